This is an optimization exercise on Yosys and OpenROAD, whose aim is small area, a short achievable clock period and few clock cycles per item, not a production implementation. Function was checked by simulation only, so behaviour that the tests miss may differ from the original. Order is by start time. A run may have started before the one above it ended, and the first run may already hold edits. Not every run is shown, and edits may drop behaviour that the tests do not exercise.

**flow/constraint.sdc**
```tcl
create_clock -name core_clock -period 10.0 [get_ports {clk}]
set_input_delay 2.0000 -clock core_clock [delete_from_list [all_inputs] [get_ports {clk}]]
set_output_delay 2.0000 -clock core_clock [all_outputs]
set_load 0.01 [all_outputs]
```
**flow/config.mk**
```make
export PLATFORM = sky130hd
export DESIGN_NAME = gyro_bias_calibrate_convert
export DESIGN_NICKNAME = gyro_bias_calibrate_convert
export VERILOG_FILES = /design/flow/design.v
export SDC_FILE = /design/flow/constraint.sdc
export NUM_CORES = 4
export LEC_CHECK = 0
export CAP_MARGIN = 20
export CORE_MARGIN = 2
export CORE_UTILIZATION = 40
export SLEW_MARGIN = 20
```
**flow/run.sh**
```bash
#!/bin/bash
# synth_recipe.tcl (not shown) runs the flow's synth.tcl, then flattens the netlist and writes it again
# the make line also repeats each setting of config.mk as NAME=value (left out here)
make -C /OpenROAD-flow-scripts/flow DESIGN_CONFIG=/design/flow/config.mk WORK_HOME=/design/flow/orfs CLKGATE_MAP_FILE= SYNTH_SCRIPT=/design/flow/synth_recipe.tcl finish
```
**flow/design.v**
```verilog
`default_nettype none
package gbcc_pkg;
	localparam int RAW_W      = 16;
	localparam int CFG_W      = 16;
	localparam int CFG_ADDR_W = 2;
	localparam int RATE_W     = 25;
	localparam int TEMP_W     = 17;
	localparam int STATUS_W   = 3;
	localparam int NUM_AXES   = 3;
	localparam int IN_DATA_W  = 64;
	localparam int IN_USER_W  = 2;
	localparam int OUT_DATA_W = 96;
	localparam int FRAC_BITS_DEF  = 8;
	localparam int COUNT_BITS_DEF = 16;
	localparam logic [CFG_W-1:0] CAL_SAMPLES_RST = 16'd100;
	localparam logic [CFG_W-1:0] DPS_RST         = 16'd4559;
	localparam logic [CFG_ADDR_W-1:0] REG_CAL_SAMPLES = 2'd0;
	localparam logic [CFG_ADDR_W-1:0] REG_DPS_PER_LSB = 2'd1;
	localparam int RATE_MAX = (1 << (RATE_W - 1)) - 1;
	localparam int RATE_MIN = -(1 << (RATE_W - 1));
	localparam int RATE_NEG_MAG = 1 << (RATE_W - 1);
	localparam int TEMP_MAX = (1 << (TEMP_W - 1)) - 1;
	localparam int TEMP_MIN = -(1 << (TEMP_W - 1));
	localparam int TEMP_OFFSET_RAW = 13200;
	localparam int TEMP_DIV        = 280;
	localparam int TEMP_DIV_W      = 9;
	localparam int TEMP_BASE_C     = 35;
	localparam int DPS_SHIFT       = 16;
	localparam logic [1:0] AX_LAST = 2'd2;
	typedef enum logic [STATUS_W-1:0] {
		STS_READING    = 3'd0,
		STS_READ_FAIL  = 3'd1,
		STS_CAL_SAMPLE = 3'd2,
		STS_CAL_OK     = 3'd3,
		STS_CAL_FAIL   = 3'd4,
		STS_CAL_START  = 3'd5
	} status_t;
	typedef enum logic [3:0] {
		ST_IDLE,
		ST_DIFF,
		ST_MUL,
		ST_SAT,
		ST_TLOAD,
		ST_TDIV,
		ST_TFIX,
		ST_BLOAD,
		ST_BDIV,
		ST_BFIX,
		ST_DONE
	} seq_state_t;
	typedef struct packed {
		logic take;
		logic temp_load;
		logic bias_load;
		logic div_step;
		logic emit;
	} seq_ctrl_t;
endpackage
`default_nettype wire
`default_nettype none
module gyro_bias_calibrate_convert #(
	parameter int FRAC_BITS  = gbcc_pkg::FRAC_BITS_DEF,
	parameter int COUNT_BITS = gbcc_pkg::COUNT_BITS_DEF
) (
	input  wire logic                  clk,
	input  wire logic                  arst_n,
	input  wire logic                  cfg_valid,
	output logic                       cfg_ready,
	input  wire logic [gbcc_pkg::CFG_ADDR_W-1:0] cfg_addr,
	input  wire logic [gbcc_pkg::CFG_W-1:0]      cfg_data,
	input  wire logic                  s_tvalid,
	output logic                       s_tready,
	input  wire logic [gbcc_pkg::IN_DATA_W-1:0]  s_tdata,
	input  wire logic [gbcc_pkg::IN_USER_W-1:0]  s_tuser,
	output logic                       m_tvalid,
	input  wire logic                  m_tready,
	output logic [gbcc_pkg::OUT_DATA_W-1:0]      m_tdata,
	output logic [gbcc_pkg::STATUS_W-1:0]        m_tuser
);
	localparam int SUM_W     = gbcc_pkg::RAW_W + COUNT_BITS + 1;
	localparam int DIV_W     = SUM_W + FRAC_BITS;
	localparam int DVS_W     = (COUNT_BITS > gbcc_pkg::TEMP_DIV_W) ? COUNT_BITS : gbcc_pkg::TEMP_DIV_W;
	localparam int CNT_W     = $clog2(DIV_W + 1);
	localparam int DIFF_W    = ((gbcc_pkg::RAW_W + FRAC_BITS > gbcc_pkg::RATE_W) ? gbcc_pkg::RAW_W + FRAC_BITS : gbcc_pkg::RATE_W) + 1;
	localparam int PROD_W    = DIFF_W + gbcc_pkg::CFG_W + 1;
	localparam int TQ_W      = gbcc_pkg::RAW_W + FRAC_BITS;
	localparam int TSUM_W    = TQ_W + 2;
	localparam int TN_W      = gbcc_pkg::RAW_W + 1;
	localparam int COUNT_MAX = (1 << COUNT_BITS) - 1;
	logic [gbcc_pkg::CFG_W-1:0] cal_samples_q;
	logic [gbcc_pkg::CFG_W-1:0] dps_q;
	logic                    cal_q;
	logic [COUNT_BITS-1:0]   left_q;
	logic [COUNT_BITS-1:0]   good_q;
	logic signed [SUM_W-1:0] sum_q [gbcc_pkg::NUM_AXES];
	logic signed [gbcc_pkg::RATE_W-1:0] bias_q [gbcc_pkg::NUM_AXES];
	gbcc_pkg::seq_state_t state_q, state_d;
	gbcc_pkg::seq_ctrl_t  ctrl;
	logic [1:0] ax_q;
	logic signed [gbcc_pkg::RAW_W-1:0]  raw_q [gbcc_pkg::NUM_AXES];
	logic signed [gbcc_pkg::RAW_W-1:0]  traw_q;
	logic signed [DIFF_W-1:0] diff_q;
	logic signed [PROD_W-1:0] prod_q;
	logic signed [gbcc_pkg::RATE_W-1:0] rate_q [gbcc_pkg::NUM_AXES];
	logic signed [gbcc_pkg::TEMP_W-1:0] temp_q;
	gbcc_pkg::status_t                  status_q;
	logic [DIV_W-1:0] quo_q;
	logic [DVS_W-1:0] rem_q;
	logic [DVS_W-1:0] dvs_q;
	logic [CNT_W-1:0] cnt_q;
	logic             neg_q;
	logic                  m_tvalid_q;
	logic [gbcc_pkg::OUT_DATA_W-1:0] m_tdata_q;
	logic [gbcc_pkg::STATUS_W-1:0]   m_tuser_q;
	logic                    in_req;
	logic                    in_ok;
	logic signed [gbcc_pkg::RAW_W-1:0] in_gyro [gbcc_pkg::NUM_AXES];
	logic signed [gbcc_pkg::RAW_W-1:0] in_temp;
	logic [COUNT_BITS-1:0]   start_cnt;
	logic [COUNT_BITS-1:0]   good_nxt;
	logic                    run_ends;
	always_comb begin
		in_req     = s_tuser[0];
		in_ok      = s_tuser[1];
		in_gyro[0] = s_tdata[15:0];
		in_gyro[1] = s_tdata[31:16];
		in_gyro[2] = s_tdata[47:32];
		in_temp    = s_tdata[63:48];
		start_cnt  = (cal_samples_q > gbcc_pkg::CFG_W'(COUNT_MAX)) ? COUNT_BITS'(COUNT_MAX)
		                                                 : cal_samples_q[COUNT_BITS-1:0];
		good_nxt   = good_q + COUNT_BITS'(in_ok);
		run_ends   = (left_q == COUNT_BITS'(1));
	end
	logic [DVS_W:0] div_rem_w;
	logic           div_ge;
	logic [DVS_W:0] div_rem_nxt;
	always_comb begin
		div_rem_w   = {rem_q, quo_q[DIV_W-1]};
		div_ge      = (div_rem_w >= {1'b0, dvs_q});
		div_rem_nxt = div_ge ? (div_rem_w - {1'b0, dvs_q}) : div_rem_w;
	end
	logic signed [TN_W-1:0]  tn;
	logic [gbcc_pkg::RAW_W-1:0]        tn_mag;
	logic signed [SUM_W-1:0] bsum;
	logic [SUM_W-1:0]        bsum_mag;
	always_comb begin
		tn       = TN_W'(traw_q) + TN_W'(gbcc_pkg::TEMP_OFFSET_RAW);
		tn_mag   = tn[TN_W-1] ? gbcc_pkg::RAW_W'(-tn) : gbcc_pkg::RAW_W'(tn);
		bsum     = sum_q[ax_q];
		bsum_mag = bsum[SUM_W-1] ? SUM_W'(-bsum) : SUM_W'(bsum);
	end
	logic signed [PROD_W-1:0] prod_shr;
	logic signed [gbcc_pkg::RATE_W-1:0] rate_sat;
	always_comb begin
		prod_shr = prod_q >>> gbcc_pkg::DPS_SHIFT;
		if (prod_shr > PROD_W'(gbcc_pkg::RATE_MAX)) begin
			rate_sat = gbcc_pkg::RATE_W'(gbcc_pkg::RATE_MAX);
		end else if (prod_shr < PROD_W'(gbcc_pkg::RATE_MIN)) begin
			rate_sat = gbcc_pkg::RATE_W'(gbcc_pkg::RATE_MIN);
		end else begin
			rate_sat = gbcc_pkg::RATE_W'(prod_shr);
		end
	end
	logic signed [gbcc_pkg::RATE_W-1:0] bias_sat;
	always_comb begin
		if (neg_q) begin
			if (quo_q > DIV_W'(gbcc_pkg::RATE_NEG_MAG)) begin
				bias_sat = gbcc_pkg::RATE_W'(gbcc_pkg::RATE_MIN);
			end else begin
				bias_sat = -$signed(quo_q[gbcc_pkg::RATE_W-1:0]);
			end
		end else begin
			if (quo_q > DIV_W'(gbcc_pkg::RATE_MAX)) begin
				bias_sat = gbcc_pkg::RATE_W'(gbcc_pkg::RATE_MAX);
			end else begin
				bias_sat = $signed(quo_q[gbcc_pkg::RATE_W-1:0]);
			end
		end
	end
	logic signed [TSUM_W-1:0] tq_floor;
	logic signed [TSUM_W-1:0] t_sum;
	logic signed [gbcc_pkg::TEMP_W-1:0] temp_sat;
	always_comb begin
		if (neg_q) begin
			tq_floor = -(TSUM_W'(quo_q[TQ_W-1:0]) + TSUM_W'(rem_q != '0));
		end else begin
			tq_floor = TSUM_W'(quo_q[TQ_W-1:0]);
		end
		t_sum = (TSUM_W'(gbcc_pkg::TEMP_BASE_C) <<< FRAC_BITS) + tq_floor;
		if (t_sum > TSUM_W'(gbcc_pkg::TEMP_MAX)) begin
			temp_sat = gbcc_pkg::TEMP_W'(gbcc_pkg::TEMP_MAX);
		end else if (t_sum < TSUM_W'(gbcc_pkg::TEMP_MIN)) begin
			temp_sat = gbcc_pkg::TEMP_W'(gbcc_pkg::TEMP_MIN);
		end else begin
			temp_sat = gbcc_pkg::TEMP_W'(t_sum);
		end
	end
	assign cfg_ready = 1'b1;
	always_ff @(posedge clk or negedge arst_n) begin
		if (!arst_n) begin
			cal_samples_q <= gbcc_pkg::CAL_SAMPLES_RST;
			dps_q         <= gbcc_pkg::DPS_RST;
		end else if (cfg_valid && cfg_ready) begin
			case (cfg_addr)
				gbcc_pkg::REG_CAL_SAMPLES: cal_samples_q <= cfg_data;
				gbcc_pkg::REG_DPS_PER_LSB: dps_q         <= cfg_data;
				default: begin
				end
			endcase
		end
	end
	always_comb begin
		state_d = state_q;
		case (state_q)
			gbcc_pkg::ST_IDLE: begin
				if (s_tvalid) begin
					if (in_req) begin
						state_d = gbcc_pkg::ST_DONE;
					end else if (cal_q) begin
						state_d = (run_ends && good_nxt != '0) ? gbcc_pkg::ST_BLOAD : gbcc_pkg::ST_DONE;
					end else if (!in_ok) begin
						state_d = gbcc_pkg::ST_DONE;
					end else begin
						state_d = gbcc_pkg::ST_DIFF;
					end
				end
			end
			gbcc_pkg::ST_DIFF:  state_d = gbcc_pkg::ST_MUL;
			gbcc_pkg::ST_MUL:   state_d = gbcc_pkg::ST_SAT;
			gbcc_pkg::ST_SAT:   state_d = (ax_q == gbcc_pkg::AX_LAST) ? gbcc_pkg::ST_TLOAD : gbcc_pkg::ST_DIFF;
			gbcc_pkg::ST_TLOAD: state_d = gbcc_pkg::ST_TDIV;
			gbcc_pkg::ST_TDIV:  state_d = (cnt_q == CNT_W'(1)) ? gbcc_pkg::ST_TFIX : gbcc_pkg::ST_TDIV;
			gbcc_pkg::ST_TFIX:  state_d = gbcc_pkg::ST_DONE;
			gbcc_pkg::ST_BLOAD: state_d = gbcc_pkg::ST_BDIV;
			gbcc_pkg::ST_BDIV:  state_d = (cnt_q == CNT_W'(1)) ? gbcc_pkg::ST_BFIX : gbcc_pkg::ST_BDIV;
			gbcc_pkg::ST_BFIX:  state_d = (ax_q == gbcc_pkg::AX_LAST) ? gbcc_pkg::ST_DONE : gbcc_pkg::ST_BLOAD;
			gbcc_pkg::ST_DONE:  state_d = (!m_tvalid_q || m_tready) ? gbcc_pkg::ST_IDLE : gbcc_pkg::ST_DONE;
			default:  state_d = gbcc_pkg::ST_IDLE;
		endcase
	end
	always_comb begin
		ctrl = '0;
		case (state_q)
			gbcc_pkg::ST_IDLE:  ctrl.take      = 1'b1;
			gbcc_pkg::ST_TLOAD: ctrl.temp_load = 1'b1;
			gbcc_pkg::ST_BLOAD: ctrl.bias_load = 1'b1;
			gbcc_pkg::ST_TDIV:  ctrl.div_step  = 1'b1;
			gbcc_pkg::ST_BDIV:  ctrl.div_step  = 1'b1;
			gbcc_pkg::ST_DONE:  ctrl.emit      = !m_tvalid_q || m_tready;
			default: begin
			end
		endcase
	end
	assign s_tready = ctrl.take;
	always_ff @(posedge clk or negedge arst_n) begin
		if (!arst_n) begin
			state_q <= gbcc_pkg::ST_IDLE;
		end else begin
			state_q <= state_d;
		end
	end
	always_ff @(posedge clk or negedge arst_n) begin
		if (!arst_n) begin
			cal_q      <= 1'b0;
			left_q     <= '0;
			good_q     <= '0;
			ax_q       <= '0;
			cnt_q      <= '0;
			m_tvalid_q <= 1'b0;
			for (int i = 0; i < gbcc_pkg::NUM_AXES; i++) begin
				sum_q[i]  <= '0;
				bias_q[i] <= '0;
			end
		end else begin
			if (ctrl.take && s_tvalid) begin
				ax_q <= '0;
				if (in_req) begin
					good_q <= '0;
					left_q <= start_cnt;
					cal_q  <= (start_cnt != '0);
					for (int i = 0; i < gbcc_pkg::NUM_AXES; i++) begin
						sum_q[i] <= '0;
					end
				end else if (cal_q) begin
					if (in_ok) begin
						for (int i = 0; i < gbcc_pkg::NUM_AXES; i++) begin
							sum_q[i] <= sum_q[i] + SUM_W'(in_gyro[i]);
						end
					end
					good_q <= good_nxt;
					left_q <= left_q - COUNT_BITS'(1);
					if (run_ends) begin
						cal_q <= 1'b0;
					end
				end
			end
			if (state_q == gbcc_pkg::ST_SAT) begin
				ax_q <= (ax_q == gbcc_pkg::AX_LAST) ? 2'd0 : ax_q + 2'd1;
			end
			if (state_q == gbcc_pkg::ST_BFIX) begin
				bias_q[ax_q] <= bias_sat;
				ax_q         <= (ax_q == gbcc_pkg::AX_LAST) ? 2'd0 : ax_q + 2'd1;
			end
			if (ctrl.temp_load || ctrl.bias_load) begin
				cnt_q <= CNT_W'(DIV_W);
			end else if (ctrl.div_step) begin
				cnt_q <= cnt_q - CNT_W'(1);
			end
			if (ctrl.emit) begin
				m_tvalid_q <= 1'b1;
			end else if (m_tready) begin
				m_tvalid_q <= 1'b0;
			end
		end
	end
	always_ff @(posedge clk) begin
		if (ctrl.take && s_tvalid) begin
			for (int i = 0; i < gbcc_pkg::NUM_AXES; i++) begin
				raw_q[i]  <= in_gyro[i];
				rate_q[i] <= '0;
			end
			traw_q <= in_temp;
			temp_q <= '0;
			if (in_req) begin
				status_q <= (start_cnt != '0) ? gbcc_pkg::STS_CAL_START : gbcc_pkg::STS_CAL_FAIL;
			end else if (cal_q) begin
				if (run_ends) begin
					status_q <= (good_nxt == '0) ? gbcc_pkg::STS_CAL_FAIL : gbcc_pkg::STS_CAL_OK;
				end else begin
					status_q <= gbcc_pkg::STS_CAL_SAMPLE;
				end
			end else if (!in_ok) begin
				status_q <= gbcc_pkg::STS_READ_FAIL;
			end else begin
				status_q <= gbcc_pkg::STS_READING;
			end
		end
		if (state_q == gbcc_pkg::ST_DIFF) begin
			diff_q <= (DIFF_W'(raw_q[ax_q]) <<< FRAC_BITS) - DIFF_W'(bias_q[ax_q]);
		end
		if (state_q == gbcc_pkg::ST_MUL) begin
			prod_q <= PROD_W'(diff_q) * PROD_W'($signed({1'b0, dps_q}));
		end
		if (state_q == gbcc_pkg::ST_SAT) begin
			rate_q[ax_q] <= rate_sat;
		end
		if (ctrl.temp_load) begin
			neg_q <= tn[TN_W-1];
			quo_q <= DIV_W'(tn_mag) << FRAC_BITS;
			rem_q <= '0;
			dvs_q <= DVS_W'(gbcc_pkg::TEMP_DIV);
		end else if (ctrl.bias_load) begin
			neg_q <= bsum[SUM_W-1];
			quo_q <= DIV_W'(bsum_mag) << FRAC_BITS;
			rem_q <= '0;
			dvs_q <= DVS_W'(good_q);
		end else if (ctrl.div_step) begin
			quo_q <= {quo_q[DIV_W-2:0], div_ge};
			rem_q <= div_rem_nxt[DVS_W-1:0];
		end
		if (state_q == gbcc_pkg::ST_TFIX) begin
			temp_q <= temp_sat;
		end
		if (ctrl.emit) begin
			m_tdata_q <= gbcc_pkg::OUT_DATA_W'({temp_q, rate_q[2], rate_q[1], rate_q[0]});
			m_tuser_q <= status_q;
		end
	end
	assign m_tvalid = m_tvalid_q;
	assign m_tdata  = m_tdata_q;
	assign m_tuser  = m_tuser_q;
endmodule
`default_nettype wire
```
==> results of run 1 <==
-- stage by stage --
step                      area (sq um)  utilization, %  hold WS (ns)
after global routing             55820           45.15        0.3942
after CTS                        55800           45.13        0.3895
after global placement           53160           42.99        0.4008
after floorplan                  49800               -        0.4003
after detailed placement         53160           43.00        0.4045
final                            55820           45.15        0.3968
-- kinds of logic (layout without fill, tap and decap cells) --
group,count (synthesis),after routing,share of synthesized area [%]
AND/OR/NAND/NOR,1567,1567,14.47
AO/OA/AOI/OAI,1180,1180,14.93
buffers and inverters,851,984,6.511
adder cells (fa/ha/maj),727,727,24.41
flip-flops,633,633,34.52
XOR/XNOR,206,206,3.639
multiplexers,70,70,1.505
other,2,5,0.01508
-- routing by layer --
layer / vias up / part of all wire, % / GRT usage [%]
met3: 180 / 4.8 / 2.638
met4: 2 / 2.7 / 5.891
met1: 18420 / 44 / 27.90
met2: 887 / 49 / 36.00
met5: - / 0.0083 / 0
li1: 17830 / - / -
-- worst reg2reg max path, stage by stage, from the launching register on --
cell and delay [ns]:
dfrtp_1 1.04, nand2_1 0.19, fa_1 0.60, fa_1 0.43, fa_1 0.52, inv_1 0.05
fa_1 0.47, fa_1 0.55, inv_1 0.06, fa_1 0.53, inv_1 0.04, ha_1 0.30
a211o_1 0.32, o22ai_1 0.14, o21ai_1 0.12, and3_1 0.21, a221oi_1 0.71, o21ai_1 0.37
a22oi_1 0.44, a211oi_1 0.21, o21a_1 0.24, o21a_1 0.22, o41ai_1 0.35, xnor2_1 0.11
-- worst min-delay path by stage --
stage	start	end	slack (ns)	cells past startpoint
5_1_grt	temp_q[5]	m_tdata_q[80]	0.39	0
3_3_place_gp	rate_q[1][18]	m_tdata[43]	0.40	0
6_report	rate_q[2][16]	m_tdata[66]	0.40	0
4_1_cts	temp_q[3]	m_tdata_q[78]	0.39	0
2_1_floorplan	rate_q[0][0]	m_tdata[0]	0.40	0
3_5_place_dp	rate_q[0][17]	m_tdata[17]	0.40	0
-- Yosys cell counts, drive strengths merged, types with 26 or more instances --
cell type    n  area, sq um
a211oi      27        217.7
inv        613         2301
clkbuf     207        777.0
nor3        69        350.3
nand2      696         2613
nor2       329         1235
a31oi       42        284.0
a22o        36        315.3
a21oi      288         1490
fa         407         8148
nand3       73        365.4
o21ai      401         2007
and2       165         1032
ha         320         4004
edfxtp     324         9729
buf         29        156.4
and3        41        256.5
mux2i       31        310.3
dfrtp      241         6031
xnor2      134         1181
dfxtp       57         1141
o21bai      32        240.2
a21o        88        660.6
o22ai       26        162.7
nor4        36        255.2
nand4       28        175.2
a22oi       65        506.7
o31ai       43        341.6
xor2        72        630.6
mux2        39        439.2
-- cell usage in the layout (no fill, tap or decap), types with 43 or more instances in the layout --
master | netlist | final
o21ai_0 | 394 | 393
clkdlybuf4s50_1 | 0 | 183
xor2_1 | 72 | 72
inv_1 | 611 | 611
xnor2_1 | 133 | 133
dfxtp_1 | 57 | 57
nand3_1 | 73 | 73
nor3_1 | 68 | 66
dfrtp_1 | 241 | 241
a21oi_1 | 275 | 274
clkbuf_16 | 0 | 78
edfxtp_1 | 324 | 324
ha_1 | 320 | 317
a21o_1 | 88 | 88
buf_4 | 5 | 43
a22oi_1 | 63 | 63
fa_1 | 407 | 407
nand2_1 | 696 | 695
and2_1 | 165 | 165
nor2_1 | 329 | 327
-- sequential cells by signal, indices dropped and copies added, names as in the netlist, 17 cells and up --
register,count
raw_q,48
m_tdata,75
prod_q,27
m_tdata_q,17
temp_q,17
sum_q,99
bias_q,75
diff_q,26
rate_q,75
quo_q,41
-- layout make-up --
cell class                      count  area share, %
Clock buffer                      100          3.806
Clock inverter                     40         0.9212
Inverter                          615          4.140
Multi-Input combinational cell   3755          52.73
Sequential cell                   633          30.79
Tap cell                         1637          3.669
Timing Repair Buffer              229          3.945
==> qor.yml, run 1 <==
grt:
  grt_pass1_wl_um: 210800
  antenna_found_initial: 4
  track_usage_pct: 20.99
  grt_overflow: 0
  grt_pass1_vias: 37540
  grt_max_degree: 89
outcome:
  outcome: "complete, no violations"
sta:
  finalCritPeriodShare_pct: 84.52
  rsz0062_at_grt: "no"
  setup_slack_ns: 1.548
  slew_headroom_pct: 25.22
  finalHoldViolCount: 0
  skew_ns: 0.03433
  worstMarginPinSlew_ns: 1.122
  fin_tns_setup_ns: 0
  fin_crit_ns: 8.452
  setup_viol: 0
  fmaxAchievable_mhz: 118.3
  drv_slew: 0
detailed_routing:
  via_count: 37320
  drtPass1Iterations: 6
  routed_wl_um: 132200
  drc: 0
  drt-initial-drc-count: 2560
  via_per_inst: 5.325
  ant_nets: 0
  routedWlPerCell_um: 18.86
clock_tree:
  cts_sinks: 633
  hold_buffers: 0
  clk_pin_slew_ns: 0.06
  clock_tree.buffer_depth: 3
  cts-root-buf: "clkbuf_16"
  cts_tree: "done"
  postCtsSetupRepairBufs: 0
  htree_levels: 3
  numCtsBuffers: 75
  ctsResizeCount: 0
  clk_latency_ns: 0.65
floorplan:
  dieArea_sq_mm: 0.1273
  die_w_um: 356.8
  rows: 129
  io_pins: 191
  initial_core_util_pct: 40.27
  fp.dieH_um: 356.8
  core_sq_mm: 0.1236
logic_synthesis:
  synth-edff-count: 324
  synthArstFlopShare_pct: 39.81
  synth_seq_area_share_pct: 34.52
  synthCells: 5236
  ys.flop_type: "edfxtp_1"
  avgSynthCellArea_sq_um: 9.509
  synth_seq_cells: 633
  yosysWarningCount: 5
  synth_area_sq_mm: 0.04979
  yosys.cell_types.count: 107
worst_setup_path:
  crit_path_end: "prod_q[42]"
  criticalPathCategory: "flip-flop to flip-flop"
  slowest_stage: "dfrtp_1"
  crit_path_frequent_cell: "fa_1"
  timing.rr.start: "dps_q[4]"
  cp_num_buf_inv: 3
  critPathArrivalTime_ns: 8.83
  worstPathRequired_ns: 10.38
  r2r_slack_ns: 1.55
  startpoint: "dps_q[4]"
  cp_cell_sequence: "nand2_1, fa_1, fa_1, fa_1, inv_1, fa_1, fa_1, inv_1, fa_1, inv_1, ha_1, a211o_1, o22ai_1, o21ai_1, and3_1, a221oi_1, o21ai_1, a22oi_1, a211oi_1, o21a_1, o21a_1, o41ai_1, xnor2_1"
  critPathMaxFanout: 27
  r2r_cells: 23
  critPathTopFamily: "adder cells"
  worst_path_largest_cell_delay_ns: 1.04
  crit_path_start_kind: "flip-flop"
  reg2reg_to: "prod_q[42]"
  cp-end-kind: "flip-flop"
  worstSetupPathDepth: 23
place:
  numPortBuffers: 185
  dpl.hpwl_um: 99250
  dp_slack_ns: 1.538
  place_inst: 6868
  routabilityCongestion: 0.8805
finish:
  fillers: 11910
  drive_gt1_share_pct: 5.585
  syn2layout_area_growth_pct: 12.12
  multiInputGateArea_sq_mm: 0.02943
  diodes: 0
  fin_nets: 6125
  seq_area_sq_mm: 0.01719
  final_cells: 7009
worst_hold_path:
  hold_class: "flip-flop to flip-flop"
job:
  drv_cap: 0
Testbench counts, summed over its fixed seeds: cycles 77,572, items 1,848.
Power of run 1 is left out: the tool's default activity adds up to more than one toggle a clock period on the data nets, which glitch-free logic cannot reach.
==> run 2: changes to the inputs <==
==> flow/design.v (replaced) <==
`default_nettype none
module gbcc_rate_mul (
	input  wire logic [16:0] x,
	input  wire logic [15:0] c,
	input  wire logic [8:0]  one,    
	input  wire logic [8:0]  two,    
	input  wire logic [8:0]  neg,
	output logic [24:0] p
);
	wire [17:0] xx = {x[16], x};
	wire [17:0] r0;
	assign r0[0] = ((xx[0] & one[0]) | (1'b0 & two[0])) ^ neg[0];
	assign r0[1] = ((xx[1] & one[0]) | (xx[0] & two[0])) ^ neg[0];
	assign r0[2] = ((xx[2] & one[0]) | (xx[1] & two[0])) ^ neg[0];
	assign r0[3] = ((xx[3] & one[0]) | (xx[2] & two[0])) ^ neg[0];
	assign r0[4] = ((xx[4] & one[0]) | (xx[3] & two[0])) ^ neg[0];
	assign r0[5] = ((xx[5] & one[0]) | (xx[4] & two[0])) ^ neg[0];
	assign r0[6] = ((xx[6] & one[0]) | (xx[5] & two[0])) ^ neg[0];
	assign r0[7] = ((xx[7] & one[0]) | (xx[6] & two[0])) ^ neg[0];
	assign r0[8] = ((xx[8] & one[0]) | (xx[7] & two[0])) ^ neg[0];
	assign r0[9] = ((xx[9] & one[0]) | (xx[8] & two[0])) ^ neg[0];
	assign r0[10] = ((xx[10] & one[0]) | (xx[9] & two[0])) ^ neg[0];
	assign r0[11] = ((xx[11] & one[0]) | (xx[10] & two[0])) ^ neg[0];
	assign r0[12] = ((xx[12] & one[0]) | (xx[11] & two[0])) ^ neg[0];
	assign r0[13] = ((xx[13] & one[0]) | (xx[12] & two[0])) ^ neg[0];
	assign r0[14] = ((xx[14] & one[0]) | (xx[13] & two[0])) ^ neg[0];
	assign r0[15] = ((xx[15] & one[0]) | (xx[14] & two[0])) ^ neg[0];
	assign r0[16] = ((xx[16] & one[0]) | (xx[15] & two[0])) ^ neg[0];
	assign r0[17] = ((xx[17] & one[0]) | (xx[16] & two[0])) ^ neg[0];
	wire [17:0] r1;
	assign r1[0] = ((xx[0] & one[1]) | (1'b0 & two[1])) ^ neg[1];
	assign r1[1] = ((xx[1] & one[1]) | (xx[0] & two[1])) ^ neg[1];
	assign r1[2] = ((xx[2] & one[1]) | (xx[1] & two[1])) ^ neg[1];
	assign r1[3] = ((xx[3] & one[1]) | (xx[2] & two[1])) ^ neg[1];
	assign r1[4] = ((xx[4] & one[1]) | (xx[3] & two[1])) ^ neg[1];
	assign r1[5] = ((xx[5] & one[1]) | (xx[4] & two[1])) ^ neg[1];
	assign r1[6] = ((xx[6] & one[1]) | (xx[5] & two[1])) ^ neg[1];
	assign r1[7] = ((xx[7] & one[1]) | (xx[6] & two[1])) ^ neg[1];
	assign r1[8] = ((xx[8] & one[1]) | (xx[7] & two[1])) ^ neg[1];
	assign r1[9] = ((xx[9] & one[1]) | (xx[8] & two[1])) ^ neg[1];
	assign r1[10] = ((xx[10] & one[1]) | (xx[9] & two[1])) ^ neg[1];
	assign r1[11] = ((xx[11] & one[1]) | (xx[10] & two[1])) ^ neg[1];
	assign r1[12] = ((xx[12] & one[1]) | (xx[11] & two[1])) ^ neg[1];
	assign r1[13] = ((xx[13] & one[1]) | (xx[12] & two[1])) ^ neg[1];
	assign r1[14] = ((xx[14] & one[1]) | (xx[13] & two[1])) ^ neg[1];
	assign r1[15] = ((xx[15] & one[1]) | (xx[14] & two[1])) ^ neg[1];
	assign r1[16] = ((xx[16] & one[1]) | (xx[15] & two[1])) ^ neg[1];
	assign r1[17] = ((xx[17] & one[1]) | (xx[16] & two[1])) ^ neg[1];
	wire [17:0] r2;
	assign r2[0] = ((xx[0] & one[2]) | (1'b0 & two[2])) ^ neg[2];
	assign r2[1] = ((xx[1] & one[2]) | (xx[0] & two[2])) ^ neg[2];
	assign r2[2] = ((xx[2] & one[2]) | (xx[1] & two[2])) ^ neg[2];
	assign r2[3] = ((xx[3] & one[2]) | (xx[2] & two[2])) ^ neg[2];
	assign r2[4] = ((xx[4] & one[2]) | (xx[3] & two[2])) ^ neg[2];
	assign r2[5] = ((xx[5] & one[2]) | (xx[4] & two[2])) ^ neg[2];
	assign r2[6] = ((xx[6] & one[2]) | (xx[5] & two[2])) ^ neg[2];
	assign r2[7] = ((xx[7] & one[2]) | (xx[6] & two[2])) ^ neg[2];
	assign r2[8] = ((xx[8] & one[2]) | (xx[7] & two[2])) ^ neg[2];
	assign r2[9] = ((xx[9] & one[2]) | (xx[8] & two[2])) ^ neg[2];
	assign r2[10] = ((xx[10] & one[2]) | (xx[9] & two[2])) ^ neg[2];
	assign r2[11] = ((xx[11] & one[2]) | (xx[10] & two[2])) ^ neg[2];
	assign r2[12] = ((xx[12] & one[2]) | (xx[11] & two[2])) ^ neg[2];
	assign r2[13] = ((xx[13] & one[2]) | (xx[12] & two[2])) ^ neg[2];
	assign r2[14] = ((xx[14] & one[2]) | (xx[13] & two[2])) ^ neg[2];
	assign r2[15] = ((xx[15] & one[2]) | (xx[14] & two[2])) ^ neg[2];
	assign r2[16] = ((xx[16] & one[2]) | (xx[15] & two[2])) ^ neg[2];
	assign r2[17] = ((xx[17] & one[2]) | (xx[16] & two[2])) ^ neg[2];
	wire [17:0] r3;
	assign r3[0] = ((xx[0] & one[3]) | (1'b0 & two[3])) ^ neg[3];
	assign r3[1] = ((xx[1] & one[3]) | (xx[0] & two[3])) ^ neg[3];
	assign r3[2] = ((xx[2] & one[3]) | (xx[1] & two[3])) ^ neg[3];
	assign r3[3] = ((xx[3] & one[3]) | (xx[2] & two[3])) ^ neg[3];
	assign r3[4] = ((xx[4] & one[3]) | (xx[3] & two[3])) ^ neg[3];
	assign r3[5] = ((xx[5] & one[3]) | (xx[4] & two[3])) ^ neg[3];
	assign r3[6] = ((xx[6] & one[3]) | (xx[5] & two[3])) ^ neg[3];
	assign r3[7] = ((xx[7] & one[3]) | (xx[6] & two[3])) ^ neg[3];
	assign r3[8] = ((xx[8] & one[3]) | (xx[7] & two[3])) ^ neg[3];
	assign r3[9] = ((xx[9] & one[3]) | (xx[8] & two[3])) ^ neg[3];
	assign r3[10] = ((xx[10] & one[3]) | (xx[9] & two[3])) ^ neg[3];
	assign r3[11] = ((xx[11] & one[3]) | (xx[10] & two[3])) ^ neg[3];
	assign r3[12] = ((xx[12] & one[3]) | (xx[11] & two[3])) ^ neg[3];
	assign r3[13] = ((xx[13] & one[3]) | (xx[12] & two[3])) ^ neg[3];
	assign r3[14] = ((xx[14] & one[3]) | (xx[13] & two[3])) ^ neg[3];
	assign r3[15] = ((xx[15] & one[3]) | (xx[14] & two[3])) ^ neg[3];
	assign r3[16] = ((xx[16] & one[3]) | (xx[15] & two[3])) ^ neg[3];
	assign r3[17] = ((xx[17] & one[3]) | (xx[16] & two[3])) ^ neg[3];
	wire [17:0] r4;
	assign r4[0] = ((xx[0] & one[4]) | (1'b0 & two[4])) ^ neg[4];
	assign r4[1] = ((xx[1] & one[4]) | (xx[0] & two[4])) ^ neg[4];
	assign r4[2] = ((xx[2] & one[4]) | (xx[1] & two[4])) ^ neg[4];
	assign r4[3] = ((xx[3] & one[4]) | (xx[2] & two[4])) ^ neg[4];
	assign r4[4] = ((xx[4] & one[4]) | (xx[3] & two[4])) ^ neg[4];
	assign r4[5] = ((xx[5] & one[4]) | (xx[4] & two[4])) ^ neg[4];
	assign r4[6] = ((xx[6] & one[4]) | (xx[5] & two[4])) ^ neg[4];
	assign r4[7] = ((xx[7] & one[4]) | (xx[6] & two[4])) ^ neg[4];
	assign r4[8] = ((xx[8] & one[4]) | (xx[7] & two[4])) ^ neg[4];
	assign r4[9] = ((xx[9] & one[4]) | (xx[8] & two[4])) ^ neg[4];
	assign r4[10] = ((xx[10] & one[4]) | (xx[9] & two[4])) ^ neg[4];
	assign r4[11] = ((xx[11] & one[4]) | (xx[10] & two[4])) ^ neg[4];
	assign r4[12] = ((xx[12] & one[4]) | (xx[11] & two[4])) ^ neg[4];
	assign r4[13] = ((xx[13] & one[4]) | (xx[12] & two[4])) ^ neg[4];
	assign r4[14] = ((xx[14] & one[4]) | (xx[13] & two[4])) ^ neg[4];
	assign r4[15] = ((xx[15] & one[4]) | (xx[14] & two[4])) ^ neg[4];
	assign r4[16] = ((xx[16] & one[4]) | (xx[15] & two[4])) ^ neg[4];
	assign r4[17] = ((xx[17] & one[4]) | (xx[16] & two[4])) ^ neg[4];
	wire [17:0] r5;
	assign r5[0] = ((xx[0] & one[5]) | (1'b0 & two[5])) ^ neg[5];
	assign r5[1] = ((xx[1] & one[5]) | (xx[0] & two[5])) ^ neg[5];
	assign r5[2] = ((xx[2] & one[5]) | (xx[1] & two[5])) ^ neg[5];
	assign r5[3] = ((xx[3] & one[5]) | (xx[2] & two[5])) ^ neg[5];
	assign r5[4] = ((xx[4] & one[5]) | (xx[3] & two[5])) ^ neg[5];
	assign r5[5] = ((xx[5] & one[5]) | (xx[4] & two[5])) ^ neg[5];
	assign r5[6] = ((xx[6] & one[5]) | (xx[5] & two[5])) ^ neg[5];
	assign r5[7] = ((xx[7] & one[5]) | (xx[6] & two[5])) ^ neg[5];
	assign r5[8] = ((xx[8] & one[5]) | (xx[7] & two[5])) ^ neg[5];
	assign r5[9] = ((xx[9] & one[5]) | (xx[8] & two[5])) ^ neg[5];
	assign r5[10] = ((xx[10] & one[5]) | (xx[9] & two[5])) ^ neg[5];
	assign r5[11] = ((xx[11] & one[5]) | (xx[10] & two[5])) ^ neg[5];
	assign r5[12] = ((xx[12] & one[5]) | (xx[11] & two[5])) ^ neg[5];
	assign r5[13] = ((xx[13] & one[5]) | (xx[12] & two[5])) ^ neg[5];
	assign r5[14] = ((xx[14] & one[5]) | (xx[13] & two[5])) ^ neg[5];
	assign r5[15] = ((xx[15] & one[5]) | (xx[14] & two[5])) ^ neg[5];
	assign r5[16] = ((xx[16] & one[5]) | (xx[15] & two[5])) ^ neg[5];
	assign r5[17] = ((xx[17] & one[5]) | (xx[16] & two[5])) ^ neg[5];
	wire [17:0] r6;
	assign r6[0] = ((xx[0] & one[6]) | (1'b0 & two[6])) ^ neg[6];
	assign r6[1] = ((xx[1] & one[6]) | (xx[0] & two[6])) ^ neg[6];
	assign r6[2] = ((xx[2] & one[6]) | (xx[1] & two[6])) ^ neg[6];
	assign r6[3] = ((xx[3] & one[6]) | (xx[2] & two[6])) ^ neg[6];
	assign r6[4] = ((xx[4] & one[6]) | (xx[3] & two[6])) ^ neg[6];
	assign r6[5] = ((xx[5] & one[6]) | (xx[4] & two[6])) ^ neg[6];
	assign r6[6] = ((xx[6] & one[6]) | (xx[5] & two[6])) ^ neg[6];
	assign r6[7] = ((xx[7] & one[6]) | (xx[6] & two[6])) ^ neg[6];
	assign r6[8] = ((xx[8] & one[6]) | (xx[7] & two[6])) ^ neg[6];
	assign r6[9] = ((xx[9] & one[6]) | (xx[8] & two[6])) ^ neg[6];
	assign r6[10] = ((xx[10] & one[6]) | (xx[9] & two[6])) ^ neg[6];
	assign r6[11] = ((xx[11] & one[6]) | (xx[10] & two[6])) ^ neg[6];
	assign r6[12] = ((xx[12] & one[6]) | (xx[11] & two[6])) ^ neg[6];
	assign r6[13] = ((xx[13] & one[6]) | (xx[12] & two[6])) ^ neg[6];
	assign r6[14] = ((xx[14] & one[6]) | (xx[13] & two[6])) ^ neg[6];
	assign r6[15] = ((xx[15] & one[6]) | (xx[14] & two[6])) ^ neg[6];
	assign r6[16] = ((xx[16] & one[6]) | (xx[15] & two[6])) ^ neg[6];
	assign r6[17] = ((xx[17] & one[6]) | (xx[16] & two[6])) ^ neg[6];
	wire [17:0] r7;
	assign r7[0] = ((xx[0] & one[7]) | (1'b0 & two[7])) ^ neg[7];
	assign r7[1] = ((xx[1] & one[7]) | (xx[0] & two[7])) ^ neg[7];
	assign r7[2] = ((xx[2] & one[7]) | (xx[1] & two[7])) ^ neg[7];
	assign r7[3] = ((xx[3] & one[7]) | (xx[2] & two[7])) ^ neg[7];
	assign r7[4] = ((xx[4] & one[7]) | (xx[3] & two[7])) ^ neg[7];
	assign r7[5] = ((xx[5] & one[7]) | (xx[4] & two[7])) ^ neg[7];
	assign r7[6] = ((xx[6] & one[7]) | (xx[5] & two[7])) ^ neg[7];
	assign r7[7] = ((xx[7] & one[7]) | (xx[6] & two[7])) ^ neg[7];
	assign r7[8] = ((xx[8] & one[7]) | (xx[7] & two[7])) ^ neg[7];
	assign r7[9] = ((xx[9] & one[7]) | (xx[8] & two[7])) ^ neg[7];
	assign r7[10] = ((xx[10] & one[7]) | (xx[9] & two[7])) ^ neg[7];
	assign r7[11] = ((xx[11] & one[7]) | (xx[10] & two[7])) ^ neg[7];
	assign r7[12] = ((xx[12] & one[7]) | (xx[11] & two[7])) ^ neg[7];
	assign r7[13] = ((xx[13] & one[7]) | (xx[12] & two[7])) ^ neg[7];
	assign r7[14] = ((xx[14] & one[7]) | (xx[13] & two[7])) ^ neg[7];
	assign r7[15] = ((xx[15] & one[7]) | (xx[14] & two[7])) ^ neg[7];
	assign r7[16] = ((xx[16] & one[7]) | (xx[15] & two[7])) ^ neg[7];
	assign r7[17] = ((xx[17] & one[7]) | (xx[16] & two[7])) ^ neg[7];
	wire [17:0] r8;
	assign r8[0] = ((xx[0] & one[8]) | (1'b0 & two[8])) ^ neg[8];
	assign r8[1] = ((xx[1] & one[8]) | (xx[0] & two[8])) ^ neg[8];
	assign r8[2] = ((xx[2] & one[8]) | (xx[1] & two[8])) ^ neg[8];
	assign r8[3] = ((xx[3] & one[8]) | (xx[2] & two[8])) ^ neg[8];
	assign r8[4] = ((xx[4] & one[8]) | (xx[3] & two[8])) ^ neg[8];
	assign r8[5] = ((xx[5] & one[8]) | (xx[4] & two[8])) ^ neg[8];
	assign r8[6] = ((xx[6] & one[8]) | (xx[5] & two[8])) ^ neg[8];
	assign r8[7] = ((xx[7] & one[8]) | (xx[6] & two[8])) ^ neg[8];
	assign r8[8] = ((xx[8] & one[8]) | (xx[7] & two[8])) ^ neg[8];
	assign r8[9] = ((xx[9] & one[8]) | (xx[8] & two[8])) ^ neg[8];
	assign r8[10] = ((xx[10] & one[8]) | (xx[9] & two[8])) ^ neg[8];
	assign r8[11] = ((xx[11] & one[8]) | (xx[10] & two[8])) ^ neg[8];
	assign r8[12] = ((xx[12] & one[8]) | (xx[11] & two[8])) ^ neg[8];
	assign r8[13] = ((xx[13] & one[8]) | (xx[12] & two[8])) ^ neg[8];
	assign r8[14] = ((xx[14] & one[8]) | (xx[13] & two[8])) ^ neg[8];
	assign r8[15] = ((xx[15] & one[8]) | (xx[14] & two[8])) ^ neg[8];
	assign r8[16] = ((xx[16] & one[8]) | (xx[15] & two[8])) ^ neg[8];
	assign r8[17] = ((xx[17] & one[8]) | (xx[16] & two[8])) ^ neg[8];
	wire m_1, m_2;
	assign m_1 = r0[14] ^ r1[12];
	assign m_2 = r0[14] & r1[12];
	wire m_3, m_4;
	assign m_3 = r0[15] ^ r1[13];
	assign m_4 = r0[15] & r1[13];
	wire m_5, m_6;
	assign m_5 = r0[16] ^ r1[14] ^ r2[12];
	assign m_6 = (r0[16] & r1[14]) | (r0[16] & r2[12]) | (r1[14] & r2[12]);
	wire m_7, m_8;
	assign m_7 = ~r0[17] ^ r1[15] ^ r2[13];
	assign m_8 = (~r0[17] & r1[15]) | (~r0[17] & r2[13]) | (r1[15] & r2[13]);
	wire m_9, m_10;
	assign m_9 = r1[16] ^ r2[14];
	assign m_10 = r1[16] & r2[14];
	wire m_11, m_12;
	assign m_11 = r0[8] ^ r1[6];
	assign m_12 = r0[8] & r1[6];
	wire m_13, m_14;
	assign m_13 = r0[9] ^ r1[7];
	assign m_14 = r0[9] & r1[7];
	wire m_15, m_16;
	assign m_15 = r0[10] ^ r1[8] ^ r2[6];
	assign m_16 = (r0[10] & r1[8]) | (r0[10] & r2[6]) | (r1[8] & r2[6]);
	wire m_17, m_18;
	assign m_17 = r3[4] ^ r4[2];
	assign m_18 = r3[4] & r4[2];
	wire m_19, m_20;
	assign m_19 = r0[11] ^ r1[9] ^ r2[7];
	assign m_20 = (r0[11] & r1[9]) | (r0[11] & r2[7]) | (r1[9] & r2[7]);
	wire m_21, m_22;
	assign m_21 = r3[5] ^ r4[3];
	assign m_22 = r3[5] & r4[3];
	wire m_23, m_24;
	assign m_23 = r0[12] ^ r1[10] ^ r2[8];
	assign m_24 = (r0[12] & r1[10]) | (r0[12] & r2[8]) | (r1[10] & r2[8]);
	wire m_25, m_26;
	assign m_25 = r3[6] ^ r4[4] ^ r5[2];
	assign m_26 = (r3[6] & r4[4]) | (r3[6] & r5[2]) | (r4[4] & r5[2]);
	wire m_27, m_28;
	assign m_27 = r6[0] ^ neg[6];
	assign m_28 = r6[0] & neg[6];
	wire m_29, m_30;
	assign m_29 = r0[13] ^ r1[11] ^ r2[9];
	assign m_30 = (r0[13] & r1[11]) | (r0[13] & r2[9]) | (r1[11] & r2[9]);
	wire m_31, m_32;
	assign m_31 = r3[7] ^ r4[5] ^ r5[3];
	assign m_32 = (r3[7] & r4[5]) | (r3[7] & r5[3]) | (r4[5] & r5[3]);
	wire m_33, m_34;
	assign m_33 = r6[1] ^ c[13];
	assign m_34 = r6[1] & c[13];
	wire m_35, m_36;
	assign m_35 = r2[10] ^ r3[8] ^ r4[6];
	assign m_36 = (r2[10] & r3[8]) | (r2[10] & r4[6]) | (r3[8] & r4[6]);
	wire m_37, m_38;
	assign m_37 = r5[4] ^ r6[2] ^ r7[0];
	assign m_38 = (r5[4] & r6[2]) | (r5[4] & r7[0]) | (r6[2] & r7[0]);
	wire m_39, m_40;
	assign m_39 = neg[7] ^ c[14] ^ m_1;
	assign m_40 = (neg[7] & c[14]) | (neg[7] & m_1) | (c[14] & m_1);
	wire m_41, m_42;
	assign m_41 = r2[11] ^ r3[9] ^ r4[7];
	assign m_42 = (r2[11] & r3[9]) | (r2[11] & r4[7]) | (r3[9] & r4[7]);
	wire m_43, m_44;
	assign m_43 = r5[5] ^ r6[3] ^ r7[1];
	assign m_44 = (r5[5] & r6[3]) | (r5[5] & r7[1]) | (r6[3] & r7[1]);
	wire m_45, m_46;
	assign m_45 = c[15] ^ m_3 ^ m_2;
	assign m_46 = (c[15] & m_3) | (c[15] & m_2) | (m_3 & m_2);
	wire m_47, m_48;
	assign m_47 = r3[10] ^ r4[8] ^ r5[6];
	assign m_48 = (r3[10] & r4[8]) | (r3[10] & r5[6]) | (r4[8] & r5[6]);
	wire m_49, m_50;
	assign m_49 = r6[4] ^ r7[2] ^ r8[0];
	assign m_50 = (r6[4] & r7[2]) | (r6[4] & r8[0]) | (r7[2] & r8[0]);
	wire m_51, m_52;
	assign m_51 = neg[8] ^ m_5 ^ m_4;
	assign m_52 = (neg[8] & m_5) | (neg[8] & m_4) | (m_5 & m_4);
	wire m_53, m_54;
	assign m_53 = r3[11] ^ r4[9] ^ r5[7];
	assign m_54 = (r3[11] & r4[9]) | (r3[11] & r5[7]) | (r4[9] & r5[7]);
	wire m_55, m_56;
	assign m_55 = r6[5] ^ r7[3] ^ r8[1];
	assign m_56 = (r6[5] & r7[3]) | (r6[5] & r8[1]) | (r7[3] & r8[1]);
	wire m_57, m_58;
	assign m_57 = 1'b1 ^ m_7 ^ m_6;
	assign m_58 = (1'b1 & m_7) | (1'b1 & m_6) | (m_7 & m_6);
	wire m_59, m_60;
	assign m_59 = r3[12] ^ r4[10] ^ r5[8];
	assign m_60 = (r3[12] & r4[10]) | (r3[12] & r5[8]) | (r4[10] & r5[8]);
	wire m_61, m_62;
	assign m_61 = r6[6] ^ r7[4] ^ r8[2];
	assign m_62 = (r6[6] & r7[4]) | (r6[6] & r8[2]) | (r7[4] & r8[2]);
	wire m_63, m_64;
	assign m_63 = 1'b1 ^ m_9 ^ m_8;
	assign m_64 = (1'b1 & m_9) | (1'b1 & m_8) | (m_9 & m_8);
	wire m_65, m_66;
	assign m_65 = ~r1[17] ^ r2[15] ^ r3[13];
	assign m_66 = (~r1[17] & r2[15]) | (~r1[17] & r3[13]) | (r2[15] & r3[13]);
	wire m_67, m_68;
	assign m_67 = r4[11] ^ r5[9] ^ r6[7];
	assign m_68 = (r4[11] & r5[9]) | (r4[11] & r6[7]) | (r5[9] & r6[7]);
	wire m_69, m_70;
	assign m_69 = r7[5] ^ r8[3] ^ m_10;
	assign m_70 = (r7[5] & r8[3]) | (r7[5] & m_10) | (r8[3] & m_10);
	wire m_71, m_72;
	assign m_71 = r2[16] ^ r3[14] ^ r4[12];
	assign m_72 = (r2[16] & r3[14]) | (r2[16] & r4[12]) | (r3[14] & r4[12]);
	wire m_73, m_74;
	assign m_73 = r5[10] ^ r6[8] ^ r7[6];
	assign m_74 = (r5[10] & r6[8]) | (r5[10] & r7[6]) | (r6[8] & r7[6]);
	wire m_75, m_76;
	assign m_75 = r8[4] ^ 1'b1;
	assign m_76 = r8[4] & 1'b1;
	wire m_77, m_78;
	assign m_77 = ~r2[17] ^ r3[15] ^ r4[13];
	assign m_78 = (~r2[17] & r3[15]) | (~r2[17] & r4[13]) | (r3[15] & r4[13]);
	wire m_79, m_80;
	assign m_79 = r5[11] ^ r6[9] ^ r7[7];
	assign m_80 = (r5[11] & r6[9]) | (r5[11] & r7[7]) | (r6[9] & r7[7]);
	wire m_81, m_82;
	assign m_81 = r3[16] ^ r4[14] ^ r5[12];
	assign m_82 = (r3[16] & r4[14]) | (r3[16] & r5[12]) | (r4[14] & r5[12]);
	wire m_83, m_84;
	assign m_83 = r6[10] ^ r7[8];
	assign m_84 = r6[10] & r7[8];
	wire m_85, m_86;
	assign m_85 = ~r3[17] ^ r4[15] ^ r5[13];
	assign m_86 = (~r3[17] & r4[15]) | (~r3[17] & r5[13]) | (r4[15] & r5[13]);
	wire m_87, m_88;
	assign m_87 = r4[16] ^ r5[14];
	assign m_88 = r4[16] & r5[14];
	wire m_89, m_90;
	assign m_89 = r0[4] ^ r1[2];
	assign m_90 = r0[4] & r1[2];
	wire m_91, m_92;
	assign m_91 = r0[5] ^ r1[3];
	assign m_92 = r0[5] & r1[3];
	wire m_93, m_94;
	assign m_93 = r0[6] ^ r1[4] ^ r2[2];
	assign m_94 = (r0[6] & r1[4]) | (r0[6] & r2[2]) | (r1[4] & r2[2]);
	wire m_95, m_96;
	assign m_95 = r3[0] ^ neg[3];
	assign m_96 = r3[0] & neg[3];
	wire m_97, m_98;
	assign m_97 = r0[7] ^ r1[5] ^ r2[3];
	assign m_98 = (r0[7] & r1[5]) | (r0[7] & r2[3]) | (r1[5] & r2[3]);
	wire m_99, m_100;
	assign m_99 = r3[1] ^ c[7];
	assign m_100 = r3[1] & c[7];
	wire m_101, m_102;
	assign m_101 = r2[4] ^ r3[2] ^ r4[0];
	assign m_102 = (r2[4] & r3[2]) | (r2[4] & r4[0]) | (r3[2] & r4[0]);
	wire m_103, m_104;
	assign m_103 = neg[4] ^ c[8] ^ m_11;
	assign m_104 = (neg[4] & c[8]) | (neg[4] & m_11) | (c[8] & m_11);
	wire m_105, m_106;
	assign m_105 = r2[5] ^ r3[3] ^ r4[1];
	assign m_106 = (r2[5] & r3[3]) | (r2[5] & r4[1]) | (r3[3] & r4[1]);
	wire m_107, m_108;
	assign m_107 = c[9] ^ m_13 ^ m_12;
	assign m_108 = (c[9] & m_13) | (c[9] & m_12) | (m_13 & m_12);
	wire m_109, m_110;
	assign m_109 = r5[0] ^ neg[5] ^ c[10];
	assign m_110 = (r5[0] & neg[5]) | (r5[0] & c[10]) | (neg[5] & c[10]);
	wire m_111, m_112;
	assign m_111 = m_15 ^ m_17 ^ m_14;
	assign m_112 = (m_15 & m_17) | (m_15 & m_14) | (m_17 & m_14);
	wire m_113, m_114;
	assign m_113 = r5[1] ^ c[11] ^ m_19;
	assign m_114 = (r5[1] & c[11]) | (r5[1] & m_19) | (c[11] & m_19);
	wire m_115, m_116;
	assign m_115 = m_21 ^ m_16 ^ m_18;
	assign m_116 = (m_21 & m_16) | (m_21 & m_18) | (m_16 & m_18);
	wire m_117, m_118;
	assign m_117 = c[12] ^ m_23 ^ m_25;
	assign m_118 = (c[12] & m_23) | (c[12] & m_25) | (m_23 & m_25);
	wire m_119, m_120;
	assign m_119 = m_27 ^ m_20 ^ m_22;
	assign m_120 = (m_27 & m_20) | (m_27 & m_22) | (m_20 & m_22);
	wire m_121, m_122;
	assign m_121 = m_29 ^ m_31 ^ m_33;
	assign m_122 = (m_29 & m_31) | (m_29 & m_33) | (m_31 & m_33);
	wire m_123, m_124;
	assign m_123 = m_24 ^ m_26 ^ m_28;
	assign m_124 = (m_24 & m_26) | (m_24 & m_28) | (m_26 & m_28);
	wire m_125, m_126;
	assign m_125 = m_35 ^ m_37 ^ m_39;
	assign m_126 = (m_35 & m_37) | (m_35 & m_39) | (m_37 & m_39);
	wire m_127, m_128;
	assign m_127 = m_30 ^ m_32 ^ m_34;
	assign m_128 = (m_30 & m_32) | (m_30 & m_34) | (m_32 & m_34);
	wire m_129, m_130;
	assign m_129 = m_41 ^ m_43 ^ m_45;
	assign m_130 = (m_41 & m_43) | (m_41 & m_45) | (m_43 & m_45);
	wire m_131, m_132;
	assign m_131 = m_36 ^ m_38 ^ m_40;
	assign m_132 = (m_36 & m_38) | (m_36 & m_40) | (m_38 & m_40);
	wire m_133, m_134;
	assign m_133 = m_47 ^ m_49 ^ m_51;
	assign m_134 = (m_47 & m_49) | (m_47 & m_51) | (m_49 & m_51);
	wire m_135, m_136;
	assign m_135 = m_42 ^ m_44 ^ m_46;
	assign m_136 = (m_42 & m_44) | (m_42 & m_46) | (m_44 & m_46);
	wire m_137, m_138;
	assign m_137 = m_53 ^ m_55 ^ m_57;
	assign m_138 = (m_53 & m_55) | (m_53 & m_57) | (m_55 & m_57);
	wire m_139, m_140;
	assign m_139 = m_48 ^ m_50 ^ m_52;
	assign m_140 = (m_48 & m_50) | (m_48 & m_52) | (m_50 & m_52);
	wire m_141, m_142;
	assign m_141 = m_59 ^ m_61 ^ m_63;
	assign m_142 = (m_59 & m_61) | (m_59 & m_63) | (m_61 & m_63);
	wire m_143, m_144;
	assign m_143 = m_54 ^ m_56 ^ m_58;
	assign m_144 = (m_54 & m_56) | (m_54 & m_58) | (m_56 & m_58);
	wire m_145, m_146;
	assign m_145 = m_65 ^ m_67 ^ m_69;
	assign m_146 = (m_65 & m_67) | (m_65 & m_69) | (m_67 & m_69);
	wire m_147, m_148;
	assign m_147 = m_60 ^ m_62 ^ m_64;
	assign m_148 = (m_60 & m_62) | (m_60 & m_64) | (m_62 & m_64);
	wire m_149, m_150;
	assign m_149 = m_71 ^ m_73 ^ m_75;
	assign m_150 = (m_71 & m_73) | (m_71 & m_75) | (m_73 & m_75);
	wire m_151, m_152;
	assign m_151 = m_66 ^ m_68 ^ m_70;
	assign m_152 = (m_66 & m_68) | (m_66 & m_70) | (m_68 & m_70);
	wire m_153, m_154;
	assign m_153 = r8[5] ^ m_77 ^ m_79;
	assign m_154 = (r8[5] & m_77) | (r8[5] & m_79) | (m_77 & m_79);
	wire m_155, m_156;
	assign m_155 = m_72 ^ m_74 ^ m_76;
	assign m_156 = (m_72 & m_74) | (m_72 & m_76) | (m_74 & m_76);
	wire m_157, m_158;
	assign m_157 = r8[6] ^ 1'b1 ^ m_81;
	assign m_158 = (r8[6] & 1'b1) | (r8[6] & m_81) | (1'b1 & m_81);
	wire m_159, m_160;
	assign m_159 = m_83 ^ m_78 ^ m_80;
	assign m_160 = (m_83 & m_78) | (m_83 & m_80) | (m_78 & m_80);
	wire m_161, m_162;
	assign m_161 = r6[11] ^ r7[9] ^ r8[7];
	assign m_162 = (r6[11] & r7[9]) | (r6[11] & r8[7]) | (r7[9] & r8[7]);
	wire m_163, m_164;
	assign m_163 = m_85 ^ m_82 ^ m_84;
	assign m_164 = (m_85 & m_82) | (m_85 & m_84) | (m_82 & m_84);
	wire m_165, m_166;
	assign m_165 = r6[12] ^ r7[10] ^ r8[8];
	assign m_166 = (r6[12] & r7[10]) | (r6[12] & r8[8]) | (r7[10] & r8[8]);
	wire m_167, m_168;
	assign m_167 = 1'b1 ^ m_87 ^ m_86;
	assign m_168 = (1'b1 & m_87) | (1'b1 & m_86) | (m_87 & m_86);
	wire m_169, m_170;
	assign m_169 = ~r4[17] ^ r5[15] ^ r6[13];
	assign m_170 = (~r4[17] & r5[15]) | (~r4[17] & r6[13]) | (r5[15] & r6[13]);
	wire m_171, m_172;
	assign m_171 = r7[11] ^ r8[9] ^ m_88;
	assign m_172 = (r7[11] & r8[9]) | (r7[11] & m_88) | (r8[9] & m_88);
	wire m_173, m_174;
	assign m_173 = r5[16] ^ r6[14] ^ r7[12];
	assign m_174 = (r5[16] & r6[14]) | (r5[16] & r7[12]) | (r6[14] & r7[12]);
	wire m_175, m_176;
	assign m_175 = r8[10] ^ 1'b1;
	assign m_176 = r8[10] & 1'b1;
	wire m_177, m_178;
	assign m_177 = ~r5[17] ^ r6[15] ^ r7[13];
	assign m_178 = (~r5[17] & r6[15]) | (~r5[17] & r7[13]) | (r6[15] & r7[13]);
	wire m_179, m_180;
	assign m_179 = r6[16] ^ r7[14];
	assign m_180 = r6[16] & r7[14];
	wire m_181, m_182;
	assign m_181 = r0[2] ^ r1[0];
	assign m_182 = r0[2] & r1[0];
	wire m_183, m_184;
	assign m_183 = r0[3] ^ r1[1];
	assign m_184 = r0[3] & r1[1];
	wire m_185, m_186;
	assign m_185 = r2[0] ^ neg[2] ^ c[4];
	assign m_186 = (r2[0] & neg[2]) | (r2[0] & c[4]) | (neg[2] & c[4]);
	wire m_187, m_188;
	assign m_187 = r2[1] ^ c[5] ^ m_91;
	assign m_188 = (r2[1] & c[5]) | (r2[1] & m_91) | (c[5] & m_91);
	wire m_189, m_190;
	assign m_189 = c[6] ^ m_93 ^ m_95;
	assign m_190 = (c[6] & m_93) | (c[6] & m_95) | (m_93 & m_95);
	wire m_191, m_192;
	assign m_191 = m_97 ^ m_99 ^ m_94;
	assign m_192 = (m_97 & m_99) | (m_97 & m_94) | (m_99 & m_94);
	wire m_193, m_194;
	assign m_193 = m_101 ^ m_103 ^ m_98;
	assign m_194 = (m_101 & m_103) | (m_101 & m_98) | (m_103 & m_98);
	wire m_195, m_196;
	assign m_195 = m_105 ^ m_107 ^ m_102;
	assign m_196 = (m_105 & m_107) | (m_105 & m_102) | (m_107 & m_102);
	wire m_197, m_198;
	assign m_197 = m_109 ^ m_111 ^ m_106;
	assign m_198 = (m_109 & m_111) | (m_109 & m_106) | (m_111 & m_106);
	wire m_199, m_200;
	assign m_199 = m_113 ^ m_115 ^ m_110;
	assign m_200 = (m_113 & m_115) | (m_113 & m_110) | (m_115 & m_110);
	wire m_201, m_202;
	assign m_201 = m_117 ^ m_119 ^ m_114;
	assign m_202 = (m_117 & m_119) | (m_117 & m_114) | (m_119 & m_114);
	wire m_203, m_204;
	assign m_203 = m_121 ^ m_123 ^ m_118;
	assign m_204 = (m_121 & m_123) | (m_121 & m_118) | (m_123 & m_118);
	wire m_205, m_206;
	assign m_205 = m_125 ^ m_127 ^ m_122;
	assign m_206 = (m_125 & m_127) | (m_125 & m_122) | (m_127 & m_122);
	wire m_207, m_208;
	assign m_207 = m_129 ^ m_131 ^ m_126;
	assign m_208 = (m_129 & m_131) | (m_129 & m_126) | (m_131 & m_126);
	wire m_209, m_210;
	assign m_209 = m_133 ^ m_135 ^ m_130;
	assign m_210 = (m_133 & m_135) | (m_133 & m_130) | (m_135 & m_130);
	wire m_211, m_212;
	assign m_211 = m_137 ^ m_139 ^ m_134;
	assign m_212 = (m_137 & m_139) | (m_137 & m_134) | (m_139 & m_134);
	wire m_213, m_214;
	assign m_213 = m_141 ^ m_143 ^ m_138;
	assign m_214 = (m_141 & m_143) | (m_141 & m_138) | (m_143 & m_138);
	wire m_215, m_216;
	assign m_215 = m_145 ^ m_147 ^ m_142;
	assign m_216 = (m_145 & m_147) | (m_145 & m_142) | (m_147 & m_142);
	wire m_217, m_218;
	assign m_217 = m_149 ^ m_151 ^ m_146;
	assign m_218 = (m_149 & m_151) | (m_149 & m_146) | (m_151 & m_146);
	wire m_219, m_220;
	assign m_219 = m_153 ^ m_155 ^ m_150;
	assign m_220 = (m_153 & m_155) | (m_153 & m_150) | (m_155 & m_150);
	wire m_221, m_222;
	assign m_221 = m_157 ^ m_159 ^ m_154;
	assign m_222 = (m_157 & m_159) | (m_157 & m_154) | (m_159 & m_154);
	wire m_223, m_224;
	assign m_223 = m_161 ^ m_163 ^ m_158;
	assign m_224 = (m_161 & m_163) | (m_161 & m_158) | (m_163 & m_158);
	wire m_225, m_226;
	assign m_225 = m_165 ^ m_167 ^ m_162;
	assign m_226 = (m_165 & m_167) | (m_165 & m_162) | (m_167 & m_162);
	wire m_227, m_228;
	assign m_227 = m_169 ^ m_171 ^ m_166;
	assign m_228 = (m_169 & m_171) | (m_169 & m_166) | (m_171 & m_166);
	wire m_229, m_230;
	assign m_229 = m_173 ^ m_175 ^ m_170;
	assign m_230 = (m_173 & m_175) | (m_173 & m_170) | (m_175 & m_170);
	wire m_231, m_232;
	assign m_231 = r8[11] ^ m_177 ^ m_174;
	assign m_232 = (r8[11] & m_177) | (r8[11] & m_174) | (m_177 & m_174);
	wire m_233, m_234;
	assign m_233 = r8[12] ^ 1'b1 ^ m_179;
	assign m_234 = (r8[12] & 1'b1) | (r8[12] & m_179) | (1'b1 & m_179);
	wire m_235, m_236;
	assign m_235 = ~r6[17] ^ r7[15] ^ r8[13];
	assign m_236 = (~r6[17] & r7[15]) | (~r6[17] & r8[13]) | (r7[15] & r8[13]);
	wire m_237, m_238;
	assign m_237 = r7[16] ^ r8[14];
	assign m_238 = r7[16] & r8[14];
	wire m_239, m_240;
	assign m_239 = r0[0] ^ neg[0];
	assign m_240 = r0[0] & neg[0];
	wire m_241, m_242;
	assign m_241 = r0[1] ^ c[1];
	assign m_242 = r0[1] & c[1];
	wire m_243, m_244;
	assign m_243 = neg[1] ^ c[2] ^ m_181;
	assign m_244 = (neg[1] & c[2]) | (neg[1] & m_181) | (c[2] & m_181);
	wire m_245, m_246;
	assign m_245 = c[3] ^ m_183 ^ m_182;
	assign m_246 = (c[3] & m_183) | (c[3] & m_182) | (m_183 & m_182);
	wire m_247, m_248;
	assign m_247 = m_89 ^ m_185 ^ m_184;
	assign m_248 = (m_89 & m_185) | (m_89 & m_184) | (m_185 & m_184);
	wire m_249, m_250;
	assign m_249 = m_90 ^ m_187 ^ m_186;
	assign m_250 = (m_90 & m_187) | (m_90 & m_186) | (m_187 & m_186);
	wire m_251, m_252;
	assign m_251 = m_92 ^ m_189 ^ m_188;
	assign m_252 = (m_92 & m_189) | (m_92 & m_188) | (m_189 & m_188);
	wire m_253, m_254;
	assign m_253 = m_96 ^ m_191 ^ m_190;
	assign m_254 = (m_96 & m_191) | (m_96 & m_190) | (m_191 & m_190);
	wire m_255, m_256;
	assign m_255 = m_100 ^ m_193 ^ m_192;
	assign m_256 = (m_100 & m_193) | (m_100 & m_192) | (m_193 & m_192);
	wire m_257, m_258;
	assign m_257 = m_104 ^ m_195 ^ m_194;
	assign m_258 = (m_104 & m_195) | (m_104 & m_194) | (m_195 & m_194);
	wire m_259, m_260;
	assign m_259 = m_108 ^ m_197 ^ m_196;
	assign m_260 = (m_108 & m_197) | (m_108 & m_196) | (m_197 & m_196);
	wire m_261, m_262;
	assign m_261 = m_112 ^ m_199 ^ m_198;
	assign m_262 = (m_112 & m_199) | (m_112 & m_198) | (m_199 & m_198);
	wire m_263, m_264;
	assign m_263 = m_116 ^ m_201 ^ m_200;
	assign m_264 = (m_116 & m_201) | (m_116 & m_200) | (m_201 & m_200);
	wire m_265, m_266;
	assign m_265 = m_120 ^ m_203 ^ m_202;
	assign m_266 = (m_120 & m_203) | (m_120 & m_202) | (m_203 & m_202);
	wire m_267, m_268;
	assign m_267 = m_124 ^ m_205 ^ m_204;
	assign m_268 = (m_124 & m_205) | (m_124 & m_204) | (m_205 & m_204);
	wire m_269, m_270;
	assign m_269 = m_128 ^ m_207 ^ m_206;
	assign m_270 = (m_128 & m_207) | (m_128 & m_206) | (m_207 & m_206);
	wire m_271, m_272;
	assign m_271 = m_132 ^ m_209 ^ m_208;
	assign m_272 = (m_132 & m_209) | (m_132 & m_208) | (m_209 & m_208);
	wire m_273, m_274;
	assign m_273 = m_136 ^ m_211 ^ m_210;
	assign m_274 = (m_136 & m_211) | (m_136 & m_210) | (m_211 & m_210);
	wire m_275, m_276;
	assign m_275 = m_140 ^ m_213 ^ m_212;
	assign m_276 = (m_140 & m_213) | (m_140 & m_212) | (m_213 & m_212);
	wire m_277, m_278;
	assign m_277 = m_144 ^ m_215 ^ m_214;
	assign m_278 = (m_144 & m_215) | (m_144 & m_214) | (m_215 & m_214);
	wire m_279, m_280;
	assign m_279 = m_148 ^ m_217 ^ m_216;
	assign m_280 = (m_148 & m_217) | (m_148 & m_216) | (m_217 & m_216);
	wire m_281, m_282;
	assign m_281 = m_152 ^ m_219 ^ m_218;
	assign m_282 = (m_152 & m_219) | (m_152 & m_218) | (m_219 & m_218);
	wire m_283, m_284;
	assign m_283 = m_156 ^ m_221 ^ m_220;
	assign m_284 = (m_156 & m_221) | (m_156 & m_220) | (m_221 & m_220);
	wire m_285, m_286;
	assign m_285 = m_160 ^ m_223 ^ m_222;
	assign m_286 = (m_160 & m_223) | (m_160 & m_222) | (m_223 & m_222);
	wire m_287, m_288;
	assign m_287 = m_164 ^ m_225 ^ m_224;
	assign m_288 = (m_164 & m_225) | (m_164 & m_224) | (m_225 & m_224);
	wire m_289, m_290;
	assign m_289 = m_168 ^ m_227 ^ m_226;
	assign m_290 = (m_168 & m_227) | (m_168 & m_226) | (m_227 & m_226);
	wire m_291, m_292;
	assign m_291 = m_172 ^ m_229 ^ m_228;
	assign m_292 = (m_172 & m_229) | (m_172 & m_228) | (m_229 & m_228);
	wire m_293, m_294;
	assign m_293 = m_176 ^ m_231 ^ m_230;
	assign m_294 = (m_176 & m_231) | (m_176 & m_230) | (m_231 & m_230);
	wire m_295, m_296;
	assign m_295 = m_178 ^ m_233 ^ m_232;
	assign m_296 = (m_178 & m_233) | (m_178 & m_232) | (m_233 & m_232);
	wire m_297, m_298;
	assign m_297 = m_180 ^ m_235 ^ m_234;
	assign m_298 = (m_180 & m_235) | (m_180 & m_234) | (m_235 & m_234);
	wire m_299, m_300;
	assign m_299 = 1'b1 ^ m_237 ^ m_236;
	assign m_300 = (1'b1 & m_237) | (1'b1 & m_236) | (m_237 & m_236);
	wire m_301, m_302;
	assign m_301 = ~r7[17] ^ r8[15] ^ m_238;
	assign m_302 = (~r7[17] & r8[15]) | (~r7[17] & m_238) | (r8[15] & m_238);
	wire m_303, m_304;
	assign m_303 = r8[16] ^ 1'b1;
	assign m_304 = r8[16] & 1'b1;
	wire [32:0] sa = {m_303, m_301, m_299, m_297, m_295, m_293, m_291, m_289, m_287, m_285, m_283, m_281, m_279, m_277, m_275, m_273, m_271, m_269, m_267, m_265, m_263, m_261, m_259, m_257, m_255, m_253, m_251, m_249, m_247, m_245, m_243, m_241, c[0]};
	wire [32:0] sb = {m_302, m_300, m_298, m_296, m_294, m_292, m_290, m_288, m_286, m_284, m_282, m_280, m_278, m_276, m_274, m_272, m_270, m_268, m_266, m_264, m_262, m_260, m_258, m_256, m_254, m_252, m_250, m_248, m_246, m_244, m_242, m_240, m_239};
	wire [32:0] s = sa + sb;
	assign p = s[32:8];
endmodule
module gbcc_temp (
	input  wire logic [15:0] u,
	output logic [16:0] t
);
	wire c_1, c_2;
	assign c_1 = u[7] ^ ~u[10];
	assign c_2 = u[7] & ~u[10];
	wire c_3, c_4;
	assign c_3 = u[8] ^ ~u[11];
	assign c_4 = u[8] & ~u[11];
	wire c_5, c_6;
	assign c_5 = u[9] ^ ~u[12] ^ u[14];
	assign c_6 = (u[9] & ~u[12]) | (u[9] & u[14]) | (~u[12] & u[14]);
	wire c_7, c_8;
	assign c_7 = u[10] ^ ~u[13] ^ u[15];
	assign c_8 = (u[10] & ~u[13]) | (u[10] & u[15]) | (~u[13] & u[15]);
	wire c_9, c_10;
	assign c_9 = u[12] ^ ~u[15];
	assign c_10 = u[12] & ~u[15];
	wire c_11, c_12;
	assign c_11 = u[13] ^ u[1];
	assign c_12 = u[13] & u[1];
	wire c_13, c_14;
	assign c_13 = u[5] ^ ~u[8];
	assign c_14 = u[5] & ~u[8];
	wire c_15, c_16;
	assign c_15 = u[6] ^ ~u[9] ^ u[11];
	assign c_16 = (u[6] & ~u[9]) | (u[6] & u[11]) | (~u[9] & u[11]);
	wire c_17, c_18;
	assign c_17 = u[12] ^ u[14] ^ u[0];
	assign c_18 = (u[12] & u[14]) | (u[12] & u[0]) | (u[14] & u[0]);
	wire c_19, c_20;
	assign c_19 = u[2] ^ 1'b1;
	assign c_20 = u[2] & 1'b1;
	wire c_21, c_22;
	assign c_21 = u[13] ^ u[15] ^ u[1];
	assign c_22 = (u[13] & u[15]) | (u[13] & u[1]) | (u[15] & u[1]);
	wire c_23, c_24;
	assign c_23 = u[3] ^ c_3 ^ c_2;
	assign c_24 = (u[3] & c_3) | (u[3] & c_2) | (c_3 & c_2);
	wire c_25, c_26;
	assign c_25 = ~u[0] ^ u[2] ^ u[4];
	assign c_26 = (~u[0] & u[2]) | (~u[0] & u[4]) | (u[2] & u[4]);
	wire c_27, c_28;
	assign c_27 = 1'b1 ^ c_5 ^ c_4;
	assign c_28 = (1'b1 & c_5) | (1'b1 & c_4) | (c_5 & c_4);
	wire c_29, c_30;
	assign c_29 = ~u[1] ^ u[3] ^ u[5];
	assign c_30 = (~u[1] & u[3]) | (~u[1] & u[5]) | (u[3] & u[5]);
	wire c_31, c_32;
	assign c_31 = 1'b1 ^ c_7 ^ c_6;
	assign c_32 = (1'b1 & c_7) | (1'b1 & c_6) | (c_7 & c_6);
	wire c_33, c_34;
	assign c_33 = u[11] ^ ~u[14] ^ ~u[2];
	assign c_34 = (u[11] & ~u[14]) | (u[11] & ~u[2]) | (~u[14] & ~u[2]);
	wire c_35, c_36;
	assign c_35 = u[4] ^ u[6] ^ c_8;
	assign c_36 = (u[4] & u[6]) | (u[4] & c_8) | (u[6] & c_8);
	wire c_37, c_38;
	assign c_37 = u[0] ^ ~u[3] ^ u[5];
	assign c_38 = (u[0] & ~u[3]) | (u[0] & u[5]) | (~u[3] & u[5]);
	wire c_39, c_40;
	assign c_39 = u[7] ^ 1'b1 ^ c_9;
	assign c_40 = (u[7] & 1'b1) | (u[7] & c_9) | (1'b1 & c_9);
	wire c_41, c_42;
	assign c_41 = ~u[4] ^ u[6] ^ u[8];
	assign c_42 = (~u[4] & u[6]) | (~u[4] & u[8]) | (u[6] & u[8]);
	wire c_43, c_44;
	assign c_43 = 1'b1 ^ c_11 ^ c_10;
	assign c_44 = (1'b1 & c_11) | (1'b1 & c_10) | (c_11 & c_10);
	wire c_45, c_46;
	assign c_45 = u[14] ^ u[2] ^ ~u[5];
	assign c_46 = (u[14] & u[2]) | (u[14] & ~u[5]) | (u[2] & ~u[5]);
	wire c_47, c_48;
	assign c_47 = u[7] ^ u[9] ^ c_12;
	assign c_48 = (u[7] & u[9]) | (u[7] & c_12) | (u[9] & c_12);
	wire c_49, c_50;
	assign c_49 = u[15] ^ u[3] ^ ~u[6];
	assign c_50 = (u[15] & u[3]) | (u[15] & ~u[6]) | (u[3] & ~u[6]);
	wire c_51, c_52;
	assign c_51 = u[8] ^ u[10] ^ 1'b1;
	assign c_52 = (u[8] & u[10]) | (u[8] & 1'b1) | (u[10] & 1'b1);
	wire c_53, c_54;
	assign c_53 = u[4] ^ ~u[7] ^ u[9];
	assign c_54 = (u[4] & ~u[7]) | (u[4] & u[9]) | (~u[7] & u[9]);
	wire c_55, c_56;
	assign c_55 = u[11] ^ 1'b1;
	assign c_56 = u[11] & 1'b1;
	wire c_57, c_58;
	assign c_57 = u[5] ^ ~u[8] ^ u[10];
	assign c_58 = (u[5] & ~u[8]) | (u[5] & u[10]) | (~u[8] & u[10]);
	wire c_59, c_60;
	assign c_59 = u[6] ^ ~u[9];
	assign c_60 = u[6] & ~u[9];
	wire c_61, c_62;
	assign c_61 = u[7] ^ ~u[10];
	assign c_62 = u[7] & ~u[10];
	wire c_63, c_64;
	assign c_63 = u[8] ^ ~u[11] ^ u[13];
	assign c_64 = (u[8] & ~u[11]) | (u[8] & u[13]) | (~u[11] & u[13]);
	wire c_65, c_66;
	assign c_65 = ~u[0] ^ u[2];
	assign c_66 = ~u[0] & u[2];
	wire c_67, c_68;
	assign c_67 = ~u[1] ^ u[3];
	assign c_68 = ~u[1] & u[3];
	wire c_69, c_70;
	assign c_69 = ~u[2] ^ u[4];
	assign c_70 = ~u[2] & u[4];
	wire c_71, c_72;
	assign c_71 = u[0] ^ ~u[3] ^ u[5];
	assign c_72 = (u[0] & ~u[3]) | (u[0] & u[5]) | (~u[3] & u[5]);
	wire c_73, c_74;
	assign c_73 = u[1] ^ ~u[4] ^ u[6];
	assign c_74 = (u[1] & ~u[4]) | (u[1] & u[6]) | (~u[4] & u[6]);
	wire c_75, c_76;
	assign c_75 = u[2] ^ ~u[5] ^ u[7];
	assign c_76 = (u[2] & ~u[5]) | (u[2] & u[7]) | (~u[5] & u[7]);
	wire c_77, c_78;
	assign c_77 = u[3] ^ ~u[6] ^ u[8];
	assign c_78 = (u[3] & ~u[6]) | (u[3] & u[8]) | (~u[6] & u[8]);
	wire c_79, c_80;
	assign c_79 = u[4] ^ ~u[7] ^ u[9];
	assign c_80 = (u[4] & ~u[7]) | (u[4] & u[9]) | (~u[7] & u[9]);
	wire c_81, c_82;
	assign c_81 = u[10] ^ u[12] ^ u[0];
	assign c_82 = (u[10] & u[12]) | (u[10] & u[0]) | (u[12] & u[0]);
	wire c_83, c_84;
	assign c_83 = u[13] ^ u[1] ^ c_15;
	assign c_84 = (u[13] & u[1]) | (u[13] & c_15) | (u[1] & c_15);
	wire c_85, c_86;
	assign c_85 = c_1 ^ c_17 ^ c_19;
	assign c_86 = (c_1 & c_17) | (c_1 & c_19) | (c_17 & c_19);
	wire c_87, c_88;
	assign c_87 = c_21 ^ c_23 ^ c_18;
	assign c_88 = (c_21 & c_23) | (c_21 & c_18) | (c_23 & c_18);
	wire c_89, c_90;
	assign c_89 = c_25 ^ c_27 ^ c_22;
	assign c_90 = (c_25 & c_27) | (c_25 & c_22) | (c_27 & c_22);
	wire c_91, c_92;
	assign c_91 = c_29 ^ c_31 ^ c_26;
	assign c_92 = (c_29 & c_31) | (c_29 & c_26) | (c_31 & c_26);
	wire c_93, c_94;
	assign c_93 = c_33 ^ c_35 ^ c_30;
	assign c_94 = (c_33 & c_35) | (c_33 & c_30) | (c_35 & c_30);
	wire c_95, c_96;
	assign c_95 = c_37 ^ c_39 ^ c_34;
	assign c_96 = (c_37 & c_39) | (c_37 & c_34) | (c_39 & c_34);
	wire c_97, c_98;
	assign c_97 = c_41 ^ c_43 ^ c_38;
	assign c_98 = (c_41 & c_43) | (c_41 & c_38) | (c_43 & c_38);
	wire c_99, c_100;
	assign c_99 = c_45 ^ c_47 ^ c_42;
	assign c_100 = (c_45 & c_47) | (c_45 & c_42) | (c_47 & c_42);
	wire c_101, c_102;
	assign c_101 = c_49 ^ c_51 ^ c_46;
	assign c_102 = (c_49 & c_51) | (c_49 & c_46) | (c_51 & c_46);
	wire c_103, c_104;
	assign c_103 = c_53 ^ c_55 ^ c_50;
	assign c_104 = (c_53 & c_55) | (c_53 & c_50) | (c_55 & c_50);
	wire c_105, c_106;
	assign c_105 = u[12] ^ c_57 ^ c_54;
	assign c_106 = (u[12] & c_57) | (u[12] & c_54) | (c_57 & c_54);
	wire c_107, c_108;
	assign c_107 = u[11] ^ u[13] ^ c_59;
	assign c_108 = (u[11] & u[13]) | (u[11] & c_59) | (u[13] & c_59);
	wire c_109, c_110;
	assign c_109 = u[12] ^ u[14] ^ c_61;
	assign c_110 = (u[12] & u[14]) | (u[12] & c_61) | (u[14] & c_61);
	wire c_111, c_112;
	assign c_111 = u[15] ^ 1'b1 ^ c_63;
	assign c_112 = (u[15] & 1'b1) | (u[15] & c_63) | (1'b1 & c_63);
	wire c_113, c_114;
	assign c_113 = u[9] ^ ~u[12] ^ u[14];
	assign c_114 = (u[9] & ~u[12]) | (u[9] & u[14]) | (~u[12] & u[14]);
	wire c_115, c_116;
	assign c_115 = u[10] ^ ~u[13] ^ u[15];
	assign c_116 = (u[10] & ~u[13]) | (u[10] & u[15]) | (~u[13] & u[15]);
	wire c_117, c_118;
	assign c_117 = u[11] ^ ~u[14];
	assign c_118 = u[11] & ~u[14];
	wire c_119, c_120;
	assign c_119 = u[12] ^ ~u[15];
	assign c_120 = u[12] & ~u[15];
	wire c_121, c_122;
	assign c_121 = u[4] ^ 1'b1;
	assign c_122 = u[4] & 1'b1;
	wire c_123, c_124;
	assign c_123 = u[5] ^ c_67 ^ c_66;
	assign c_124 = (u[5] & c_67) | (u[5] & c_66) | (c_67 & c_66);
	wire c_125, c_126;
	assign c_125 = u[6] ^ c_69 ^ c_68;
	assign c_126 = (u[6] & c_69) | (u[6] & c_68) | (c_69 & c_68);
	wire c_127, c_128;
	assign c_127 = u[7] ^ c_71 ^ c_70;
	assign c_128 = (u[7] & c_71) | (u[7] & c_70) | (c_71 & c_70);
	wire c_129, c_130;
	assign c_129 = u[8] ^ c_73 ^ c_72;
	assign c_130 = (u[8] & c_73) | (u[8] & c_72) | (c_73 & c_72);
	wire c_131, c_132;
	assign c_131 = u[9] ^ c_75 ^ c_74;
	assign c_132 = (u[9] & c_75) | (u[9] & c_74) | (c_75 & c_74);
	wire c_133, c_134;
	assign c_133 = u[10] ^ c_77 ^ c_76;
	assign c_134 = (u[10] & c_77) | (u[10] & c_76) | (c_77 & c_76);
	wire c_135, c_136;
	assign c_135 = u[11] ^ c_79 ^ c_78;
	assign c_136 = (u[11] & c_79) | (u[11] & c_78) | (c_79 & c_78);
	wire c_137, c_138;
	assign c_137 = c_13 ^ c_81 ^ c_80;
	assign c_138 = (c_13 & c_81) | (c_13 & c_80) | (c_81 & c_80);
	wire c_139, c_140;
	assign c_139 = c_14 ^ c_83 ^ c_82;
	assign c_140 = (c_14 & c_83) | (c_14 & c_82) | (c_83 & c_82);
	wire c_141, c_142;
	assign c_141 = c_16 ^ c_85 ^ c_84;
	assign c_142 = (c_16 & c_85) | (c_16 & c_84) | (c_85 & c_84);
	wire c_143, c_144;
	assign c_143 = c_20 ^ c_87 ^ c_86;
	assign c_144 = (c_20 & c_87) | (c_20 & c_86) | (c_87 & c_86);
	wire c_145, c_146;
	assign c_145 = c_24 ^ c_89 ^ c_88;
	assign c_146 = (c_24 & c_89) | (c_24 & c_88) | (c_89 & c_88);
	wire c_147, c_148;
	assign c_147 = c_28 ^ c_91 ^ c_90;
	assign c_148 = (c_28 & c_91) | (c_28 & c_90) | (c_91 & c_90);
	wire c_149, c_150;
	assign c_149 = c_32 ^ c_93 ^ c_92;
	assign c_150 = (c_32 & c_93) | (c_32 & c_92) | (c_93 & c_92);
	wire c_151, c_152;
	assign c_151 = c_36 ^ c_95 ^ c_94;
	assign c_152 = (c_36 & c_95) | (c_36 & c_94) | (c_95 & c_94);
	wire c_153, c_154;
	assign c_153 = c_40 ^ c_97 ^ c_96;
	assign c_154 = (c_40 & c_97) | (c_40 & c_96) | (c_97 & c_96);
	wire c_155, c_156;
	assign c_155 = c_44 ^ c_99 ^ c_98;
	assign c_156 = (c_44 & c_99) | (c_44 & c_98) | (c_99 & c_98);
	wire c_157, c_158;
	assign c_157 = c_48 ^ c_101 ^ c_100;
	assign c_158 = (c_48 & c_101) | (c_48 & c_100) | (c_101 & c_100);
	wire c_159, c_160;
	assign c_159 = c_52 ^ c_103 ^ c_102;
	assign c_160 = (c_52 & c_103) | (c_52 & c_102) | (c_103 & c_102);
	wire c_161, c_162;
	assign c_161 = c_56 ^ c_105 ^ c_104;
	assign c_162 = (c_56 & c_105) | (c_56 & c_104) | (c_105 & c_104);
	wire c_163, c_164;
	assign c_163 = c_58 ^ c_107 ^ c_106;
	assign c_164 = (c_58 & c_107) | (c_58 & c_106) | (c_107 & c_106);
	wire c_165, c_166;
	assign c_165 = c_60 ^ c_109 ^ c_108;
	assign c_166 = (c_60 & c_109) | (c_60 & c_108) | (c_109 & c_108);
	wire c_167, c_168;
	assign c_167 = c_62 ^ c_111 ^ c_110;
	assign c_168 = (c_62 & c_111) | (c_62 & c_110) | (c_111 & c_110);
	wire c_169, c_170;
	assign c_169 = c_64 ^ c_113 ^ c_112;
	assign c_170 = (c_64 & c_113) | (c_64 & c_112) | (c_113 & c_112);
	wire c_171, c_172;
	assign c_171 = 1'b1 ^ c_115 ^ c_114;
	assign c_172 = (1'b1 & c_115) | (1'b1 & c_114) | (c_115 & c_114);
	wire c_173, c_174;
	assign c_173 = 1'b1 ^ c_117 ^ c_116;
	assign c_174 = (1'b1 & c_117) | (1'b1 & c_116) | (c_117 & c_116);
	wire c_175, c_176;
	assign c_175 = 1'b1 ^ c_119 ^ c_118;
	assign c_176 = (1'b1 & c_119) | (1'b1 & c_118) | (c_119 & c_118);
	wire c_177, c_178;
	assign c_177 = u[13] ^ 1'b1 ^ c_120;
	assign c_178 = (u[13] & 1'b1) | (u[13] & c_120) | (1'b1 & c_120);
	wire [35:0] sa = {1'b1, u[15], u[14], c_177, c_175, c_173, c_171, c_169, c_167, c_165, c_163, c_161, c_159, c_157, c_155, c_153, c_151, c_149, c_147, c_145, c_143, c_141, c_139, c_137, c_135, c_133, c_131, c_129, c_127, c_125, c_123, c_65, u[1], u[0], u[1], u[0]};
	wire [35:0] sb = {1'b0, 1'b1, c_178, c_176, c_174, c_172, c_170, c_168, c_166, c_164, c_162, c_160, c_158, c_156, c_154, c_152, c_150, c_148, c_146, c_144, c_142, c_140, c_138, c_136, c_134, c_132, c_130, c_128, c_126, c_124, c_122, c_121, u[3], u[2], 1'b0, 1'b0};
	wire [35:0] s = sa + sb;
	assign t = s[35:19];
endmodule
`default_nettype wire
`default_nettype none
module gyro_bias_calibrate_convert (
	input  wire logic        clk,
	input  wire logic        arst_n,
	input  wire logic        cfg_valid,
	output logic             cfg_ready,
	input  wire logic [1:0]  cfg_addr,
	input  wire logic [15:0] cfg_data,
	input  wire logic        s_tvalid,
	output logic             s_tready,
	input  wire logic [63:0] s_tdata,
	input  wire logic [1:0]  s_tuser,
	output logic             m_tvalid,
	input  wire logic        m_tready,
	output logic [95:0]      m_tdata,
	output logic [2:0]       m_tuser
);
	localparam int DSTEP = 2;                  
	localparam int DCYC  = 24 / DSTEP;         
	function automatic logic [26:0] booth(input logic [15:0] y);
		logic [18:0] yy;
		yy = {2'b00, y, 1'b0};
		for (int i = 0; i < 9; i++) begin
			booth[i]      = yy[2*i+1] ^ yy[2*i];
			booth[9 + i]  = (yy[2*i+2] & ~yy[2*i+1] & ~yy[2*i]) | (~yy[2*i+2] & yy[2*i+1] & yy[2*i]);
			booth[18 + i] = yy[2*i+2];
		end
	endfunction
	logic [15:0] cal_samples_q;
	logic [26:0] dps_q;        
	logic        cal_q;
	logic [15:0] left_q;
	logic [15:0] good_q;
	logic        last_q;       
	logic        hold_q;       
	logic [31:0] sum_q [3];
	logic [24:0] nb_q  [3];
	logic        cb_q  [3];
	logic [15:0] chi_q [3];
	logic        cpend_q;      
	logic        div_run_q;
	logic [3:0]  div_cnt_q;
	logic        v1_q;
	logic [2:0]  st1_q;
	logic        acc1_q;       
	logic        clr1_q;       
	logic        div1_q;       
	logic        cp1_q;        
	logic [16:0] d1_q [3];     
	logic [15:0] u1_q;         
	logic        m_tvalid_q;
	logic [91:0] m_data_q;
	logic [2:0]  m_user_q;
	logic en;
	logic take;
	assign en        = !m_tvalid_q || m_tready;
	assign s_tready  = en && !hold_q && !cpend_q;
	assign take      = s_tvalid && s_tready;
	assign cfg_ready = 1'b1;
	logic        in_req, in_ok;
	logic        run_end;
	logic [15:0] good_nxt;
	logic [2:0]  st_in;
	always_comb begin
		in_req   = s_tuser[0];
		in_ok    = s_tuser[1];
		good_nxt = good_q + 16'(in_ok);
		run_end  = cal_q && last_q;
		if (in_req)
			st_in = (cal_samples_q != 16'd0) ? 3'd5 : 3'd4;
		else if (cal_q)
			st_in = run_end ? ((good_nxt == 16'd0) ? 3'd4 : 3'd3) : 3'd2;
		else if (!in_ok)
			st_in = 3'd1;
		else
			st_in = 3'd0;
	end
	logic [16:0] d_in [3];
	logic        nobias;
	assign nobias = cal_q && !cpend_q;
	always_comb begin
		for (int a = 0; a < 3; a++) begin
			logic [24:0] d;
			d = {s_tdata[16*a+15], s_tdata[16*a +: 16], 8'd0}
			  + (nobias ? 25'd0 : nb_q[a]) + 25'(!nobias && cb_q[a]);
			d_in[a] = cpend_q ? {9'd0, d[7:0]} : d[24:8];
		end
	end
	always_ff @(posedge clk or negedge arst_n) begin
		if (!arst_n) begin
			cal_samples_q <= 16'd100;
			dps_q         <= booth(16'd4559);
		end else if (cfg_valid) begin
			case (cfg_addr)
				2'd0: cal_samples_q <= cfg_data;
				2'd1: dps_q         <= booth(cfg_data);
				default: ;
			endcase
		end
	end
	always_ff @(posedge clk or negedge arst_n) begin
		if (!arst_n)
			cal_q <= 1'b0;
		else if (take) begin
			if (in_req)
				cal_q <= (cal_samples_q != 16'd0);
			else if (cal_q && last_q)
				cal_q <= 1'b0;
		end
	end
	always_ff @(posedge clk) begin
		if (take) begin
			if (in_req) begin
				left_q <= cal_samples_q;
				last_q <= (cal_samples_q == 16'd1);
				good_q <= 16'd0;
			end else if (cal_q) begin
				good_q <= good_nxt;
				left_q <= left_q - 16'd1;
				last_q <= (left_q == 16'd2);
			end
		end
	end
	always_ff @(posedge clk or negedge arst_n) begin
		if (!arst_n)
			v1_q <= 1'b0;
		else if (en)
			v1_q <= take;
	end
	always_ff @(posedge clk) begin
		if (en) begin
			st1_q  <= st_in;
			cp1_q  <= cpend_q && !hold_q;
			acc1_q <= take && !in_req && cal_q && in_ok;
			clr1_q <= take && in_req;
			div1_q <= take && !in_req && run_end && (good_nxt != 16'd0);
			for (int a = 0; a < 3; a++)
				d1_q[a] <= d_in[a];
			u1_q   <= s_tdata[63:48] ^ 16'h8000;
		end
	end
	wire fire1 = en && v1_q;
	logic [31:0] sum_nxt [3];
	always_comb begin
		for (int a = 0; a < 3; a++)
			sum_nxt[a] = sum_q[a] + (acc1_q ? {{15{d1_q[a][16]}}, d1_q[a]} : 32'd0);
	end
	logic [15:0] gm1;
	logic [15:0] dv_r  [3];
	logic [23:0] dv_q  [3];
	logic        dv_c  [3];
	always_comb begin
		gm1 = good_q - 16'd1;
		for (int a = 0; a < 3; a++) begin
			logic [15:0] r;
			logic [23:0] q;
			logic [16:0] t;
			logic [16:0] s;
			logic        ge;
			r = sum_q[a][15:0];
			q = nb_q[a][23:0];
			dv_c[a] = 1'b0;
			for (int k = 0; k < DSTEP; k++) begin
				t  = {r, q[23]};
				s  = t - {1'b0, good_q};
				ge = !s[16];
				if (k == DSTEP - 1)
					dv_c[a] = ge ? (t == {gm1, 1'b1}) : (t == {1'b0, gm1});
				r  = ge ? s[15:0] : t[15:0];
				q  = {q[22:0], ge ^ nb_q[a][24]};
			end
			dv_r[a] = r;
			dv_q[a] = q;
		end
	end
	always_ff @(posedge clk) begin
		for (int a = 0; a < 3; a++) begin
			if (fire1 && clr1_q)
				sum_q[a] <= 32'd0;
			else if (fire1 && div1_q)
				sum_q[a] <= {16'd0, sum_nxt[a][31:16] ^ {16{sum_nxt[a][31]}}};
			else if (fire1 && acc1_q)
				sum_q[a] <= sum_nxt[a];
			else if (div_run_q)
				sum_q[a] <= {16'd0, dv_r[a]};
		end
	end
	always_ff @(posedge clk or negedge arst_n) begin
		if (!arst_n) begin
			hold_q    <= 1'b0;
			cpend_q   <= 1'b0;
			div_run_q <= 1'b0;
			div_cnt_q <= 4'd0;
			for (int a = 0; a < 3; a++) begin
				nb_q[a] <= 25'd0;
				cb_q[a] <= 1'b0;
			end
		end else begin
			if (take && !in_req && run_end && (good_nxt != 16'd0))
				hold_q <= 1'b1;
			if (cfg_valid && cfg_addr == 2'd1)
				cpend_q <= 1'b1;
			else if (en && !hold_q)
				cpend_q <= 1'b0;
			if (fire1 && div1_q) begin
				for (int a = 0; a < 3; a++) begin
					logic sg;
					sg = sum_nxt[a][31];
					nb_q[a] <= {!sg, sum_nxt[a][15:0] ^ {16{sg}}, {8{sg}}};
				end
				div_run_q <= 1'b1;
				div_cnt_q <= 4'(DCYC - 1);
			end
			if (div_run_q) begin
				for (int a = 0; a < 3; a++)
					nb_q[a][23:0] <= dv_q[a];
				div_cnt_q <= div_cnt_q - 4'd1;
				if (div_cnt_q == 4'd0) begin
					for (int a = 0; a < 3; a++)
						cb_q[a] <= nb_q[a][24] || dv_c[a];
					div_run_q <= 1'b0;
					hold_q    <= 1'b0;
					cpend_q   <= 1'b1;
				end
			end
		end
	end
	logic [91:0] res;
	logic [24:0] rate [3];
	logic [16:0] temp;
	for (genvar a = 0; a < 3; a++) begin : g_mul
		gbcc_rate_mul u_mul (.x(d1_q[a]), .c(cp1_q ? 16'd0 : chi_q[a]), .one(dps_q[8:0]), .two(dps_q[17:9]), .neg(dps_q[26:18]), .p(rate[a]));
	end
	gbcc_temp u_temp (.u(u1_q), .t(temp));
	assign res = (st1_q == 3'd0) ? {temp, rate[2], rate[1], rate[0]} : 92'd0;
	always_ff @(posedge clk or negedge arst_n) begin
		if (!arst_n)
			m_tvalid_q <= 1'b0;
		else if (en)
			m_tvalid_q <= v1_q;
	end
	always_ff @(posedge clk or negedge arst_n) begin
		if (!arst_n) begin
			for (int a = 0; a < 3; a++)
				chi_q[a] <= 16'd0;
		end else if (en && cp1_q) begin
			for (int a = 0; a < 3; a++)
				chi_q[a] <= rate[a][15:0];
		end
	end
	always_ff @(posedge clk) begin
		if (en) begin
			m_data_q <= res;
			m_user_q <= st1_q;
		end
	end
	assign m_tvalid = m_tvalid_q;
	assign m_tdata  = {4'd0, m_data_q};
	assign m_tuser  = m_user_q;
endmodule
`default_nettype wire
==> run 2 against run 1 <==
Fmax up 6.6%. Count of clock-buffer cells in the layout down 4. Global-route usage up 4.2 points. Sequential share of layout area down 12 points. First-iteration DRC count up 86%. Worst setup slack better by 0.52 ns.
==> qor.yml, run 2 <==
finish:
  largest_reg_flops: 96
  layout_commonest_cell: "inv_1"
  fin_nets: 7652
  stdcell_area_sq_mm: 0.06467
  final_cell_mix: "inv_1 (619), xnor2_1 (564), ha_1 (471), fa_1 (426), nor2_1 (417)"
  largest-register: "sum_q"
  syn2layout_area_growth_pct: 10.04
  drive_gt1_share_pct: 5.804
  top_regs: "sum_q (96), m_data_q (92), nb_q (75)"
  final_util_pct: 44.38
logic_synthesis:
  synthArstFlopShare_pct: 37.13
  synthTopCellsByArea: "fa_1 (15%), edfxtp_1 (10%), ha_1 (10%)"
  synth_area_sq_mm: 0.05877
  post-synth-top-count-cell: "inv_1"
  netlist.area_leader.share_pct: 14.51
  synth_seq_area_share_pct: 21.11
  synth-edff-count: 202
  yosysWarningCount: 22
  avgSynthCellArea_sq_um: 8.744
  synthCells: 6721
  yosysTopAreaCell: "fa_1"
  synthTopCellsByCount: "inv_1 (621), xnor2_1 (569), ha_1 (471)"
  yosys.cell_types.count: 100
  synth_seq_cells: 474
  ys.flop_type: "edfxtp_1"
detailed_routing:
  via_count: 49750
  via_per_inst: 5.760
  routed_wl_um: 193000
  ant_nets: 0
  routedWlPerCell_um: 22.34
  drc: 0
  drtPass1Iterations: 6
  drt-initial-drc-count: 4768
place:
  placed_area_sq_mm: 0.06243
  numPortBuffers: 185
  dp_slack_ns: 2.200
  dpl.hpwl_um: 141900
  routabilityCongestion: 0.9389
floorplan:
  core_sq_mm: 0.1457
  fp.dieH_um: 387.3
  io_pins: 191
  dieArea_sq_mm: 0.1500
  die_w_um: 387.3
  rows: 140
  initial_core_util_pct: 40.32
sta:
  setup_viol: 0
  slew_headroom_pct: 20.33
  fin_crit_ns: 7.927
  finalCritPeriodShare_pct: 79.27
  drv_slew: 0
  worstMarginPinSlew_ns: 1.193
  fmaxAchievable_mhz: 126.1
  setup_slack_ns: 2.073
  rsz0062_at_grt: "no"
  skew_ns: 0.04214
  finalHoldViolCount: 0
  fin_tns_setup_ns: 0
worst_hold_path:
  hold_class: "flip-flop to flip-flop"
  holdPathEnd: "chi_q[1][11]"
  holdPathStages: 2
  min_from: "chi_q[1][11]"
clock_tree:
  clock_tree.buffer_depth: 3
  hold_buffers: 0
  postCtsSetupRepairBufs: 0
  cts_tree: "done"
  numCtsBuffers: 66
  htree_levels: 3
  clk_latency_ns: 0.69
  cts-root-buf: "clkbuf_16"
  clk_pin_slew_ns: 0.06
  ctsResizeCount: 0
  cts_sinks: 474
worst_setup_path:
  critPathMaxFanout: 26
  critPathArrivalTime_ns: 8.48
  r2r_cells: 23
  criticalPathCategory: "flip-flop to flip-flop"
  worstPathRequired_ns: 10.56
  cp-end-kind: "flip-flop"
  r2r_slack_ns: 2.07
  reg2reg_to: "cb_q[1]"
  crit_path_start_kind: "flip-flop"
  timing.rr.start: "good_q[0]"
outcome:
  outcome: "complete, no violations"
grt:
  grt_pass1_vias: 48810
  grt_overflow: 0
  antenna_found_initial: 6
  grt_max_degree: 96
  track_usage_pct: 25.23
  grt_pass1_wl_um: 296500
job:
  drv_cap: 0
-- run 2: area by class of cell --
cell class,count,area (sq um)
fillers,14270,81070
multi-input cells,5187,42420
flip-flops and latches,474,12440
repair buffers,314,2831
well taps,1917,2399
inverters,623,2346
clock buffers,96,1907
clock inverters,25,329.1
diodes,1,2.502
-- run 2: worst max path at each step --
| stage | cells after the start | startpoint | to |
|---|---|---|---|
| 6_report | 23 | good_q[0] | cb_q[1] |
| 5_1_grt | 23 | good_q[0] | cb_q[1] |
| 4_1_cts | 23 | good_q[0] | cb_q[1] |
| 3_5_place_dp | 23 | good_q[0] | cb_q[1] |
| 3_3_place_gp | 21 | dps_q[18] | m_data_q[49] |
| 2_1_floorplan | 8 | m_tready | sum_q[2][11] |
-- run 2: per-stage QoR --
stage,hold slack [ns],cells
finish,0.4721,8637
CTS,0.4732,8636
detailed placement,0.4630,8515
floorplan,0.4292,6724
global route,0.4946,8636
global placement,0.4564,8515
-- run 2: worst max-delay path, stage by stage (launching register included) --
cell       delay (ns)
edfxtp_1         0.73
ha_1             0.29
inv_1            0.07
fa_1             0.47
a211oi_1         0.42
o211a_1          0.27
or3_1            0.19
a211oi_1         0.12
a311oi_4         0.27
buf_4            0.35
mux2_2           0.44
ha_1             0.36
and3_1           0.16
a2111oi_0        0.67
nand2_1          0.15
and3_1           0.27
a221oi_2         0.35
o21ai_1          0.33
xor2_4           0.67
mux2i_1          0.26
o22ai_1          0.09
a2111oi_0        0.44
nand3_1          0.18
o31ai_1          0.27
-- run 2: cell families after synthesis --
logic type                 share of synthesized area [%]
xor gates and xnor gates                           13.50
DFF                                                21.11
muxes                                              1.744
adders and majority gates                          24.54
buffers and inverters                              6.900
and+or+nand+nor                                    12.39
AOI/OAI and AO/OA                                  19.81
other                                            0.01278
-- run 2: per-layer routing --
layer / global-route usage, % / share of wire [%]
met1: 33.87 / 43
met2: 40.65 / 46
met3: 4.809 / 7.5
met4: 8.494 / 3.6
met5: 0 / 0.0098
Testbench counts for the RTL of run 2, summed over its fixed seeds: cycles 2,208, items 1,848.
Power of run 2 is left out for the same reason.
==> run 3: changes to the inputs <==
--- a/flow/config.mk
+++ b/flow/config.mk
@@ -5,7 +5,9 @@
 export SDC_FILE = /design/flow/constraint.sdc
 export NUM_CORES = 4
 export LEC_CHECK = 0
+export ABC_CLOCK_PERIOD_IN_PS = 4000
 export CAP_MARGIN = 20
 export CORE_MARGIN = 2
 export CORE_UTILIZATION = 40
+export SETUP_SLACK_MARGIN = 5
 export SLEW_MARGIN = 20
==> run 3 against run 2 <==
Non-clock buffer count up 480. Critical path depth up 1. Global-route usage up 2.2 points. Final area up 14%. Worst setup slack better by 1.8 ns. Cell count up 5.5%. Sequential share of layout area down 2.3 points. Critical path type unchanged.
==> qor.yml, run 3 <==
detailed_routing:
  via_count: 53290
  ant_nets: 0
  routed_wl_um: 213300
  via_per_inst: 5.847
  drt-initial-drc-count: 4642
  drtPass1Iterations: 8
  drc: 0
  routedWlPerCell_um: 23.41
sta:
  slew_headroom_pct: 19.51
  worstMarginPinSlew_ns: 1.199
  rsz0062_at_grt: "yes"
  fmaxAchievable_mhz: 163.6
  drv_slew: 0
  setup_viol: 0
  fin_tns_setup_ns: 0
  fin_crit_ns: 6.113
  finalHoldViolCount: 0
  finalCritPeriodShare_pct: 61.13
  skew_ns: 0.04244
grt:
  grt_pass1_vias: 52460
  antenna_found_initial: 3
  grt_overflow: 0
  met1_usage_pct: 35.78
  track_usage_pct: 27.39
  grt_pass1_wl_um: 320800
  grt_max_degree: 102
  grt.busiest_layer: "met2"
  grtUsageMet2_pct: 44.14
  grtUsageMet3_pct: 4.078
logic_synthesis:
  muxShareOfSynthArea_pct: 1.744
  synth_seq_area_share_pct: 21.11
  post-synth-top-count-cell: "inv_1"
  synth_area_sq_mm: 0.05877
  netlist.area_leader.share_pct: 14.51
  ys.flop_type: "edfxtp_1"
  synth_fa_ha_area_share_pct: 24.54
  yosysWarningCount: 22
  yosys.cell_types.count: 100
  synth-simple-area-share_pct: 12.39
  synth-edff-count: 202
  synthCells: 6721
  avgSynthCellArea_sq_um: 8.744
  synthArstFlopShare_pct: 37.13
  synth_xor_area_share_pct: 13.50
  synthTopCellsByArea: "fa_1 (15%), edfxtp_1 (10%), ha_1 (10%)"
  synthTopCellsByCount: "inv_1 (621), xnor2_1 (569), ha_1 (471)"
  synth_seq_cells: 474
  synth_comb_area_leader: "adder cells"
  synth_compound_area_share_pct: 19.81
  yosysTopAreaCell: "fa_1"
worst_setup_path:
  worstPathRequired_ns: 10.45
  crit_path_frequent_cell: "fa_1"
  critPathTopFamily: "adder cells"
  worst_path_largest_cell_delay_ns: 0.60
  cp-end-kind: "flip-flop"
  critPathArrivalTime_ns: 6.56
  crit_path_start_kind: "flip-flop"
  cp_cell_sequence: "buf_4, buf_16, buf_4, a22oi_1, xnor2_1, fa_1, fa_1, inv_1, fa_1, inv_1, fa_1, ha_4, a21oi_1, o21ai_2, a21o_1, a21oi_2, nor2_2, a2111oi_4, buf_4, o21a_1, nand2b_1, a21oi_2, xor2_2, nor2_1"
  criticalPathCategory: "flip-flop to flip-flop"
  critPathMaxFanout: 7
  cp_num_buf_inv: 6
  slowest_stage: "dfstp_2"
finish:
  largest_reg_flops: 96
  largest-register: "sum_q"
  syn2layout_area_growth_pct: 25.57
  drive_gt1_share_pct: 19.79
  fin_nets: 8130
  final_cell_mix: "inv_1 (581), xnor2_1 (542), buf_4 (426), fa_1 (411), ha_1 (401)"
  layout_commonest_cell: "inv_1"
  top_regs: "sum_q (96), m_data_q (92), nb_q (75)"
  final_util_pct: 50.64
clock_tree:
  clk_pin_slew_ns: 0.07
  clk_latency_ns: 0.72
  clock_tree.buffer_depth: 3
  cts_tree: "done"
  numCtsBuffers: 61
  hold_buffers: 0
  cts-root-buf: "clkbuf_16"
  htree_levels: 2
  cts_sinks: 474
floorplan:
  io_pins: 191
  dieArea_sq_mm: 0.1500
  initial_core_util_pct: 40.32
  core_sq_mm: 0.1457
  fp.dieH_um: 387.3
  rows: 140
  die_w_um: 387.3
job:
  drv_cap: 0
place:
  numPortBuffers: 185
  routabilityCongestion: 0.9639
  dpl.hpwl_um: 140700
worst_hold_path:
  hold_class: "flip-flop to flip-flop"
outcome:
  outcome: "complete, no violations"
## run 3: through the flow
stage / hold WS (ns) / setup slack, ns / cell area, sq um / std cells
6_report: 0.4691 / 3.887 / 73800 / 9115
5_1_grt: 0.4826 / 3.709 / 73800 / 9114
4_1_cts: 0.4724 / 3.905 / 71210 / 8974
3_5_place_dp: 0.4583 / 2.539 / 63200 / 8510
3_3_place_gp: 0.4593 / 2.698 / 63190 / 8510
2_1_floorplan: 0.4292 / 4.070 / 60120 / 6724
## run 3: path summary, 6_finish.rpt
| path | start | end | slack [ns] | depth (start not counted) |
|---|---|---|---|---|
| min reg2reg | sum_q[1][30] | sum_q[1][30] | 0.47 | 2 |
| max | dps_q[2] | m_data_q[16] | 3.89 | 24 |
| max in group asynchronous | arst_n | div_run_q | 7.36 | 2 |
| min | sum_q[1][30] | sum_q[1][30] | 0.47 | 2 |
| min in group asynchronous | arst_n | chi_q[2][6] | 1.28 | 1 |
| max reg2reg | dps_q[2] | m_data_q[16] | 3.89 | 24 |
## run 3: what timing repair did
| action | 4_1_cts | 5_1_grt |
|---|---|---|
| pin swaps | 248 | 207 |
| gates resized for setup | 542 | 296 |
| gates cloned | 18 | 1 |
| setup buffers | 330 | 138 |
| setup endpoints to repair | 225 | 201 |
## run 3: routing by layer
layer / routed length [um] / vias to the layer above
li1: - / 24140
met1: 86730 / 26140
met2: 96660 / 2377
met3: 17010 / 628
met4: 12930 / 2
met5: 13 / -
## run 3: worst register-to-register path, delay by kind of cell, from the launching register on
family / cells / cell delay (ns)
AOI/OAI and AO/OA: 8 / 1.40
xor gates and xnor gates: 2 / 0.63
adders and majority gates: 5 / 2.19
buffers and inverters: 6 / 0.79
DFF: 1 / 0.60
and+or+nand+nor: 3 / 0.26
## run 3: cells by family (layout without fill, tap and decap cells)
| logic type | after synthesis | after routing |
|---|---|---|
| AO/OA/AOI/OAI | 1778 | 1778 |
| AND/OR/NAND/NOR | 1510 | 1512 |
| buffers and inverters | 1063 | 1533 |
| XOR/XNOR | 901 | 902 |
| adder cells (fa/ha/maj) | 897 | 897 |
| flip-flops | 474 | 474 |
| multiplexers | 96 | 96 |
| other | 2 | 6 |
## run 3: cell type report
type                            instances  area [sq um]
Fill cell                           13270         71940
Clock buffer                           71          1688
Inverter                              623          2399
Tap cell                             1917          2399
Multi-Input combinational cell       5190         46390
Clock inverter                         45         526.8
Timing Repair Buffer                  794          7913
Antenna cell                            1         2.502
Sequential cell                       474         12480
Power of run 3 is left out for the same reason.
==> run 4: changes to the inputs <==
--- a/flow/design.v
+++ b/flow/design.v
@@ -1,11 +1,13 @@
 `default_nettype none
-module gbcc_rate_mul (
+module gbcc_rate_tree (
 	input  wire logic [16:0] x,
 	input  wire logic [15:0] c,
 	input  wire logic [8:0]  one,    
 	input  wire logic [8:0]  two,    
 	input  wire logic [8:0]  neg,
-	output logic [24:0] p
+	output logic [24:0] ha,
+	output logic [24:0] hb,
+	output logic cy
 );
 	wire [17:0] xx = {x[16], x};
 	wire [17:0] r0;
@@ -637,12 +639,16 @@
 	assign m_304 = r8[16] & 1'b1;
 	wire [32:0] sa = {m_303, m_301, m_299, m_297, m_295, m_293, m_291, m_289, m_287, m_285, m_283, m_281, m_279, m_277, m_275, m_273, m_271, m_269, m_267, m_265, m_263, m_261, m_259, m_257, m_255, m_253, m_251, m_249, m_247, m_245, m_243, m_241, c[0]};
 	wire [32:0] sb = {m_302, m_300, m_298, m_296, m_294, m_292, m_290, m_288, m_286, m_284, m_282, m_280, m_278, m_276, m_274, m_272, m_270, m_268, m_266, m_264, m_262, m_260, m_258, m_256, m_254, m_252, m_250, m_248, m_246, m_244, m_242, m_240, m_239};
-	wire [32:0] s = sa + sb;
-	assign p = s[32:8];
+	wire [8:0] sl = sa[7:0] + sb[7:0];
+	assign ha = sa[32:8];
+	assign hb = sb[32:8];
+	assign cy = sl[8];
 endmodule
-module gbcc_temp (
+module gbcc_temp_tree (
 	input  wire logic [15:0] u,
-	output logic [16:0] t
+	output logic [16:0] ha,
+	output logic [16:0] hb,
+	output logic cy
 );
 	wire c_1, c_2;
 	assign c_1 = u[7] ^ ~u[10];
@@ -741,180 +747,134 @@
 	assign c_63 = u[8] ^ ~u[11] ^ u[13];
 	assign c_64 = (u[8] & ~u[11]) | (u[8] & u[13]) | (~u[11] & u[13]);
 	wire c_65, c_66;
-	assign c_65 = ~u[0] ^ u[2];
-	assign c_66 = ~u[0] & u[2];
+	assign c_65 = u[10] ^ u[12];
+	assign c_66 = u[10] & u[12];
 	wire c_67, c_68;
-	assign c_67 = ~u[1] ^ u[3];
-	assign c_68 = ~u[1] & u[3];
+	assign c_67 = u[13] ^ u[1] ^ c_15;
+	assign c_68 = (u[13] & u[1]) | (u[13] & c_15) | (u[1] & c_15);
 	wire c_69, c_70;
-	assign c_69 = ~u[2] ^ u[4];
-	assign c_70 = ~u[2] & u[4];
+	assign c_69 = c_1 ^ c_17 ^ c_19;
+	assign c_70 = (c_1 & c_17) | (c_1 & c_19) | (c_17 & c_19);
 	wire c_71, c_72;
-	assign c_71 = u[0] ^ ~u[3] ^ u[5];
-	assign c_72 = (u[0] & ~u[3]) | (u[0] & u[5]) | (~u[3] & u[5]);
+	assign c_71 = c_21 ^ c_23 ^ c_18;
+	assign c_72 = (c_21 & c_23) | (c_21 & c_18) | (c_23 & c_18);
 	wire c_73, c_74;
-	assign c_73 = u[1] ^ ~u[4] ^ u[6];
-	assign c_74 = (u[1] & ~u[4]) | (u[1] & u[6]) | (~u[4] & u[6]);
+	assign c_73 = c_25 ^ c_27 ^ c_22;
+	assign c_74 = (c_25 & c_27) | (c_25 & c_22) | (c_27 & c_22);
 	wire c_75, c_76;
-	assign c_75 = u[2] ^ ~u[5] ^ u[7];
-	assign c_76 = (u[2] & ~u[5]) | (u[2] & u[7]) | (~u[5] & u[7]);
+	assign c_75 = c_29 ^ c_31 ^ c_26;
+	assign c_76 = (c_29 & c_31) | (c_29 & c_26) | (c_31 & c_26);
 	wire c_77, c_78;
-	assign c_77 = u[3] ^ ~u[6] ^ u[8];
-	assign c_78 = (u[3] & ~u[6]) | (u[3] & u[8]) | (~u[6] & u[8]);
+	assign c_77 = c_33 ^ c_35 ^ c_30;
+	assign c_78 = (c_33 & c_35) | (c_33 & c_30) | (c_35 & c_30);
 	wire c_79, c_80;
-	assign c_79 = u[4] ^ ~u[7] ^ u[9];
-	assign c_80 = (u[4] & ~u[7]) | (u[4] & u[9]) | (~u[7] & u[9]);
+	assign c_79 = c_37 ^ c_39 ^ c_34;
+	assign c_80 = (c_37 & c_39) | (c_37 & c_34) | (c_39 & c_34);
 	wire c_81, c_82;
-	assign c_81 = u[10] ^ u[12] ^ u[0];
-	assign c_82 = (u[10] & u[12]) | (u[10] & u[0]) | (u[12] & u[0]);
+	assign c_81 = c_41 ^ c_43 ^ c_38;
+	assign c_82 = (c_41 & c_43) | (c_41 & c_38) | (c_43 & c_38);
 	wire c_83, c_84;
-	assign c_83 = u[13] ^ u[1] ^ c_15;
-	assign c_84 = (u[13] & u[1]) | (u[13] & c_15) | (u[1] & c_15);
+	assign c_83 = c_45 ^ c_47 ^ c_42;
+	assign c_84 = (c_45 & c_47) | (c_45 & c_42) | (c_47 & c_42);
 	wire c_85, c_86;
-	assign c_85 = c_1 ^ c_17 ^ c_19;
-	assign c_86 = (c_1 & c_17) | (c_1 & c_19) | (c_17 & c_19);
+	assign c_85 = c_49 ^ c_51 ^ c_46;
+	assign c_86 = (c_49 & c_51) | (c_49 & c_46) | (c_51 & c_46);
 	wire c_87, c_88;
-	assign c_87 = c_21 ^ c_23 ^ c_18;
-	assign c_88 = (c_21 & c_23) | (c_21 & c_18) | (c_23 & c_18);
+	assign c_87 = c_53 ^ c_55 ^ c_50;
+	assign c_88 = (c_53 & c_55) | (c_53 & c_50) | (c_55 & c_50);
 	wire c_89, c_90;
-	assign c_89 = c_25 ^ c_27 ^ c_22;
-	assign c_90 = (c_25 & c_27) | (c_25 & c_22) | (c_27 & c_22);
+	assign c_89 = u[12] ^ c_57 ^ c_54;
+	assign c_90 = (u[12] & c_57) | (u[12] & c_54) | (c_57 & c_54);
 	wire c_91, c_92;
-	assign c_91 = c_29 ^ c_31 ^ c_26;
-	assign c_92 = (c_29 & c_31) | (c_29 & c_26) | (c_31 & c_26);
+	assign c_91 = u[11] ^ u[13] ^ c_59;
+	assign c_92 = (u[11] & u[13]) | (u[11] & c_59) | (u[13] & c_59);
 	wire c_93, c_94;
-	assign c_93 = c_33 ^ c_35 ^ c_30;
-	assign c_94 = (c_33 & c_35) | (c_33 & c_30) | (c_35 & c_30);
+	assign c_93 = u[12] ^ u[14] ^ c_61;
+	assign c_94 = (u[12] & u[14]) | (u[12] & c_61) | (u[14] & c_61);
 	wire c_95, c_96;
-	assign c_95 = c_37 ^ c_39 ^ c_34;
-	assign c_96 = (c_37 & c_39) | (c_37 & c_34) | (c_39 & c_34);
+	assign c_95 = u[15] ^ 1'b1 ^ c_63;
+	assign c_96 = (u[15] & 1'b1) | (u[15] & c_63) | (1'b1 & c_63);
 	wire c_97, c_98;
-	assign c_97 = c_41 ^ c_43 ^ c_38;
-	assign c_98 = (c_41 & c_43) | (c_41 & c_38) | (c_43 & c_38);
+	assign c_97 = u[9] ^ ~u[12] ^ u[14];
+	assign c_98 = (u[9] & ~u[12]) | (u[9] & u[14]) | (~u[12] & u[14]);
 	wire c_99, c_100;
-	assign c_99 = c_45 ^ c_47 ^ c_42;
-	assign c_100 = (c_45 & c_47) | (c_45 & c_42) | (c_47 & c_42);
+	assign c_99 = u[10] ^ ~u[13] ^ u[15];
+	assign c_100 = (u[10] & ~u[13]) | (u[10] & u[15]) | (~u[13] & u[15]);
 	wire c_101, c_102;
-	assign c_101 = c_49 ^ c_51 ^ c_46;
-	assign c_102 = (c_49 & c_51) | (c_49 & c_46) | (c_51 & c_46);
+	assign c_101 = u[11] ^ ~u[14];
+	assign c_102 = u[11] & ~u[14];
 	wire c_103, c_104;
-	assign c_103 = c_53 ^ c_55 ^ c_50;
-	assign c_104 = (c_53 & c_55) | (c_53 & c_50) | (c_55 & c_50);
+	assign c_103 = u[12] ^ ~u[15];
+	assign c_104 = u[12] & ~u[15];
 	wire c_105, c_106;
-	assign c_105 = u[12] ^ c_57 ^ c_54;
-	assign c_106 = (u[12] & c_57) | (u[12] & c_54) | (c_57 & c_54);
+	assign c_105 = u[0] ^ c_13;
+	assign c_106 = u[0] & c_13;
 	wire c_107, c_108;
-	assign c_107 = u[11] ^ u[13] ^ c_59;
-	assign c_108 = (u[11] & u[13]) | (u[11] & c_59) | (u[13] & c_59);
+	assign c_107 = c_14 ^ c_67 ^ c_66;
+	assign c_108 = (c_14 & c_67) | (c_14 & c_66) | (c_67 & c_66);
 	wire c_109, c_110;
-	assign c_109 = u[12] ^ u[14] ^ c_61;
-	assign c_110 = (u[12] & u[14]) | (u[12] & c_61) | (u[14] & c_61);
+	assign c_109 = c_16 ^ c_69 ^ c_68;
+	assign c_110 = (c_16 & c_69) | (c_16 & c_68) | (c_69 & c_68);
 	wire c_111, c_112;
-	assign c_111 = u[15] ^ 1'b1 ^ c_63;
-	assign c_112 = (u[15] & 1'b1) | (u[15] & c_63) | (1'b1 & c_63);
+	assign c_111 = c_20 ^ c_71 ^ c_70;
+	assign c_112 = (c_20 & c_71) | (c_20 & c_70) | (c_71 & c_70);
 	wire c_113, c_114;
-	assign c_113 = u[9] ^ ~u[12] ^ u[14];
-	assign c_114 = (u[9] & ~u[12]) | (u[9] & u[14]) | (~u[12] & u[14]);
+	assign c_113 = c_24 ^ c_73 ^ c_72;
+	assign c_114 = (c_24 & c_73) | (c_24 & c_72) | (c_73 & c_72);
 	wire c_115, c_116;
-	assign c_115 = u[10] ^ ~u[13] ^ u[15];
-	assign c_116 = (u[10] & ~u[13]) | (u[10] & u[15]) | (~u[13] & u[15]);
+	assign c_115 = c_28 ^ c_75 ^ c_74;
+	assign c_116 = (c_28 & c_75) | (c_28 & c_74) | (c_75 & c_74);
 	wire c_117, c_118;
-	assign c_117 = u[11] ^ ~u[14];
-	assign c_118 = u[11] & ~u[14];
+	assign c_117 = c_32 ^ c_77 ^ c_76;
+	assign c_118 = (c_32 & c_77) | (c_32 & c_76) | (c_77 & c_76);
 	wire c_119, c_120;
-	assign c_119 = u[12] ^ ~u[15];
-	assign c_120 = u[12] & ~u[15];
+	assign c_119 = c_36 ^ c_79 ^ c_78;
+	assign c_120 = (c_36 & c_79) | (c_36 & c_78) | (c_79 & c_78);
 	wire c_121, c_122;
-	assign c_121 = u[4] ^ 1'b1;
-	assign c_122 = u[4] & 1'b1;
+	assign c_121 = c_40 ^ c_81 ^ c_80;
+	assign c_122 = (c_40 & c_81) | (c_40 & c_80) | (c_81 & c_80);
 	wire c_123, c_124;
-	assign c_123 = u[5] ^ c_67 ^ c_66;
-	assign c_124 = (u[5] & c_67) | (u[5] & c_66) | (c_67 & c_66);
+	assign c_123 = c_44 ^ c_83 ^ c_82;
+	assign c_124 = (c_44 & c_83) | (c_44 & c_82) | (c_83 & c_82);
 	wire c_125, c_126;
-	assign c_125 = u[6] ^ c_69 ^ c_68;
-	assign c_126 = (u[6] & c_69) | (u[6] & c_68) | (c_69 & c_68);
+	assign c_125 = c_48 ^ c_85 ^ c_84;
+	assign c_126 = (c_48 & c_85) | (c_48 & c_84) | (c_85 & c_84);
 	wire c_127, c_128;
-	assign c_127 = u[7] ^ c_71 ^ c_70;
-	assign c_128 = (u[7] & c_71) | (u[7] & c_70) | (c_71 & c_70);
+	assign c_127 = c_52 ^ c_87 ^ c_86;
+	assign c_128 = (c_52 & c_87) | (c_52 & c_86) | (c_87 & c_86);
 	wire c_129, c_130;
-	assign c_129 = u[8] ^ c_73 ^ c_72;
-	assign c_130 = (u[8] & c_73) | (u[8] & c_72) | (c_73 & c_72);
+	assign c_129 = c_56 ^ c_89 ^ c_88;
+	assign c_130 = (c_56 & c_89) | (c_56 & c_88) | (c_89 & c_88);
 	wire c_131, c_132;
-	assign c_131 = u[9] ^ c_75 ^ c_74;
-	assign c_132 = (u[9] & c_75) | (u[9] & c_74) | (c_75 & c_74);
+	assign c_131 = c_58 ^ c_91 ^ c_90;
+	assign c_132 = (c_58 & c_91) | (c_58 & c_90) | (c_91 & c_90);
 	wire c_133, c_134;
-	assign c_133 = u[10] ^ c_77 ^ c_76;
-	assign c_134 = (u[10] & c_77) | (u[10] & c_76) | (c_77 & c_76);
+	assign c_133 = c_60 ^ c_93 ^ c_92;
+	assign c_134 = (c_60 & c_93) | (c_60 & c_92) | (c_93 & c_92);
 	wire c_135, c_136;
-	assign c_135 = u[11] ^ c_79 ^ c_78;
-	assign c_136 = (u[11] & c_79) | (u[11] & c_78) | (c_79 & c_78);
+	assign c_135 = c_62 ^ c_95 ^ c_94;
+	assign c_136 = (c_62 & c_95) | (c_62 & c_94) | (c_95 & c_94);
 	wire c_137, c_138;
-	assign c_137 = c_13 ^ c_81 ^ c_80;
-	assign c_138 = (c_13 & c_81) | (c_13 & c_80) | (c_81 & c_80);
+	assign c_137 = c_64 ^ c_97 ^ c_96;
+	assign c_138 = (c_64 & c_97) | (c_64 & c_96) | (c_97 & c_96);
 	wire c_139, c_140;
-	assign c_139 = c_14 ^ c_83 ^ c_82;
-	assign c_140 = (c_14 & c_83) | (c_14 & c_82) | (c_83 & c_82);
+	assign c_139 = 1'b1 ^ c_99 ^ c_98;
+	assign c_140 = (1'b1 & c_99) | (1'b1 & c_98) | (c_99 & c_98);
 	wire c_141, c_142;
-	assign c_141 = c_16 ^ c_85 ^ c_84;
-	assign c_142 = (c_16 & c_85) | (c_16 & c_84) | (c_85 & c_84);
+	assign c_141 = 1'b1 ^ c_101 ^ c_100;
+	assign c_142 = (1'b1 & c_101) | (1'b1 & c_100) | (c_101 & c_100);
 	wire c_143, c_144;
-	assign c_143 = c_20 ^ c_87 ^ c_86;
-	assign c_144 = (c_20 & c_87) | (c_20 & c_86) | (c_87 & c_86);
+	assign c_143 = 1'b1 ^ c_103 ^ c_102;
+	assign c_144 = (1'b1 & c_103) | (1'b1 & c_102) | (c_103 & c_102);
 	wire c_145, c_146;
-	assign c_145 = c_24 ^ c_89 ^ c_88;
-	assign c_146 = (c_24 & c_89) | (c_24 & c_88) | (c_89 & c_88);
-	wire c_147, c_148;
-	assign c_147 = c_28 ^ c_91 ^ c_90;
-	assign c_148 = (c_28 & c_91) | (c_28 & c_90) | (c_91 & c_90);
-	wire c_149, c_150;
-	assign c_149 = c_32 ^ c_93 ^ c_92;
-	assign c_150 = (c_32 & c_93) | (c_32 & c_92) | (c_93 & c_92);
-	wire c_151, c_152;
-	assign c_151 = c_36 ^ c_95 ^ c_94;
-	assign c_152 = (c_36 & c_95) | (c_36 & c_94) | (c_95 & c_94);
-	wire c_153, c_154;
-	assign c_153 = c_40 ^ c_97 ^ c_96;
-	assign c_154 = (c_40 & c_97) | (c_40 & c_96) | (c_97 & c_96);
-	wire c_155, c_156;
-	assign c_155 = c_44 ^ c_99 ^ c_98;
-	assign c_156 = (c_44 & c_99) | (c_44 & c_98) | (c_99 & c_98);
-	wire c_157, c_158;
-	assign c_157 = c_48 ^ c_101 ^ c_100;
-	assign c_158 = (c_48 & c_101) | (c_48 & c_100) | (c_101 & c_100);
-	wire c_159, c_160;
-	assign c_159 = c_52 ^ c_103 ^ c_102;
-	assign c_160 = (c_52 & c_103) | (c_52 & c_102) | (c_103 & c_102);
-	wire c_161, c_162;
-	assign c_161 = c_56 ^ c_105 ^ c_104;
-	assign c_162 = (c_56 & c_105) | (c_56 & c_104) | (c_105 & c_104);
-	wire c_163, c_164;
-	assign c_163 = c_58 ^ c_107 ^ c_106;
-	assign c_164 = (c_58 & c_107) | (c_58 & c_106) | (c_107 & c_106);
-	wire c_165, c_166;
-	assign c_165 = c_60 ^ c_109 ^ c_108;
-	assign c_166 = (c_60 & c_109) | (c_60 & c_108) | (c_109 & c_108);
-	wire c_167, c_168;
-	assign c_167 = c_62 ^ c_111 ^ c_110;
-	assign c_168 = (c_62 & c_111) | (c_62 & c_110) | (c_111 & c_110);
-	wire c_169, c_170;
-	assign c_169 = c_64 ^ c_113 ^ c_112;
-	assign c_170 = (c_64 & c_113) | (c_64 & c_112) | (c_113 & c_112);
-	wire c_171, c_172;
-	assign c_171 = 1'b1 ^ c_115 ^ c_114;
-	assign c_172 = (1'b1 & c_115) | (1'b1 & c_114) | (c_115 & c_114);
-	wire c_173, c_174;
-	assign c_173 = 1'b1 ^ c_117 ^ c_116;
-	assign c_174 = (1'b1 & c_117) | (1'b1 & c_116) | (c_117 & c_116);
-	wire c_175, c_176;
-	assign c_175 = 1'b1 ^ c_119 ^ c_118;
-	assign c_176 = (1'b1 & c_119) | (1'b1 & c_118) | (c_119 & c_118);
-	wire c_177, c_178;
-	assign c_177 = u[13] ^ 1'b1 ^ c_120;
-	assign c_178 = (u[13] & 1'b1) | (u[13] & c_120) | (1'b1 & c_120);
-	wire [35:0] sa = {1'b1, u[15], u[14], c_177, c_175, c_173, c_171, c_169, c_167, c_165, c_163, c_161, c_159, c_157, c_155, c_153, c_151, c_149, c_147, c_145, c_143, c_141, c_139, c_137, c_135, c_133, c_131, c_129, c_127, c_125, c_123, c_65, u[1], u[0], u[1], u[0]};
-	wire [35:0] sb = {1'b0, 1'b1, c_178, c_176, c_174, c_172, c_170, c_168, c_166, c_164, c_162, c_160, c_158, c_156, c_154, c_152, c_150, c_148, c_146, c_144, c_142, c_140, c_138, c_136, c_134, c_132, c_130, c_128, c_126, c_124, c_122, c_121, u[3], u[2], 1'b0, 1'b0};
-	wire [35:0] s = sa + sb;
-	assign t = s[35:19];
+	assign c_145 = u[13] ^ 1'b1 ^ c_104;
+	assign c_146 = (u[13] & 1'b1) | (u[13] & c_104) | (1'b1 & c_104);
+	wire [35:0] sa = {1'b1, u[15], u[14], c_145, c_143, c_141, c_139, c_137, c_135, c_133, c_131, c_129, c_127, c_125, c_123, c_121, c_119, c_117, c_115, c_113, c_111, c_109, c_107, c_65, 1'b0, 1'b0, 1'b0, 1'b0, 1'b0, 1'b0, 1'b0, 1'b1, 1'b0, 1'b0, 1'b0, 1'b0};
+	wire [35:0] sb = {1'b0, 1'b1, c_146, c_144, c_142, c_140, c_138, c_136, c_134, c_132, c_130, c_128, c_126, c_124, c_122, c_120, c_118, c_116, c_114, c_112, c_110, c_108, c_106, c_105, 1'b0, 1'b0, 1'b0, 1'b0, 1'b0, 1'b0, 1'b0, 1'b0, 1'b0, 1'b0, 1'b0, 1'b0};
+	wire [19:0] sl = sa[18:0] + sb[18:0];
+	assign ha = sa[35:19];
+	assign hb = sb[35:19];
+	assign cy = sl[19];
 endmodule
 `default_nettype wire
 `default_nettype none
@@ -934,8 +894,6 @@
 	output logic [95:0]      m_tdata,
 	output logic [2:0]       m_tuser
 );
-	localparam int DSTEP = 2;                  
-	localparam int DCYC  = 24 / DSTEP;         
 	function automatic logic [26:0] booth(input logic [15:0] y);
 		logic [18:0] yy;
 		yy = {2'b00, y, 1'b0};
@@ -958,7 +916,9 @@
 	logic [15:0] chi_q [3];
 	logic        cpend_q;      
 	logic        div_run_q;
+	logic        div_fix_q;    
 	logic [3:0]  div_cnt_q;
+	logic [17:0] g3_q;         
 	logic        v1_q;
 	logic [2:0]  st1_q;
 	logic        acc1_q;       
@@ -967,28 +927,62 @@
 	logic        cp1_q;        
 	logic [16:0] d1_q [3];     
 	logic [15:0] u1_q;         
+	logic        vA_q;
+	logic [2:0]  stA_q;
+	logic        cpA_q;
+	logic [24:0] rha_q [3];
+	logic [24:0] rhb_q [3];
+	logic        rcy_q [3];
+	logic [16:0] tha_q, thb_q;
+	logic        tcy_q;
+	logic        s_rdy_q;
+	logic        sk_v_q;
+	logic [63:0] sk_data_q;
+	logic [1:0]  sk_user_q;
+	logic        cwait_q;      
 	logic        m_tvalid_q;
 	logic [91:0] m_data_q;
 	logic [2:0]  m_user_q;
 	logic en;
 	logic take;
+	logic        f_v;
+	logic [63:0] f_data;
+	logic [1:0]  f_user;
 	assign en        = !m_tvalid_q || m_tready;
-	assign s_tready  = en && !hold_q && !cpend_q;
-	assign take      = s_tvalid && s_tready;
+	assign s_tready  = s_rdy_q;
+	assign f_v       = sk_v_q || (s_tvalid && s_rdy_q);
+	assign f_data    = sk_v_q ? sk_data_q : s_tdata;
+	assign f_user    = sk_v_q ? sk_user_q : s_tuser;
+	assign take      = f_v && en && !hold_q && !cpend_q && !cwait_q;
 	assign cfg_ready = 1'b1;
+	always_ff @(posedge clk or negedge arst_n) begin
+		if (!arst_n) begin
+			sk_v_q  <= 1'b0;
+			s_rdy_q <= 1'b0;
+		end else begin
+			sk_v_q  <= f_v && !take;
+			s_rdy_q <= !(f_v && !take);
+		end
+	end
+	always_ff @(posedge clk) begin
+		if (!sk_v_q) begin
+			sk_data_q <= s_tdata;
+			sk_user_q <= s_tuser;
+		end
+	end
 	logic        in_req, in_ok;
 	logic        run_end;
 	logic [15:0] good_nxt;
 	logic [2:0]  st_in;
 	always_comb begin
-		in_req   = s_tuser[0];
-		in_ok    = s_tuser[1];
+		in_req   = f_user[0];
+		in_ok    = f_user[1];
 		good_nxt = good_q + 16'(in_ok);
 		run_end  = cal_q && last_q;
 		if (in_req)
 			st_in = (cal_samples_q != 16'd0) ? 3'd5 : 3'd4;
 		else if (cal_q)
-			st_in = run_end ? ((good_nxt == 16'd0) ? 3'd4 : 3'd3) : 3'd2;
+			st_in = run_end ? ((good_q == 16'd0 && !in_ok) ? 3'd4 : 3'd3) : 3'd2;
 		else if (!in_ok)
 			st_in = 3'd1;
 		else
@@ -1000,7 +994,7 @@
 	always_comb begin
 		for (int a = 0; a < 3; a++) begin
 			logic [24:0] d;
-			d = {s_tdata[16*a+15], s_tdata[16*a +: 16], 8'd0}
+			d = {f_data[16*a+15], f_data[16*a +: 16], 8'd0}
 			  + (nobias ? 25'd0 : nb_q[a]) + 25'(!nobias && cb_q[a]);
 			d_in[a] = cpend_q ? {9'd0, d[7:0]} : d[24:8];
 		end
@@ -1041,21 +1035,23 @@
 		end
 	end
 	always_ff @(posedge clk or negedge arst_n) begin
-		if (!arst_n)
-			v1_q <= 1'b0;
-		else if (en)
-			v1_q <= take;
+		if (!arst_n) begin
+			v1_q  <= 1'b0;
+			cp1_q <= 1'b0;
+		end else if (en) begin
+			v1_q  <= take;
+			cp1_q <= cpend_q && !hold_q && !cwait_q;
+		end
 	end
 	always_ff @(posedge clk) begin
 		if (en) begin
 			st1_q  <= st_in;
-			cp1_q  <= cpend_q && !hold_q;
 			acc1_q <= take && !in_req && cal_q && in_ok;
 			clr1_q <= take && in_req;
-			div1_q <= take && !in_req && run_end && (good_nxt != 16'd0);
+			div1_q <= take && !in_req && run_end && (good_q != 16'd0 || in_ok);
 			for (int a = 0; a < 3; a++)
 				d1_q[a] <= d_in[a];
-			u1_q   <= s_tdata[63:48] ^ 16'h8000;
+			u1_q   <= f_data[63:48] ^ 16'h8000;
 		end
 	end
 	wire fire1 = en && v1_q;
@@ -1064,35 +1060,38 @@
 		for (int a = 0; a < 3; a++)
 			sum_nxt[a] = sum_q[a] + (acc1_q ? {{15{d1_q[a][16]}}, d1_q[a]} : 32'd0);
 	end
-	logic [15:0] gm1;
 	logic [15:0] dv_r  [3];
 	logic [23:0] dv_q  [3];
-	logic        dv_c  [3];
 	always_comb begin
-		gm1 = good_q - 16'd1;
 		for (int a = 0; a < 3; a++) begin
-			logic [15:0] r;
-			logic [23:0] q;
-			logic [16:0] t;
-			logic [16:0] s;
-			logic        ge;
-			r = sum_q[a][15:0];
-			q = nb_q[a][23:0];
-			dv_c[a] = 1'b0;
-			for (int k = 0; k < DSTEP; k++) begin
-				t  = {r, q[23]};
-				s  = t - {1'b0, good_q};
-				ge = !s[16];
-				if (k == DSTEP - 1)
-					dv_c[a] = ge ? (t == {gm1, 1'b1}) : (t == {1'b0, gm1});
-				r  = ge ? s[15:0] : t[15:0];
-				q  = {q[22:0], ge ^ nb_q[a][24]};
+			logic [17:0] t;
+			logic [18:0] s1, s2, s3;
+			logic [1:0]  d;
+			t  = {sum_q[a][15:0], nb_q[a][23:22]};
+			s1 = {1'b0, t} - {3'd0, good_q};
+			s2 = {1'b0, t} - {2'd0, good_q, 1'b0};
+			s3 = {1'b0, t} - {1'b0, g3_q};
+			if (!s3[18]) begin
+				d = 2'd3;
+				dv_r[a] = s3[15:0];
+			end else if (!s2[18]) begin
+				d = 2'd2;
+				dv_r[a] = s2[15:0];
+			end else if (!s1[18]) begin
+				d = 2'd1;
+				dv_r[a] = s1[15:0];
+			end else begin
+				d = 2'd0;
+				dv_r[a] = t[15:0];
 			end
-			dv_r[a] = r;
-			dv_q[a] = q;
+			dv_q[a] = {nb_q[a][21:0], d ^ {2{nb_q[a][24]}}};
 		end
 	end
 	always_ff @(posedge clk) begin
+		if (fire1 && div1_q)
+			g3_q <= {2'd0, good_q} + {1'b0, good_q, 1'b0};
+	end
+	always_ff @(posedge clk) begin
 		for (int a = 0; a < 3; a++) begin
 			if (fire1 && clr1_q)
 				sum_q[a] <= 32'd0;
@@ -1108,18 +1107,22 @@
 		if (!arst_n) begin
 			hold_q    <= 1'b0;
 			cpend_q   <= 1'b0;
+			cwait_q   <= 1'b0;
 			div_run_q <= 1'b0;
+			div_fix_q <= 1'b0;
 			div_cnt_q <= 4'd0;
 			for (int a = 0; a < 3; a++) begin
 				nb_q[a] <= 25'd0;
 				cb_q[a] <= 1'b0;
 			end
 		end else begin
-			if (take && !in_req && run_end && (good_nxt != 16'd0))
+			if (take && !in_req && run_end && (good_q != 16'd0 || in_ok))
 				hold_q <= 1'b1;
+			if (en)
+				cwait_q <= cpend_q && !hold_q && !cwait_q;
 			if (cfg_valid && cfg_addr == 2'd1)
 				cpend_q <= 1'b1;
-			else if (en && !hold_q)
+			else if (en && !hold_q && !cwait_q)
 				cpend_q <= 1'b0;
 			if (fire1 && div1_q) begin
 				for (int a = 0; a < 3; a++) begin
@@ -1128,41 +1131,79 @@
 					nb_q[a] <= {!sg, sum_nxt[a][15:0] ^ {16{sg}}, {8{sg}}};
 				end
 				div_run_q <= 1'b1;
-				div_cnt_q <= 4'(DCYC - 1);
+				div_cnt_q <= 4'd11;
 			end
+			div_fix_q <= 1'b0;
 			if (div_run_q) begin
 				for (int a = 0; a < 3; a++)
 					nb_q[a][23:0] <= dv_q[a];
 				div_cnt_q <= div_cnt_q - 4'd1;
 				if (div_cnt_q == 4'd0) begin
-					for (int a = 0; a < 3; a++)
-						cb_q[a] <= nb_q[a][24] || dv_c[a];
 					div_run_q <= 1'b0;
-					hold_q    <= 1'b0;
-					cpend_q   <= 1'b1;
+					div_fix_q <= 1'b1;
 				end
 			end
+			if (div_fix_q) begin
+				for (int a = 0; a < 3; a++)
+					cb_q[a] <= nb_q[a][24] || (sum_q[a][15:0] == good_q - 16'd1);
+				hold_q    <= 1'b0;
+				cpend_q   <= 1'b1;
+			end
+		end
+	end
+	logic [24:0] ha [3];
+	logic [24:0] hb [3];
+	logic        cy [3];
+	logic [16:0] tha, thb;
+	logic        tcy;
+	for (genvar a = 0; a < 3; a++) begin : g_mul
+		gbcc_rate_tree u_mul (.x(d1_q[a]), .c(cp1_q ? 16'd0 : chi_q[a]),
+			.one(dps_q[8:0]), .two(dps_q[17:9]), .neg(dps_q[26:18]),
+			.ha(ha[a]), .hb(hb[a]), .cy(cy[a]));
+	end
+	gbcc_temp_tree u_temp (.u(u1_q), .ha(tha), .hb(thb), .cy(tcy));
+	always_ff @(posedge clk or negedge arst_n) begin
+		if (!arst_n) begin
+			vA_q  <= 1'b0;
+			cpA_q <= 1'b0;
+		end else if (en) begin
+			vA_q  <= v1_q;
+			cpA_q <= cp1_q;
+		end
+	end
+	always_ff @(posedge clk) begin
+		if (en) begin
+			stA_q <= st1_q;
+			for (int a = 0; a < 3; a++) begin
+				rha_q[a] <= ha[a];
+				rhb_q[a] <= hb[a];
+				rcy_q[a] <= cy[a];
+			end
+			tha_q <= tha;
+			thb_q <= thb;
+			tcy_q <= tcy;
 		end
 	end
 	logic [91:0] res;
 	logic [24:0] rate [3];
 	logic [16:0] temp;
-	for (genvar a = 0; a < 3; a++) begin : g_mul
-		gbcc_rate_mul u_mul (.x(d1_q[a]), .c(cp1_q ? 16'd0 : chi_q[a]), .one(dps_q[8:0]), .two(dps_q[17:9]), .neg(dps_q[26:18]), .p(rate[a]));
+	always_comb begin
+		for (int a = 0; a < 3; a++)
+			rate[a] = rha_q[a] + rhb_q[a] + 25'(rcy_q[a]);
+		temp = tha_q + thb_q + 17'(tcy_q);
 	end
-	gbcc_temp u_temp (.u(u1_q), .t(temp));
-	assign res = (st1_q == 3'd0) ? {temp, rate[2], rate[1], rate[0]} : 92'd0;
+	assign res = (stA_q == 3'd0) ? {temp, rate[2], rate[1], rate[0]} : 92'd0;
 	always_ff @(posedge clk or negedge arst_n) begin
 		if (!arst_n)
 			m_tvalid_q <= 1'b0;
 		else if (en)
-			m_tvalid_q <= v1_q;
+			m_tvalid_q <= vA_q;
 	end
 	always_ff @(posedge clk or negedge arst_n) begin
 		if (!arst_n) begin
 			for (int a = 0; a < 3; a++)
 				chi_q[a] <= 16'd0;
-		end else if (en && cp1_q) begin
+		end else if (en && cpA_q) begin
 			for (int a = 0; a < 3; a++)
 				chi_q[a] <= rate[a][15:0];
 		end
@@ -1170,7 +1211,7 @@
 	always_ff @(posedge clk) begin
 		if (en) begin
 			m_data_q <= res;
-			m_user_q <= st1_q;
+			m_user_q <= stA_q;
 		end
 	end
 	assign m_tvalid = m_tvalid_q;
--- a/flow/config.mk
+++ b/flow/config.mk
@@ -5,7 +5,7 @@
 export SDC_FILE = /design/flow/constraint.sdc
 export NUM_CORES = 4
 export LEC_CHECK = 0
-export ABC_CLOCK_PERIOD_IN_PS = 4000
+export ABC_CLOCK_PERIOD_IN_PS = 3500
 export CAP_MARGIN = 20
 export CORE_MARGIN = 2
 export CORE_UTILIZATION = 40
==> run 4 against run 3 <==
Still clean. Synthesized cell count grew 11%. Wire length grew 9.6%. Fmax grew 26%. Count of clock-buffer cells in the layout grew 55. Flip-flop and latch count grew 277. Synthesized area grew 19%. Utilization shrank 6.2 points. Global-route usage shrank 1.6 points. Cell count grew 7.6%. Sequential share of layout area grew 9.1 points. Non-clock buffer count shrank 485. Die area grew 19%.
==> qor.yml, run 4 <==
sta:
  fin_crit_ns: 4.871
  drv_slew: 0
  finalHoldViolCount: 0
  setup_viol: 0
  worstMarginPinSlew_ns: 1.245
  skew_ns: 0.04301
  rsz0062_at_grt: "no"
  slew_headroom_pct: 17.00
  finalCritPeriodShare_pct: 48.71
  holdWs_ns: 0.4569
  fmaxAchievable_mhz: 205.3
  fin_tns_setup_ns: 0
detailed_routing:
  via_count: 56640
  drc: 0
  routedWlPerCell_um: 23.85
  drtPass1Iterations: 6
  routed_wl_um: 233800
  met3_length_um: 17320
  ant_nets: 0
  drt-initial-drc-count: 5834
  wl_met2_um: 106800
  wl_met1_um: 95320
  via_per_inst: 5.777
  highest-signal-layer: "met5"
grt:
  grt_pass1_vias: 56350
  track_usage_pct: 25.78
  grt_overflow: 0
  antenna_found_initial: 17
  grt_pass1_wl_um: 353200
  grt_max_degree: 104
floorplan:
  dieArea_sq_mm: 0.1779
  initial_core_util_pct: 40.20
  core_sq_mm: 0.1736
  rows: 153
  die_w_um: 421.8
  io_pins: 191
  fp.dieH_um: 421.8
worst_setup_path:
  cp-end-kind: "flip-flop"
  worstPathRequired_ns: 10.65
  critPathMaxFanout: 90
  timing.rr.start: "d1_q[1][16]"
  critPathArrivalTime_ns: 5.52
  crit_path_frequent_cell: "o21ai_0"
  cp_cell_sequence: "clkdlybuf4s50_1, nor2b_4, clkinvlp_4, and2_0, nand2_4, inv_8, nor2_4, o21ai_0, a311oi_1, o21ai_0, o22ai_1"
  worst_path_largest_cell_delay_ns: 0.61
  criticalPathCategory: "input port to flip-flop"
  slowest_stage: "nor2_4"
  critPathTopFamily: "simple AND/OR/NAND/NOR gates"
  startpoint: "m_tready"
  crit_path_start_kind: "input port"
  cp_num_buf_inv: 3
finish:
  multiInputGateArea_sq_mm: 0.04578
  final_cells: 9804
  top_regs: "sum_q (96), m_data_q (92)"
  fin_nets: 8454
  largest-register: "sum_q"
  drive_gt1_share_pct: 6.613
  fillers: 16720
  layout_commonest_cell: "inv_1"
  final_cell_mix: "inv_1 (657), xnor2_1 (638), ha_1 (546), fa_1 (426), nand2_1 (420)"
  largest_reg_flops: 96
  syn2layout_area_growth_pct: 10.51
  seq_area_sq_mm: 0.02006
  stdcell_area_sq_mm: 0.07714
logic_synthesis:
  synthArstFlopShare_pct: 24.23
  synthCells: 7430
  yosys.cell_types.count: 102
  synth-edff-count: 407
  yosysTopAreaCell: "edfxtp_1"
  synth_seq_cells: 751
  yosysWarningCount: 30
  post-synth-top-count-cell: "inv_1"
  netlist.area_leader.share_pct: 17.51
  avgSynthCellArea_sq_um: 9.395
  synthTopCellsByArea: "edfxtp_1 (18%), fa_1 (12%), ha_1 (9.8%)"
  synthTopCellsByCount: "inv_1 (660), xnor2_1 (639), ha_1 (546)"
  synth_area_sq_mm: 0.06981
  synth_seq_area_share_pct: 28.70
  ys.flop_type: "edfxtp_1"
worst_hold_path:
  min_from: "sk_data_q[63]"
  hold_class: "flip-flop to flip-flop"
job:
  drv_cap: 0
clock_tree:
  clock_tree.buffer_depth: 3
  hold_buffers: 0
  cts-root-buf: "clkbuf_16"
  cts_sinks: 751
  clk_pin_slew_ns: 0.06
  clk_latency_ns: 0.74
  htree_levels: 3
  numCtsBuffers: 90
  cts_tree: "done"
place:
  placed_area_sq_mm: 0.07394
  numPortBuffers: 185
  place_inst: 9619
  routabilityCongestion: 1.002
  dpl.hpwl_um: 172000
outcome:
  outcome: "complete, no violations"
run 4: changes by cell type in the layout (fill, tap and decap cells not counted), sizes merged, moves of 23 or more:
cell | before | now
clkbuf | 73 | 126
nor3 | 85 | 114
nand2 | 395 | 428
inv | 619 | 666
edfxtp | 202 | 407
dfxtp | 96 | 162
xor2 | 330 | 307
ha | 471 | 546
xnor2 | 572 | 641
buf | 606 | 125
mux2 | 51 | 95
a211oi | 44 | 68
run 4: through the flow:
step,setup WS (ns),utilization (%)
3_5_place_dp,4.310,42.58
4_1_cts,5.055,44.36
6_report,5.129,44.43
3_3_place_gp,4.337,42.58
5_1_grt,4.982,44.42
2_1_floorplan,1.462,-
run 4: cell type report:
class	instances	share of cell area, %
Multi-Input combinational cell	5578	59.34
Sequential cell	751	26.00
Tap cell	2325	3.771
Timing Repair Buffer	309	3.654
Clock buffer	126	3.361
Inverter	663	3.246
Clock inverter	43	0.5936
Antenna cell	9	0.02920
run 4: worst reg2reg max path: cells and delay by family, from the launching register on:
kind | cells | cell delay, ns
flip-flops | 1 | 1.02
AND/OR/NAND/NOR | 3 | 0.96
XOR/XNOR | 1 | 0.23
buffers and inverters | 1 | 0.49
AO/OA/AOI/OAI | 7 | 1.56
adder cells (fa/ha/maj) | 1 | 0.40
run 4: logic make-up after synthesis:
family / synth area share (%)
AO/OA/AOI/OAI: 17.79
AND/OR/NAND/NOR: 11.43
buffers and inverters: 6.044
adder cells (fa/ha/maj): 22.00
XOR/XNOR: 12.00
flip-flops: 28.70
multiplexers: 2.020
other: 0.01076
run 4: metal layers:
layer  vias up  global-route usage (%)
met4         2                   14.48
met5         -                       0
met3       593                   4.274
met2      2239                   41.39
met1     27930                   32.95
li1      25880                       -
run 4: final timing paths:
path,depth (start not counted),slack (ns),end
worst max-delay path,11,5.13,sum_q[1][12]
worst min-delay path,2,0.46,sk_data_q[63]
worst max register to register,13,5.24,sum_q[1][3]
worst min register to register,2,0.46,sk_data_q[63]
max in group asynchronous,2,7.26,dps_q[5]
min in group asynchronous,1,1.23,chi_q[0][10]
run 4: what timing repair did:
| item | in CTS | in global routing |
|---|---|---|
| pin swaps | 1 | 0 |
| gates cloned | 1 | 0 |
| resized for setup | 1 | 11 |
| endpoints found under the setup margin | 24 | 74 |
| setup buffers | 1 | 4 |
Testbench counts for the RTL of run 4, summed over its fixed seeds: cycles 2,272, items 1,848.
Power of run 4 is left out for the same reason.
==> run 5: changes to the inputs <==
--- a/flow/config.mk
+++ b/flow/config.mk
@@ -5,9 +5,9 @@
 export SDC_FILE = /design/flow/constraint.sdc
 export NUM_CORES = 4
 export LEC_CHECK = 0
-export ABC_CLOCK_PERIOD_IN_PS = 3500
+export ABC_CLOCK_PERIOD_IN_PS = 4500
 export CAP_MARGIN = 20
 export CORE_MARGIN = 2
 export CORE_UTILIZATION = 40
-export SETUP_SLACK_MARGIN = 5
+export SETUP_SLACK_MARGIN = 4
 export SLEW_MARGIN = 20
==> run 5 against run 4 <==
Register-to-register slack got worse by 0.47 ns. Synthesized area did not move. Utilization barely moved. Cell count hardly changed. Highest routed layer unchanged. Non-clock buffer count shrank 4. Fmax fell by 6.8%. Final area hardly changed. Critical endpoint unchanged. Still clean on timing, DRC and antenna. Sequential share of layout area about the same. Wire length barely moved. Hold slack worse by 0.00088 ns. Worst setup slack worse by 0.35 ns. Synthesized cell count is the same.
==> qor.yml, run 5 <==
outcome:
  outcome: "complete, no violations"
finish:
  top_regs: "sum_q (96), m_data_q (92)"
  layout_commonest_cell: "inv_1"
  stdcell_area_sq_mm: 0.07707
  syn2layout_area_growth_pct: 10.40
  largest_reg_flops: 96
  final_cell_mix: "inv_1 (658), xnor2_1 (639), ha_1 (546), fa_1 (426), nand2_1 (421)"
  largest-register: "sum_q"
  fillers: 16730
  fin_nets: 8449
  drive_gt1_share_pct: 6.443
worst_hold_path:
  hold_class: "flip-flop to flip-flop"
sta:
  skew_ns: 0.04067
  slew_headroom_pct: 19.20
  fmaxAchievable_mhz: 191.4
  rsz0062_at_grt: "no"
  finalHoldViolCount: 0
  holdWs_ns: 0.4561
  fin_tns_setup_ns: 0
  setup_viol: 0
  finalCritPeriodShare_pct: 52.26
  fin_crit_ns: 5.226
  drv_slew: 0
  worstMarginPinSlew_ns: 1.212
clock_tree:
  htree_levels: 3
  clock_tree.buffer_depth: 3
  clk_pin_slew_ns: 0.07
  numCtsBuffers: 90
  ctsResizeCount: 0
  postCtsSetupRepairBufs: 0
  cts_tree: "done"
  clk_latency_ns: 0.73
  cts_sinks: 751
  cts-root-buf: "clkbuf_16"
  hold_buffers: 0
logic_synthesis:
  synth_area_sq_mm: 0.06981
  yosysTopAreaCell: "edfxtp_1"
  synth_fa_ha_area_share_pct: 22.00
  synthArstFlopShare_pct: 24.23
  synth_xor_area_share_pct: 12.00
  synth-simple-area-share_pct: 11.43
  synthCells: 7430
  post-synth-top-count-cell: "inv_1"
  yosys.cell_types.count: 102
  muxShareOfSynthArea_pct: 2.020
  synthTopCellsByCount: "inv_1 (660), xnor2_1 (639), ha_1 (546)"
  yosysWarningCount: 30
  synth_compound_area_share_pct: 17.79
  synth_seq_cells: 751
  netlist.area_leader.share_pct: 17.51
  synth-edff-count: 407
  avgSynthCellArea_sq_um: 9.395
  ys.flop_type: "edfxtp_1"
  synth_comb_area_leader: "adder cells"
  synthTopCellsByArea: "edfxtp_1 (18%), fa_1 (12%), ha_1 (9.8%)"
  synth_seq_area_share_pct: 28.70
floorplan:
  initial_core_util_pct: 40.20
  rows: 153
  core_sq_mm: 0.1736
  fp.dieH_um: 421.8
  die_w_um: 421.8
  dieArea_sq_mm: 0.1779
  io_pins: 191
grt:
  track_usage_pct: 25.75
  antenna_found_initial: 16
  grt_max_degree: 104
  grt_pass1_wl_um: 352800
  grt_pass1_vias: 56280
  grt_overflow: 0
worst_setup_path:
  criticalPathCategory: "flip-flop to flip-flop"
  critPathArrivalTime_ns: 5.79
  crit_path_start_kind: "flip-flop"
  worstPathRequired_ns: 10.56
  critPathMaxFanout: 19
  cp-end-kind: "flip-flop"
place:
  dpl.hpwl_um: 172000
  numPortBuffers: 185
  placed_area_sq_mm: 0.07394
  routabilityCongestion: 1.002
detailed_routing:
  routedWlPerCell_um: 23.85
  drc: 0
  ant_nets: 0
  drt-initial-drc-count: 5377
  via_per_inst: 5.787
  routed_wl_um: 233700
  via_count: 56700
  drtPass1Iterations: 8
job:
  drv_cap: 0
-- run 5: cell counts after synthesis --
Identical to the previous run, type by type.
-- run 5: area by class of cell --
| cell class | instances | area, sq um | share of cell area (%) |
|---|---|---|---|
| Multi-Input combinational cell | 5577 | 45740 | 59.34 |
| Inverter | 663 | 2497 | 3.241 |
| Clock buffer | 126 | 2592 | 3.364 |
| Tap cell | 2325 | 2909 | 3.775 |
| Clock inverter | 43 | 457.9 | 0.5942 |
| Antenna cell | 8 | 20.02 | 0.02598 |
| Sequential cell | 751 | 20060 | 26.03 |
| Timing Repair Buffer | 305 | 2798 | 3.630 |
-- run 5: final timing paths --
check	startpoint	to	slack, ns	cells after the start
min	sk_data_q[63]	sk_data_q[63]	0.46	2
max in group asynchronous	arst_n	dps_q[5]	7.26	2
min in group asynchronous	arst_n	chi_q[0][10]	1.23	1
max	d1_q[1][0]	sum_q[1][12]	4.77	13
max reg2reg	d1_q[1][0]	sum_q[1][12]	4.77	13
min reg2reg	sk_data_q[63]	sk_data_q[63]	0.46	2
-- run 5: critical path, stage by stage (launching register included) --
cell and delay, ns:
edfxtp_1 0.76, and2_1 0.31, ha_1 0.22, fa_1 0.45, a211oi_1 0.33, o21ai_0 0.25
a311oi_1 0.97, nor3_1 0.22, o2111ai_1 0.41, a21oi_1 0.17, o41ai_1 0.34, xnor2_1 0.35
xnor2_1 0.18, o22ai_1 0.09
-- run 5: per-stage QoR --
step	worst slack (ns)	util, %	instances
after floorplan	1.462	-	7433
after detailed placement	4.310	42.58	9619
after global routing	4.546	44.38	9795
after global placement	4.337	42.58	9619
final	4.774	44.39	9798
after CTS	4.860	44.34	9788
-- run 5: per-layer routing --
metal,GRT usage (%),vias up,part of all wire (%)
met4,14.37,4,6.1
met1,32.98,27920,40
met5,0,-,0.0068
li1,-,25860,-
met2,41.30,2337,46
met3,4.252,584,7.8
-- run 5: cell families (layout without fill, tap and decap cells) --
family / count (synthesis) / after routing
buffers and inverters: 1105 / 1137
XOR/XNOR: 949 / 949
multiplexers: 129 / 129
other: 2 / 13
flip-flops: 751 / 751
AO/OA/AOI/OAI: 1875 / 1875
AND/OR/NAND/NOR: 1647 / 1647
adder cells (fa/ha/maj): 972 / 972
Power of run 5 is left out for the same reason.
==> run 6: changes to the inputs <==
--- a/flow/design.v
+++ b/flow/design.v
@@ -935,41 +935,20 @@
 	logic        rcy_q [3];
 	logic [16:0] tha_q, thb_q;
 	logic        tcy_q;
-	logic        s_rdy_q;
-	logic        sk_v_q;
-	logic [63:0] sk_data_q;
-	logic [1:0]  sk_user_q;
 	logic        cwait_q;      
 	logic        m_tvalid_q;
 	logic [91:0] m_data_q;
 	logic [2:0]  m_user_q;
 	logic en;
 	logic take;
-	logic        f_v;
 	logic [63:0] f_data;
 	logic [1:0]  f_user;
 	assign en        = !m_tvalid_q || m_tready;
-	assign s_tready  = s_rdy_q;
-	assign f_v       = sk_v_q || (s_tvalid && s_rdy_q);
-	assign f_data    = sk_v_q ? sk_data_q : s_tdata;
-	assign f_user    = sk_v_q ? sk_user_q : s_tuser;
-	assign take      = f_v && en && !hold_q && !cpend_q && !cwait_q;
+	assign s_tready  = en && !hold_q && !cpend_q && !cwait_q;
+	assign take      = s_tvalid && s_tready;
+	assign f_data    = s_tdata;
+	assign f_user    = s_tuser;
 	assign cfg_ready = 1'b1;
-	always_ff @(posedge clk or negedge arst_n) begin
-		if (!arst_n) begin
-			sk_v_q  <= 1'b0;
-			s_rdy_q <= 1'b0;
-		end else begin
-			sk_v_q  <= f_v && !take;
-			s_rdy_q <= !(f_v && !take);
-		end
-	end
-	always_ff @(posedge clk) begin
-		if (!sk_v_q) begin
-			sk_data_q <= s_tdata;
-			sk_user_q <= s_tuser;
-		end
-	end
 	logic        in_req, in_ok;
 	logic        run_end;
 	logic [15:0] good_nxt;
--- a/flow/config.mk
+++ b/flow/config.mk
@@ -5,9 +5,9 @@
 export SDC_FILE = /design/flow/constraint.sdc
 export NUM_CORES = 4
 export LEC_CHECK = 0
-export ABC_CLOCK_PERIOD_IN_PS = 4500
+export ABC_CLOCK_PERIOD_IN_PS = 3500
 export CAP_MARGIN = 20
 export CORE_MARGIN = 2
 export CORE_UTILIZATION = 40
-export SETUP_SLACK_MARGIN = 4
+export SETUP_SLACK_MARGIN = 5
 export SLEW_MARGIN = 20
==> run 6 against run 5 <==
Largest cell class unchanged. Fmax grew 7.0%. Critical path type is now input port to output port. Register-to-register slack better by 0.43 ns. Critical endpoint is now s_tready. Final area is 4.5% lower. First-iteration DRC count down 14%.
==> qor.yml, run 6 <==
outcome:
  outcome: "complete, no violations"
grt:
  grt_max_degree: 83
  grt_overflow: 0
  grt_pass1_vias: 53280
  grt_pass1_wl_um: 313800
  antenna_found_initial: 6
  track_usage_pct: 23.57
clock_tree:
  hold_buffers: 0
  clock_tree.buffer_depth: 3
  htree_levels: 3
  cts-root-buf: "clkbuf_16"
  cts_tree: "done"
  cts_sinks: 683
  clk_latency_ns: 0.73
  numCtsBuffers: 87
  clk_pin_slew_ns: 0.06
finish:
  fin_nets: 8195
  drive_gt1_share_pct: 5.134
  syn2layout_area_growth_pct: 10.04
  final_util_pct: 44.18
  largest_reg_flops: 96
  diodes: 0
  top_regs: "sum_q (96), m_data_q (92)"
  stdcell_area_sq_mm: 0.07363
  largest-register: "sum_q"
  final_cell_mix: "inv_1 (653), xnor2_1 (650), ha_1 (546), o21ai_0 (440), fa_1 (426)"
  layout_commonest_cell: "inv_1"
worst_setup_path:
  worst_path_largest_cell_delay_ns: 0.23
  criticalPathCategory: "input port to output port"
  slowest_stage: "nor4_4"
  cp-end-kind: "output port"
  critPathMaxFanout: 8
  crit_path_frequent_cell: "buf_6"
  crit_path_start_kind: "input port"
  worstPathRequired_ns: 8.00
  cp_cell_sequence: "clkbuf_2, nor2b_1, buf_6, nor4_4, buf_6, buf_2"
  critPathArrivalTime_ns: 2.88
detailed_routing:
  routed_wl_um: 203800
  drc: 0
  drt-initial-drc-count: 4607
  ant_nets: 0
  drtPass1Iterations: 6
  via_count: 53430
  routedWlPerCell_um: 21.65
  via_per_inst: 5.678
logic_synthesis:
  synthArstFlopShare_pct: 26.35
  post-synth-top-count-cell: "inv_1"
  synth-edff-count: 407
  yosysTopAreaCell: "edfxtp_1"
  yosysWarningCount: 30
  synthTopCellsByArea: "edfxtp_1 (18%), fa_1 (13%), ha_1 (10%)"
  synth_area_sq_mm: 0.06691
  yosys.cell_types.count: 94
  synth_seq_cells: 683
  netlist.area_leader.share_pct: 18.27
  synthTopCellsByCount: "inv_1 (655), xnor2_1 (650), ha_1 (546)"
  ys.flop_type: "edfxtp_1"
  synthCells: 7198
  synth_seq_area_share_pct: 27.89
  avgSynthCellArea_sq_um: 9.296
sta:
  finalHoldViolCount: 0
  worstMarginPinSlew_ns: 1.024
  fmaxAchievable_mhz: 204.8
  setup_viol: 0
  skew_ns: 0.04798
  slew_headroom_pct: 29.96
  fin_tns_setup_ns: 0
  rsz0062_at_grt: "yes"
  finalCritPeriodShare_pct: 48.84
  drv_slew: 0
  fin_crit_ns: 4.884
place:
  routabilityCongestion: 0.9355
  placed_area_sq_mm: 0.07059
  dpl.hpwl_um: 146300
  numPortBuffers: 185
floorplan:
  core_sq_mm: 0.1667
  initial_core_util_pct: 40.15
  dieArea_sq_mm: 0.1706
  rows: 150
  die_w_um: 413.0
  fp.dieH_um: 413.0
  io_pins: 191
job:
  drv_cap: 0
worst_hold_path:
  hold_class: "flip-flop to flip-flop"
[run 6: cells by family (layout without fill, tap and decap cells)]
logic type,count (synthesis),count (layout),synth area share (%)
compound gates,1813,1813,17.54
xor+xnor,964,964,12.66
fa+ha+maj,972,972,22.96
buf+inv,1094,1100,6.244
flops,683,683,27.89
mux,81,81,1.283
other cells,2,5,0.01122
simple gates,1589,1589,11.42
[run 6: worst max-delay path: cells and delay by family]
family        cells  cell delay [ns]
buf+inv           4             0.59
simple gates      2             0.29
[run 6: per-stage QoR]
stage               setup WS (ns)  std cells  hold WS (ns)
finish                      5.116       9411        0.3890
global route                4.982       9411        0.3799
CTS                         4.882       9400        0.3886
detailed placement          3.761       9237        0.4071
global placement            3.731       9237        0.4013
floorplan                   4.996       7201        0.4003
[run 6: what timing repair did]
item                       CTS  global route
setup buffers                1            11
pin swaps                    1             0
setup endpoints to repair   10            41
resized for setup            9             5
[run 6: path summary, 6_finish.rpt]
path / from / end / slack, ns / cells past startpoint
worst max register to register: d1_q[1][0] / sum_q[1][14] / 5.20 / 14
worst max-delay path: m_tready / s_tready / 5.12 / 6
worst min-delay path: st1_q[2] / stA_q[2] / 0.39 / 0
min in group asynchronous: arst_n / chi_q[0][3] / 1.35 / 1
max in group asynchronous: arst_n / div_run_q / 7.15 / 2
worst min register to register: st1_q[2] / stA_q[2] / 0.39 / 0
[run 6: area by class of cell]
class / instances / area [sq um]
Clock buffer: 123 / 2495
Inverter: 658 / 2489
Fill cell: 16020 / 93030
Clock inverter: 39 / 436.7
Multi-Input combinational cell: 5424 / 44200
Tap cell: 2204 / 2758
Timing Repair Buffer: 280 / 2561
Sequential cell: 683 / 18690
[run 6: per-layer routing]
metal	vias to the layer above	track usage, %	wire length [um]
met5	-	0	26
met4	4	7.561	6068
met2	1996	37.62	92290
met1	26330	32.34	89160
met3	372	4.141	16240
li1	24740	-	-
Testbench counts for the RTL of run 6, summed over its fixed seeds: cycles 2,272, items 1,848.
Power of run 6 is not shown: the default activity estimate is doubtful for this run.
==> run 7: changes to the inputs <==
--- a/flow/config.mk
+++ b/flow/config.mk
@@ -8,6 +8,6 @@
 export ABC_CLOCK_PERIOD_IN_PS = 3500
 export CAP_MARGIN = 20
 export CORE_MARGIN = 2
-export CORE_UTILIZATION = 40
+export CORE_UTILIZATION = 55
 export SETUP_SLACK_MARGIN = 5
 export SLEW_MARGIN = 20
==> run 7 against run 6 <==
Sequential share of layout area up 0.30 points. Cell count decreased by 6.2%. Synthesized area is the same. Final area decreased by 1.2%. Largest cell class unchanged. Highest routed layer is now met4.
==> qor.yml, run 7 <==
sta:
  setup_viol: 0
  finalCritPeriodShare_pct: 49.26
  rsz0062_at_grt: "no"
  fmaxAchievable_mhz: 203.0
  finalHoldViolCount: 0
  drv_slew: 0
  skew_ns: 0.03633
  fin_crit_ns: 4.926
  slew_headroom_pct: 25.36
  worstMarginPinSlew_ns: 1.120
  fin_tns_setup_ns: 0
logic_synthesis:
  synth_fa_ha_area_share_pct: 22.96
  synth_compound_area_share_pct: 17.54
  ys.flop_type: "edfxtp_1"
  synthCells: 7198
  synth_area_sq_mm: 0.06691
  synth_seq_area_share_pct: 27.89
  synthArstFlopShare_pct: 26.35
  yosys.cell_types.count: 94
  yosysTopAreaCell: "edfxtp_1"
  synth-edff-count: 407
  synthTopCellsByArea: "edfxtp_1 (18%), fa_1 (13%), ha_1 (10%)"
  muxShareOfSynthArea_pct: 1.283
  synth-simple-area-share_pct: 11.42
  synth_seq_cells: 683
  synth_xor_area_share_pct: 12.66
  netlist.area_leader.share_pct: 18.27
  post-synth-top-count-cell: "inv_1"
  yosysWarningCount: 30
  synthTopCellsByCount: "inv_1 (655), xnor2_1 (650), ha_1 (546)"
  avgSynthCellArea_sq_um: 9.296
  synth_comb_area_leader: "adder cells"
detailed_routing:
  drtPass1Iterations: 6
  drc: 0
  routed_wl_um: 206600
  ant_nets: 0
  via_per_inst: 6.058
  routedWlPerCell_um: 23.41
  drt-initial-drc-count: 5121
  via_count: 53460
grt:
  track_usage_pct: 32.84
  grt_max_degree: 127
  grt_pass1_wl_um: 318100
  antenna_found_initial: 8
  grt_pass1_vias: 53820
  grt_overflow: 0
floorplan:
  io_pins: 191
  dieArea_sq_mm: 0.1245
  die_w_um: 352.8
  fp.dieH_um: 352.8
  rows: 127
  core_sq_mm: 0.1203
  initial_core_util_pct: 55.62
place:
  routabilityCongestion: 0.9618
  dpl.hpwl_um: 146200
  numPortBuffers: 185
finish:
  top_regs: "sum_q (96), m_data_q (92)"
  syn2layout_area_growth_pct: 8.768
  drive_gt1_share_pct: 5.047
  layout_commonest_cell: "inv_1"
  fin_nets: 8203
  final_cell_mix: "inv_1 (653), xnor2_1 (650), ha_1 (546), o21ai_0 (440), fa_1 (426)"
  fillers: 10530
  seq_area_sq_mm: 0.01869
  multiInputGateArea_sq_mm: 0.04421
  largest-register: "sum_q"
  largest_reg_flops: 96
clock_tree:
  clk_latency_ns: 0.71
  htree_levels: 3
  cts_sinks: 683
  cts-root-buf: "clkbuf_16"
  clk_pin_slew_ns: 0.06
  numCtsBuffers: 83
  hold_buffers: 0
  clock_tree.buffer_depth: 3
  cts_tree: "done"
worst_setup_path:
  worstPathRequired_ns: 8.00
  worst_path_largest_cell_delay_ns: 0.27
  crit_path_start_kind: "input port"
  critPathMaxFanout: 2
  slowest_stage: "nor4_4"
  critPathArrivalTime_ns: 2.93
  criticalPathCategory: "input port to output port"
  cp-end-kind: "output port"
  r2r_slack_ns: 5.34
  critPathTopFamily: "buffers and inverters"
  cp_cell_sequence: "clkdlybuf4s15_2, nor2b_4, nor4_4, buf_6, clkbuf_2"
  cp_num_buf_inv: 3
job:
  drv_cap: 0
worst_hold_path:
  hold_class: "flip-flop to flip-flop"
outcome:
  outcome: "complete, no violations"
-- run 7: cell counts after synthesis --
No cell type changed its count.
-- run 7: area by class of cell --
class	count	share of cell area [%]
antenna	1	0.003438
clock inverter	33	0.4625
sequential	683	25.68
tap	1612	2.771
clock buffer	122	3.224
multi-input combinational	5424	60.75
timing repair buffer	292	3.691
inverter	658	3.420
-- run 7: final timing paths --
path	cells past startpoint	from	endpoint
max in group asynchronous	2	arst_n	div_run_q
min	0	st1_q[0]	stA_q[0]
max	5	m_tready	s_tready
min in group asynchronous	1	arst_n	chi_q[0][2]
max reg2reg	13	d1_q[0][7]	nb_q[0][0]
min reg2reg	0	st1_q[0]	stA_q[0]
-- run 7: cells by family (layout without fill, tap and decap cells) --
family	after synthesis	count (layout)
other cells	2	6
flops	683	683
buf+inv	1094	1105
fa+ha+maj	972	972
simple gates	1589	1589
mux	81	81
compound gates	1813	1813
xor+xnor	964	964
-- run 7: stage by stage --
stage	hold WS, ns	cells	utilization (%)	setup WS [ns]	area, sq um
6_report	0.4217	8825	60.50	5.074	72780
5_1_grt	0.4259	8824	60.50	5.000	72770
4_1_cts	0.4218	8813	60.40	4.944	72650
3_5_place_dp	0.4081	8656	58.14	3.788	69940
3_3_place_gp	0.4110	8656	58.13	3.748	69930
2_1_floorplan	0.4003	7201	-	4.996	66950
-- run 7: repair_timing --
action                                  4_1_cts  5_1_grt
setup buffers                                 2       10
endpoints found under the setup margin       23       55
resized for setup                             9        7
pin swaps                                     1        1
-- run 7: metal layers --
layer	up-vias	wire length [um]	global-route usage, %
met5	-	0	0
met4	0	11030	15.60
met3	499	14660	5.137
met2	2046	95130	53.47
met1	26140	85800	42.95
li1	24780	-	-
Power of run 7 is not shown: the default activity estimate is doubtful for this run.
==> run 8: changes to the inputs <==
--- a/flow/design.v
+++ b/flow/design.v
@@ -933,8 +933,7 @@
 	logic [24:0] rha_q [3];
 	logic [24:0] rhb_q [3];
 	logic        rcy_q [3];
-	logic [16:0] tha_q, thb_q;
-	logic        tcy_q;
+	logic [16:0] tempA_q;
 	logic        cwait_q;      
 	logic        m_tvalid_q;
 	logic [91:0] m_data_q;
@@ -1037,7 +1036,9 @@
 	logic [31:0] sum_nxt [3];
 	always_comb begin
 		for (int a = 0; a < 3; a++)
-			sum_nxt[a] = sum_q[a] + (acc1_q ? {{15{d1_q[a][16]}}, d1_q[a]} : 32'd0);
+			sum_nxt[a] = sum_q[a]
+			           + (div_run_q ? ~{14'd0, g3_q} : acc1_q ? {{15{d1_q[a][16]}}, d1_q[a]} : 32'd0)
+			           + 32'(div_run_q);
 	end
 	logic [15:0] dv_r  [3];
 	logic [23:0] dv_q  [3];
@@ -1046,10 +1047,10 @@
 			logic [17:0] t;
 			logic [18:0] s1, s2, s3;
 			logic [1:0]  d;
-			t  = {sum_q[a][15:0], nb_q[a][23:22]};
+			t  = sum_q[a][17:0];
 			s1 = {1'b0, t} - {3'd0, good_q};
 			s2 = {1'b0, t} - {2'd0, good_q, 1'b0};
-			s3 = {1'b0, t} - {1'b0, g3_q};
+			s3 = sum_nxt[a][18:0];
 			if (!s3[18]) begin
 				d = 2'd3;
 				dv_r[a] = s3[15:0];
@@ -1075,11 +1076,11 @@
 			if (fire1 && clr1_q)
 				sum_q[a] <= 32'd0;
 			else if (fire1 && div1_q)
-				sum_q[a] <= {16'd0, sum_nxt[a][31:16] ^ {16{sum_nxt[a][31]}}};
+				sum_q[a] <= {14'd0, sum_nxt[a][31:14] ^ {18{sum_nxt[a][31]}}};
 			else if (fire1 && acc1_q)
 				sum_q[a] <= sum_nxt[a];
 			else if (div_run_q)
-				sum_q[a] <= {16'd0, dv_r[a]};
+				sum_q[a] <= {14'd0, dv_r[a], nb_q[a][23:22]};
 		end
 	end
 	always_ff @(posedge clk or negedge arst_n) begin
@@ -1107,7 +1108,7 @@
 				for (int a = 0; a < 3; a++) begin
 					logic sg;
 					sg = sum_nxt[a][31];
-					nb_q[a] <= {!sg, sum_nxt[a][15:0] ^ {16{sg}}, {8{sg}}};
+					nb_q[a] <= {!sg, sum_nxt[a][13:0] ^ {14{sg}}, {8{sg}}, 2'b00};
 				end
 				div_run_q <= 1'b1;
 				div_cnt_q <= 4'd11;
@@ -1124,7 +1125,7 @@
 			end
 			if (div_fix_q) begin
 				for (int a = 0; a < 3; a++)
-					cb_q[a] <= nb_q[a][24] || (sum_q[a][15:0] == good_q - 16'd1);
+					cb_q[a] <= nb_q[a][24] || (sum_q[a][17:2] == good_q - 16'd1);
 				hold_q    <= 1'b0;
 				cpend_q   <= 1'b1;
 			end
@@ -1158,9 +1159,7 @@
 				rhb_q[a] <= hb[a];
 				rcy_q[a] <= cy[a];
 			end
-			tha_q <= tha;
-			thb_q <= thb;
-			tcy_q <= tcy;
+			tempA_q <= tha + thb + 17'(tcy);
 		end
 	end
 	logic [91:0] res;
@@ -1169,7 +1168,7 @@
 	always_comb begin
 		for (int a = 0; a < 3; a++)
 			rate[a] = rha_q[a] + rhb_q[a] + 25'(rcy_q[a]);
-		temp = tha_q + thb_q + 17'(tcy_q);
+		temp = tempA_q;
 	end
 	assign res = (stA_q == 3'd0) ? {temp, rate[2], rate[1], rate[0]} : 92'd0;
 	always_ff @(posedge clk or negedge arst_n) begin
--- a/flow/config.mk
+++ b/flow/config.mk
@@ -8,6 +8,7 @@
 export ABC_CLOCK_PERIOD_IN_PS = 3500
 export CAP_MARGIN = 20
 export CORE_MARGIN = 2
-export CORE_UTILIZATION = 55
+export CORE_UTILIZATION = 40
+export CTS_BUF_LIST = sky130_fd_sc_hd__clkbuf_4 sky130_fd_sc_hd__clkbuf_8
 export SETUP_SLACK_MARGIN = 5
 export SLEW_MARGIN = 20
==> run 8 against run 7 <==
Clock skew grew 0.017 ns. Count of clock-buffer cells in the layout is 70 higher. Global-route usage decreased by 7.9 points. Hold slack got worse by 0.024 ns. Die area rose by 32%. Non-clock buffer count increased by 10. Register-to-register slack worse by 1.3 ns. Final area shrank 1.4%. Highest routed layer is now met5. Critical path depth up 20. Cell count increased by 3.9%. Critical path type is now flip-flop to flip-flop. Critical endpoint is now tempA_q[15].
==> qor.yml, run 8 <==
worst_setup_path:
  critPathArrivalTime_ns: 6.53
  slowest_stage: "fa_1"
  criticalPathCategory: "flip-flop to flip-flop"
  r2r_cells: 25
  worstPathRequired_ns: 10.61
  timing.rr.start: "u1_q[11]"
  crit_path_start_kind: "flip-flop"
  r2r_slack_ns: 4.08
  cp-end-kind: "flip-flop"
  worst_path_largest_cell_delay_ns: 0.49
  critPathMaxFanout: 3
  startpoint: "u1_q[11]"
detailed_routing:
  via_count: 52050
  routed_wl_um: 207000
  ant_nets: 0
  routedWlPerCell_um: 22.58
  drt-initial-drc-count: 4973
  via_per_inst: 5.678
  drtPass1Iterations: 6
  drc: 0
sta:
  worstMarginPinSlew_ns: 1.165
  finalCritPeriodShare_pct: 59.18
  setup_viol: 0
  fmaxAchievable_mhz: 169.0
  skew_ns: 0.05338
  fin_tns_setup_ns: 0
  finalHoldViolCount: 0
  fin_crit_ns: 5.918
  drv_slew: 0
  holdWs_ns: 0.3976
  rsz0062_at_grt: "yes"
  slew_headroom_pct: 22.36
finish:
  stdcell_area_sq_mm: 0.07173
  drive_gt1_share_pct: 8.198
  fin_nets: 7889
  largest-register: "sum_q"
  largest_reg_flops: 96
  layout_commonest_cell: "inv_1"
  syn2layout_area_growth_pct: 11.30
  final_cell_mix: "inv_1 (608), xnor2_1 (601), ha_1 (480), fa_1 (423), nor2_1 (402)"
  top_regs: "sum_q (96), m_data_q (92)"
logic_synthesis:
  yosys.cell_types.count: 97
  synth_area_sq_mm: 0.06445
  synthTopCellsByArea: "edfxtp_1 (18%), fa_1 (13%), ha_1 (9.4%)"
  ys.flop_type: "edfxtp_1"
  synth-edff-count: 392
  synthCells: 6887
  yosysWarningCount: 30
  synthTopCellsByCount: "inv_1 (617), xnor2_1 (601), ha_1 (484)"
  synth_seq_cells: 668
  netlist.area_leader.share_pct: 18.26
  synth_seq_area_share_pct: 28.26
  yosysTopAreaCell: "edfxtp_1"
  synthArstFlopShare_pct: 26.95
  post-synth-top-count-cell: "inv_1"
  avgSynthCellArea_sq_um: 9.358
grt:
  grt_max_degree: 92
  grt_overflow: 0
  antenna_found_initial: 12
  grt_pass1_vias: 51780
  grt_pass1_wl_um: 315600
  track_usage_pct: 24.94
clock_tree:
  hold_buffers: 0
  clk_pin_slew_ns: 0.06
  cts-root-buf: "clkbuf_8"
  clk_latency_ns: 0.88
  clock_tree.buffer_depth: 3
  cts_tree: "done"
  cts_sinks: 668
  numCtsBuffers: 133
  htree_levels: 4
floorplan:
  die_w_um: 405.4
  dieArea_sq_mm: 0.1643
  initial_core_util_pct: 40.23
  rows: 147
  io_pins: 191
  core_sq_mm: 0.1602
  fp.dieH_um: 405.4
place:
  numPortBuffers: 185
  placed_area_sq_mm: 0.06824
  routabilityCongestion: 0.9374
  dpl.hpwl_um: 146200
outcome:
  outcome: "complete, no violations"
job:
  drv_cap: 0
worst_hold_path:
  min_from: "st1_q[1]"
  hold_class: "flip-flop to flip-flop"
  holdPathStages: 0
run 8: cell types whose count changed after synthesis, moves of 25 or more:
cell | before | now
and2_1 | 170 | 120
ha_1 | 546 | 484
inv_1 | 655 | 617
nor3_1 | 94 | 69
o21ai_0 | 441 | 330
o21ai_1 | 9 | 42
xnor2_1 | 650 | 601
run 8: logic make-up after synthesis:
family / synth area share (%)
AOI/OAI and AO/OA: 18.18
xor gates and xnor gates: 12.77
adders and majority gates: 22.63
buffers and inverters: 6.263
DFF: 28.26
muxes: 0.8872
other: 0.01165
and+or+nand+nor: 11.01
run 8: per-stage QoR:
stage / setup WS (ns) / cells / utilization (%)
after CTS: 3.986 / 9150 / 44.59
after global routing: 3.839 / 9164 / 44.77
final: 4.082 / 9166 / 44.78
after global placement: 3.315 / 8870 / 42.59
after floorplan: 1.656 / 6890 / -
after detailed placement: 3.299 / 8871 / 42.60
run 8: timing repair:
| item | 4_1_cts | 5_1_grt |
|---|---|---|
| gates resized for setup | 50 | 38 |
| setup buffers | 33 | 10 |
| setup endpoints to repair | 160 | 116 |
| pin swaps | 30 | 35 |
| gates cloned | 0 | 0 |
run 8: critical path: cells and delay by family (launching register included):
family / cells / cell delay, ns
and+or+nand+nor: 4 / 0.40
AOI/OAI and AO/OA: 10 / 1.84
DFF: 1 / 0.46
buffers and inverters: 3 / 0.23
xor gates and xnor gates: 1 / 0.08
adders and majority gates: 7 / 2.63
run 8: per-layer routing:
layer  share of wire, %  up-vias  track usage [%]
met5              0.047        -                0
met4                3.2       16            8.418
met3                8.6      426            5.786
met2                 45     2105            39.38
met1                 43    25640            33.53
li1                   -    23870                -
run 8: layout make-up:
class                      count  area (sq um)
timing repair buffer         302          2841
antenna                        4         10.01
inverter                     620          2350
clock inverter                54         415.4
clock buffer                 192          2399
sequential                   668         18240
tap                         2160          2703
multi-input combinational   5166         42770
fill                       15360         88470
run 8: path summary, 6_finish.rpt:
kind / endpoint
max: tempA_q[15]
max in group asynchronous: dps_q[15]
max reg2reg: tempA_q[15]
min reg2reg: stA_q[1]
min in group asynchronous: chi_q[0][2]
min: stA_q[1]
Testbench counts for the RTL of run 8, summed over its fixed seeds: cycles 2,272, items 1,848.
Power of run 8 is left out: the tool's default activity adds up to more than one toggle a clock period on the data nets, which glitch-free logic cannot reach.
==> run 9: changes to the inputs <==
--- a/flow/design.v
+++ b/flow/design.v
@@ -933,7 +933,8 @@
 	logic [24:0] rha_q [3];
 	logic [24:0] rhb_q [3];
 	logic        rcy_q [3];
-	logic [16:0] tempA_q;
+	logic [16:0] tha_q, thb_q;
+	logic        tcy_q;
 	logic        cwait_q;      
 	logic        m_tvalid_q;
 	logic [91:0] m_data_q;
@@ -1033,6 +1034,12 @@
 		end
 	end
 	wire fire1 = en && v1_q;
+	logic nbl_nz;
+	always_comb begin
+		nbl_nz = 1'b0;
+		for (int a = 0; a < 3; a++)
+			nbl_nz |= cb_q[a] ? (nb_q[a][7:0] != 8'hff) : (nb_q[a][7:0] != 8'h00);
+	end
 	logic [31:0] sum_nxt [3];
 	always_comb begin
 		for (int a = 0; a < 3; a++)
@@ -1101,7 +1108,7 @@
 			if (en)
 				cwait_q <= cpend_q && !hold_q && !cwait_q;
 			if (cfg_valid && cfg_addr == 2'd1)
-				cpend_q <= 1'b1;
+				cpend_q <= nbl_nz || (cpend_q && !(en && !hold_q && !cwait_q));
 			else if (en && !hold_q && !cwait_q)
 				cpend_q <= 1'b0;
 			if (fire1 && div1_q) begin
@@ -1159,7 +1166,9 @@
 				rhb_q[a] <= hb[a];
 				rcy_q[a] <= cy[a];
 			end
-			tempA_q <= tha + thb + 17'(tcy);
+			tha_q <= tha;
+			thb_q <= thb;
+			tcy_q <= tcy;
 		end
 	end
 	logic [91:0] res;
@@ -1168,7 +1177,7 @@
 	always_comb begin
 		for (int a = 0; a < 3; a++)
 			rate[a] = rha_q[a] + rhb_q[a] + 25'(rcy_q[a]);
-		temp = tempA_q;
+		temp = tha_q + thb_q + 17'(tcy_q);
 	end
 	assign res = (stA_q == 3'd0) ? {temp, rate[2], rate[1], rate[0]} : 92'd0;
 	always_ff @(posedge clk or negedge arst_n) begin
--- a/flow/config.mk
+++ b/flow/config.mk
@@ -9,6 +9,5 @@
 export CAP_MARGIN = 20
 export CORE_MARGIN = 2
 export CORE_UTILIZATION = 40
-export CTS_BUF_LIST = sky130_fd_sc_hd__clkbuf_4 sky130_fd_sc_hd__clkbuf_8
 export SETUP_SLACK_MARGIN = 5
 export SLEW_MARGIN = 20
==> run 9 against run 8 <==
Hold slack gained 0.028 ns. Non-clock buffer count shrank 14. Global-route usage shrank 0.48 points. Die area grew 0.93%. Sequential share of layout area grew 0.50 points. Critical endpoint is now s_tready. Largest cell class unchanged.
==> qor.yml, run 9 <==
worst_setup_path:
  cp-end-kind: "output port"
  criticalPathCategory: "input port to output port"
  slowest_stage: "or3_4"
  worst_path_largest_cell_delay_ns: 0.40
  timing.rr.start: "div_run_q"
  critPathArrivalTime_ns: 2.99
  crit_path_start_kind: "input port"
  reg2reg_to: "sum_q[0][9]"
  cp_cell_sequence: "clkbuf_2, nor2b_4, or3_4, nor2_4, buf_6"
  worstPathRequired_ns: 8.00
  r2r_cells: 15
  r2r_slack_ns: 5.22
  critPathMaxFanout: 3
place:
  numPortBuffers: 185
  dpl.hpwl_um: 147300
  placed_area_sq_mm: 0.06878
  routabilityCongestion: 1.002
floorplan:
  fp.dieH_um: 407.3
  dieArea_sq_mm: 0.1659
  die_w_um: 407.3
  core_sq_mm: 0.1622
  rows: 148
  initial_core_util_pct: 40.10
  io_pins: 191
finish:
  drive_gt1_share_pct: 5.639
  final_util_pct: 44.41
  seq_area_sq_mm: 0.01868
  fillers: 15630
  final_cell_mix: "inv_1 (629), xnor2_1 (616), ha_1 (489), nand2_1 (435), fa_1 (426)"
  largest-register: "sum_q"
  top_regs: "sum_q (96), m_data_q (92)"
  syn2layout_area_growth_pct: 10.74
  diodes: 0
  largest_reg_flops: 96
  stdcell_area_sq_mm: 0.07204
  layout_commonest_cell: "inv_1"
  fin_nets: 7902
  multiInputGateArea_sq_mm: 0.04248
logic_synthesis:
  synthTopCellsByCount: "inv_1 (632), xnor2_1 (617), ha_1 (489)"
  synth_seq_cells: 683
  avgSynthCellArea_sq_um: 9.344
  synth_area_sq_mm: 0.06505
  synthCells: 6962
  yosysTopAreaCell: "edfxtp_1"
  netlist.area_leader.share_pct: 18.79
  ys.flop_type: "edfxtp_1"
  post-synth-top-count-cell: "inv_1"
  yosysWarningCount: 30
  synthArstFlopShare_pct: 26.35
  yosys.cell_types.count: 95
  synth-edff-count: 407
  synthTopCellsByArea: "edfxtp_1 (19%), fa_1 (13%), ha_1 (9.4%)"
  synth_seq_area_share_pct: 28.69
sta:
  finalCritPeriodShare_pct: 49.95
  setup_viol: 0
  worstMarginPinSlew_ns: 1.251
  finalHoldViolCount: 0
  drv_slew: 0
  rsz0062_at_grt: "no"
  fin_tns_setup_ns: 0
  holdWs_ns: 0.4258
  slew_headroom_pct: 15.99
  skew_ns: 0.08234
  fin_crit_ns: 4.995
  fmaxAchievable_mhz: 200.2
worst_hold_path:
  hold_class: "flip-flop to flip-flop"
  holdPathEnd: "stA_q[1]"
  holdPathStages: 0
  min_from: "st1_q[1]"
clock_tree:
  clock_tree.buffer_depth: 3
  clk_pin_slew_ns: 0.06
  htree_levels: 3
  cts-root-buf: "clkbuf_16"
  cts_sinks: 683
  clk_latency_ns: 0.76
  numCtsBuffers: 86
  cts_tree: "done"
  hold_buffers: 0
grt:
  antenna_found_initial: 1
  grt_pass1_vias: 51760
  grt_pass1_wl_um: 316500
  grt_max_degree: 101
  grt_overflow: 0
  track_usage_pct: 24.46
detailed_routing:
  drc: 0
  drt-initial-drc-count: 4718
  routed_wl_um: 207100
  ant_nets: 0
  via_count: 52090
  via_per_inst: 5.697
  routedWlPerCell_um: 22.65
  drtPass1Iterations: 7
outcome:
  outcome: "complete, no violations"
job:
  drv_cap: 0
==> run 9: stage by stage <==
stage	std cells	setup WS, ns
5_1_grt	9144	4.997
6_report	9144	5.005
3_3_place_gp	8978	3.789
4_1_cts	9140	4.896
2_1_floorplan	6965	5.110
3_5_place_dp	8978	3.787
==> run 9: worst max-delay path by stage <==
stage | startpoint | endpoint | slack [ns] | depth (start not counted)
CTS | m_tready | s_tready | 4.90 | 5
detailed placement | m_tready | s_tready | 3.79 | 5
global placement | m_tready | s_tready | 3.79 | 5
finish | m_tready | s_tready | 5.01 | 5
global route | div_run_q | nb_q[0][4] | 5.00 | 16
floorplan | m_tready | good_q[0] | 5.11 | 5
==> run 9: critical path, delay by kind of cell <==
family / cells / cell delay, ns
buffers and inverters: 2 / 0.25
AND/OR/NAND/NOR: 3 / 0.72
==> run 9: kinds of logic after synthesis <==
group / count (synthesis) / synth area share, %
AOI/OAI and AO/OA: 1774 / 17.79
muxes: 77 / 1.254
adders and majority gates: 915 / 22.51
other: 2 / 0.01154
xor gates and xnor gates: 922 / 12.47
DFF: 683 / 28.69
buffers and inverters: 1078 / 6.341
and+or+nand+nor: 1511 / 10.94
==> run 9: timing repair <==
action                                  4_1_cts  5_1_grt
gates resized for setup                      20       21
endpoints found under the setup margin      134       86
pin swaps                                     1        4
gates cloned                                  0        0
setup buffers                                 3        4
==> run 9: cell type report <==
cell class	instances	share of cell area (%)
well taps	2175	3.777
clock inverters	47	0.9135
flip-flops and latches	683	25.93
clock buffers	112	3.340
repair buffers	288	3.713
multi-input cells	5204	58.96
inverters	635	3.362
==> run 9: metal layers <==
metal / share of wire (%) / GRT usage [%]
met3: 8.2 / 5.049
met2: 45 / 38.44
met5: 0.0034 / 0
met1: 42 / 32.57
met4: 4.5 / 10.66
Testbench counts for the RTL of run 9, summed over its fixed seeds: cycles 2,256, items 1,848.
Power of run 9 is left out for the same reason.
==> run 10: changes to the inputs <==
--- a/flow/design.v
+++ b/flow/design.v
@@ -968,14 +968,23 @@
 			st_in = 3'd0;
 	end
 	logic [16:0] d_in [3];
+	logic        pass_sel;
+	logic        pass_go;
+	logic        cb_eff [3];
+	assign pass_sel = cpend_q || div_fix_q;
+	assign pass_go  = (cpend_q && !hold_q && !cwait_q) || div_fix_q;
+	always_comb begin
+		for (int a = 0; a < 3; a++)
+			cb_eff[a] = div_fix_q ? (nb_q[a][24] || (sum_q[a][17:2] == good_q - 16'd1)) : cb_q[a];
+	end
 	logic        nobias;
-	assign nobias = cal_q && !cpend_q;
+	assign nobias = cal_q && !pass_sel;
 	always_comb begin
 		for (int a = 0; a < 3; a++) begin
 			logic [24:0] d;
 			d = {f_data[16*a+15], f_data[16*a +: 16], 8'd0}
-			  + (nobias ? 25'd0 : nb_q[a]) + 25'(!nobias && cb_q[a]);
-			d_in[a] = cpend_q ? {9'd0, d[7:0]} : d[24:8];
+			  + (nobias ? 25'd0 : nb_q[a]) + 25'(!nobias && cb_eff[a]);
+			d_in[a] = pass_sel ? {9'd0, d[7:0]} : d[24:8];
 		end
 	end
 	always_ff @(posedge clk or negedge arst_n) begin
@@ -1019,7 +1028,7 @@
 			cp1_q <= 1'b0;
 		end else if (en) begin
 			v1_q  <= take;
-			cp1_q <= cpend_q && !hold_q && !cwait_q;
+			cp1_q <= pass_go;
 		end
 	end
 	always_ff @(posedge clk) begin
@@ -1106,10 +1115,10 @@
 			if (take && !in_req && run_end && (good_q != 16'd0 || in_ok))
 				hold_q <= 1'b1;
 			if (en)
-				cwait_q <= cpend_q && !hold_q && !cwait_q;
+				cwait_q <= pass_go;
 			if (cfg_valid && cfg_addr == 2'd1)
-				cpend_q <= nbl_nz || (cpend_q && !(en && !hold_q && !cwait_q));
-			else if (en && !hold_q && !cwait_q)
+				cpend_q <= nbl_nz || (cpend_q && !(en && pass_go));
+			else if (en && pass_go)
 				cpend_q <= 1'b0;
 			if (fire1 && div1_q) begin
 				for (int a = 0; a < 3; a++) begin
@@ -1132,9 +1141,9 @@
 			end
 			if (div_fix_q) begin
 				for (int a = 0; a < 3; a++)
-					cb_q[a] <= nb_q[a][24] || (sum_q[a][17:2] == good_q - 16'd1);
+					cb_q[a] <= cb_eff[a];
 				hold_q    <= 1'b0;
-				cpend_q   <= 1'b1;
+				cpend_q   <= !en;
 			end
 		end
 	end
==> run 10 against run 9 <==
Register-to-register slack got worse by 0.24 ns. Cell count rose by 2.2%. Non-clock buffer count rose by 82. First-iteration DRC count rose by 17%. Die area rose by 1.1%. Via count rose by 4.4%. Synthesized area rose by 1.1%. Wire length rose by 6.4%. Sequential share of layout area fell by 0.65 points. Clock skew fell by 0.021 ns. Count of clock-buffer cells in the layout fell by 5. Synthesized cell count rose by 1.5%.
==> qor.yml, run 10 <==
place:
  dpl.hpwl_um: 155300
  numPortBuffers: 185
  routabilityCongestion: 0.9788
logic_synthesis:
  synthCells: 7066
  ys.flop_type: "edfxtp_1"
  synth_seq_cells: 683
  post-synth-top-count-cell: "inv_1"
  synthTopCellsByArea: "edfxtp_1 (19%), fa_1 (13%), ha_1 (9.2%)"
  avgSynthCellArea_sq_um: 9.306
  yosys.cell_types.count: 93
  synth_area_sq_mm: 0.06575
  synthArstFlopShare_pct: 26.35
  synthTopCellsByCount: "inv_1 (640), xnor2_1 (592), ha_1 (485)"
  yosysTopAreaCell: "edfxtp_1"
  yosysWarningCount: 32
  netlist.area_leader.share_pct: 18.59
  synth_seq_area_share_pct: 28.38
  synth-edff-count: 407
worst_setup_path:
  critPathArrivalTime_ns: 5.46
  critPathMaxFanout: 4
  cp_cell_sequence: "clkinvlp_4, buf_4, ha_4, nor2b_4, and3_4, nand4_1, a21boi_2, xnor2_2, xnor2_1, nor2_1, a41oi_2, a21oi_2, and2_1, ha_2, and3_4, a41oi_2, o21a_2, o211ai_1, a31o_2, o41ai_4, o21bai_1, a21oi_1, xor2_1, nor2_1"
  cp-end-kind: "flip-flop"
  criticalPathCategory: "flip-flop to flip-flop"
  critPathTopFamily: "compound AO/OA/AOI/OAI gates"
  cp_num_buf_inv: 2
  crit_path_start_kind: "flip-flop"
  slowest_stage: "edfxtp_1"
  worstPathRequired_ns: 10.44
  startpoint: "good_q[2]"
  timing.rr.start: "good_q[2]"
  worst_path_largest_cell_delay_ns: 0.45
job:
  drv_cap: 0
floorplan:
  core_sq_mm: 0.1630
  fp.dieH_um: 409.4
  io_pins: 191
  die_w_um: 409.4
  dieArea_sq_mm: 0.1676
  rows: 148
  initial_core_util_pct: 40.35
outcome:
  outcome: "complete, no violations"
finish:
  multiInputGateArea_sq_mm: 0.04359
  largest-register: "sum_q"
  layout_commonest_cell: "inv_1"
  largest_reg_flops: 96
  top_regs: "sum_q (96), m_data_q (92)"
  final_cell_mix: "inv_1 (625), xnor2_1 (582), ha_1 (476), nand2_1 (450), fa_1 (426)"
  fillers: 15580
  fin_nets: 8090
  drive_gt1_share_pct: 7.723
  seq_area_sq_mm: 0.01869
  syn2layout_area_growth_pct: 12.44
clock_tree:
  cts_tree: "done"
  numCtsBuffers: 85
  clk_pin_slew_ns: 0.07
  clk_latency_ns: 0.74
  cts_sinks: 683
  hold_buffers: 0
  cts-root-buf: "clkbuf_16"
  clock_tree.buffer_depth: 3
  htree_levels: 3
detailed_routing:
  ant_nets: 0
  via_per_inst: 5.820
  routedWlPerCell_um: 23.58
  drt-initial-drc-count: 5510
  routed_wl_um: 220300
  drc: 0
  via_count: 54370
  drtPass1Iterations: 6
worst_hold_path:
  hold_class: "flip-flop to flip-flop"
  min_from: "st1_q[0]"
sta:
  drv_slew: 0
  slew_headroom_pct: 13.55
  fin_tns_setup_ns: 0
  setup_viol: 0
  worstMarginPinSlew_ns: 1.297
  rsz0062_at_grt: "yes"
  finalCritPeriodShare_pct: 50.20
  finalHoldViolCount: 0
  skew_ns: 0.06175
  fmaxAchievable_mhz: 199.2
  fin_crit_ns: 5.020
grt:
  grt_overflow: 0
  grt_pass1_vias: 53150
  grt_pass1_wl_um: 332600
  antenna_found_initial: 15
  track_usage_pct: 25.63
  grt_max_degree: 110
-- run 10: cell count changes in the layout (fill, tap and decap cells not counted), moves of 25 or more --
cell / before / now
a21oi_1: 346 / 371
buf_4: 95 / 163
nand3_1: 100 / 129
nor2_1: 418 / 387
o21ai_0: 417 / 376
xnor2_1: 616 / 582
xor2_1: 302 / 264
-- run 10: metrics by stage --
step	cells	utilization [%]	cell area, sq um	setup WS (ns)	hold slack, ns
4_1_cts	9270	44.81	73020	4.718	0.3653
6_report	9342	45.37	73930	4.980	0.3777
3_5_place_dp	9074	42.65	69500	3.567	0.4098
3_3_place_gp	9067	42.59	69400	3.621	0.4056
2_1_floorplan	7069	-	65840	4.829	0.4003
5_1_grt	9338	45.36	73920	4.809	0.3885
-- run 10: metal layers --
layer / global-route usage (%) / routed length (um) / vias up / share of wire (%)
met2: 40.33 / 99410 / 2367 / 45
met1: 35.02 / 93390 / 26820 / 42
met5: 0 / 10 / - / 0.0045
met3: 4.470 / 18010 / 459 / 8.2
li1: - / - / 24720 / -
met4: 9.945 / 9484 / 2 / 4.3
-- run 10: path summary, 6_finish.rpt --
check | to | slack [ns] | cells after the start
setup / recovery | d1_q[0][15] | 4.98 | 24
hold / removal | stA_q[0] | 0.38 | 0
hold reg to reg | stA_q[0] | 0.38 | 0
max in group asynchronous | cp1_q | 7.47 | 2
min in group asynchronous | chi_q[0][4] | 1.25 | 1
setup reg to reg | d1_q[0][15] | 4.98 | 24
-- run 10: cells by family after synthesis --
group | Yosys count | share of synthesized area [%]
DFF | 683 | 28.38
other | 2 | 0.01142
adders and majority gates | 911 | 22.20
and+or+nand+nor | 1596 | 11.68
muxes | 77 | 1.241
xor gates and xnor gates | 866 | 11.72
buffers and inverters | 1087 | 6.281
AOI/OAI and AO/OA | 1844 | 18.48
-- run 10: final cells by class --
class                      instances  share of cell area, %
antenna                            7                0.02369
clock buffer                     107                  3.058
clock inverter                    50                 0.8597
inverter                         645                  3.419
multi-input combinational       5302                  58.97
sequential                       683                  25.28
tap                             2175                  3.681
timing repair buffer             370                  4.642
timing repair inverter             3                0.06600
-- run 10: worst reg2reg max path, stage by stage, from the launching register on --
cell	delay (ns)
edfxtp_1	0.45
clkinvlp_4	0.13
buf_4	0.12
ha_4	0.11
nor2b_4	0.15
and3_4	0.22
nand4_1	0.20
a21boi_2	0.24
xnor2_2	0.19
xnor2_1	0.16
nor2_1	0.09
a41oi_2	0.44
a21oi_2	0.11
and2_1	0.17
ha_2	0.20
and3_4	0.20
a41oi_2	0.21
o21a_2	0.19
o211ai_1	0.12
a31o_2	0.30
o41ai_4	0.26
o21bai_1	0.12
a21oi_1	0.17
xor2_1	0.16
nor2_1	0.06
-- run 10: what timing repair did --
item / 4_1_cts / 5_1_grt
gates resized for setup: 72 / 73
setup endpoints to repair: 158 / 130
pin swaps: 19 / 51
setup buffers: 33 / 62
cloned: 6 / 0
Testbench counts for the RTL of run 10, summed over its fixed seeds: cycles 2,232, items 1,848.
Power of run 10 is left out for the same reason.
==> run 11: changes to the inputs <==
--- a/flow/design.v
+++ b/flow/design.v
@@ -968,23 +968,14 @@
 			st_in = 3'd0;
 	end
 	logic [16:0] d_in [3];
-	logic        pass_sel;
-	logic        pass_go;
-	logic        cb_eff [3];
-	assign pass_sel = cpend_q || div_fix_q;
-	assign pass_go  = (cpend_q && !hold_q && !cwait_q) || div_fix_q;
-	always_comb begin
-		for (int a = 0; a < 3; a++)
-			cb_eff[a] = div_fix_q ? (nb_q[a][24] || (sum_q[a][17:2] == good_q - 16'd1)) : cb_q[a];
-	end
 	logic        nobias;
-	assign nobias = cal_q && !pass_sel;
+	assign nobias = cal_q && !cpend_q;
 	always_comb begin
 		for (int a = 0; a < 3; a++) begin
 			logic [24:0] d;
 			d = {f_data[16*a+15], f_data[16*a +: 16], 8'd0}
-			  + (nobias ? 25'd0 : nb_q[a]) + 25'(!nobias && cb_eff[a]);
-			d_in[a] = pass_sel ? {9'd0, d[7:0]} : d[24:8];
+			  + (nobias ? 25'd0 : nb_q[a]) + 25'(!nobias && cb_q[a]);
+			d_in[a] = cpend_q ? {9'd0, d[7:0]} : d[24:8];
 		end
 	end
 	always_ff @(posedge clk or negedge arst_n) begin
@@ -1028,7 +1019,7 @@
 			cp1_q <= 1'b0;
 		end else if (en) begin
 			v1_q  <= take;
-			cp1_q <= pass_go;
+			cp1_q <= cpend_q && !hold_q && !cwait_q;
 		end
 	end
 	always_ff @(posedge clk) begin
@@ -1115,10 +1106,10 @@
 			if (take && !in_req && run_end && (good_q != 16'd0 || in_ok))
 				hold_q <= 1'b1;
 			if (en)
-				cwait_q <= pass_go;
+				cwait_q <= cpend_q && !hold_q && !cwait_q;
 			if (cfg_valid && cfg_addr == 2'd1)
-				cpend_q <= nbl_nz || (cpend_q && !(en && pass_go));
-			else if (en && pass_go)
+				cpend_q <= nbl_nz || (cpend_q && !(en && !hold_q && !cwait_q));
+			else if (en && !hold_q && !cwait_q)
 				cpend_q <= 1'b0;
 			if (fire1 && div1_q) begin
 				for (int a = 0; a < 3; a++) begin
@@ -1141,9 +1132,9 @@
 			end
 			if (div_fix_q) begin
 				for (int a = 0; a < 3; a++)
-					cb_q[a] <= cb_eff[a];
+					cb_q[a] <= nb_q[a][24] || (sum_q[a][17:2] == good_q - 16'd1);
 				hold_q    <= 1'b0;
-				cpend_q   <= !en;
+				cpend_q   <= 1'b1;
 			end
 		end
 	end
--- a/flow/config.mk
+++ b/flow/config.mk
@@ -6,8 +6,8 @@
 export NUM_CORES = 4
 export LEC_CHECK = 0
 export ABC_CLOCK_PERIOD_IN_PS = 3500
-export CAP_MARGIN = 20
+export CAP_MARGIN = 0
 export CORE_MARGIN = 2
 export CORE_UTILIZATION = 40
 export SETUP_SLACK_MARGIN = 5
-export SLEW_MARGIN = 20
+export SLEW_MARGIN = 0
==> run 11 against run 10 <==
Critical path depth decreased by 19. Flip-flop and latch count unchanged. Register-to-register slack better by 0.25 ns. Global-route usage decreased by 1.1 points. Highest routed layer unchanged.
==> qor.yml, run 11 <==
job:
  drv_cap: 0
detailed_routing:
  via_per_inst: 5.704
  routedWlPerCell_um: 22.68
  drc: 0
  via_count: 52170
  drtPass1Iterations: 7
  ant_nets: 0
  routed_wl_um: 207500
  drt-initial-drc-count: 4815
clock_tree:
  cts-root-buf: "clkbuf_16"
  cts_sinks: 683
  hold_buffers: 0
  clk_pin_slew_ns: 0.06
  htree_levels: 3
  clock_tree.buffer_depth: 3
  numCtsBuffers: 86
  clk_latency_ns: 0.75
  cts_tree: "done"
sta:
  finalCritPeriodShare_pct: 49.84
  fmaxAchievable_mhz: 200.6
  setup_viol: 0
  worstMarginPinSlew_ns: 1.185
  fin_crit_ns: 4.984
  slew_headroom_pct: 20.46
  drv_slew: 0
  skew_ns: 0.07369
  fin_tns_setup_ns: 0
  finalHoldViolCount: 0
  rsz0062_at_grt: "no"
floorplan:
  core_sq_mm: 0.1622
  io_pins: 191
  rows: 148
  dieArea_sq_mm: 0.1659
  fp.dieH_um: 407.3
  die_w_um: 407.3
  initial_core_util_pct: 40.10
worst_setup_path:
  critPathMaxFanout: 4
  crit_path_start_kind: "input port"
  critPathArrivalTime_ns: 2.98
  cp-end-kind: "output port"
  worstPathRequired_ns: 8.00
  criticalPathCategory: "input port to output port"
finish:
  largest-register: "sum_q"
  fin_nets: 7902
  syn2layout_area_growth_pct: 10.74
  layout_commonest_cell: "inv_1"
  final_cell_mix: "inv_1 (629), xnor2_1 (617), ha_1 (489), nand2_1 (436), fa_1 (426)"
  drive_gt1_share_pct: 5.652
  top_regs: "sum_q (96), m_data_q (92)"
  diodes: 0
  largest_reg_flops: 96
logic_synthesis:
  synth_area_sq_mm: 0.06505
  ys.flop_type: "edfxtp_1"
  synth_seq_cells: 683
  yosys.cell_types.count: 95
  netlist.area_leader.share_pct: 18.79
  synthCells: 6962
  yosysWarningCount: 30
  synthArstFlopShare_pct: 26.35
  yosysTopAreaCell: "edfxtp_1"
  synth_seq_area_share_pct: 28.69
  synthTopCellsByCount: "inv_1 (632), xnor2_1 (617), ha_1 (489)"
  post-synth-top-count-cell: "inv_1"
  synthTopCellsByArea: "edfxtp_1 (19%), fa_1 (13%), ha_1 (9.4%)"
  synth-edff-count: 407
  avgSynthCellArea_sq_um: 9.344
place:
  routabilityCongestion: 1.002
  dpl.hpwl_um: 147400
  numPortBuffers: 185
grt:
  grt_pass1_wl_um: 317100
  met1_usage_pct: 32.84
  grtUsageMet3_pct: 4.467
  grtUsageMet2_pct: 39.14
  grt_max_degree: 101
  grt_overflow: 0
  track_usage_pct: 24.50
  antenna_found_initial: 1
  grt_pass1_vias: 51670
  grt.busiest_layer: "met2"
outcome:
  outcome: "complete, no violations"
worst_hold_path:
  hold_class: "flip-flop to flip-flop"
[run 11: worst paths after layout]
path                           start           to  slack (ns)  depth (start not counted)
setup / recovery            m_tready     s_tready        5.02                          5
hold / removal              st1_q[1]     stA_q[1]        0.43                          0
setup reg to reg           good_q[2]  sum_q[1][6]        5.23                         14
hold reg to reg             st1_q[1]     stA_q[1]        0.43                          0
max in group asynchronous     arst_n   nb_q[2][6]        6.91                          3
min in group asynchronous     arst_n  chi_q[0][1]        1.16                          1
[run 11: worst max-delay path, cell delays in order]
cell	delay (ns)
buf_2	0.10
nor2b_4	0.08
or3_4	0.37
nor2_4	0.26
buf_6	0.15
[run 11: per-stage QoR]
stage	area, sq um	std cells	hold WS (ns)	setup slack (ns)	util, %
6_report	72040	9146	0.4277	5.016	44.41
3_3_place_gp	68780	8978	0.4016	3.789	42.40
5_1_grt	72040	9146	0.4375	5.026	44.41
4_1_cts	71950	9142	0.4255	4.886	44.35
2_1_floorplan	65100	6965	0.4003	5.110	-
3_5_place_dp	68780	8978	0.4185	3.796	42.40
[run 11: kinds of logic after synthesis]
group | count (synthesis) | share of synthesized area [%]
AO/OA/AOI/OAI | 1774 | 17.79
XOR/XNOR | 922 | 12.47
adder cells (fa/ha/maj) | 915 | 22.51
buffers and inverters | 1078 | 6.341
flip-flops | 683 | 28.69
multiplexers | 77 | 1.254
other | 2 | 0.01154
AND/OR/NAND/NOR | 1511 | 10.94
[run 11: final cells by class]
class	count	area, sq um
Fill cell	15560	90180
Multi-Input combinational cell	5204	42480
Sequential cell	683	18680
Tap cell	2175	2721
Timing Repair Buffer	288	2661
Inverter	635	2422
Clock buffer	115	2405
Clock inverter	46	664.4
[run 11: repair_timing]
item,CTS,global route
setup buffers,3,4
pin swaps,3,4
resized for setup,26,20
setup endpoints to repair,136,73
[run 11: per-layer routing]
layer  vias to the layer above  wire length, um
li1                      23950                -
met1                     25650            87960
met2                      2098            94100
met3                       468            16780
met4                         2             8600
met5                         -               12
Testbench counts for the RTL of run 11, summed over its fixed seeds: cycles 2,256, items 1,848.
Power of run 11 is left out for the same reason.
==> run 12: changes to the inputs <==
--- a/flow/config.mk
+++ b/flow/config.mk
@@ -6,8 +6,9 @@
 export NUM_CORES = 4
 export LEC_CHECK = 0
 export ABC_CLOCK_PERIOD_IN_PS = 3500
-export CAP_MARGIN = 0
+export CAP_MARGIN = 20
 export CORE_MARGIN = 2
 export CORE_UTILIZATION = 40
+export GPL_TIMING_DRIVEN = 0
 export SETUP_SLACK_MARGIN = 5
-export SLEW_MARGIN = 0
+export SLEW_MARGIN = 20
==> run 12 against run 11 <==
Hold slack lost 0.0031 ns. Die area is the same. Synthesized area stayed put. Fmax down 2.2%. Register-to-register slack worse by 0.33 ns. Flip-flop and latch count did not move. Global-route usage is 8.1 points higher. Utilization is 1.2 points higher.
==> qor.yml, run 12 <==
grt:
  grt_pass1_wl_um: 392200
  grt_pass1_vias: 54890
  grt_max_degree: 157
  track_usage_pct: 32.62
  grt_overflow: 0
  antenna_found_initial: 8
logic_synthesis:
  ys.flop_type: "edfxtp_1"
  synthTopCellsByCount: "inv_1 (632), xnor2_1 (617), ha_1 (489)"
  avgSynthCellArea_sq_um: 9.344
  synthTopCellsByArea: "edfxtp_1 (19%), fa_1 (13%), ha_1 (9.4%)"
  yosysWarningCount: 30
  synthArstFlopShare_pct: 26.35
  post-synth-top-count-cell: "inv_1"
  synth_area_sq_mm: 0.06505
  yosys.cell_types.count: 95
  synth_seq_cells: 683
  yosysTopAreaCell: "edfxtp_1"
  synth-edff-count: 407
  synth_seq_area_share_pct: 28.69
  synthCells: 6962
  netlist.area_leader.share_pct: 18.79
finish:
  largest_reg_flops: 96
  layout_commonest_cell: "inv_1"
  fin_nets: 8295
  multiInputGateArea_sq_mm: 0.04277
  syn2layout_area_growth_pct: 13.77
  top_regs: "sum_q (96), m_data_q (92)"
  drive_gt1_share_pct: 6.640
  final_cells: 9542
  final_cell_mix: "inv_1 (630), xnor2_1 (612), ha_1 (488), nand2_1 (435), fa_1 (425)"
  fillers: 15800
  largest-register: "sum_q"
  seq_area_sq_mm: 0.01866
clock_tree:
  htree_levels: 3
  clk_latency_ns: 0.78
  clk_pin_slew_ns: 0.06
  clock_tree.buffer_depth: 3
  cts_tree: "done"
  cts_sinks: 683
  numCtsBuffers: 86
  hold_buffers: 0
  cts-root-buf: "clkbuf_16"
floorplan:
  io_pins: 191
  dieArea_sq_mm: 0.1659
  core_sq_mm: 0.1622
  rows: 148
  initial_core_util_pct: 40.10
  die_w_um: 407.3
  fp.dieH_um: 407.3
sta:
  finalCritPeriodShare_pct: 50.98
  finalHoldViolCount: 0
  worstMarginPinSlew_ns: 1.304
  fin_crit_ns: 5.098
  setup_viol: 0
  skew_ns: 0.08217
  rsz0062_at_grt: "yes"
  slew_headroom_pct: 13.05
  fmaxAchievable_mhz: 196.2
  drv_slew: 0
place:
  numPortBuffers: 184
  place_inst: 9335
  routabilityCongestion: 1.034
  dpl.hpwl_um: 216900
detailed_routing:
  drt-initial-drc-count: 5297
  via_count: 55280
  routedWlPerCell_um: 28.98
  drtPass1Iterations: 6
  ant_nets: 0
  routed_wl_um: 276600
  via_per_inst: 5.794
  drc: 0
worst_setup_path:
  worst_path_largest_cell_delay_ns: 0.77
  critPathArrivalTime_ns: 5.59
  criticalPathCategory: "flip-flop to flip-flop"
  worstPathRequired_ns: 10.49
  crit_path_frequent_cell: "fa_1"
  cp_num_buf_inv: 4
  critPathMaxFanout: 11
  cp_cell_sequence: "clkbuf_1, clkbuf_1, a22oi_1, xnor2_1, ha_1, inv_1, fa_1, fa_1, fa_1, inv_1, fa_1"
  critPathTopFamily: "adder cells"
  crit_path_start_kind: "flip-flop"
  slowest_stage: "clkbuf_1"
  cp-end-kind: "flip-flop"
worst_hold_path:
  hold_class: "flip-flop to flip-flop"
outcome:
  outcome: "complete, no violations"
job:
  drv_cap: 0
==> run 12: cell counts after synthesis <==
No cell type changed its count.
==> run 12: logic make-up (layout without fill, tap and decap cells) <==
logic type               count (synthesis)  after routing  synth area share (%)
adder cells (fa/ha/maj)                915            915                 22.51
other                                    2              8               0.01154
AND/OR/NAND/NOR                       1511           1511                 10.94
buffers and inverters                 1078           1477                 6.341
multiplexers                            77             77                 1.254
flip-flops                             683            683                 28.69
XOR/XNOR                               922            922                 12.47
AO/OA/AOI/OAI                         1774           1774                 17.79
==> run 12: routing by layer <==
metal	GRT usage (%)	wire length [um]	up-vias
met5	0	64	-
met4	22.48	22930	8
met3	5.620	19070	707
met2	51.90	124400	2411
met1	40.39	110100	27390
li1	-	-	24770
==> run 12: final timing paths <==
path | slack, ns | depth (start not counted) | to | start
min in group asynchronous | 1.06 | 1 | chi_q[0][11] | arst_n
max in group asynchronous | 8.10 | 2 | nb_q[2][1] | arst_n
worst min-delay path | 0.42 | 0 | stA_q[2] | st1_q[2]
worst min register to register | 0.42 | 0 | stA_q[2] | st1_q[2]
worst max register to register | 4.90 | 11 | rha_q[1][6] | dps_q[1]
worst max-delay path | 4.90 | 11 | rha_q[1][6] | dps_q[1]
==> run 12: layout make-up <==
type                            instances  area share, %
Inverter                              635          3.261
Sequential cell                       683          25.21
Tap cell                             2175          3.677
Buffer                                443          2.683
Clock buffer                          112          3.192
Clock inverter                         49         0.8148
Multi-Input combinational cell       5204          57.78
Timing Repair Buffer                  238          3.366
Antenna cell                            3        0.01014
==> run 12: timing repair <==
action / in CTS / in global routing
gates resized for setup: 131 / 132
gates cloned: 0 / 1
setup buffers: 19 / 22
pin swaps: 10 / 21
setup endpoints to repair: 229 / 177
==> run 12: per-stage QoR <==
stage	instance area [sq um]	hold slack [ns]	utilization (%)	worst slack (ns)	setup TNS (ns)
4_1_cts	73500	0.4225	45.31	5.002	0
2_1_floorplan	65100	0.4003	-	5.110	0
3_3_place_gp	69660	0.4052	42.94	-1.783	-294.07
6_report	74010	0.4246	45.63	4.902	0
3_5_place_dp	69940	0.4070	43.12	2.340	0
5_1_grt	74000	0.4379	45.62	4.990	0
==> run 12: worst register-to-register path, delay by kind of cell, from the launching register on <==
kind	cells	cell delay (ns)
compound gates	1	0.28
fa+ha+maj	5	2.23
xor+xnor	1	0.31
flops	1	0.32
buf+inv	4	1.67
Power of run 12 is left out for the same reason.
==> run 13: changes to the inputs <==
--- a/flow/design.v
+++ b/flow/design.v
@@ -1093,7 +1093,7 @@
 	always_ff @(posedge clk or negedge arst_n) begin
 		if (!arst_n) begin
 			hold_q    <= 1'b0;
-			cpend_q   <= 1'b0;
+			cpend_q   <= 1'b1;       
 			cwait_q   <= 1'b0;
 			div_run_q <= 1'b0;
 			div_fix_q <= 1'b0;
@@ -1186,11 +1186,8 @@
 		else if (en)
 			m_tvalid_q <= vA_q;
 	end
-	always_ff @(posedge clk or negedge arst_n) begin
-		if (!arst_n) begin
-			for (int a = 0; a < 3; a++)
-				chi_q[a] <= 16'd0;
-		end else if (en && cpA_q) begin
+	always_ff @(posedge clk) begin
+		if (en && cpA_q) begin
 			for (int a = 0; a < 3; a++)
 				chi_q[a] <= rate[a][15:0];
 		end
--- a/flow/config.mk
+++ b/flow/config.mk
@@ -6,9 +6,8 @@
 export NUM_CORES = 4
 export LEC_CHECK = 0
 export ABC_CLOCK_PERIOD_IN_PS = 3500
-export CAP_MARGIN = 20
+export CAP_MARGIN = 0
 export CORE_MARGIN = 2
 export CORE_UTILIZATION = 40
-export GPL_TIMING_DRIVEN = 0
 export SETUP_SLACK_MARGIN = 5
-export SLEW_MARGIN = 20
+export SLEW_MARGIN = 0
==> run 13 against run 12 <==
Global-route usage down 7.3 points. First-iteration DRC count down 9.9%. Register-to-register slack better by 0.18 ns. Clock skew down 0.019 ns. Via count down 4.6%. Synthesized area up 0.80%. Flip-flop and latch count unchanged. Worst setup slack better by 0.15 ns. Critical path type is now input port to output port. Highest routed layer unchanged.
==> qor.yml, run 13 <==
outcome:
  outcome: "complete, no violations"
worst_setup_path:
  critPathMaxFanout: 7
  r2r_slack_ns: 5.08
  cp-end-kind: "output port"
  r2r_cells: 13
  cp_cell_sequence: "buf_6, nor2b_4, or3_4, nor2_4, buf_12, clkbuf_2"
  startpoint: "m_tready"
  slowest_stage: "or3_4"
  critPathArrivalTime_ns: 2.95
  worstSetupPathDepth: 6
  criticalPathCategory: "input port to output port"
  worst_path_largest_cell_delay_ns: 0.36
  critPathTopFamily: "simple AND/OR/NAND/NOR gates"
  crit_path_start_kind: "input port"
  timing.rr.start: "div_run_q"
  worstPathRequired_ns: 8.00
  cp_num_buf_inv: 3
detailed_routing:
  via_count: 52720
  routedWlPerCell_um: 23.70
  via_per_inst: 5.776
  drc: 0
  routed_wl_um: 216300
  drtPass1Iterations: 6
  drt-initial-drc-count: 4770
  ant_nets: 0
finish:
  syn2layout_area_growth_pct: 10.65
  drive_gt1_share_pct: 5.727
  seq_area_sq_mm: 0.01893
  final_cell_mix: "inv_1 (638), xnor2_1 (613), ha_1 (489), edfxtp_1 (455), fa_1 (426)"
  layout_commonest_cell: "inv_1"
  fin_nets: 7884
  largest-register: "sum_q"
  fillers: 15420
  top_regs: "sum_q (96), m_data_q (92)"
  multiInputGateArea_sq_mm: 0.04266
  largest_reg_flops: 96
place:
  routabilityCongestion: 0.9631
  dpl.hpwl_um: 153800
  numPortBuffers: 185
job:
  drv_cap: 0
sta:
  finalHoldViolCount: 0
  worstMarginPinSlew_ns: 1.398
  setup_viol: 0
  fin_crit_ns: 4.948
  skew_ns: 0.06331
  fmaxAchievable_mhz: 202.1
  slew_headroom_pct: 6.202
  finalCritPeriodShare_pct: 49.48
  rsz0062_at_grt: "yes"
  fin_tns_setup_ns: 0
  drv_slew: 0
clock_tree:
  numCtsBuffers: 89
  cts-root-buf: "clkbuf_16"
  clock_tree.buffer_depth: 3
  clk_latency_ns: 0.75
  cts_tree: "done"
  htree_levels: 3
  clk_pin_slew_ns: 0.05
  cts_sinks: 683
floorplan:
  initial_core_util_pct: 40.29
  die_w_um: 408.9
  dieArea_sq_mm: 0.1672
  rows: 148
  core_sq_mm: 0.1628
  io_pins: 191
  fp.dieH_um: 408.9
grt:
  grt_overflow: 0
  grt_pass1_wl_um: 325500
  grt_pass1_vias: 52370
  antenna_found_initial: 8
  grt_max_degree: 84
  track_usage_pct: 25.32
logic_synthesis:
  post-synth-top-count-cell: "inv_1"
  netlist.area_leader.share_pct: 20.84
  synth_area_sq_mm: 0.06558
  synthTopCellsByCount: "inv_1 (641), xnor2_1 (613), ha_1 (489)"
  yosysWarningCount: 30
  synth_seq_cells: 683
  synth_seq_area_share_pct: 28.83
  synthTopCellsByArea: "edfxtp_1 (21%), fa_1 (13%), ha_1 (9.3%)"
  yosysTopAreaCell: "edfxtp_1"
  synth-edff-count: 455
  avgSynthCellArea_sq_um: 9.448
  yosys.cell_types.count: 100
  ys.flop_type: "edfxtp_1"
  synthArstFlopShare_pct: 19.33
  synthCells: 6941
worst_hold_path:
  hold_class: "flip-flop to flip-flop"
  holdPathStages: 0
  min_from: "st1_q[1]"
run 13: cell count changes in the layout (fill, tap and decap cells not counted), sizes merged, moves of 24 or more:
| cell | before | now |
|---|---|---|
| nor2 | 430 | 381 |
| buf | 150 | 114 |
| o21ai | 436 | 349 |
| nand3 | 102 | 144 |
| edfxtp | 407 | 455 |
| clkbuf | 459 | 111 |
| and3 | 49 | 73 |
| and2 | 105 | 143 |
| dfrtp | 169 | 120 |
| a21oi | 354 | 383 |
| nand2 | 439 | 373 |
run 13: area by class of cell:
cell class	instances	area share [%]
multi-input combinational	5163	58.80
inverter	644	3.359
timing repair buffer	298	3.821
clock buffer	108	3.295
timing repair inverter	1	0.006897
sequential	683	26.09
antenna	2	0.006897
tap	2175	3.750
clock inverter	53	0.8725
run 13: metrics by stage:
step                hold slack, ns  utilization (%)  area [sq um]  instances  setup slack [ns]
floorplan                   0.4003                -         65680       6944             1.340
global placement            0.4055            42.52         69220       8949             3.518
detailed placement          0.4045            42.52         69220       8949             3.533
CTS                         0.4179            44.47         72380       9116             4.890
global route                0.4372            44.58         72560       9126             4.979
finish                      0.4162            44.58         72560       9127             5.052
run 13: metal layers:
| metal | wire, um | track usage, % |
|---|---|---|
| met4 | 9465 | 10.60 |
| met3 | 19490 | 5.653 |
| met1 | 89800 | 33.47 |
| met2 | 97490 | 39.87 |
| met5 | 41 | 0 |
run 13: what timing repair did:
| item | in CTS | in global routing |
|---|---|---|
| resized for setup | 24 | 25 |
| hold buffers | 0 | 0 |
| setup buffers | 4 | 8 |
| gates cloned | 2 | 1 |
| pin swaps | 3 | 1 |
| setup endpoints to repair | 129 | 91 |
run 13: kinds of logic after synthesis:
group / share of synthesized area [%]
buffers and inverters: 6.459
adders and majority gates: 22.34
other: 0.01145
xor gates and xnor gates: 12.18
DFF: 28.83
muxes: 1.210
AOI/OAI and AO/OA: 17.59
and+or+nand+nor: 11.39
run 13: final timing paths:
kind,end
worst min-delay path,stA_q[1]
min in group asynchronous,div_cnt_q[1]
worst min register to register,stA_q[1]
max in group asynchronous,dps_q[22]
worst max-delay path,s_tready
worst max register to register,sum_q[1][11]
run 13: worst reg2reg max path, cell delays in order, from the launching register on:
cell and delay [ns]:
dfrtp_4 0.51, clkinv_8 0.26, nor2_1 0.64, a21o_1 0.15
ha_1 0.30, and4_1 0.26, a32oi_1 0.22, a21boi_0 0.14
a311oi_1 1.11, o31a_1 0.33, o22ai_1 0.12, mux2i_1 0.43
xor2_1 0.13, a32o_1 0.22
Testbench counts for the RTL of run 13, summed over its fixed seeds: cycles 2,256, items 1,848.
Power of run 13 is left out for the same reason.

[static timing again, ports no longer ideal]
How much do the figures lean on ideal ports? The routed layouts below were timed once more, with nothing changed but the port constraints. Step 1 (the two cells are an assumption about what drives the block):
set clk [get_ports {clk}]
set_driving_cell -lib_cell sky130_fd_sc_hd__clkbuf_16 $clk
set_driving_cell -lib_cell sky130_fd_sc_hd__buf_2 [delete_from_list [all_inputs] $clk]
Step 2 also shifts input and output timing later by t, the mid clock arrival at the registers, as if the neighbouring blocks saw the same clock. Three values: ideal ports, drivers, drivers and shift; two values: the first two.
run | t (ns) | setup WS [ns] | worst data-port slew with drivers (ns)
run 1 | 0.712 | 1.548 / 1.548 / 1.548 | 0.13
run 2 | 0.750 | 2.073 / 2.073 / 2.073 | 0.05
run 3 | 0.782 | 3.887 / 3.887 / 3.887 | 0.05
run 4 | 0.800 | 5.129 / 5.191 / 4.391 | 0.22
run 5 | 0.796 | 4.774 / 4.774 / 4.242 | 0.22
run 6 | 0.782 | 5.116 / 5.091 / 4.525 | 0.07
run 7 | 0.772 | 5.074 / 5.041 / 4.660 | 0.06
run 8 | 0.934 | 4.082 / 4.082 / 4.082 | 0.18
run 9 | 0.795 | 5.005 / 4.976 / 4.611 | 0.06
run 10 | 0.797 | 4.980 / 4.980 / 4.473 | 0.14
run 11 | 0.796 | 5.016 / 4.990 / 4.566 | 0.06
run 12 | 0.830 | 4.902 / 4.902 / 4.394 | 0.05
run 13 | 0.802 | 5.052 / 5.007 / 4.426 | 0.22
After both steps every run listed still meets setup and hold. For run 4, which loses most, drivers alone change the setup slack by +0.062 ns; drivers and shift together by -0.738 ns.
